From an optimization exercise on the open Yosys and OpenROAD flow, aimed at small area and a short achievable clock period; shortcuts taken in it are not production practice. RTL that was checked went through simulation tests only; none was proved equivalent to the original. The runs stand in the order in which they began. Some may have run side by side, so a run need not build on the results above it, and the first need not be the original design. Some runs may be left out. An edit can pass the tests and still lose a function that they never use. Only the layout flow was run in runs 2 to 6, 8 to 13 and 16; the RTL was not checked for function there.

<file path="flow/design.v">
package lms_pkg;
    localparam int unsigned NUM_TAPS   = 32;
    localparam int unsigned WEIGHT_W   = 24;
    localparam int unsigned MU_SHIFT   = 20;
    localparam int unsigned LEAK_SHIFT = 12;
    localparam int unsigned TAP_IDX_W  = $clog2(NUM_TAPS);
    localparam int unsigned ACC_W      = 64;
    typedef logic signed [WEIGHT_W-1:0] weight_t;
    typedef logic signed [15:0]         sample_t;
    localparam logic [1:0] ST_IDLE   = 2'd0;
    localparam logic [1:0] ST_UPDATE = 2'd1;
    localparam logic [1:0] ST_DONE   = 2'd2;
    typedef enum logic [1:0] {
        IDLE   = ST_IDLE,
        UPDATE = ST_UPDATE,
        DONE   = ST_DONE
    } lms_state_t;
    function automatic logic signed [ACC_W-1:0] sat_weight(
        input logic signed [ACC_W-1:0] value,
        input int unsigned             width
    );
        logic signed [ACC_W-1:0] hi;
        logic signed [ACC_W-1:0] lo;
        hi = (64'sd1 <<< (width - 1)) - 64'sd1;
        lo = -hi - 64'sd1;
        if (value > hi) begin
            sat_weight = hi;
        end else if (value < lo) begin
            sat_weight = lo;
        end else begin
            sat_weight = value;
        end
    endfunction
endpackage
module ref_sample_buffer #(
    parameter int unsigned DEPTH = lms_pkg::NUM_TAPS
) (
    input  logic                     clk_in,
    input  logic                     rst_n_in,
    input  lms_pkg::sample_t                  wr_data,
    input  logic                     wr_en,
    input  logic [$clog2(DEPTH)-1:0] rd_offset,
    output lms_pkg::sample_t                  rd_data
);
    localparam int unsigned PTR_W = $clog2(DEPTH);
    lms_pkg::sample_t          mem [0:DEPTH-1];
    logic [PTR_W-1:0] wr_ptr;
    logic [PTR_W-1:0] rd_addr;
    always_ff @(posedge clk_in or negedge rst_n_in) begin
        if (!rst_n_in) begin
            for (int unsigned i = 0; i < DEPTH; i++) begin
                mem[i] <= '0;
            end
            wr_ptr <= '0;
        end else if (wr_en) begin
            mem[wr_ptr] <= wr_data;
            wr_ptr      <= wr_ptr + PTR_W'(1);
        end
    end
    assign rd_addr = wr_ptr - rd_offset - PTR_W'(1);
    assign rd_data = mem[rd_addr];
endmodule
module lms_weight_updater #(
    parameter int unsigned NUM_TAPS   = lms_pkg::NUM_TAPS,
    parameter int unsigned WEIGHT_W   = lms_pkg::WEIGHT_W,
    parameter int unsigned MU_SHIFT   = lms_pkg::MU_SHIFT,
    parameter int unsigned LEAK_SHIFT = lms_pkg::LEAK_SHIFT
) (
    input  logic                        clk_in,
    input  logic                        rst_n_in,
    input  lms_pkg::sample_t                     sample_in,
    input  logic                        sample_ready,
    input  lms_pkg::sample_t                     error_in,
    input  logic                        error_ready,
    input  logic                        freeze_in,
    output logic signed [WEIGHT_W-1:0]  weight_out,
    output logic [$clog2(NUM_TAPS)-1:0] weight_idx_out,
    output logic                        weight_valid_out,
    output logic                        busy_out,
    output logic                        done_out,
    output logic                        overrun_out
);
    localparam int unsigned      IDX_W    = $clog2(NUM_TAPS);
    localparam logic [IDX_W-1:0] LAST_TAP = IDX_W'(NUM_TAPS - 1);
    localparam bit LEAK_ON = 1'b0;
    lms_pkg::lms_state_t                 state;
    lms_pkg::sample_t                    err_q;
    lms_pkg::sample_t                    x_tap;
    lms_pkg::sample_t                    pend_data;
    logic                       pend_valid;
    lms_pkg::sample_t                    buf_wr_data;
    logic                       buf_wr_en;
    logic [IDX_W-1:0]           tap_idx;
    logic signed [WEIGHT_W-1:0] weights [0:NUM_TAPS-1];
    logic signed [WEIGHT_W-1:0] new_weight;
    logic signed [31:0]         prod;
    logic signed [31:0]         delta;
    logic signed [lms_pkg::ACC_W-1:0]    leak;
    logic signed [lms_pkg::ACC_W-1:0]    sum;
    ref_sample_buffer #(
        .DEPTH (NUM_TAPS)
    ) u_ref_buf (
        .clk_in    (clk_in),
        .rst_n_in  (rst_n_in),
        .wr_data   (buf_wr_data),
        .wr_en     (buf_wr_en),
        .rd_offset (tap_idx),
        .rd_data   (x_tap)
    );
    always_comb begin
        prod       = 32'(err_q) * 32'(x_tap);
        delta      = prod >>> MU_SHIFT;
        leak       = LEAK_ON ? lms_pkg::ACC_W'(weights[tap_idx] >>> LEAK_SHIFT) : '0;
        sum        = lms_pkg::ACC_W'(weights[tap_idx]) - leak + lms_pkg::ACC_W'(delta);
        new_weight = WEIGHT_W'(lms_pkg::sat_weight(sum, WEIGHT_W));
    end
    always_comb begin
        buf_wr_en   = 1'b0;
        buf_wr_data = sample_in;
        case (state)
            lms_pkg::IDLE: buf_wr_en = sample_ready;
            lms_pkg::DONE: begin
                buf_wr_en = sample_ready | pend_valid;
                if (!sample_ready) begin
                    buf_wr_data = pend_data;
                end
            end
            default: ;
        endcase
    end
    assign busy_out = (state != lms_pkg::IDLE);
    always_ff @(posedge clk_in or negedge rst_n_in) begin
        if (!rst_n_in) begin
            state            <= lms_pkg::IDLE;
            err_q            <= '0;
            tap_idx          <= '0;
            pend_data        <= '0;
            pend_valid       <= 1'b0;
            weight_out       <= '0;
            weight_idx_out   <= '0;
            weight_valid_out <= 1'b0;
            done_out         <= 1'b0;
            overrun_out      <= 1'b0;
            for (int unsigned i = 0; i < NUM_TAPS; i++) begin
                weights[i] <= '0;
            end
        end else begin
            weight_valid_out <= 1'b0;
            done_out         <= 1'b0;
            overrun_out      <= 1'b0;
            case (state)
                lms_pkg::IDLE: begin
                    if (error_ready && !freeze_in) begin
                        err_q   <= error_in;
                        tap_idx <= '0;
                        state   <= lms_pkg::UPDATE;
                    end
                end
                lms_pkg::UPDATE: begin
                    weights[tap_idx] <= new_weight;
                    weight_out       <= new_weight;
                    weight_idx_out   <= tap_idx;
                    weight_valid_out <= 1'b1;
                    tap_idx          <= tap_idx + IDX_W'(1);
                    if (tap_idx == LAST_TAP) begin
                        state <= lms_pkg::DONE;
                    end
                    if (sample_ready) begin
                        pend_data  <= sample_in;
                        pend_valid <= 1'b1;
                    end
                    overrun_out <= error_ready | (sample_ready & pend_valid);
                end
                lms_pkg::DONE: begin
                    done_out    <= 1'b1;
                    pend_valid  <= 1'b0;
                    state       <= lms_pkg::IDLE;
                    overrun_out <= error_ready | (sample_ready & pend_valid);
                end
                default: state <= lms_pkg::IDLE;
            endcase
        end
    end
endmodule
</file>
<file path="flow/run.sh">
#!/bin/bash
# synth_recipe.tcl (not shown) runs the flow's synth.tcl, then flattens the netlist and writes it again
# the make line also repeats each setting of config.mk as NAME=value (left out here)
make -C /OpenROAD-flow-scripts/flow DESIGN_CONFIG=/design/flow/config.mk WORK_HOME=/design/flow/orfs CLKGATE_MAP_FILE= SYNTH_SCRIPT=/design/flow/synth_recipe.tcl finish
</file>
<file path="flow/config.mk">
export PLATFORM = sky130hd
export DESIGN_NAME = lms_weight_updater
export DESIGN_NICKNAME = lms_weight_updater
export VERILOG_FILES = /design/flow/design.v
export SDC_FILE = /design/flow/constraint.sdc
export NUM_CORES = 4
export LEC_CHECK = 0
export CAP_MARGIN = 20
export CORE_MARGIN = 2
export CORE_UTILIZATION = 40
export SLEW_MARGIN = 20
</file>
<file path="flow/constraint.sdc">
create_clock -name core_clock -period 14.0 [get_ports {clk_in}]
set_input_delay 2.8000 -clock core_clock [delete_from_list [all_inputs] [get_ports {clk_in}]]
set_output_delay 2.8000 -clock core_clock [all_outputs]
set_load 0.01 [all_outputs]
</file>
==> metrics.cfg, run 1 <==
[detailed_routing]
routed_wl_um = 236000
routed-via-count = 54470
wl_per_cell_um = 25.2
ant_nets = 0
drc_errors = 0
firstDrtPassIters = 7
drtIter0Drc = 6235
avgViaCountPerCell = 5.81

[worst_setup_path]
r2r.worst_path.cells = 49
path_depth = 49
path_buf_inv = 9
cp_data_arrival_time_ps = 14020
cp_top_family = adder cells
cpPeakStageDelay_ps = 600
crit_top_cell = fa_1
cp-end-kind = flip-flop
critical_path_class = reg2reg
cp_slowest_cell = or3_1
crit_fanout = 33
worstSetupStartpointType = flip-flop
required_ps = 14690

[floorplanning]
floorplan.die.height_um = 416
start_util_pct = 40.2
dieArea_um2 = 173000
io_pins = 70
core_um2 = 169000
die_x_um = 416
num_rows = 151

[grt]
grt_use_total_pct = 27.2
antenna_found_initial = 3
grt_max_degree = 191
grt_pass1_vias = 53553
grt-ovfl-total = 0
grt_pass1_wl_um = 354000

[sta]
rsz0062_at_grt = false
fin_crit_sh_pct = 95.2
tightest_slew_ps = 1160
setup_viol = 0
hold_viol = 0
fin_skew_ps = 50.1
period_needed_ps = 13320
fin_ws_ps = 675
holdWs_ps = 475
fin_tns_setup_ps = 0
relSlewSlack_pct = 22.6
fmaxAchievable_ghz = 0.0750
slew_violations = 0

[yosys]
synthesis.nets = 7544
syn_area_um2 = 68000
syn-mean-instance-area_um2 = 9.54
synthSimpleGateAreaFrac_pct = 13.6
synthCells = 7122
ys_seq_elements = 1357
ys.flop_type = dfrtp_1
synth_edf_count = 0
synth_seq_area_share_pct = 50.0
muxShareOfSynthArea_pct = 2.53
synth_fa_ha_area_share_pct = 10.0
async_reset_ff_share_pct = 100
synth_compound_area_share_pct = 18.2
yosysUniqueCellTypes = 86
synth-xor-area-share_pct = 0.641
synth_comb_area_leader = compound AO/OA/AOI/OAI gates
ys_warn_count = 4

[placement]
portBuffers = 69
gp_congestion = 0.896
dp_hpwl_um = 152000
preCtsSetupSlack_ps = 420

[final_layout]
mostFrequentLayoutCell = dfrtp_1
layout-drive-gt1-share_pct = 9.41
area_growth_pct = 13.7
nNetsFinal = 7459
final_cell_mix = dfrtp_1, nand2_1, o21ai_0, nor2_1, a21oi_1

[run]
maxCapViolCount = 0

[hold_path]
hold_depth = 2
holdCritPathClass = reg2reg

[clock_network]
cts.htree.levels = 4
clk_latency_ps = 810
clkTransAtPathRegs_ps = 60
clk_path_buf_depth = 3
cts-buffers-inserted = 146
cts_root_buf = clkbuf_16
cts_tree = done
cts_num_sinks = 1357

[run_status]
status = finished clean

cells by family (layout without fill, tap and decap cells):
| kind of cell | after synthesis | in the layout |
|---|---|---|
| compound gates | 2072 | 2072 |
| xor+xnor | 48 | 48 |
| fa+ha+maj | 386 | 386 |
| buf+inv | 906 | 934 |
| flops | 1357 | 1357 |
| mux | 165 | 165 |
| other cells | 0 | 2 |
| simple gates | 2188 | 2188 |
flip-flops by register name, summed over array words and instances (netlist names):
signal	flops
done_out	1
err_q	16
overrun_out	1
pend_data	16
pend_valid	1
state	2
tap_idx	5
u_ref_buf.mem	512
u_ref_buf.wr_ptr	5
weight_idx_out	5
weight_out	24
weight_valid_out	1
weights	768
cells in the mapped netlist, types with 80 or more instances:
cell	n	area share, %
a221oi_1	134	1.7
nor2_1	510	2.8
o21ai_0	996	7.3
fa_1	264	7.8
dfrtp_1	1357	50
clkbuf_1	544	3.0
mux2i_1	109	1.6
nand2_1	1241	6.9
inv_1	336	1.9
and2_1	155	1.4
ha_1	121	2.2
a21oi_1	479	3.5
a22o_1	80	1.0
a22oi_1	174	1.9
final timing paths:
kind,startpoint,endpoint,slack (ps)
max in group asynchronous,rst_n_in,weights[7][3]$_DFFE_PN0P_,8970
hold reg to reg,weights[27][18]$_DFFE_PN0P_,weights[27][18]$_DFFE_PN0P_,470
setup / recovery,tap_idx[0]$_DFFE_PN0P_,weights[22][13]$_DFFE_PN0P_,680
min in group asynchronous,rst_n_in,weight_valid_out$_DFF_PN0_,1900
setup reg to reg,tap_idx[0]$_DFFE_PN0P_,weights[22][13]$_DFFE_PN0P_,680
hold / removal,weights[27][18]$_DFFE_PN0P_,weights[27][18]$_DFFE_PN0P_,470
stage by stage:
stage | utilization, % | cells | instance area, µm²
2_1_floorplan | - | 7122 | 68000
3_3_place_gp | 42.6 | 9098 | 72100
3_5_place_dp | 42.6 | 9100 | 72100
4_1_cts | 45.6 | 9361 | 77100
5_1_grt | 45.7 | 9368 | 77300
6_report | 45.7 | 9370 | 77300
worst reg2reg max path, delay by kind of cell (launching register included):
| kind | cells | cell delay [ps] |
|---|---|---|
| fa+ha+maj | 10 | 4100 |
| compound gates | 18 | 4050 |
| simple gates | 11 | 2680 |
| buf+inv | 9 | 1710 |
| flops | 1 | 440 |
| xor+xnor | 1 | 260 |
metal layers:
metal / vias to the layer above / global-route usage, % / routed length (µm)
met2: 2475 / 41.4 / 105000
met5: - / 0 / 22
li1: 24107 / - / -
met1: 27384 / 38.2 / 101000
met3: 500 / 5.42 / 20900
met4: 4 / 10.5 / 9440
area by class of cell:
type	count	area, µm²
Antenna cell	2	5.00
Clock inverter	32	465
Fill cell	15936	91800
Timing Repair Buffer	335	3180
Clock buffer	229	4470
Tap cell	2218	2780
Multi-Input combinational cell	4859	31100
Inverter	338	1270
Sequential cell	1357	34000
what timing repair did:
action,in CTS,in global routing
resized for setup,0,7
setup endpoints to repair,0,758
endpoints found under the hold margin,0,0
hold buffers,0,0
setup buffers,0,0
Power of run 1 is left out: the tool's default activity adds up to more than one toggle a clock period on the data nets, which glitch-free logic cannot reach.
==> run 2, diff against run 1 <==
==> flow/design.v (replaced) <==
package lms_pkg;
    localparam int unsigned NUM_TAPS   = 32;
    localparam int unsigned WEIGHT_W   = 24;
    localparam int unsigned MU_SHIFT   = 20;
    localparam int unsigned LEAK_SHIFT = 12;
    localparam int unsigned TAP_IDX_W  = $clog2(NUM_TAPS);
    typedef logic signed [WEIGHT_W-1:0] weight_t;
    typedef logic signed [15:0]         sample_t;
endpackage
module ref_sample_buffer #(
    parameter int unsigned DEPTH = lms_pkg::NUM_TAPS
) (
    input  logic                     clk_in,
    input  lms_pkg::sample_t         wr_data,
    input  logic                     wr_en,
    input  logic [$clog2(DEPTH)-1:0] rd_offset,
    output lms_pkg::sample_t         rd_data,
    output lms_pkg::sample_t         head
);
    lms_pkg::sample_t mem [0:DEPTH-1];
    always_ff @(posedge clk_in) begin
        if (wr_en) begin
            mem[0] <= wr_data;
            for (int unsigned i = 1; i < DEPTH; i++) begin
                mem[i] <= mem[i-1];
            end
        end
    end
    assign rd_data = mem[rd_offset];
    assign head    = mem[0];
endmodule
module lms_weight_updater #(
    parameter int unsigned NUM_TAPS   = lms_pkg::NUM_TAPS,
    parameter int unsigned WEIGHT_W   = lms_pkg::WEIGHT_W,
    parameter int unsigned MU_SHIFT   = lms_pkg::MU_SHIFT,
    parameter int unsigned LEAK_SHIFT = lms_pkg::LEAK_SHIFT
) (
    input  logic                        clk_in,
    input  logic                        rst_n_in,
    input  lms_pkg::sample_t            sample_in,
    input  logic                        sample_ready,
    input  lms_pkg::sample_t            error_in,
    input  logic                        error_ready,
    input  logic                        freeze_in,
    output logic signed [WEIGHT_W-1:0]  weight_out,
    output logic [$clog2(NUM_TAPS)-1:0] weight_idx_out,
    output logic                        weight_valid_out,
    output logic                        busy_out,
    output logic                        done_out,
    output logic                        overrun_out
);
    localparam int unsigned IDX_W = $clog2(NUM_TAPS);
    localparam int unsigned CNT_W = IDX_W + 1;
    localparam int unsigned QW    = 86;
    logic                       upd;         
    logic                       dn;          
    logic                       wz;          
    logic [CNT_W-1:0]           hist_n;      
    logic                       pend_valid;  
    logic                       samp_push;   
    lms_pkg::sample_t           samp_q;
    logic [7:0]                 e_one, e_two, e_neg;    
    logic signed [WEIGHT_W-1:0] ring [0:NUM_TAPS-1];
    logic                       start;
    logic                       last;
    logic                       buf_wr_en;
    lms_pkg::sample_t           buf_wr_data;
    logic                       hist_add;
    logic [IDX_W-1:0]           rd_base;
    logic [IDX_W-1:0]           rd_offset;
    logic                       pre_valid;
    logic                       hist_any;    
    lms_pkg::sample_t           x_idle;
    lms_pkg::sample_t           x_pre;
    lms_pkg::sample_t           x_pre_next;
    lms_pkg::sample_t           rd_data;
    lms_pkg::sample_t           head;
    lms_pkg::sample_t           x_next;
    logic [7:0]                 in_one, in_two, in_neg;   
    logic signed [WEIGHT_W-1:0] w_cur;
    logic signed [WEIGHT_W-1:0] new_weight;
    ref_sample_buffer #(
        .DEPTH (NUM_TAPS)
    ) u_ref_buf (
        .clk_in    (clk_in),
        .wr_data   (buf_wr_data),
        .wr_en     (buf_wr_en),
        .rd_offset (rd_offset),
        .rd_data   (rd_data),
        .head      (head)
    );
    assign start = !busy_out && error_ready && !freeze_in;
    assign last  = (weight_idx_out == IDX_W'(NUM_TAPS - 2));
    assign hist_add    = (!busy_out && sample_ready) || (dn && (sample_ready || pend_valid));
    assign buf_wr_en   = samp_push;
    assign buf_wr_data = samp_q;
    assign rd_base   = upd ? weight_idx_out + IDX_W'(3) : IDX_W'(1);
    assign rd_offset = rd_base - IDX_W'(samp_push);
    assign pre_valid = hist_n > CNT_W'(rd_base);
    always_comb begin
        x_idle = hist_any ? samp_q : '0;
        x_next = (!busy_out && sample_ready) ? sample_in : (upd ? x_pre : x_idle);
        x_pre_next = (!busy_out && sample_ready) ? x_idle : (pre_valid ? rd_data : '0);
    end
    always_comb begin
        for (int i = 0; i < 8; i++) begin
            logic bm, b0, b1;
            bm = (i == 0) ? 1'b0 : error_in[2*i-1];
            b0 = error_in[2*i];
            b1 = error_in[2*i+1];
            in_one[i] = b0 ^ bm;
            in_two[i] = (b1 & !b0 & !bm) | (!b1 & b0 & bm);
            in_neg[i] = b1;
        end
    end
    assign w_cur = wz ? '0 : ring[0];
    logic [QW-1:0] pp_bits;
    logic [QW-1:0] pipe_q;
    lms_tap_pp u_pp (
        .one (busy_out ? e_one : in_one),
        .two (busy_out ? e_two : in_two),
        .neg (busy_out ? e_neg : in_neg),
        .x   (x_next),
        .q   (pp_bits)
    );
    always_ff @(posedge clk_in) begin
        pipe_q <= pp_bits;
    end
    lms_tap_sum u_sum (
        .q     (pipe_q),
        .w     (w_cur),
        .new_w (new_weight)
    );
    assign weight_out = ring[NUM_TAPS-1];
    always_ff @(posedge clk_in) begin
        if (!busy_out) begin
            e_one <= in_one;
            e_two <= in_two;
            e_neg <= in_neg;
        end
        if (sample_ready) begin
            samp_q <= sample_in;
        end
        x_pre <= x_pre_next;
        weight_idx_out <= upd ? weight_idx_out + IDX_W'(1) : IDX_W'(NUM_TAPS - 1);
        if (upd) begin
            for (int unsigned i = 0; i < NUM_TAPS - 1; i++) begin
                ring[i] <= ring[i+1];
            end
            ring[NUM_TAPS-1] <= new_weight;
        end
    end
    always_ff @(posedge clk_in or negedge rst_n_in) begin
        if (!rst_n_in) begin
            upd              <= 1'b0;
            dn               <= 1'b0;
            busy_out         <= 1'b0;
            done_out         <= 1'b0;
            overrun_out      <= 1'b0;
            weight_valid_out <= 1'b0;
            pend_valid       <= 1'b0;
            samp_push        <= 1'b0;
            wz               <= 1'b1;
            hist_n           <= '0;
            hist_any         <= 1'b0;
        end else begin
            upd              <= start || (upd && !last);
            dn               <= upd && last;
            busy_out         <= start || upd;
            done_out         <= dn;
            weight_valid_out <= upd;
            overrun_out      <= (upd || dn) && (error_ready || (sample_ready && pend_valid));
            pend_valid       <= upd && (pend_valid || sample_ready);
            samp_push        <= (!busy_out && sample_ready) || (dn && (sample_ready || pend_valid));
            if (upd && last) begin
                wz <= 1'b0;
            end
            if (hist_add) begin
                hist_any <= 1'b1;
            end
            if (hist_add && !hist_n[CNT_W-1]) begin
                hist_n <= hist_n + CNT_W'(1);
            end
        end
    end
endmodule
module lms_tap_pp (
    input  logic [7:0]  one,
    input  logic [7:0]  two,
    input  logic [7:0]  neg,
    input  logic [15:0] x,
    output logic [85:0] q
);
    wire [16:0] xe = {x[15], x};
    wire [16:0] xs = {x, 1'b0};
    wire [16:0] one0 = {17{one[0]}};
    wire [16:0] two0 = {17{two[0]}};
    wire [16:0] ng0  = {17{neg[0]}};
    wire [16:0] pp0 = ((one0 & xe) | (two0 & xs)) ^ ng0;
    wire neg0 = neg[0];
    wire [16:0] one1 = {17{one[1]}};
    wire [16:0] two1 = {17{two[1]}};
    wire [16:0] ng1  = {17{neg[1]}};
    wire [16:0] pp1 = ((one1 & xe) | (two1 & xs)) ^ ng1;
    wire neg1 = neg[1];
    wire [16:0] one2 = {17{one[2]}};
    wire [16:0] two2 = {17{two[2]}};
    wire [16:0] ng2  = {17{neg[2]}};
    wire [16:0] pp2 = ((one2 & xe) | (two2 & xs)) ^ ng2;
    wire neg2 = neg[2];
    wire [16:0] one3 = {17{one[3]}};
    wire [16:0] two3 = {17{two[3]}};
    wire [16:0] ng3  = {17{neg[3]}};
    wire [16:0] pp3 = ((one3 & xe) | (two3 & xs)) ^ ng3;
    wire neg3 = neg[3];
    wire [16:0] one4 = {17{one[4]}};
    wire [16:0] two4 = {17{two[4]}};
    wire [16:0] ng4  = {17{neg[4]}};
    wire [16:0] pp4 = ((one4 & xe) | (two4 & xs)) ^ ng4;
    wire neg4 = neg[4];
    wire [16:0] one5 = {17{one[5]}};
    wire [16:0] two5 = {17{two[5]}};
    wire [16:0] ng5  = {17{neg[5]}};
    wire [16:0] pp5 = ((one5 & xe) | (two5 & xs)) ^ ng5;
    wire neg5 = neg[5];
    wire [16:0] one6 = {17{one[6]}};
    wire [16:0] two6 = {17{two[6]}};
    wire [16:0] ng6  = {17{neg[6]}};
    wire [16:0] pp6 = ((one6 & xe) | (two6 & xs)) ^ ng6;
    wire neg6 = neg[6];
    wire [16:0] one7 = {17{one[7]}};
    wire [16:0] two7 = {17{two[7]}};
    wire [16:0] ng7  = {17{neg[7]}};
    wire [16:0] pp7 = ((one7 & xe) | (two7 & xs)) ^ ng7;
    wire neg7 = neg[7];
    wire a0 = pp0[2] ^ pp1[0] ^ neg1;
    wire a1 = (pp0[2] & pp1[0]) | (pp0[2] & neg1) | (pp1[0] & neg1);
    wire a2 = pp0[4] ^ pp1[2] ^ pp2[0];
    wire a3 = (pp0[4] & pp1[2]) | (pp0[4] & pp2[0]) | (pp1[2] & pp2[0]);
    wire a4 = pp0[5] ^ pp1[3] ^ pp2[1];
    wire a5 = (pp0[5] & pp1[3]) | (pp0[5] & pp2[1]) | (pp1[3] & pp2[1]);
    wire a6 = pp0[6] ^ pp1[4] ^ pp2[2];
    wire a7 = (pp0[6] & pp1[4]) | (pp0[6] & pp2[2]) | (pp1[4] & pp2[2]);
    wire a8 = pp0[7] ^ pp1[5] ^ pp2[3];
    wire a9 = (pp0[7] & pp1[5]) | (pp0[7] & pp2[3]) | (pp1[5] & pp2[3]);
    wire a10 = pp0[8] ^ pp1[6] ^ pp2[4];
    wire a11 = (pp0[8] & pp1[6]) | (pp0[8] & pp2[4]) | (pp1[6] & pp2[4]);
    wire a12 = pp3[2] ^ pp4[0] ^ neg4;
    wire a13 = (pp3[2] & pp4[0]) | (pp3[2] & neg4) | (pp4[0] & neg4);
    wire a14 = pp0[9] ^ pp1[7] ^ pp2[5];
    wire a15 = (pp0[9] & pp1[7]) | (pp0[9] & pp2[5]) | (pp1[7] & pp2[5]);
    wire a16 = pp0[10] ^ pp1[8] ^ pp2[6];
    wire a17 = (pp0[10] & pp1[8]) | (pp0[10] & pp2[6]) | (pp1[8] & pp2[6]);
    wire a18 = pp3[4] ^ pp4[2] ^ pp5[0];
    wire a19 = (pp3[4] & pp4[2]) | (pp3[4] & pp5[0]) | (pp4[2] & pp5[0]);
    wire a20 = pp0[11] ^ pp1[9] ^ pp2[7];
    wire a21 = (pp0[11] & pp1[9]) | (pp0[11] & pp2[7]) | (pp1[9] & pp2[7]);
    wire a22 = pp3[5] ^ pp4[3] ^ pp5[1];
    wire a23 = (pp3[5] & pp4[3]) | (pp3[5] & pp5[1]) | (pp4[3] & pp5[1]);
    wire a24 = pp0[12] ^ pp1[10] ^ pp2[8];
    wire a25 = (pp0[12] & pp1[10]) | (pp0[12] & pp2[8]) | (pp1[10] & pp2[8]);
    wire a26 = pp3[6] ^ pp4[4] ^ pp5[2];
    wire a27 = (pp3[6] & pp4[4]) | (pp3[6] & pp5[2]) | (pp4[4] & pp5[2]);
    wire a28 = pp0[13] ^ pp1[11] ^ pp2[9];
    wire a29 = (pp0[13] & pp1[11]) | (pp0[13] & pp2[9]) | (pp1[11] & pp2[9]);
    wire a30 = pp3[7] ^ pp4[5] ^ pp5[3];
    wire a31 = (pp3[7] & pp4[5]) | (pp3[7] & pp5[3]) | (pp4[5] & pp5[3]);
    wire a32 = pp0[14] ^ pp1[12] ^ pp2[10];
    wire a33 = (pp0[14] & pp1[12]) | (pp0[14] & pp2[10]) | (pp1[12] & pp2[10]);
    wire a34 = pp3[8] ^ pp4[6] ^ pp5[4];
    wire a35 = (pp3[8] & pp4[6]) | (pp3[8] & pp5[4]) | (pp4[6] & pp5[4]);
    wire a36 = pp6[2] ^ pp7[0] ^ neg7;
    wire a37 = (pp6[2] & pp7[0]) | (pp6[2] & neg7) | (pp7[0] & neg7);
    wire a38 = pp0[15] ^ pp1[13] ^ pp2[11];
    wire a39 = (pp0[15] & pp1[13]) | (pp0[15] & pp2[11]) | (pp1[13] & pp2[11]);
    wire a40 = pp3[9] ^ pp4[7] ^ pp5[5];
    wire a41 = (pp3[9] & pp4[7]) | (pp3[9] & pp5[5]) | (pp4[7] & pp5[5]);
    wire a42 = ~pp0[16] ^ pp1[14] ^ pp2[12];
    wire a43 = (~pp0[16] & pp1[14]) | (~pp0[16] & pp2[12]) | (pp1[14] & pp2[12]);
    wire a44 = pp3[10] ^ pp4[8] ^ pp5[6];
    wire a45 = (pp3[10] & pp4[8]) | (pp3[10] & pp5[6]) | (pp4[8] & pp5[6]);
    wire a46 = pp6[4] ^ pp7[2] ^ 1'b1;
    wire a47 = (pp6[4] & pp7[2]) | (pp6[4] & 1'b1) | (pp7[2] & 1'b1);
    wire a48 = pp1[15] ^ pp2[13] ^ pp3[11];
    wire a49 = (pp1[15] & pp2[13]) | (pp1[15] & pp3[11]) | (pp2[13] & pp3[11]);
    wire a50 = pp4[9] ^ pp5[7] ^ pp6[5];
    wire a51 = (pp4[9] & pp5[7]) | (pp4[9] & pp6[5]) | (pp5[7] & pp6[5]);
    wire a52 = ~pp1[16] ^ pp2[14] ^ pp3[12];
    wire a53 = (~pp1[16] & pp2[14]) | (~pp1[16] & pp3[12]) | (pp2[14] & pp3[12]);
    wire a54 = pp4[10] ^ pp5[8] ^ pp6[6];
    wire a55 = (pp4[10] & pp5[8]) | (pp4[10] & pp6[6]) | (pp5[8] & pp6[6]);
    wire a56 = pp2[15] ^ pp3[13] ^ pp4[11];
    wire a57 = (pp2[15] & pp3[13]) | (pp2[15] & pp4[11]) | (pp3[13] & pp4[11]);
    wire a58 = pp5[9] ^ pp6[7] ^ pp7[5];
    wire a59 = (pp5[9] & pp6[7]) | (pp5[9] & pp7[5]) | (pp6[7] & pp7[5]);
    wire a60 = ~pp2[16] ^ pp3[14] ^ pp4[12];
    wire a61 = (~pp2[16] & pp3[14]) | (~pp2[16] & pp4[12]) | (pp3[14] & pp4[12]);
    wire a62 = pp5[10] ^ pp6[8] ^ pp7[6];
    wire a63 = (pp5[10] & pp6[8]) | (pp5[10] & pp7[6]) | (pp6[8] & pp7[6]);
    wire a64 = pp3[15] ^ pp4[13] ^ pp5[11];
    wire a65 = (pp3[15] & pp4[13]) | (pp3[15] & pp5[11]) | (pp4[13] & pp5[11]);
    wire a66 = pp6[9] ^ pp7[7] ^ 1'b1;
    wire a67 = (pp6[9] & pp7[7]) | (pp6[9] & 1'b1) | (pp7[7] & 1'b1);
    wire a68 = ~pp3[16] ^ pp4[14] ^ pp5[12];
    wire a69 = (~pp3[16] & pp4[14]) | (~pp3[16] & pp5[12]) | (pp4[14] & pp5[12]);
    wire a70 = pp4[15] ^ pp5[13] ^ pp6[11];
    wire a71 = (pp4[15] & pp5[13]) | (pp4[15] & pp6[11]) | (pp5[13] & pp6[11]);
    wire a72 = ~pp4[16] ^ pp5[14] ^ pp6[12];
    wire a73 = (~pp4[16] & pp5[14]) | (~pp4[16] & pp6[12]) | (pp5[14] & pp6[12]);
    wire a74 = pp5[15] ^ pp6[13] ^ pp7[11];
    wire a75 = (pp5[15] & pp6[13]) | (pp5[15] & pp7[11]) | (pp6[13] & pp7[11]);
    wire a76 = ~pp5[16] ^ pp6[14] ^ pp7[12];
    wire a77 = (~pp5[16] & pp6[14]) | (~pp5[16] & pp7[12]) | (pp6[14] & pp7[12]);
    wire a78 = pp6[15] ^ pp7[13] ^ 1'b1;
    wire a79 = (pp6[15] & pp7[13]) | (pp6[15] & 1'b1) | (pp7[13] & 1'b1);
    wire a80 = pp0[3] ^ pp1[1] ^ a1;
    wire a81 = (pp0[3] & pp1[1]) | (pp0[3] & a1) | (pp1[1] & a1);
    wire a82 = pp3[0] ^ neg3 ^ a5;
    wire a83 = (pp3[0] & neg3) | (pp3[0] & a5) | (neg3 & a5);
    wire a84 = pp3[1] ^ a7 ^ a8;
    wire a85 = (pp3[1] & a7) | (pp3[1] & a8) | (a7 & a8);
    wire a86 = a9 ^ a10 ^ a12;
    wire a87 = (a9 & a10) | (a9 & a12) | (a10 & a12);
    wire a88 = pp3[3] ^ pp4[1] ^ a11;
    wire a89 = (pp3[3] & pp4[1]) | (pp3[3] & a11) | (pp4[1] & a11);
    wire a90 = neg5 ^ a15 ^ a16;
    wire a91 = (neg5 & a15) | (neg5 & a16) | (a15 & a16);
    wire a92 = a17 ^ a19 ^ a20;
    wire a93 = (a17 & a19) | (a17 & a20) | (a19 & a20);
    wire a94 = pp6[0] ^ neg6 ^ a21;
    wire a95 = (pp6[0] & neg6) | (pp6[0] & a21) | (neg6 & a21);
    wire a96 = a23 ^ a24 ^ a26;
    wire a97 = (a23 & a24) | (a23 & a26) | (a24 & a26);
    wire a98 = pp6[1] ^ a25 ^ a27;
    wire a99 = (pp6[1] & a25) | (pp6[1] & a27) | (a25 & a27);
    wire a100 = a29 ^ a31 ^ a32;
    wire a101 = (a29 & a31) | (a29 & a32) | (a31 & a32);
    wire a102 = pp6[3] ^ pp7[1] ^ a33;
    wire a103 = (pp6[3] & pp7[1]) | (pp6[3] & a33) | (pp7[1] & a33);
    wire a104 = a35 ^ a37 ^ a38;
    wire a105 = (a35 & a37) | (a35 & a38) | (a37 & a38);
    wire a106 = a39 ^ a41 ^ a42;
    wire a107 = (a39 & a41) | (a39 & a42) | (a41 & a42);
    wire a108 = pp7[3] ^ 1'b1 ^ a43;
    wire a109 = (pp7[3] & 1'b1) | (pp7[3] & a43) | (1'b1 & a43);
    wire a110 = a45 ^ a47 ^ a48;
    wire a111 = (a45 & a47) | (a45 & a48) | (a47 & a48);
    wire a112 = pp7[4] ^ a49 ^ a51;
    wire a113 = (pp7[4] & a49) | (pp7[4] & a51) | (a49 & a51);
    wire a114 = 1'b1 ^ a53 ^ a55;
    wire a115 = (1'b1 & a53) | (1'b1 & a55) | (a53 & a55);
    wire a116 = a57 ^ a59 ^ a60;
    wire a117 = (a57 & a59) | (a57 & a60) | (a59 & a60);
    wire a118 = a61 ^ a63 ^ a64;
    wire a119 = (a61 & a63) | (a61 & a64) | (a63 & a64);
    wire a120 = pp6[10] ^ pp7[8] ^ a65;
    wire a121 = (pp6[10] & pp7[8]) | (pp6[10] & a65) | (pp7[8] & a65);
    wire a122 = pp7[9] ^ 1'b1 ^ a69;
    wire a123 = (pp7[9] & 1'b1) | (pp7[9] & a69) | (1'b1 & a69);
    wire a124 = pp7[10] ^ a71 ^ a72;
    wire a125 = (pp7[10] & a71) | (pp7[10] & a72) | (a71 & a72);
    wire a126 = 1'b1 ^ a73 ^ a74;
    wire a127 = (1'b1 & a73) | (1'b1 & a74) | (a73 & a74);
    wire a128 = ~pp6[16] ^ pp7[14] ^ a79;
    wire a129 = (~pp6[16] & pp7[14]) | (~pp6[16] & a79) | (pp7[14] & a79);
    assign q[0] = pp0[0];  
    assign q[1] = neg0;  
    assign q[2] = pp0[1];  
    assign q[3] = a0;  
    assign q[4] = a80;  
    assign q[5] = neg2;  
    assign q[6] = a2;  
    assign q[7] = a81;  
    assign q[8] = a3;  
    assign q[9] = a4;  
    assign q[10] = a6;  
    assign q[11] = a82;  
    assign q[12] = a83;  
    assign q[13] = a84;  
    assign q[14] = a85;  
    assign q[15] = a86;  
    assign q[16] = a13;  
    assign q[17] = a14;  
    assign q[18] = a87;  
    assign q[19] = a88;  
    assign q[20] = a18;  
    assign q[21] = a89;  
    assign q[22] = a90;  
    assign q[23] = a22;  
    assign q[24] = a91;  
    assign q[25] = a92;  
    assign q[26] = a93;  
    assign q[27] = a94;  
    assign q[28] = a96;  
    assign q[29] = a28;  
    assign q[30] = a30;  
    assign q[31] = a95;  
    assign q[32] = a97;  
    assign q[33] = a98;  
    assign q[34] = a34;  
    assign q[35] = a36;  
    assign q[36] = a99;  
    assign q[37] = a100;  
    assign q[38] = a40;  
    assign q[39] = a101;  
    assign q[40] = a102;  
    assign q[41] = a104;  
    assign q[42] = a44;  
    assign q[43] = a46;  
    assign q[44] = a103;  
    assign q[45] = a105;  
    assign q[46] = a106;  
    assign q[47] = a50;  
    assign q[48] = a107;  
    assign q[49] = a108;  
    assign q[50] = a110;  
    assign q[51] = a52;  
    assign q[52] = a54;  
    assign q[53] = a109;  
    assign q[54] = a111;  
    assign q[55] = a112;  
    assign q[56] = a56;  
    assign q[57] = a58;  
    assign q[58] = a113;  
    assign q[59] = a114;  
    assign q[60] = a62;  
    assign q[61] = a115;  
    assign q[62] = a116;  
    assign q[63] = a66;  
    assign q[64] = a117;  
    assign q[65] = a118;  
    assign q[66] = a67;  
    assign q[67] = a68;  
    assign q[68] = a119;  
    assign q[69] = a120;  
    assign q[70] = a70;  
    assign q[71] = a121;  
    assign q[72] = a122;  
    assign q[73] = a123;  
    assign q[74] = a124;  
    assign q[75] = a125;  
    assign q[76] = a126;  
    assign q[77] = a75;  
    assign q[78] = a76;  
    assign q[79] = a127;  
    assign q[80] = a77;  
    assign q[81] = a78;  
    assign q[82] = a128;  
    assign q[83] = pp7[15];  
    assign q[84] = a129;  
    assign q[85] = ~pp7[16];  
endmodule
module lms_tap_sum (
    input  logic [85:0] q,
    input  logic [23:0] w,
    output logic [23:0] new_w
);
    wire b0 = q[29] ^ q[30];
    wire b1 = q[29] & q[30];
    wire b2 = q[34] ^ q[35];
    wire b3 = q[34] & q[35];
    wire b4 = q[38] ^ q[39];
    wire b5 = q[38] & q[39];
    wire b6 = q[42] ^ q[43] ^ q[44];
    wire b7 = (q[42] & q[43]) | (q[42] & q[44]) | (q[43] & q[44]);
    wire b8 = q[47] ^ q[48];
    wire b9 = q[47] & q[48];
    wire b10 = q[51] ^ q[52] ^ q[53];
    wire b11 = (q[51] & q[52]) | (q[51] & q[53]) | (q[52] & q[53]);
    wire b12 = q[56] ^ q[57];
    wire b13 = q[56] & q[57];
    wire b14 = q[60] ^ q[61];
    wire b15 = q[60] & q[61];
    wire b16 = q[63] ^ q[64];
    wire b17 = q[63] & q[64];
    wire b18 = q[66] ^ q[67] ^ q[68];
    wire b19 = (q[66] & q[67]) | (q[66] & q[68]) | (q[67] & q[68]);
    wire b20 = q[70] ^ q[71];
    wire b21 = q[70] & q[71];
    wire b22 = q[16] ^ q[17];
    wire b23 = q[16] & q[17];
    wire b24 = q[20] ^ q[21];
    wire b25 = q[20] & q[21];
    wire b26 = q[23] ^ q[24];
    wire b27 = q[23] & q[24];
    wire b28 = q[26] ^ q[27];
    wire b29 = q[26] & q[27];
    wire b30 = q[31] ^ q[32] ^ q[33];
    wire b31 = (q[31] & q[32]) | (q[31] & q[33]) | (q[32] & q[33]);
    wire b32 = q[36] ^ q[37] ^ b1;
    wire b33 = (q[36] & q[37]) | (q[36] & b1) | (q[37] & b1);
    wire b34 = q[40] ^ q[41] ^ b3;
    wire b35 = (q[40] & q[41]) | (q[40] & b3) | (q[41] & b3);
    wire b36 = q[45] ^ q[46] ^ b5;
    wire b37 = (q[45] & q[46]) | (q[45] & b5) | (q[46] & b5);
    wire b38 = q[49] ^ q[50] ^ b8;
    wire b39 = (q[49] & q[50]) | (q[49] & b8) | (q[50] & b8);
    wire b40 = q[54] ^ q[55] ^ b9;
    wire b41 = (q[54] & q[55]) | (q[54] & b9) | (q[55] & b9);
    wire b42 = q[58] ^ q[59] ^ b12;
    wire b43 = (q[58] & q[59]) | (q[58] & b12) | (q[59] & b12);
    wire b44 = q[62] ^ w[0] ^ b13;
    wire b45 = (q[62] & w[0]) | (q[62] & b13) | (w[0] & b13);
    wire b46 = q[65] ^ w[1] ^ b15;
    wire b47 = (q[65] & w[1]) | (q[65] & b15) | (w[1] & b15);
    wire b48 = q[69] ^ w[2] ^ b17;
    wire b49 = (q[69] & w[2]) | (q[69] & b17) | (w[2] & b17);
    wire b50 = q[72] ^ w[3] ^ b20;
    wire b51 = (q[72] & w[3]) | (q[72] & b20) | (w[3] & b20);
    wire b52 = q[73] ^ q[74] ^ w[4];
    wire b53 = (q[73] & q[74]) | (q[73] & w[4]) | (q[74] & w[4]);
    wire b54 = q[75] ^ q[76];
    wire b55 = q[75] & q[76];
    wire b56 = q[77] ^ q[78] ^ q[79];
    wire b57 = (q[77] & q[78]) | (q[77] & q[79]) | (q[78] & q[79]);
    wire b58 = q[80] ^ q[81];
    wire b59 = q[80] & q[81];
    wire b60 = 1'b1 ^ q[83];
    wire b61 = 1'b1 & q[83];
    wire b62 = q[5] ^ q[6];
    wire b63 = q[5] & q[6];
    wire b64 = q[8] ^ q[9];
    wire b65 = q[8] & q[9];
    wire b66 = q[10] ^ q[11];
    wire b67 = q[10] & q[11];
    wire b68 = q[12] ^ q[13];
    wire b69 = q[12] & q[13];
    wire b70 = q[14] ^ q[15];
    wire b71 = q[14] & q[15];
    wire b72 = q[18] ^ q[19] ^ b22;
    wire b73 = (q[18] & q[19]) | (q[18] & b22) | (q[19] & b22);
    wire b74 = q[22] ^ b23 ^ b24;
    wire b75 = (q[22] & b23) | (q[22] & b24) | (b23 & b24);
    wire b76 = q[25] ^ b25 ^ b26;
    wire b77 = (q[25] & b25) | (q[25] & b26) | (b25 & b26);
    wire b78 = q[28] ^ b27 ^ b28;
    wire b79 = (q[28] & b27) | (q[28] & b28) | (b27 & b28);
    wire b80 = b29 ^ b0 ^ b30;
    wire b81 = (b29 & b0) | (b29 & b30) | (b0 & b30);
    wire b82 = b2 ^ b31 ^ b32;
    wire b83 = (b2 & b31) | (b2 & b32) | (b31 & b32);
    wire b84 = b4 ^ b33 ^ b34;
    wire b85 = (b4 & b33) | (b4 & b34) | (b33 & b34);
    wire b86 = b6 ^ b35 ^ b36;
    wire b87 = (b6 & b35) | (b6 & b36) | (b35 & b36);
    wire b88 = b7 ^ b37 ^ b38;
    wire b89 = (b7 & b37) | (b7 & b38) | (b37 & b38);
    wire b90 = b10 ^ b39 ^ b40;
    wire b91 = (b10 & b39) | (b10 & b40) | (b39 & b40);
    wire b92 = b11 ^ b41 ^ b42;
    wire b93 = (b11 & b41) | (b11 & b42) | (b41 & b42);
    wire b94 = b14 ^ b43 ^ b44;
    wire b95 = (b14 & b43) | (b14 & b44) | (b43 & b44);
    wire b96 = b16 ^ b45 ^ b46;
    wire b97 = (b16 & b45) | (b16 & b46) | (b45 & b46);
    wire b98 = b18 ^ b47 ^ b48;
    wire b99 = (b18 & b47) | (b18 & b48) | (b47 & b48);
    wire b100 = b19 ^ b49 ^ b50;
    wire b101 = (b19 & b49) | (b19 & b50) | (b49 & b50);
    wire b102 = b21 ^ b52 ^ b51;
    wire b103 = (b21 & b52) | (b21 & b51) | (b52 & b51);
    wire b104 = w[5] ^ b54 ^ b53;
    wire b105 = (w[5] & b54) | (w[5] & b53) | (b54 & b53);
    wire b106 = w[6] ^ b55 ^ b56;
    wire b107 = (w[6] & b55) | (w[6] & b56) | (b55 & b56);
    wire b108 = w[7] ^ b58 ^ b57;
    wire b109 = (w[7] & b58) | (w[7] & b57) | (b58 & b57);
    wire b110 = q[82] ^ w[8] ^ b59;
    wire b111 = (q[82] & w[8]) | (q[82] & b59) | (w[8] & b59);
    wire b112 = q[84] ^ w[9] ^ b60;
    wire b113 = (q[84] & w[9]) | (q[84] & b60) | (w[9] & b60);
    wire b114 = q[85] ^ w[10] ^ b61;
    wire b115 = (q[85] & w[10]) | (q[85] & b61) | (w[10] & b61);
    wire [32:0] ra, rb;
    assign ra[0] = q[0];
    assign rb[0] = q[1];
    assign ra[1] = q[2];
    assign rb[1] = 1'b0;
    assign ra[2] = q[3];
    assign rb[2] = 1'b0;
    assign ra[3] = q[4];
    assign rb[3] = 1'b0;
    assign ra[4] = q[7];
    assign rb[4] = b62;
    assign ra[5] = b63;
    assign rb[5] = b64;
    assign ra[6] = b65;
    assign rb[6] = b66;
    assign ra[7] = b67;
    assign rb[7] = b68;
    assign ra[8] = b69;
    assign rb[8] = b70;
    assign ra[9] = b71;
    assign rb[9] = b72;
    assign ra[10] = b73;
    assign rb[10] = b74;
    assign ra[11] = b75;
    assign rb[11] = b76;
    assign ra[12] = b77;
    assign rb[12] = b78;
    assign ra[13] = b79;
    assign rb[13] = b80;
    assign ra[14] = b81;
    assign rb[14] = b82;
    assign ra[15] = b83;
    assign rb[15] = b84;
    assign ra[16] = b85;
    assign rb[16] = b86;
    assign ra[17] = b87;
    assign rb[17] = b88;
    assign ra[18] = b89;
    assign rb[18] = b90;
    assign ra[19] = b91;
    assign rb[19] = b92;
    assign ra[20] = b93;
    assign rb[20] = b94;
    assign ra[21] = b95;
    assign rb[21] = b96;
    assign ra[22] = b97;
    assign rb[22] = b98;
    assign ra[23] = b99;
    assign rb[23] = b100;
    assign ra[24] = b101;
    assign rb[24] = b102;
    assign ra[25] = b104;
    assign rb[25] = b103;
    assign ra[26] = b105;
    assign rb[26] = b106;
    assign ra[27] = b107;
    assign rb[27] = b108;
    assign ra[28] = b110;
    assign rb[28] = b109;
    assign ra[29] = b111;
    assign rb[29] = b112;
    assign ra[30] = b113;
    assign rb[30] = b114;
    assign ra[31] = 1'b1;
    assign rb[31] = b115;
    assign ra[32] = 1'b1;
    assign rb[32] = 1'b0;
    wire [32:0] g0 = ra & rb;
    wire [32:0] p0 = ra ^ rb;
    wire b116 = g0[1] | (p0[1] & g0[0]);
    wire b117 = p0[1] & p0[0];
    wire b118 = g0[3] | (p0[3] & g0[2]);
    wire b119 = p0[3] & p0[2];
    wire b120 = g0[5] | (p0[5] & g0[4]);
    wire b121 = p0[5] & p0[4];
    wire b122 = g0[7] | (p0[7] & g0[6]);
    wire b123 = p0[7] & p0[6];
    wire b124 = g0[9] | (p0[9] & g0[8]);
    wire b125 = p0[9] & p0[8];
    wire b126 = g0[11] | (p0[11] & g0[10]);
    wire b127 = p0[11] & p0[10];
    wire b128 = g0[13] | (p0[13] & g0[12]);
    wire b129 = p0[13] & p0[12];
    wire b130 = g0[15] | (p0[15] & g0[14]);
    wire b131 = p0[15] & p0[14];
    wire b132 = g0[17] | (p0[17] & g0[16]);
    wire b133 = p0[17] & p0[16];
    wire b134 = g0[19] | (p0[19] & g0[18]);
    wire b135 = p0[19] & p0[18];
    wire b136 = g0[21] | (p0[21] & g0[20]);
    wire b137 = p0[21] & p0[20];
    wire b138 = g0[23] | (p0[23] & g0[22]);
    wire b139 = p0[23] & p0[22];
    wire b140 = g0[25] | (p0[25] & g0[24]);
    wire b141 = p0[25] & p0[24];
    wire b142 = g0[27] | (p0[27] & g0[26]);
    wire b143 = p0[27] & p0[26];
    wire b144 = g0[29] | (p0[29] & g0[28]);
    wire b145 = p0[29] & p0[28];
    wire b146 = g0[31] | (p0[31] & g0[30]);
    wire b147 = p0[31] & p0[30];
    wire b148 = g0[2] | (p0[2] & b116);
    wire b149 = p0[2] & b117;
    wire b150 = b118 | (b119 & b116);
    wire b151 = b119 & b117;
    wire b152 = g0[6] | (p0[6] & b120);
    wire b153 = p0[6] & b121;
    wire b154 = b122 | (b123 & b120);
    wire b155 = b123 & b121;
    wire b156 = g0[10] | (p0[10] & b124);
    wire b157 = p0[10] & b125;
    wire b158 = b126 | (b127 & b124);
    wire b159 = b127 & b125;
    wire b160 = g0[14] | (p0[14] & b128);
    wire b161 = p0[14] & b129;
    wire b162 = b130 | (b131 & b128);
    wire b163 = b131 & b129;
    wire b164 = g0[18] | (p0[18] & b132);
    wire b165 = p0[18] & b133;
    wire b166 = b134 | (b135 & b132);
    wire b167 = b135 & b133;
    wire b168 = g0[22] | (p0[22] & b136);
    wire b169 = p0[22] & b137;
    wire b170 = b138 | (b139 & b136);
    wire b171 = b139 & b137;
    wire b172 = g0[26] | (p0[26] & b140);
    wire b173 = p0[26] & b141;
    wire b174 = b142 | (b143 & b140);
    wire b175 = b143 & b141;
    wire b176 = g0[30] | (p0[30] & b144);
    wire b177 = p0[30] & b145;
    wire b178 = b146 | (b147 & b144);
    wire b179 = b147 & b145;
    wire b180 = g0[4] | (p0[4] & b150);
    wire b181 = p0[4] & b151;
    wire b182 = b120 | (b121 & b150);
    wire b183 = b121 & b151;
    wire b184 = b152 | (b153 & b150);
    wire b185 = b153 & b151;
    wire b186 = b154 | (b155 & b150);
    wire b187 = b155 & b151;
    wire b188 = g0[12] | (p0[12] & b158);
    wire b189 = p0[12] & b159;
    wire b190 = b128 | (b129 & b158);
    wire b191 = b129 & b159;
    wire b192 = b160 | (b161 & b158);
    wire b193 = b161 & b159;
    wire b194 = b162 | (b163 & b158);
    wire b195 = b163 & b159;
    wire b196 = g0[20] | (p0[20] & b166);
    wire b197 = p0[20] & b167;
    wire b198 = b136 | (b137 & b166);
    wire b199 = b137 & b167;
    wire b200 = b168 | (b169 & b166);
    wire b201 = b169 & b167;
    wire b202 = b170 | (b171 & b166);
    wire b203 = b171 & b167;
    wire b204 = g0[28] | (p0[28] & b174);
    wire b205 = p0[28] & b175;
    wire b206 = b144 | (b145 & b174);
    wire b207 = b145 & b175;
    wire b208 = b176 | (b177 & b174);
    wire b209 = b177 & b175;
    wire b210 = b178 | (b179 & b174);
    wire b211 = b179 & b175;
    wire b212 = g0[8] | (p0[8] & b186);
    wire b213 = p0[8] & b187;
    wire b214 = b124 | (b125 & b186);
    wire b215 = b125 & b187;
    wire b216 = b156 | (b157 & b186);
    wire b217 = b157 & b187;
    wire b218 = b158 | (b159 & b186);
    wire b219 = b159 & b187;
    wire b220 = b188 | (b189 & b186);
    wire b221 = b189 & b187;
    wire b222 = b190 | (b191 & b186);
    wire b223 = b191 & b187;
    wire b224 = b192 | (b193 & b186);
    wire b225 = b193 & b187;
    wire b226 = b194 | (b195 & b186);
    wire b227 = b195 & b187;
    wire b228 = g0[24] | (p0[24] & b202);
    wire b229 = p0[24] & b203;
    wire b230 = b140 | (b141 & b202);
    wire b231 = b141 & b203;
    wire b232 = b172 | (b173 & b202);
    wire b233 = b173 & b203;
    wire b234 = b174 | (b175 & b202);
    wire b235 = b175 & b203;
    wire b236 = b204 | (b205 & b202);
    wire b237 = b205 & b203;
    wire b238 = b206 | (b207 & b202);
    wire b239 = b207 & b203;
    wire b240 = b208 | (b209 & b202);
    wire b241 = b209 & b203;
    wire b242 = b210 | (b211 & b202);
    wire b243 = b211 & b203;
    wire b244 = g0[16] | (p0[16] & b226);
    wire b245 = p0[16] & b227;
    wire b246 = b132 | (b133 & b226);
    wire b247 = b133 & b227;
    wire b248 = b164 | (b165 & b226);
    wire b249 = b165 & b227;
    wire b250 = b166 | (b167 & b226);
    wire b251 = b167 & b227;
    wire b252 = b196 | (b197 & b226);
    wire b253 = b197 & b227;
    wire b254 = b198 | (b199 & b226);
    wire b255 = b199 & b227;
    wire b256 = b200 | (b201 & b226);
    wire b257 = b201 & b227;
    wire b258 = b202 | (b203 & b226);
    wire b259 = b203 & b227;
    wire b260 = b228 | (b229 & b226);
    wire b261 = b229 & b227;
    wire b262 = b230 | (b231 & b226);
    wire b263 = b231 & b227;
    wire b264 = b232 | (b233 & b226);
    wire b265 = b233 & b227;
    wire b266 = b234 | (b235 & b226);
    wire b267 = b235 & b227;
    wire b268 = b236 | (b237 & b226);
    wire b269 = b237 & b227;
    wire b270 = b238 | (b239 & b226);
    wire b271 = b239 & b227;
    wire b272 = b240 | (b241 & b226);
    wire b273 = b241 & b227;
    wire b274 = b242 | (b243 & b226);
    wire b275 = b243 & b227;
    wire b276 = g0[32] | (p0[32] & b274);
    wire b277 = p0[32] & b275;
    wire [32:20] t;
    assign t[20] = p0[20] ^ b250;
    assign t[21] = p0[21] ^ b252;
    assign t[22] = p0[22] ^ b254;
    assign t[23] = p0[23] ^ b256;
    assign t[24] = p0[24] ^ b258;
    assign t[25] = p0[25] ^ b260;
    assign t[26] = p0[26] ^ b262;
    assign t[27] = p0[27] ^ b264;
    assign t[28] = p0[28] ^ b266;
    assign t[29] = p0[29] ^ b268;
    assign t[30] = p0[30] ^ b270;
    assign t[31] = p0[31] ^ b272;
    assign t[32] = p0[32] ^ b274;
    wire [12:0] wh     = w[23:11];
    wire [12:0] wh_inc = wh + 13'd1;
    wire [12:0] wh_dec = wh - 13'd1;
    wire        wh_max = (wh == 13'h0fff);
    wire        wh_min = (wh == 13'h1000);
    wire        c_inc  = !t[32] && t[31];
    wire        c_dec  = t[32];
    wire        sat_hi = c_inc && wh_max;
    wire        sat_lo = c_dec && wh_min;
    wire [12:0] hi_inc = wh_max ? wh : wh_inc;
    wire [12:0] hi_dec = wh_min ? wh : wh_dec;
    assign new_w[23:11] = c_inc ? hi_inc : (c_dec ? hi_dec : wh);
    assign new_w[10:0]  = sat_hi ? 11'h7ff : (sat_lo ? 11'h000 : t[30:20]);
endmodule
==> flow/flow/run.sh (new file) <==
#!/bin/bash
# The standard layout, with timing repair aimed well below the clock period.
set -euo pipefail
export SETUP_SLACK_MARGIN=9.5
bash standard.sh > flow.log 2>&1
==> flow/standard.sh (new file) <==
#!/bin/bash
# synth_recipe.tcl (not shown) runs the flow's synth.tcl, then flattens the netlist and writes it again
# the make line also repeats each setting of config.mk as NAME=value (left out here)
make -C /OpenROAD-flow-scripts/flow DESIGN_CONFIG=/design/flow/config.mk WORK_HOME=/design/flow/orfs CLKGATE_MAP_FILE= SYNTH_SCRIPT=/design/flow/synth_recipe.tcl "${@:-finish}"
removed: flow/run.sh
==> run 2 against run 1 <==
Highest routed layer is now met4. Critical endpoint is now pipe_q[25]$_DFF_P_. Count of clock-buffer cells in the layout down 50. Area after synthesis down 20%. Core utilization up 1.7 points. Largest cell class unchanged. Flip-flop and latch count up 84. Sequential share of layout area up 22 points. Via count down 46%. Synthesized cell count down 56%. Critical path type is now in2reg. Worst setup slack better by 8800 ps. Non-clock buffer count down 44.
==> metrics.cfg, run 2 <==
[run_status]
status = finished clean

[worst_setup_path]
critical_path_class = in2reg
cp_top_family = adder cells
crit_fanout = 7  ; -79%
cp_slowest_cell = fa_1
r2r-end = x_pre[1]$_DFF_P_
path_cells = buf_6 -> buf_12 -> nand2b_4 -> buf_4 -> o211ai_1 -> o21ai_2 -> buf_6 -> buf_6 -> o22ai_1 -> xnor2_1 -> fa_1 -> inv_1 -> fa_1
worstSetupStartpointType = input port
required_ps = 14640  ; -50 ps
cp-end-kind = flip-flop
crit_top_cell = buf_6
cp_data_arrival_time_ps = 5150  ; -8870 ps
r2r-start = weight_idx_out[0]$_SDFF_PN1_
rrSetupSlack_ps = 9610  ; +8930 ps
path_buf_inv = 6  ; -3
cpPeakStageDelay_ps = 440  ; -160 ps
r2r.worst_path.cells = 11  ; -78%

[grt]
grtUsageMet3_pct = 3.94  ; -1.5 points
grtUsageMet2_pct = 25.7  ; -16 points
grt_use_met1_pct = 25.5  ; -13 points
grt_pass1_wl_um = 184000  ; -48%
grt-ovfl-total = 0  ; unchanged
grt_pass1_vias = 28535  ; -47%
grt_max_degree = 216  ; +13%
grt_use_total_pct = 17.5  ; -9.7 points
antenna_found_initial = 5  ; +2
grt-busiest-layer = met2

[clock_network]
cts_hold_buf = 0  ; unchanged
cts_tree = done
cts_num_sinks = 1441  ; +6.2%
clk_latency_ps = 770  ; -40 ps
clk_path_buf_depth = 3  ; unchanged
clkTransAtPathRegs_ps = 60  ; about the same
cts.htree.levels = 4  ; unchanged
cts_root_buf = clkbuf_16
cts-buffers-inserted = 140  ; -4.1%

[yosys]
syn_area_um2 = 54400  ; -20%
yosys.area.top_type_share_pct = 71.6  ; +22 points
synth-xor-area-share_pct = 2.79  ; +2.1 points
synth_fa_ha_area_share_pct = 4.87  ; -5.1 points
synth_seq_area_share_pct = 77.1  ; +27 points
yosys-top-cells-count = edfxtp_1, xnor2_1, nand2_1, dfxtp_1, inv_1
yosysUniqueCellTypes = 97  ; +13%
synth_edf_count = 1296  ; +1296
ys_warn_count = 4  ; unchanged
synth.largest_area_cell = edfxtp_1
synth_area_leaders = edfxtp_1, dfxtp_1, fa_1
synthSimpleGateAreaFrac_pct = 4.56  ; -9.0 points
synthCells = 3160  ; -56%
yosysMostFrequentCell = edfxtp_1
synth_comb_area_leader = compound AO/OA/AOI/OAI gates
syn-mean-instance-area_um2 = 17.2  ; +80%
ys.flop_type = edfxtp_1
ys_seq_elements = 1441  ; +6.2%
synth_compound_area_share_pct = 7.41  ; -11 points
synthesis.nets = 3354  ; -56%
muxShareOfSynthArea_pct = 1.29  ; -1.2 points
async_reset_ff_share_pct = 1.11  ; -99 points

[sta]
fin_tns_setup_ps = 0  ; unchanged
fin_skew_ps = 33.1  ; -17.0 ps
relSlewSlack_pct = 21.2  ; -1.4 points
fin_crit_sh_pct = 32.3  ; -63 points
period_needed_ps = 4520  ; -8810 ps
setup_viol = 0  ; unchanged
rsz0062_at_grt = true
slew_violations = 0  ; unchanged
hold_viol = 0  ; unchanged
fmaxAchievable_ghz = 0.221  ; +200%
tightest_slew_ps = 1180  ; +24.7 ps
holdWs_ps = 406  ; -68.3 ps

[placement]
portBuffers = 69  ; unchanged
dp_hpwl_um = 71900  ; -53%
gp_congestion = 0.843  ; -5.9%
placed_cell_area_um2 = 57600  ; -20%

[final_layout]
largest_register_ffs = 768  ; unchanged
num_antenna_cells = 0  ; -2
mostFrequentLayoutCell = edfxtp_1
nFillCells = 11394  ; -29%
top_regs = ring x768, u_ref_buf.mem x512, pipe_q x86
nNetsFinal = 3658  ; -51%
layout-drive-gt1-share_pct = 17.0  ; +7.5 points
top_register = ring
stdcell_area_um2 = 64000  ; -17%
area_growth_pct = 17.7
final_cell_mix = edfxtp_1, buf_4, xnor2_1, clkbuf_16, nand2_1
fin_util_pct = 47.4  ; +1.7 points

[detailed_routing]
avgViaCountPerCell = 5.46  ; -6.0%
wl_per_cell_um = 23.4  ; -7.3%
firstDrtPassIters = 6  ; -1
routed-via-count = 29242  ; -46%
ant_nets = 0  ; unchanged
routed_wl_um = 125000  ; -47%
drtIter0Drc = 3584  ; -43%
drc_errors = 0  ; unchanged

[floorplanning]
die_x_um = 373  ; -10%
floorplan.die.height_um = 373  ; -10%
io_pins = 70  ; unchanged
core_um2 = 135000  ; -20%
num_rows = 135  ; -11%
dieArea_um2 = 139000  ; -20%
start_util_pct = 40.2  ; +0.048 points

[run]
maxCapViolCount = 0  ; unchanged

[hold_path]
hold_depth = 0  ; -2
hp-start = ring[17][19]$_DFFE_PP_
holdCritPathClass = reg2reg
min_to = ring[16][19]$_DFFE_PP_

-- run 2: cell types whose count changed after synthesis, moves of 432 or more --
cell      previous run  this run
clkbuf_1           544        83
dfrtp_1           1357        15
edfxtp_1             0      1296
nand2_1           1241       133
nor2_1             510        78
o21ai_0            996        57
-- run 2: kinds of logic after synthesis --
| group | Yosys count |
|---|---|
| XOR/XNOR | 168 |
| AND/OR/NAND/NOR | 480 |
| multiplexers | 63 |
| AO/OA/AOI/OAI | 587 |
| adder cells (fa/ha/maj) | 157 |
| buffers and inverters | 264 |
| flip-flops | 1441 |
-- run 2: through the flow --
stage                     instances  setup WS [ps]
after floorplan                3160           5300
after global placement         4971           7240
after detailed placement       4971           7260
after CTS                      5321           9340
after global routing           5354           9440
final                          5354           9480
-- run 2: area by class of cell --
| cell class | count | area [µm²] | share of cell area, % |
|---|---|---|---|
| clock buffer | 179 | 3770 | 5.90 |
| timing repair buffer | 291 | 2820 | 4.40 |
| sequential | 1441 | 41900 | 65.5 |
| clock inverter | 72 | 682 | 1.07 |
| multi-input combinational | 1456 | 12100 | 18.8 |
| inverter | 134 | 513 | 0.802 |
| tap | 1781 | 2230 | 3.48 |
-- run 2: routing by layer --
layer | vias to the layer above | share of wire (%)
li1 | 12800 | -
met1 | 14854 | 44
met2 | 1330 | 44
met3 | 258 | 8.9
met4 | 0 | 3.4
met5 | - | 0
-- run 2: how the worst max path moves through the flow --
stage | start | endpoint | slack [ps] | cells past startpoint
finish | sample_ready | pipe_q[25]$_DFF_P_ | 9480 | 13
global route | sample_ready | pipe_q[25]$_DFF_P_ | 9440 | 13
CTS | error_in[0] | pipe_q[13]$_DFF_P_ | 9340 | 8
detailed placement | sample_ready | pipe_q[28]$_DFF_P_ | 7260 | 10
global placement | sample_ready | pipe_q[28]$_DFF_P_ | 7240 | 10
floorplan | upd$_DFF_PN0_ | x_pre[8]$_DFF_P_ | 5300 | 14
-- run 2: worst register-to-register path, stage by stage (launching register included) --
cell and delay [ps]:
dfxtp_1 470, inv_1 110, ha_1 370, and3b_1 340
mux2_4 390, nor3_2 670, nand2_2 310, a21oi_1 870
a22o_1 240, a221oi_1 50, and4_1 270, o21ai_0 210
-- run 2: what timing repair did --
action	4_1_cts	5_1_grt
cloned	13	2
resized for setup	151	104
endpoints found under the setup margin	326	242
setup buffers	86	30
pin swaps	11	37
Power of run 2 is left out for the same reason.
==> run 3, diff against run 2 <==
==> flow/flow/run.sh (replaced) <==
#!/bin/bash
# The standard layout, with timing repair aimed well below the clock period.
set -euo pipefail
export SETUP_SLACK_MARGIN=10.5
bash standard.sh > flow.log 2>&1
==> run 3 against run 2 <==
Still clean. Final cell count grew 4.3%. Sequential share of layout area shrank 4.5 points. First-iteration DRC count up 16%. Clock skew hardly changed. Via count rose by 5.7%. Area after synthesis unchanged. Count of clock-buffer cells in the layout unchanged.
==> metrics.cfg, run 3 <==
[sta]
fin_crit_sh_pct = 32.3  ; +0.046 points
rsz0062_at_grt = true
setup_viol = 0  ; unchanged
fin_tns_setup_ps = 0  ; unchanged
relSlewSlack_pct = 30.4  ; +9.1 points
hold_viol = 0  ; unchanged
slew_violations = 0  ; unchanged
fin_skew_ps = 33.3  ; +0.208 ps
fmaxAchievable_ghz = 0.221  ; -0.14%
period_needed_ps = 4520  ; +6.40 ps
tightest_slew_ps = 1040  ; -137 ps

[yosys]
ys_warn_count = 4  ; unchanged
synth_seq_area_share_pct = 77.1  ; unchanged
synthCells = 3160  ; unchanged
ys.flop_type = edfxtp_1
syn_area_um2 = 54400  ; unchanged
syn-mean-instance-area_um2 = 17.2  ; unchanged
synth.largest_area_cell = edfxtp_1
synthesis.nets = 3354  ; unchanged
async_reset_ff_share_pct = 1.11  ; unchanged
yosys.area.top_type_share_pct = 71.6  ; unchanged
ys_seq_elements = 1441  ; unchanged
synth_area_leaders = edfxtp_1, dfxtp_1, fa_1
yosysMostFrequentCell = edfxtp_1
yosysUniqueCellTypes = 97  ; unchanged
yosys-top-cells-count = edfxtp_1, xnor2_1, nand2_1, dfxtp_1, inv_1
synth_edf_count = 1296  ; unchanged

[clock_network]
clkTransAtPathRegs_ps = 60  ; about the same
cts_tree = done
cts.htree.levels = 4  ; unchanged
cts_num_sinks = 1441  ; unchanged
clk_latency_ps = 780  ; about the same
cts-buffers-inserted = 140  ; unchanged
cts_root_buf = clkbuf_16
clk_path_buf_depth = 3  ; unchanged
cts_hold_buf = 0  ; unchanged

[hold_path]
hold_depth = 0  ; unchanged
min_to = ring[11][7]$_DFFE_PP_
hp-start = ring[12][7]$_DFFE_PP_
holdCritPathClass = reg2reg

[worst_setup_path]
cp_slowest_cell = fa_2
path_cells = buf_8 -> buf_12 -> nand2b_4 -> buf_6 -> buf_16 -> o211ai_1 -> o21ai_4 -> o22ai_2 -> xnor2_2 -> fa_2 -> inv_2 -> fa_2
cp_data_arrival_time_ps = 5230  ; +80 ps
cp-end-kind = flip-flop
crit_fanout = 6  ; -1
critical_path_class = in2reg
r2r-end = ring[31][18]$_DFFE_PP_
cpPeakStageDelay_ps = 560  ; +120 ps
crit_top_cell = fa_2
r2r-start = pipe_q[56]$_DFF_P_
r2r.worst_path.cells = 18  ; +7
rrSetupSlack_ps = 9640  ; +30 ps
required_ps = 14710  ; +70 ps
worstSetupStartpointType = input port

[final_layout]
area_growth_pct = 26.4
stdcell_area_um2 = 68800  ; +7.5%
layout-drive-gt1-share_pct = 31.1  ; +14 points
largest_register_ffs = 768  ; unchanged
multi_input_area_um2 = 14300  ; +18%
nNetsFinal = 3889  ; +6.3%
nFillCells = 10808  ; -5.1%
top_regs = ring x768, u_ref_buf.mem x512, pipe_q x86
regArea_um2 = 41900  ; about the same
mostFrequentLayoutCell = edfxtp_1
top_register = ring
final_cell_mix = edfxtp_1, buf_4, clkbuf_16, buf_6, dfxtp_1

[placement]
dp_hpwl_um = 71900  ; unchanged
gp_congestion = 0.843  ; unchanged
placed_cell_area_um2 = 57600  ; unchanged
portBuffers = 69  ; unchanged

[grt]
antenna_found_initial = 6  ; +1
grt_pass1_vias = 29675  ; +4.0%
grt_use_total_pct = 18.1  ; +0.55 points
grt_max_degree = 216  ; unchanged
grt-ovfl-total = 0  ; unchanged
grt_pass1_wl_um = 189000  ; +3.1%

[detailed_routing]
routed_wl_um = 135000  ; +7.7%
avgViaCountPerCell = 5.53  ; +1.3%
ant_nets = 0  ; unchanged
drtIter0Drc = 4160  ; +16%
wl_per_cell_um = 24.1  ; +3.3%
firstDrtPassIters = 5  ; -1
drc_errors = 0  ; unchanged
routed-via-count = 30901  ; +5.7%

[floorplanning]
start_util_pct = 40.2  ; unchanged
floorplan.die.height_um = 373  ; unchanged
die_x_um = 373  ; unchanged
num_rows = 135  ; unchanged
core_um2 = 135000  ; unchanged
dieArea_um2 = 139000  ; unchanged
io_pins = 70  ; unchanged

[run_status]
status = finished clean

[run]
maxCapViolCount = 0  ; unchanged

==> run 3: cell counts after synthesis <==
Identical to the previous run, type by type.
==> run 3: worst max-delay path by stage <==
stage	start	end	slack [ps]	cells after the start
global placement	sample_ready	pipe_q[28]$_DFF_P_	7240	10
floorplan	upd$_DFF_PN0_	x_pre[8]$_DFF_P_	5300	14
CTS	sample_ready	pipe_q[50]$_DFF_P_	9600	12
global route	sample_ready	pipe_q[37]$_DFF_P_	9490	12
finish	sample_ready	pipe_q[28]$_DFF_P_	9480	12
detailed placement	sample_ready	pipe_q[28]$_DFF_P_	7260	10
==> run 3: layer usage <==
| layer | part of all wire, % | vias up | wire [µm] | track usage, % |
|---|---|---|---|---|
| met5 | 0 | - | 0 | 0 |
| li1 | - | 13298 | - | - |
| met3 | 9.3 | 277 | 12500 | 4.06 |
| met1 | 43 | 15821 | 57500 | 25.9 |
| met4 | 3.2 | 0 | 4300 | 6.70 |
| met2 | 45 | 1505 | 60500 | 26.9 |
==> run 3: worst max-delay path, delay by kind of cell <==
kind	cells	cell delay [ps]
buf+inv	5	520
simple gates	1	140
xor+xnor	1	160
compound gates	3	490
fa+ha+maj	2	1100
==> run 3: through the flow <==
step                      hold slack, ps  cells  worst slack, ps  util [%]
after detailed placement             405   4971             7260      42.6
after floorplan                      374   3160             5300         -
after global placement               401   4971             7240      42.6
after CTS                            407   5437             9600      48.5
final                                405   5586             9480      50.9
after global routing                 415   5585             9490      50.9
==> run 3: area by class of cell <==
cell class | count | area share, %
sequential | 1441 | 61.0
multi-input combinational | 1459 | 20.8
timing repair buffer | 519 | 7.76
clock buffer | 179 | 5.49
tap | 1781 | 3.24
clock inverter | 72 | 0.992
inverter | 134 | 0.750
antenna | 1 | 0.00364
==> run 3: kinds of logic (layout without fill, tap and decap cells) <==
group / Yosys count / in the layout / synth area share (%)
flip-flops: 1441 / 1441 / 77.1
AO/OA/AOI/OAI: 587 / 587 / 7.41
AND/OR/NAND/NOR: 480 / 484 / 4.56
buffers and inverters: 264 / 904 / 2.03
XOR/XNOR: 168 / 168 / 2.79
adder cells (fa/ha/maj): 157 / 157 / 4.87
multiplexers: 63 / 63 / 1.29
other: 0 / 1 / 0
==> run 3: what timing repair did <==
item                                   CTS  global route
cloned                                  20            10
setup buffers                          195           137
resized for setup                      628           364
pin swaps                              144           166
endpoints found under the hold margin    0             0
setup endpoints to repair              548           390
Power of run 3 is left out for the same reason.
==> run 4, diff against run 3 <==
==> flow/flow/run.sh (replaced) <==
#!/bin/bash
# The standard layout, with timing repair aimed well below the clock period.
set -euo pipefail
export SETUP_SLACK_MARGIN=9.5
bash standard.sh > flow.log 2>&1
--- a/flow/config.mk
+++ b/flow/config.mk
@@ -8,4 +8,6 @@
 export CAP_MARGIN = 20
 export CORE_MARGIN = 2
 export CORE_UTILIZATION = 40
+export CTS_BUF_LIST = sky130_fd_sc_hd__clkbuf_8
+export CTS_CLUSTER_SIZE = 24
 export SLEW_MARGIN = 20
==> run 4 against run 3 <==
Area after synthesis stayed put. Critical path depth is 1 lower. Still clean. Flip-flop and latch count stayed put. Via count is 4.1% lower. Wire length is 6.6% lower. Clock skew is 12 ps higher. Worst setup slack better by 42 ps.
==> metrics.cfg, run 4 <==
[run_status]
status = finished clean

[worst_setup_path]
cp-end-kind = flip-flop
required_ps = 14780  ; +70 ps
cpPeakStageDelay_ps = 550  ; about the same
cp_data_arrival_time_ps = 5260  ; +30 ps
worstSetupStartpointType = input port
crit_fanout = 14  ; +8
critical_path_class = in2reg
path_cells = clkdlybuf4s50_1 -> nor2_1 -> a21oi_1 -> nor2_1 -> a21oi_1 -> buf_6 -> o22ai_1 -> xnor2_1 -> fa_1 -> inv_1 -> fa_1
cp_slowest_cell = fa_1

[final_layout]
top_regs = ring x768, u_ref_buf.mem x512, pipe_q x86
nNetsFinal = 3720  ; -4.3%
final_cell_mix = edfxtp_1, clkbuf_8, inv_1, xnor2_1, buf_4
multi_input_area_um2 = 11900  ; -16%
regArea_um2 = 41900  ; about the same
mostFrequentLayoutCell = edfxtp_1
fin_util_pct = 46.8  ; -4.1 points
largest_register_ffs = 768  ; unchanged
nFillCells = 11490  ; +6.3%
area_growth_pct = 16.3
top_register = ring
layout-drive-gt1-share_pct = 18.3  ; -13 points

[yosys]
synth_seq_area_share_pct = 77.1  ; unchanged
ys_warn_count = 4  ; unchanged
synthCells = 3160  ; unchanged
synth_edf_count = 1296  ; unchanged
syn_area_um2 = 54400  ; unchanged
ys_seq_elements = 1441  ; unchanged
synth.largest_area_cell = edfxtp_1
synth_area_leaders = edfxtp_1, dfxtp_1, fa_1
yosys.area.top_type_share_pct = 71.6  ; unchanged
yosys-top-cells-count = edfxtp_1, xnor2_1, nand2_1, dfxtp_1, inv_1
synthesis.nets = 3354  ; unchanged
yosysMostFrequentCell = edfxtp_1
syn-mean-instance-area_um2 = 17.2  ; unchanged
ys.flop_type = edfxtp_1
async_reset_ff_share_pct = 1.11  ; unchanged
yosysUniqueCellTypes = 97  ; unchanged

[grt]
grt_pass1_wl_um = 184000  ; -2.8%
grt_pass1_vias = 28916  ; -2.6%
grt_max_degree = 216  ; unchanged
grt_use_total_pct = 17.5  ; -0.57 points
antenna_found_initial = 6  ; unchanged
grt-ovfl-total = 0  ; unchanged

[detailed_routing]
wl_met2_um = 56200  ; -7.2%
ant_nets = 0  ; unchanged
wl_per_cell_um = 23.0  ; -4.9%
firstDrtPassIters = 6  ; +1
routed-wl-met3_um = 11200  ; -11%
avgViaCountPerCell = 5.40  ; -2.3%
top_layer_used = met5
drtIter0Drc = 3697  ; -11%
routed_wl_um = 126000  ; -6.6%
drc_errors = 0  ; unchanged
wl_met1_um = 55400  ; -3.8%
routed-via-count = 29649  ; -4.1%

[floorplanning]
start_util_pct = 40.2  ; unchanged
floorplan.die.height_um = 373  ; unchanged
die_x_um = 373  ; unchanged
io_pins = 70  ; unchanged
dieArea_um2 = 139000  ; unchanged
num_rows = 135  ; unchanged
core_um2 = 135000  ; unchanged

[sta]
setup_viol = 0  ; unchanged
relSlewSlack_pct = 21.5  ; -8.8 points
fin_tns_setup_ps = 0  ; unchanged
fin_skew_ps = 45.1  ; +11.9 ps
period_needed_ps = 4480  ; -42.1 ps
rsz0062_at_grt = false
tightest_slew_ps = 1180  ; +132 ps
fin_ws_ps = 9520  ; +42.1 ps
hold_viol = 0  ; unchanged
fin_crit_sh_pct = 32.0  ; -0.30 points
slew_violations = 0  ; unchanged
fmaxAchievable_ghz = 0.223  ; +0.94%

[placement]
gp_congestion = 0.843  ; unchanged
portBuffers = 69  ; unchanged
dp_hpwl_um = 71900  ; unchanged
preCtsSetupSlack_ps = 7260  ; unchanged

[clock_network]
cts_tree = done
cts_num_sinks = 1441  ; unchanged
cts.htree.levels = 4  ; unchanged
cts_hold_buf = 0  ; unchanged
cts-buffers-inserted = 215  ; +54%
clk_latency_ps = 930  ; +150 ps
cts_root_buf = clkbuf_8
clk_path_buf_depth = 3  ; unchanged
clkTransAtPathRegs_ps = 70  ; about the same

[run]
maxCapViolCount = 0  ; unchanged

[hold_path]
holdCritPathClass = reg2reg

-- run 4: cell families (layout without fill, tap and decap cells) --
logic type,count (synthesis),count (layout),share of synthesized area [%]
adder cells (fa/ha/maj),157,157,4.87
other,0,2,0
flip-flops,1441,1441,77.1
XOR/XNOR,168,168,2.79
multiplexers,63,63,1.29
AND/OR/NAND/NOR,480,482,4.56
buffers and inverters,264,807,2.03
AO/OA/AOI/OAI,587,587,7.41
-- run 4: final timing paths --
kind	from	slack (ps)	end	cells past startpoint
setup / recovery	error_in[10]	9520	pipe_q[28]$_DFF_P_	11
hold / removal	ring[7][7]$_DFFE_PP_	400	ring[6][7]$_DFFE_PP_	0
setup reg to reg	pipe_q[56]$_DFF_P_	9570	ring[31][19]$_DFFE_PP_	18
hold reg to reg	ring[7][7]$_DFFE_PP_	400	ring[6][7]$_DFFE_PP_	0
max in group asynchronous	rst_n_in	10950	samp_push$_DFF_PN0_	1
min in group asynchronous	rst_n_in	2380	done_out$_DFF_PN0_	1
-- run 4: metal layers --
layer / track usage, % / vias up
met5: 0 / -
met4: 6.17 / 2
met3: 4.37 / 210
met2: 25.6 / 1378
met1: 25.3 / 15074
li1: - / 12985
-- run 4: final cells by class --
| class | count | area share [%] |
|---|---|---|
| flip-flops and latches | 1441 | 66.3 |
| repair buffers | 277 | 4.11 |
| clock inverters | 169 | 1.46 |
| diodes | 2 | 0.00791 |
| inverters | 134 | 0.811 |
| clock buffers | 227 | 4.94 |
| well taps | 1781 | 3.52 |
| multi-input cells | 1457 | 18.9 |
-- run 4: repair_timing --
item | 4_1_cts | 5_1_grt
pin swaps | 9 | 22
gates resized for setup | 185 | 68
endpoints found under the hold margin | 0 | 0
gates cloned | 5 | 12
endpoints found under the setup margin | 323 | 237
setup buffers | 37 | 63
-- run 4: per-stage QoR --
step,instance area (µm²),hold WS (ps),instances
4_1_cts,62300,409,5409
6_report,63300,401,5488
2_1_floorplan,54600,374,3160
5_1_grt,63300,412,5488
3_3_place_gp,57600,401,4971
3_5_place_dp,57600,405,4971
-- run 4: worst max-delay path: cells and delay by family --
kind	cells	cell delay, ps
adders and majority gates	2	1010
buffers and inverters	3	770
and+or+nand+nor	2	100
AOI/OAI and AO/OA	3	390
xor gates and xnor gates	1	170
Power of run 4 is left out for the same reason.
==> run 5, diff against run 4 <==
==> flow/flow/run.sh (replaced) <==
#!/bin/bash
# The standard layout, with timing repair aimed well below the clock period.
set -euo pipefail
export SETUP_SLACK_MARGIN=9.5
export BUFFER_PORTS_ARGS="-buffer_cell sky130_fd_sc_hd__buf_4"
bash standard.sh > flow.log 2>&1
==> run 5 against run 4 <==
Still clean on timing, DRC and antenna. Hold slack got worse by 1.5 ps. Critical path depth unchanged. Clock skew decreased by 2.7 ps. Wire length decreased by 3.1%. Global-route usage decreased by 0.33 points. Via count decreased by 1.9%. Cell area decreased by 1.9%. Area after synthesis unchanged. Final cell count decreased by 1.9%. Register-to-register slack about the same. First-iteration DRC count decreased by 8.3%. Critical endpoint is now pipe_q[50]$_DFF_P_.
==> metrics.cfg, run 5 <==
[yosys]
synth-xor-area-share_pct = 2.79  ; unchanged
async_reset_ff_share_pct = 1.11  ; unchanged
synthCells = 3160  ; unchanged
synthSimpleGateAreaFrac_pct = 4.56  ; unchanged
yosysUniqueCellTypes = 97  ; unchanged
muxShareOfSynthArea_pct = 1.29  ; unchanged
yosys-top-cells-count = edfxtp_1, xnor2_1, nand2_1, dfxtp_1, inv_1
synthesis.nets = 3354  ; unchanged
synth.largest_area_cell = edfxtp_1
synth_comb_area_leader = compound AO/OA/AOI/OAI gates
synth_edf_count = 1296  ; unchanged
yosys.area.top_type_share_pct = 71.6  ; unchanged
ys_seq_elements = 1441  ; unchanged
yosysMostFrequentCell = edfxtp_1
ys.flop_type = edfxtp_1
synth_compound_area_share_pct = 7.41  ; unchanged
ys_warn_count = 4  ; unchanged
synth_seq_area_share_pct = 77.1  ; unchanged
syn-mean-instance-area_um2 = 17.2  ; unchanged
synth_fa_ha_area_share_pct = 4.87  ; unchanged
syn_area_um2 = 54400  ; unchanged
synth_area_leaders = edfxtp_1, dfxtp_1, fa_1

[sta]
setup_viol = 0  ; unchanged
fin_ws_ps = 9550  ; +25.7 ps
tightest_slew_ps = 1270  ; +89.0 ps
period_needed_ps = 4450  ; -25.7 ps
fin_skew_ps = 42.4  ; -2.72 ps
fin_tns_setup_ps = 0  ; unchanged
rsz0062_at_grt = true
fin_crit_sh_pct = 31.8  ; -0.18 points
relSlewSlack_pct = 15.6  ; -5.9 points
hold_viol = 0  ; unchanged
slew_violations = 0  ; unchanged
fmaxAchievable_ghz = 0.224  ; +0.58%

[run]
maxCapViolCount = 0  ; unchanged

[clock_network]
cts_num_sinks = 1441  ; unchanged
cts_root_buf = clkbuf_8
clk_latency_ps = 900  ; -30 ps
clkTransAtPathRegs_ps = 60  ; about the same
cts_tree = done
cts-buffers-inserted = 211  ; -1.9%
cts.htree.levels = 4  ; unchanged
clk_path_buf_depth = 3  ; unchanged

[worst_setup_path]
crit_fanout = 22  ; +8
cp_data_arrival_time_ps = 5210  ; -50 ps
path_cells = buf_6 -> nand2b_4 -> buf_8 -> o211ai_1 -> o21ai_1 -> buf_4 -> o22ai_1 -> xnor2_1 -> fa_1 -> inv_1 -> fa_1
cp_slowest_cell = fa_1
cpPeakStageDelay_ps = 550  ; about the same
worstSetupStartpointType = input port
critical_path_class = in2reg
crit_top_cell = fa_1
cp-end-kind = flip-flop
startpoint = sample_ready
r2r-start = wz$_DFFE_PN1P_
required_ps = 14750  ; -30 ps

[detailed_routing]
ant_nets = 0  ; unchanged
wl_per_cell_um = 22.7  ; -1.2%
firstDrtPassIters = 6  ; unchanged
routed_wl_um = 122000  ; -3.1%
avgViaCountPerCell = 5.40  ; about the same
drc_errors = 0  ; unchanged
drtIter0Drc = 3391  ; -8.3%
routed-via-count = 29074  ; -1.9%

[floorplanning]
dieArea_um2 = 139000  ; unchanged
core_um2 = 135000  ; unchanged
floorplan.die.height_um = 373  ; unchanged
start_util_pct = 40.2  ; unchanged
num_rows = 135  ; unchanged
io_pins = 70  ; unchanged
die_x_um = 373  ; unchanged

[grt]
grt_max_degree = 207  ; -4.2%
grt_use_total_pct = 17.1  ; -0.33 points
grt_pass1_wl_um = 181000  ; -1.8%
grt_pass1_vias = 28662  ; -0.88%
grt-ovfl-total = 0  ; unchanged
antenna_found_initial = 4  ; -2

[placement]
gp_congestion = 0.840  ; -0.28%
dp_hpwl_um = 71300  ; -0.83%
preCtsSetupSlack_ps = 7880  ; +619 ps
portBuffers = 69  ; unchanged

[final_layout]
nNetsFinal = 3624  ; -2.6%
top_regs = ring x768, u_ref_buf.mem x512, pipe_q x86
area_growth_pct = 14.1
top_register = ring
largest_register_ffs = 768  ; unchanged
final_cell_mix = edfxtp_1, clkbuf_8, inv_1, buf_4, xnor2_1
mostFrequentLayoutCell = edfxtp_1
nFillCells = 11757  ; +2.3%
layout-drive-gt1-share_pct = 16.3  ; -2.0 points

[hold_path]
hp-start = ring[17][6]$_DFFE_PP_
holdCritPathClass = reg2reg

[run_status]
status = finished clean

-- run 5: cell counts after synthesis --
Identical to the previous run, type by type.
-- run 5: routing by layer --
metal / up-vias / track usage (%) / wire [µm] / share of wire (%)
met5: - / 0 / 0 / 0
met1: 14722 / 24.6 / 53900 / 44
met2: 1345 / 25.4 / 53900 / 44
met4: 0 / 6.12 / 3550 / 2.9
met3: 255 / 4.23 / 10700 / 8.7
li1: 12752 / - / - / -
-- run 5: path summary, 6_finish.rpt --
check,cells after the start,slack [ps],to
max,11,9550,pipe_q[50]$_DFF_P_
min,0,400,ring[16][6]$_DFFE_PP_
max reg2reg,12,9570,ring[31][14]$_DFFE_PP_
min reg2reg,0,400,ring[16][6]$_DFFE_PP_
max in group asynchronous,1,11940,wz$_DFFE_PN1P_
min in group asynchronous,1,1790,overrun_out$_DFF_PN0_
-- run 5: stage by stage --
step	instances	area (µm²)	hold slack (ps)	util [%]
2_1_floorplan	3160	54600	374	-
4_1_cts	5362	61700	402	45.7
5_1_grt	5385	62000	400	45.9
6_report	5385	62000	400	45.9
3_3_place_gp	4966	57400	400	42.5
3_5_place_dp	4966	57400	405	42.5
-- run 5: cell type report --
| class | instances | area [µm²] | area share [%] |
|---|---|---|---|
| antenna | 5 | 12.5 | 0.0202 |
| clock buffer | 217 | 2990 | 4.81 |
| clock inverter | 165 | 975 | 1.57 |
| inverter | 134 | 513 | 0.827 |
| multi-input combinational | 1456 | 11800 | 19.1 |
| sequential | 1441 | 41900 | 67.6 |
| tap | 1781 | 2230 | 3.59 |
| timing repair buffer | 186 | 1570 | 2.53 |
-- run 5: kinds of logic (layout without fill, tap and decap cells) --
| kind of cell | Yosys count | in the layout |
|---|---|---|
| fa+ha+maj | 157 | 157 |
| xor+xnor | 168 | 168 |
| compound gates | 587 | 587 |
| simple gates | 480 | 481 |
| mux | 63 | 63 |
| flops | 1441 | 1441 |
| other cells | 0 | 5 |
| buf+inv | 264 | 702 |
-- run 5: repair_timing --
item	4_1_cts	5_1_grt
cloned	1	0
hold buffers	0	0
setup buffers	13	17
pin swaps	8	16
gates resized for setup	45	29
endpoints found under the hold margin	0	0
setup endpoints to repair	112	46
-- run 5: critical path: cells and delay by family --
kind / cells / cell delay, ps
adder cells (fa/ha/maj): 2 / 1000
buffers and inverters: 4 / 680
AO/OA/AOI/OAI: 3 / 340
AND/OR/NAND/NOR: 1 / 170
XOR/XNOR: 1 / 170
Power of run 5 is left out for the same reason.
==> run 6, diff against run 5 <==
--- a/flow/design.v
+++ b/flow/design.v
@@ -59,7 +59,8 @@
     logic                       pend_valid;  
     logic                       samp_push;   
     lms_pkg::sample_t           samp_q;
-    logic [7:0]                 e_one, e_two, e_neg;    
+    lms_pkg::sample_t           err_q;       
+    lms_pkg::sample_t           e_cur;       
     logic signed [WEIGHT_W-1:0] ring [0:NUM_TAPS-1];
     logic                       start;
     logic                       last;
@@ -76,7 +77,7 @@
     lms_pkg::sample_t           rd_data;
     lms_pkg::sample_t           head;
     lms_pkg::sample_t           x_next;
-    logic [7:0]                 in_one, in_two, in_neg;   
+    logic [7:0]                 d_one, d_two, d_neg;   
     logic signed [WEIGHT_W-1:0] w_cur;
     logic signed [WEIGHT_W-1:0] new_weight;
     ref_sample_buffer #(
@@ -102,24 +103,25 @@
         x_next = (!busy_out && sample_ready) ? sample_in : (upd ? x_pre : x_idle);
         x_pre_next = (!busy_out && sample_ready) ? x_idle : (pre_valid ? rd_data : '0);
     end
+    assign e_cur = busy_out ? err_q : error_in;
     always_comb begin
         for (int i = 0; i < 8; i++) begin
             logic bm, b0, b1;
-            bm = (i == 0) ? 1'b0 : error_in[2*i-1];
-            b0 = error_in[2*i];
-            b1 = error_in[2*i+1];
-            in_one[i] = b0 ^ bm;
-            in_two[i] = (b1 & !b0 & !bm) | (!b1 & b0 & bm);
-            in_neg[i] = b1;
+            bm = (i == 0) ? 1'b0 : e_cur[2*i-1];
+            b0 = e_cur[2*i];
+            b1 = e_cur[2*i+1];
+            d_one[i] = b0 ^ bm;
+            d_two[i] = (b1 & !b0 & !bm) | (!b1 & b0 & bm);
+            d_neg[i] = b1;
         end
     end
     assign w_cur = wz ? '0 : ring[0];
     logic [QW-1:0] pp_bits;
     logic [QW-1:0] pipe_q;
     lms_tap_pp u_pp (
-        .one (busy_out ? e_one : in_one),
-        .two (busy_out ? e_two : in_two),
-        .neg (busy_out ? e_neg : in_neg),
+        .one (d_one),
+        .two (d_two),
+        .neg (d_neg),
         .x   (x_next),
         .q   (pp_bits)
     );
@@ -134,9 +136,7 @@
     assign weight_out = ring[NUM_TAPS-1];
     always_ff @(posedge clk_in) begin
         if (!busy_out) begin
-            e_one <= in_one;
-            e_two <= in_two;
-            e_neg <= in_neg;
+            err_q <= error_in;
         end
         if (sample_ready) begin
             samp_q <= sample_in;
==> run 6 against run 5 <==
Still clean on timing, DRC and antenna. Register-to-register slack worse by 20 ps. Worst setup slack worse by 85 ps. Area after synthesis is 0.56% lower. Critical endpoint is now pipe_q[13]$_DFF_P_.
==> metrics.cfg, run 6 <==
[run_status]
status = finished clean

[grt]
grt_max_degree = 213  ; +2.9%
grt_pass1_wl_um = 184000  ; +1.7%
grt_use_total_pct = 17.9  ; +0.77 points
grt_pass1_vias = 29047  ; +1.3%
grt-ovfl-total = 0  ; unchanged
antenna_found_initial = 10  ; +6

[yosys]
async_reset_ff_share_pct = 1.12  ; +0.0062 points
ys.flop_type = edfxtp_1
syn_area_um2 = 54100  ; -0.56%
ys_seq_elements = 1433  ; -0.56%
synthCells = 3160  ; unchanged
synth_fa_ha_area_share_pct = 4.90  ; +0.027 points
synth_comb_area_leader = compound AO/OA/AOI/OAI gates
syn-mean-instance-area_um2 = 17.1  ; -0.56%
synth_compound_area_share_pct = 7.35  ; -0.055 points
ys_warn_count = 4  ; unchanged
synth.largest_area_cell = edfxtp_1
yosysUniqueCellTypes = 94  ; -3.1%
synth_edf_count = 1296  ; unchanged
yosys-top-cells-count = edfxtp_1, nand2_1, xnor2_1, dfxtp_1, inv_1
yosysMostFrequentCell = edfxtp_1
synthSimpleGateAreaFrac_pct = 4.60  ; +0.040 points
synth_area_leaders = edfxtp_1, dfxtp_1, fa_1
muxShareOfSynthArea_pct = 1.63  ; +0.34 points
synth_seq_area_share_pct = 77.2  ; +0.14 points
yosys.area.top_type_share_pct = 72.0  ; +0.40 points
synth-xor-area-share_pct = 2.43  ; -0.36 points
synthesis.nets = 3354  ; unchanged

[hold_path]
holdCritPathClass = reg2reg
hold_depth = 0  ; unchanged
min_to = ring[12][6]$_DFFE_PP_
hp-start = ring[13][6]$_DFFE_PP_

[clock_network]
cts.htree.levels = 4  ; unchanged
clk_path_buf_depth = 3  ; unchanged
clkTransAtPathRegs_ps = 60  ; about the same
cts-buffers-inserted = 222  ; +5.2%
cts_num_sinks = 1433  ; -0.56%
cts_tree = done
clk_latency_ps = 940  ; +40 ps
cts_root_buf = clkbuf_8
cts_hold_buf = 0  ; unchanged

[detailed_routing]
firstDrtPassIters = 8  ; +2
routed_wl_um = 125000  ; +2.6%
drc_errors = 0  ; unchanged
avgViaCountPerCell = 5.37  ; -0.53%
routed-via-count = 29351  ; +0.95%
ant_nets = 0  ; unchanged
drtIter0Drc = 3352  ; -1.2%
wl_per_cell_um = 22.9  ; +1.1%

[run]
maxCapViolCount = 0  ; unchanged

[sta]
rsz0062_at_grt = true
setup_viol = 0  ; unchanged
fmaxAchievable_ghz = 0.220  ; -1.9%
slew_violations = 0  ; unchanged
fin_skew_ps = 54.4  ; +12.0 ps
relSlewSlack_pct = 24.9  ; +9.3 points
fin_crit_sh_pct = 32.4  ; +0.61 points
period_needed_ps = 4540  ; +84.8 ps
hold_viol = 0  ; unchanged
tightest_slew_ps = 1130  ; -140 ps
fin_tns_setup_ps = 0  ; unchanged

[floorplanning]
floorplan.die.height_um = 372  ; -0.28%
io_pins = 70  ; unchanged
num_rows = 134  ; -0.74%
core_um2 = 134000  ; -0.99%
start_util_pct = 40.4  ; +0.17 points
dieArea_um2 = 138000  ; -0.56%
die_x_um = 372  ; -0.28%

[final_layout]
final_cell_mix = edfxtp_1, clkbuf_8, buf_4, inv_1, nand2_1
mostFrequentLayoutCell = edfxtp_1
nNetsFinal = 3706  ; +2.3%
top_register = ring
area_growth_pct = 16.6
nFillCells = 11414  ; -2.9%
layout-drive-gt1-share_pct = 18.5  ; +2.2 points
largest_register_ffs = 768  ; unchanged
top_regs = ring x768, u_ref_buf.mem x512, pipe_q x86

[worst_setup_path]
rrSetupSlack_ps = 9550  ; -20 ps
critical_path_class = in2reg
cp-end-kind = flip-flop
cp_data_arrival_time_ps = 5320  ; +110 ps
crit_fanout = 15  ; -32%
r2r-end = x_pre[1]$_DFF_P_
required_ps = 14780  ; +30 ps
r2r-start = weight_idx_out[0]$_SDFF_PN1_
worstSetupStartpointType = input port
r2r.worst_path.cells = 12  ; unchanged

[placement]
gp_congestion = 0.857  ; +2.0%
dp_hpwl_um = 72000  ; +0.89%
portBuffers = 69  ; unchanged

## run 6: layer usage
metal	track usage, %	up-vias	share of wire (%)
li1	-	12945	-
met1	25.5	14863	43
met2	26.0	1291	44
met3	4.71	244	9.1
met4	7.48	8	3.2
met5	0	-	0.038
## run 6: cell families (layout without fill, tap and decap cells)
group	after synthesis	after routing
AOI/OAI and AO/OA	585	585
xor gates and xnor gates	148	148
adders and majority gates	157	157
buffers and inverters	254	786
DFF	1433	1433
muxes	84	84
other	0	4
and+or+nand+nor	499	500
## run 6: what timing repair did
action                                  in CTS  in global routing
endpoints found under the setup margin     229                165
setup buffers                               67                 42
resized for setup                          104                 36
pin swaps                                   14                  5
gates cloned                                 2                  1
## run 6: worst max path at each step
stage / start / end / slack (ps) / cells after the start
floorplan: upd$_DFF_PN0_ / x_pre[12]$_DFF_P_ / 4760 / 19
CTS: ring[31][1]$_SDFFCE_PP1P_ / weight_out[1] / 9410 / 1
finish: error_in[1] / pipe_q[13]$_DFF_P_ / 9460 / 10
detailed placement: sample_ready / pipe_q[28]$_DFF_P_ / 7680 / 8
global placement: error_in[3] / pipe_q[37]$_DFF_P_ / 7710 / 11
global route: ring[31][1]$_SDFFCE_PP1P_ / weight_out[1] / 9450 / 1
## run 6: through the flow
step                hold slack [ps]  instances  utilization, %  setup slack, ps  area (µm²)
finish                          391       5465            47.1             9460       63100
global route                    396       5464            47.1             9450       63100
global placement                401       4943            42.7             7710       57100
CTS                             381       5417            46.7             9410       62400
detailed placement              405       4943            42.7             7680       57100
floorplan                       374       3160               -             4760       54400
## run 6: area by class of cell
type                            instances  area (µm²)  area share [%]
Clock buffer                          227        3120            4.95
Inverter                              127         497           0.788
Multi-Input combinational cell       1474       12000            19.1
Antenna cell                            4        10.0          0.0159
Sequential cell                      1433       41800            66.2
Clock inverter                        178        1020            1.62
Tap cell                             1768        2210            3.51
Timing Repair Buffer                  254        2410            3.82
## run 6: worst max-delay path, cell delays in order
cell and delay, ps:
buf_4 120, mux2i_4 240, buf_12 190, clkinvlp_4 170, nor3_4 260, nor2_4 130, o22ai_1 250, xnor2_1 180
fa_1 470, fa_1 480
Power of run 6 is left out for the same reason.
==> run 7, diff against run 6 <==
--- a/flow/design.v
+++ b/flow/design.v
@@ -59,8 +59,7 @@
     logic                       pend_valid;  
     logic                       samp_push;   
     lms_pkg::sample_t           samp_q;
-    lms_pkg::sample_t           err_q;       
-    lms_pkg::sample_t           e_cur;       
+    logic [7:0]                 e_one, e_two, e_neg;    
     logic signed [WEIGHT_W-1:0] ring [0:NUM_TAPS-1];
     logic                       start;
     logic                       last;
@@ -77,7 +76,7 @@
     lms_pkg::sample_t           rd_data;
     lms_pkg::sample_t           head;
     lms_pkg::sample_t           x_next;
-    logic [7:0]                 d_one, d_two, d_neg;   
+    logic [7:0]                 in_one, in_two, in_neg;   
     logic signed [WEIGHT_W-1:0] w_cur;
     logic signed [WEIGHT_W-1:0] new_weight;
     ref_sample_buffer #(
@@ -103,25 +102,24 @@
         x_next = (!busy_out && sample_ready) ? sample_in : (upd ? x_pre : x_idle);
         x_pre_next = (!busy_out && sample_ready) ? x_idle : (pre_valid ? rd_data : '0);
     end
-    assign e_cur = busy_out ? err_q : error_in;
     always_comb begin
         for (int i = 0; i < 8; i++) begin
             logic bm, b0, b1;
-            bm = (i == 0) ? 1'b0 : e_cur[2*i-1];
-            b0 = e_cur[2*i];
-            b1 = e_cur[2*i+1];
-            d_one[i] = b0 ^ bm;
-            d_two[i] = (b1 & !b0 & !bm) | (!b1 & b0 & bm);
-            d_neg[i] = b1;
+            bm = (i == 0) ? 1'b0 : error_in[2*i-1];
+            b0 = error_in[2*i];
+            b1 = error_in[2*i+1];
+            in_one[i] = b0 ^ bm;
+            in_two[i] = (b1 & !b0 & !bm) | (!b1 & b0 & bm);
+            in_neg[i] = b1;
         end
     end
     assign w_cur = wz ? '0 : ring[0];
     logic [QW-1:0] pp_bits;
     logic [QW-1:0] pipe_q;
     lms_tap_pp u_pp (
-        .one (d_one),
-        .two (d_two),
-        .neg (d_neg),
+        .one (busy_out ? e_one : in_one),
+        .two (busy_out ? e_two : in_two),
+        .neg (busy_out ? e_neg : in_neg),
         .x   (x_next),
         .q   (pp_bits)
     );
@@ -136,7 +134,9 @@
     assign weight_out = ring[NUM_TAPS-1];
     always_ff @(posedge clk_in) begin
         if (!busy_out) begin
-            err_q <= error_in;
+            e_one <= in_one;
+            e_two <= in_two;
+            e_neg <= in_neg;
         end
         if (sample_ready) begin
             samp_q <= sample_in;
@@ -821,12 +821,11 @@
     wire [12:0] wh_dec = wh - 13'd1;
     wire        wh_max = (wh == 13'h0fff);
     wire        wh_min = (wh == 13'h1000);
-    wire        c_inc  = !t[32] && t[31];
-    wire        c_dec  = t[32];
-    wire        sat_hi = c_inc && wh_max;
-    wire        sat_lo = c_dec && wh_min;
     wire [12:0] hi_inc = wh_max ? wh : wh_inc;
     wire [12:0] hi_dec = wh_min ? wh : wh_dec;
-    assign new_w[23:11] = c_inc ? hi_inc : (c_dec ? hi_dec : wh);
-    assign new_w[10:0]  = sat_hi ? 11'h7ff : (sat_lo ? 11'h000 : t[30:20]);
+    wire [23:0] nw;
+    assign nw[23:11] = (t[32] == 1'b0 && t[31] == 1'b1) ? hi_inc : (t[32] ? hi_dec : wh);
+    assign nw[10:0]  = (t[32] == 1'b0 && t[31] == 1'b1 && wh_max) ? 11'h7ff :
+                          ((t[32] && wh_min) ? 11'h000 : t[30:20]);
+    assign new_w = nw;
 endmodule
==> flow/flow/run.sh (replaced) <==
#!/bin/bash
# The standard layout (standard.sh, unchanged synthesis and steps), with
# ORFS's timing repair asked to leave 9.5 ns of setup slack at the design's
# clock period, so that it keeps working on paths well inside the period.
set -euo pipefail
export SETUP_SLACK_MARGIN=9.5
# Port buffers: a plain buffer rather than the cell buffer_ports picks by itself.
export BUFFER_PORTS_ARGS="-buffer_cell sky130_fd_sc_hd__buf_4"
bash standard.sh > flow.log 2>&1
==> run 7 against run 6 <==
Cell area is 0.21% lower. Worst setup slack better by 53 ps. Flip-flop and latch count is 8 higher. Hold slack better by 6.1 ps. Non-clock buffer count is 40 lower. Register-to-register slack worse by 40 ps.
==> metrics.cfg, run 7 <==
[run_status]
status = finished clean

[yosys]
synth_seq_area_share_pct = 76.7  ; -0.46 points
yosysMostFrequentCell = edfxtp_1
synthCells = 3218  ; +1.8%
ys_warn_count = 4  ; unchanged
synthesis.nets = 3412  ; +1.7%
syn_area_um2 = 54600  ; +0.98%
yosys.area.top_type_share_pct = 71.3  ; -0.70 points
yosys-top-cells-count = edfxtp_1, xnor2_1, nand2_1, inv_1
ys_seq_elements = 1441  ; +0.56%
ys.flop_type = edfxtp_1
synth.largest_area_cell = edfxtp_1
syn-mean-instance-area_um2 = 17.0  ; -0.84%
synth_edf_count = 1296  ; unchanged
yosysUniqueCellTypes = 88  ; -6.4%
synth_area_leaders = edfxtp_1, dfxtp_1, fa_1
async_reset_ff_share_pct = 1.11  ; -0.0062 points

[grt]
grt_max_degree = 192  ; -9.9%
grt_use_total_pct = 17.8  ; -0.11 points
grt-ovfl-total = 0  ; unchanged
grt_pass1_vias = 29128  ; +0.28%
grt_pass1_wl_um = 187000  ; +1.7%
antenna_found_initial = 7  ; -3

[final_layout]
nNetsFinal = 3719  ; +0.35%
multi_input_area_um2 = 12100  ; +0.88%
top_register = ring
layout-drive-gt1-share_pct = 17.3  ; -1.3 points
fin_util_pct = 46.4  ; -0.68 points
largest_register_ffs = 768  ; unchanged
regArea_um2 = 41900  ; +0.39%
mostFrequentLayoutCell = edfxtp_1
stdcell_area_um2 = 62900  ; -0.21%
nFillCells = 11710  ; +2.6%
final_cell_mix = edfxtp_1, clkbuf_8, inv_1, buf_4, xnor2_1
top_regs = ring x768, u_ref_buf.mem x512, pipe_q x86
area_growth_pct = 15.2

[clock_network]
clk_path_buf_depth = 3  ; unchanged
cts_root_buf = clkbuf_8
cts_num_sinks = 1441  ; +0.56%
cts.htree.levels = 4  ; unchanged
cts-buffers-inserted = 224  ; +0.90%
cts_tree = done
clk_latency_ps = 950  ; about the same
clkTransAtPathRegs_ps = 60  ; about the same

[detailed_routing]
drtIter0Drc = 3519  ; +5.0%
drc_errors = 0  ; unchanged
routed-via-count = 29766  ; +1.4%
firstDrtPassIters = 6  ; -2
routed_wl_um = 127000  ; +1.7%
avgViaCountPerCell = 5.43  ; +1.2%
wl_per_cell_um = 23.2  ; +1.4%
ant_nets = 0  ; unchanged

[sta]
period_needed_ps = 4490  ; -53.3 ps
fmaxAchievable_ghz = 0.223  ; +1.2%
fin_crit_sh_pct = 32.0  ; -0.38 points
fin_tns_setup_ps = 0  ; unchanged
fin_skew_ps = 57.4  ; +3.01 ps
slew_violations = 0  ; unchanged
relSlewSlack_pct = 25.2  ; +0.31 points
tightest_slew_ps = 1120  ; -10.7 ps
setup_viol = 0  ; unchanged
hold_viol = 0  ; unchanged
rsz0062_at_grt = true

[worst_setup_path]
required_ps = 14820  ; +40 ps
crit_fanout = 78  ; +63
critical_path_class = reg2reg
cp-end-kind = flip-flop
worstSetupStartpointType = flip-flop
cp_data_arrival_time_ps = 5300  ; -20 ps

[floorplanning]
start_util_pct = 40.3  ; -0.11 points
num_rows = 135  ; +0.75%
die_x_um = 373  ; +0.48%
floorplan.die.height_um = 373  ; +0.48%
core_um2 = 135000  ; +1.3%
io_pins = 70  ; unchanged
dieArea_um2 = 139000  ; +0.97%

[placement]
gp_congestion = 0.875  ; +2.1%
dp_hpwl_um = 75200  ; +4.5%
placed_cell_area_um2 = 57600  ; +0.92%
portBuffers = 69  ; unchanged

[hold_path]
holdCritPathClass = reg2reg

[run]
maxCapViolCount = 0  ; unchanged

run 7: cell families after synthesis:
family	count (synthesis)	synth area share, %
AO/OA/AOI/OAI	595	7.53
XOR/XNOR	173	2.86
adder cells (fa/ha/maj)	157	4.85
buffers and inverters	274	1.99
flip-flops	1441	76.7
multiplexers	78	1.66
AND/OR/NAND/NOR	500	4.37
run 7: worst max-delay path, stage by stage, from the launching register on:
cell and delay [ps]:
dfrtp_4 550, buf_8 280, buf_12 300, nor3b_2 240
a221oi_2 330, o21ai_2 180, a21oi_4 510, nor2_1 350
a32o_1 290, or4_1 480, or3_4 410, a221o_1 320
run 7: metrics by stage:
stage | hold WS, ps | setup slack [ps] | instances
after floorplan | 374 | 4820 | 3218
after global placement | 400 | 8060 | 5011
after detailed placement | 405 | 8000 | 5011
after CTS | 390 | 9420 | 5444
after global routing | 395 | 9440 | 5478
final | 397 | 9510 | 5479
run 7: layout make-up:
class | instances | area share, %
Sequential cell | 1441 | 66.6
Multi-Input combinational cell | 1503 | 19.3
Clock buffer | 236 | 5.16
Tap cell | 1781 | 3.54
Timing Repair Buffer | 214 | 3.02
Clock inverter | 160 | 1.50
Inverter | 141 | 0.851
Antenna cell | 3 | 0.0119
run 7: path summary, 6_finish.rpt:
check / from / to / slack (ps) / cells after the start
worst min-delay path: ring[21][4]$_DFFE_PP_ / ring[20][4]$_DFFE_PP_ / 400 / 0
worst min register to register: ring[21][4]$_DFFE_PP_ / ring[20][4]$_DFFE_PP_ / 400 / 0
worst max-delay path: upd$_DFF_PN0_ / x_pre[1]$_DFF_P_ / 9510 / 11
min in group asynchronous: rst_n_in / done_out$_DFF_PN0_ / 1710 / 1
max in group asynchronous: rst_n_in / wz$_DFFE_PN1P_ / 11990 / 1
worst max register to register: upd$_DFF_PN0_ / x_pre[1]$_DFF_P_ / 9510 / 11
run 7: per-layer routing:
metal | up-vias | global-route usage [%] | wire [µm]
met2 | 1360 | 25.6 | 55700
met3 | 271 | 4.49 | 11600
li1 | 13051 | - | -
met4 | 6 | 6.94 | 4040
met5 | - | 0 | 221
met1 | 15078 | 25.9 | 55800
run 7: repair_timing:
item                                    in CTS  in global routing
setup buffers                               37                 31
pin swaps                                    8                  6
hold buffers                                 0                  0
cloned                                       0                  1
endpoints found under the setup margin     303                157
resized for setup                           77                 20
Power of run 7 is left out for the same reason.
==> run 8, diff against run 7 <==
--- a/flow/design.v
+++ b/flow/design.v
@@ -821,11 +821,12 @@
     wire [12:0] wh_dec = wh - 13'd1;
     wire        wh_max = (wh == 13'h0fff);
     wire        wh_min = (wh == 13'h1000);
+    wire        c_inc  = !t[32] && t[31];
+    wire        c_dec  = t[32];
+    wire        sat_hi = c_inc && wh_max;
+    wire        sat_lo = c_dec && wh_min;
     wire [12:0] hi_inc = wh_max ? wh : wh_inc;
     wire [12:0] hi_dec = wh_min ? wh : wh_dec;
-    wire [23:0] nw;
-    assign nw[23:11] = (t[32] == 1'b0 && t[31] == 1'b1) ? hi_inc : (t[32] ? hi_dec : wh);
-    assign nw[10:0]  = (t[32] == 1'b0 && t[31] == 1'b1 && wh_max) ? 11'h7ff :
-                          ((t[32] && wh_min) ? 11'h000 : t[30:20]);
-    assign new_w = nw;
+    assign new_w[23:11] = c_inc ? hi_inc : (c_dec ? hi_dec : wh);
+    assign new_w[10:0]  = sat_hi ? 11'h7ff : (sat_lo ? 11'h000 : t[30:20]);
 endmodule
==> flow/flow/run.sh (replaced) <==
#!/bin/bash
# The standard layout, with timing repair aimed well below the clock period.
set -euo pipefail
export SETUP_SLACK_MARGIN=9.5
export BUFFER_PORTS_ARGS="-buffer_cell sky130_fd_sc_hd__buf_4"
bash standard.sh > flow.log 2>&1
--- a/flow/config.mk
+++ b/flow/config.mk
@@ -8,6 +8,7 @@
 export CAP_MARGIN = 20
 export CORE_MARGIN = 2
 export CORE_UTILIZATION = 40
-export CTS_BUF_LIST = sky130_fd_sc_hd__clkbuf_8
-export CTS_CLUSTER_SIZE = 24
+export CTS_BUF_LIST = sky130_fd_sc_hd__clkbuf_16
+export CTS_CLUSTER_DIAMETER = 150
+export CTS_CLUSTER_SIZE = 30
 export SLEW_MARGIN = 20
==> run 8 against run 7 <==
Critical path depth unchanged. Area after synthesis decreased by 0.41%. Hold slack got worse by 15 ps. Flip-flop and latch count unchanged. Worst setup slack improved by 22 ps. First-iteration DRC count is 0.80% lower. Global-route usage fell by 1.3 points. Count of clock-buffer cells in the layout fell by 180. Clock skew rose by 0.68 ps. Synthesized cell count fell by 1.8%. Cell area is 4.8% lower. Critical endpoint is now pipe_q[50]$_DFF_P_. Largest cell class unchanged.
==> metrics.cfg, run 8 <==
[floorplanning]
start_util_pct = 40.2  ; -0.066 points
core_um2 = 135000  ; -0.25%
dieArea_um2 = 139000  ; -0.41%
floorplan.die.height_um = 373  ; -0.20%
io_pins = 70  ; unchanged
die_x_um = 373  ; -0.20%
num_rows = 135  ; unchanged

[yosys]
synth.largest_area_cell = edfxtp_1
yosysMostFrequentCell = edfxtp_1
synthCells = 3160  ; -1.8%
syn-mean-instance-area_um2 = 17.2  ; +1.4%
synthesis.nets = 3354  ; -1.7%
synth_area_leaders = edfxtp_1, dfxtp_1, fa_1
async_reset_ff_share_pct = 1.11  ; unchanged
yosysUniqueCellTypes = 97  ; +10%
ys.flop_type = edfxtp_1
ys_seq_elements = 1441  ; unchanged
syn_area_um2 = 54400  ; -0.41%
yosys-top-cells-count = edfxtp_1, xnor2_1, nand2_1, dfxtp_1, inv_1
yosys.area.top_type_share_pct = 71.6  ; +0.30 points
synth_seq_area_share_pct = 77.1  ; +0.32 points
synth_edf_count = 1296  ; unchanged
ys_warn_count = 4  ; unchanged

[clock_network]
clk_path_buf_depth = 3  ; unchanged
cts_tree = done
clk_latency_ps = 720  ; -230 ps
cts_root_buf = clkbuf_16
cts.htree.levels = 2  ; -2
cts-buffers-inserted = 54  ; -76%
cts_hold_buf = 0  ; unchanged
cts_num_sinks = 1441  ; unchanged
clkTransAtPathRegs_ps = 120  ; +60 ps

[detailed_routing]
ant_nets = 0  ; unchanged
routed_wl_um = 119000  ; -6.3%
routed-via-count = 28177  ; -5.3%
wl_per_cell_um = 23.3  ; +0.38%
avgViaCountPerCell = 5.51  ; +1.4%
firstDrtPassIters = 8  ; +2
drtIter0Drc = 3491  ; -0.80%
drc_errors = 0  ; unchanged

[final_layout]
final_cell_mix = edfxtp_1, buf_4, inv_1, xnor2_1, nand2_1
top_register = ring
largest_register_ffs = 768  ; unchanged
num_antenna_cells = 0  ; -3
mostFrequentLayoutCell = edfxtp_1
area_growth_pct = 10.2
nNetsFinal = 3492  ; -6.1%
top_regs = ring x768, u_ref_buf.mem x512, pipe_q x86
layout-drive-gt1-share_pct = 12.3  ; -5.0 points

[run_status]
status = finished clean

[sta]
fmaxAchievable_ghz = 0.224  ; +0.50%
fin_skew_ps = 58.1  ; +0.677 ps
rsz0062_at_grt = true
setup_viol = 0  ; unchanged
tightest_slew_ps = 1140  ; +22.3 ps
hold_viol = 0  ; unchanged
fin_crit_sh_pct = 31.9  ; -0.16 points
slew_violations = 0  ; unchanged
fin_tns_setup_ps = 0  ; unchanged
period_needed_ps = 4460  ; -22.5 ps
relSlewSlack_pct = 24.1  ; -1.1 points

[worst_setup_path]
cp-end-kind = flip-flop
worstSetupStartpointType = input port
cp_data_arrival_time_ps = 5120  ; -180 ps
r2r-end = ring[31][14]$_DFFE_PP_
critical_path_class = in2reg
required_ps = 14660  ; -160 ps
rrSetupSlack_ps = 9620  ; +110 ps
crit_fanout = 23  ; -71%
r2r.worst_path.cells = 13  ; +2
r2r-start = wz$_DFFE_PN1P_

[grt]
grt_pass1_vias = 27119  ; -6.9%
antenna_found_initial = 5  ; -2
grt_pass1_wl_um = 175000  ; -6.2%
grt-ovfl-total = 0  ; unchanged
grt_max_degree = 207  ; +7.8%
grt_use_total_pct = 16.5  ; -1.3 points

[run]
maxCapViolCount = 0  ; unchanged

[placement]
gp_congestion = 0.840  ; -4.0%
portBuffers = 69  ; unchanged
dp_hpwl_um = 71300  ; -5.1%

[hold_path]
hold_depth = 0  ; unchanged
holdCritPathClass = reg2reg
min_to = ring[8][2]$_DFFE_PP_
hp-start = ring[9][2]$_DFFE_PP_

[run 8: layer usage]
layer  track usage [%]  wire length, µm
met1              24.4            53200
met2              25.3            53200
met3              2.81             9470
met4              4.47             3390
met5                 0               23
[run 8: worst max-delay path: stages]
cell and delay (ps):
buf_12 140, nand2b_4 130, buf_12 170, o211ai_1 100, o21ai_1 120, buf_6 200
o22ai_1 110, xnor2_1 170, fa_1 550, inv_1 60, fa_1 530
[run 8: layout make-up]
cell class                 count  area (µm²)
multi-input combinational   1457       11900
tap                         1781        2230
sequential                  1441       41900
timing repair buffer         210        1800
clock inverter                34         180
fill                       11852       75200
inverter                     134         513
clock buffer                  56        1400
[run 8: worst max-delay path by stage]
stage	start	endpoint	slack, ps
detailed placement	sample_ready	pipe_q[28]$_DFF_P_	7880
finish	sample_ready	pipe_q[50]$_DFF_P_	9540
CTS	wz$_DFFE_PN1P_	ring[31][14]$_DFFE_PP_	9410
floorplan	upd$_DFF_PN0_	x_pre[8]$_DFF_P_	5300
global route	wz$_DFFE_PN1P_	ring[31][14]$_DFFE_PP_	9460
global placement	sample_ready	pipe_q[28]$_DFF_P_	7920
[run 8: cells by family (layout without fill, tap and decap cells)]
kind of cell	after synthesis	count (layout)	share of synthesized area (%)
flip-flops	1441	1441	77.1
AO/OA/AOI/OAI	587	587	7.41
AND/OR/NAND/NOR	480	482	4.56
buffers and inverters	264	434	2.03
XOR/XNOR	168	168	2.79
adder cells (fa/ha/maj)	157	157	4.87
multiplexers	63	63	1.29
[run 8: through the flow]
| stage | hold slack, ps | util [%] | cells | setup slack [ps] | area, µm² |
|---|---|---|---|---|---|
| floorplan | 374 | - | 3160 | 5300 | 54600 |
| global placement | 400 | 42.5 | 4966 | 7920 | 57400 |
| detailed placement | 405 | 42.5 | 4966 | 7880 | 57400 |
| CTS | 417 | 44.0 | 5086 | 9410 | 59500 |
| global route | 427 | 44.3 | 5113 | 9460 | 59900 |
| finish | 382 | 44.3 | 5113 | 9540 | 59900 |
[run 8: what timing repair did]
action | in CTS | in global routing
gates cloned | 1 | 3
pin swaps | 8 | 14
setup endpoints to repair | 116 | 52
setup buffers | 29 | 24
resized for setup | 47 | 40
Power of run 8 is left out for the same reason.
==> run 9, diff against run 8 <==
--- a/flow/config.mk
+++ b/flow/config.mk
@@ -8,7 +8,7 @@
 export CAP_MARGIN = 20
 export CORE_MARGIN = 2
 export CORE_UTILIZATION = 40
-export CTS_BUF_LIST = sky130_fd_sc_hd__clkbuf_16
-export CTS_CLUSTER_DIAMETER = 150
-export CTS_CLUSTER_SIZE = 30
+export CTS_BUF_LIST = sky130_fd_sc_hd__clkbuf_8
+export CTS_CLUSTER_DIAMETER = 100
+export CTS_CLUSTER_SIZE = 16
 export SLEW_MARGIN = 20
==> run 9 against run 8 <==
Still clean. Area after synthesis is the same. Critical path depth grew 2. Via count grew 0.29%. Core utilization shrank 0.14 points. Final cell count grew 0.74%. Critical endpoint is now ring[31][14]$_DFFE_PP_. Largest cell class unchanged.
==> metrics.cfg, run 9 <==
[run_status]
status = finished clean

[clock_network]
cts_num_sinks = 1441  ; unchanged
clkTransAtPathRegs_ps = 100  ; -20 ps
cts-buffers-inserted = 100  ; +85%
cts_hold_buf = 0  ; unchanged
cts.htree.levels = 3  ; +1
cts_tree = done
clk_path_buf_depth = 3  ; unchanged
cts_root_buf = clkbuf_8
clk_latency_ps = 860  ; +140 ps

[yosys]
yosysUniqueCellTypes = 97  ; unchanged
synth_seq_area_share_pct = 77.1  ; unchanged
yosysMostFrequentCell = edfxtp_1
syn_area_um2 = 54400  ; unchanged
synthCells = 3160  ; unchanged
async_reset_ff_share_pct = 1.11  ; unchanged
ys_warn_count = 4  ; unchanged
syn-mean-instance-area_um2 = 17.2  ; unchanged
synth_edf_count = 1296  ; unchanged
ys_seq_elements = 1441  ; unchanged
yosys-top-cells-count = edfxtp_1, xnor2_1, nand2_1, dfxtp_1, inv_1
synth.largest_area_cell = edfxtp_1
yosys.area.top_type_share_pct = 71.6  ; unchanged
synth_area_leaders = edfxtp_1, dfxtp_1, fa_1
ys.flop_type = edfxtp_1
synthesis.nets = 3354  ; unchanged

[sta]
fin_tns_setup_ps = 0  ; unchanged
fin_crit_sh_pct = 32.2  ; +0.27 points
fmaxAchievable_ghz = 0.222  ; -0.83%
period_needed_ps = 4500  ; +37.3 ps
setup_viol = 0  ; unchanged
tightest_slew_ps = 1210  ; +77.0 ps
relSlewSlack_pct = 19.0  ; -5.1 points
rsz0062_at_grt = true
slew_violations = 0  ; unchanged
holdWs_ps = 385  ; +3.33 ps
hold_viol = 0  ; unchanged
fin_skew_ps = 72.5  ; +14.4 ps

[grt]
grt_max_degree = 207  ; unchanged
grt_use_total_pct = 16.8  ; +0.24 points
grt_pass1_wl_um = 177000  ; +0.74%
grt_pass1_vias = 27497  ; +1.4%
antenna_found_initial = 5  ; unchanged
grt-ovfl-total = 0  ; unchanged

[detailed_routing]
firstDrtPassIters = 6  ; -2
routed_wl_um = 120000  ; +0.56%
drc_errors = 0  ; unchanged
wl_per_cell_um = 23.3  ; -0.18%
drtIter0Drc = 3328  ; -4.7%
routed-via-count = 28258  ; +0.29%
avgViaCountPerCell = 5.49  ; -0.45%
ant_nets = 0  ; unchanged

[floorplanning]
io_pins = 70  ; unchanged
dieArea_um2 = 139000  ; unchanged
start_util_pct = 40.2  ; unchanged
num_rows = 135  ; unchanged
die_x_um = 373  ; unchanged
core_um2 = 135000  ; unchanged
floorplan.die.height_um = 373  ; unchanged

[final_layout]
top_register = ring
nFillCells = 11882  ; +0.25%
mostFrequentLayoutCell = edfxtp_1
nNetsFinal = 3516  ; +0.69%
final_cell_mix = edfxtp_1, inv_1, buf_4, xnor2_1, nand2_1
layout-drive-gt1-share_pct = 12.9  ; +0.58 points
top_regs = ring x768, u_ref_buf.mem x512, pipe_q x86
area_growth_pct = 9.83
largest_register_ffs = 768  ; unchanged

[worst_setup_path]
r2r-start = wz$_DFFE_PN1P_
path_buf_inv = 1  ; -3
cp-end-kind = flip-flop
required_ps = 14550  ; -110 ps
startpoint = wz$_DFFE_PN1P_
critical_path_class = reg2reg
r2r-end = ring[31][14]$_DFFE_PP_
crit_top_cell = fa_1
cp_slowest_cell = o211ai_1
worstSetupStartpointType = flip-flop
r2r.worst_path.cells = 13  ; unchanged
cpPeakStageDelay_ps = 550  ; about the same
rrSetupSlack_ps = 9500  ; -120 ps
path_cells = nand2b_2 -> fa_1 -> inv_1 -> fa_1 -> ha_1 -> and4_1 -> and2_1 -> a22oi_2 -> nand2_2 -> o31a_4 -> nor2_4 -> a22oi_1 -> o211ai_1
cp_data_arrival_time_ps = 5050  ; -70 ps
crit_fanout = 10  ; -57%
cp_top_family = adder cells

[placement]
portBuffers = 69  ; unchanged
gp_congestion = 0.840  ; unchanged
dp_hpwl_um = 71300  ; unchanged

[hold_path]
hold_depth = 0  ; unchanged
hp-start = ring[3][22]$_DFFE_PP_
holdCritPathClass = reg2reg
min_to = ring[2][22]$_DFFE_PP_

[run]
maxCapViolCount = 0  ; unchanged

[run 9: cell counts after synthesis]
No cell type changed its count.
[run 9: area by class of cell]
| cell class | count | area [µm²] | share of cell area (%) |
|---|---|---|---|
| Clock buffer | 100 | 1380 | 2.30 |
| Antenna cell | 1 | 2.50 | 0.00419 |
| Timing Repair Buffer | 189 | 1600 | 2.68 |
| Inverter | 134 | 513 | 0.859 |
| Sequential cell | 1441 | 41900 | 70.2 |
| Tap cell | 1781 | 2230 | 3.73 |
| Clock inverter | 49 | 277 | 0.463 |
| Multi-Input combinational cell | 1456 | 11800 | 19.8 |
[run 9: worst max-delay path by stage]
stage	to	slack, ps	cells past startpoint
2_1_floorplan	x_pre[8]$_DFF_P_	5300	14
3_3_place_gp	pipe_q[28]$_DFF_P_	7920	7
3_5_place_dp	pipe_q[28]$_DFF_P_	7880	8
4_1_cts	ring[31][14]$_DFFE_PP_	9380	14
5_1_grt	ring[31][14]$_DFFE_PP_	9400	18
6_report	ring[31][14]$_DFFE_PP_	9500	13
[run 9: worst reg2reg max path, stage by stage, from the launching register on]
cell	delay, ps
dfstp_4	500
nand2b_2	230
fa_1	490
inv_1	70
fa_1	480
ha_1	350
and4_1	230
and2_1	180
a22oi_2	170
nand2_2	140
o31a_4	410
nor2_4	250
a22oi_1	160
o211ai_1	550
[run 9: logic make-up (layout without fill, tap and decap cells)]
family / Yosys count / in the layout / share of synthesized area (%)
flops: 1441 / 1441 / 77.1
compound gates: 587 / 587 / 7.41
simple gates: 480 / 481 / 4.56
buf+inv: 264 / 472 / 2.03
xor+xnor: 168 / 168 / 2.79
fa+ha+maj: 157 / 157 / 4.87
mux: 63 / 63 / 1.29
other cells: 0 / 1 / 0
[run 9: timing repair]
item	4_1_cts	5_1_grt
endpoints found under the setup margin	115	50
endpoints found under the hold margin	0	0
setup buffers	21	13
pin swaps	9	12
cloned	1	0
gates resized for setup	43	31
[run 9: layer usage]
layer / part of all wire (%) / up-vias / global-route usage, %
met5: 0.0075 / - / 0
met3: 8.3 / 223 / 3.34
met1: 45 / 14474 / 24.6
li1: - / 12398 / -
met2: 44 / 1161 / 25.0
met4: 3.1 / 2 / 5.65
[run 9: stage by stage]
| stage | instance area, µm² | cells | setup WS [ps] | utilization (%) |
|---|---|---|---|---|
| after CTS | 59400 | 5137 | 9380 | 44.0 |
| after floorplan | 54600 | 3160 | 5300 | - |
| after detailed placement | 57400 | 4966 | 7880 | 42.5 |
| final | 59700 | 5151 | 9500 | 44.2 |
| after global routing | 59700 | 5151 | 9400 | 44.2 |
| after global placement | 57400 | 4966 | 7920 | 42.5 |
Power of run 9 is left out for the same reason.
==> run 10, diff against run 9 <==
--- a/flow/config.mk
+++ b/flow/config.mk
@@ -8,7 +8,7 @@
 export CAP_MARGIN = 20
 export CORE_MARGIN = 2
 export CORE_UTILIZATION = 40
-export CTS_BUF_LIST = sky130_fd_sc_hd__clkbuf_8
-export CTS_CLUSTER_DIAMETER = 100
-export CTS_CLUSTER_SIZE = 16
+export CTS_BUF_LIST = sky130_fd_sc_hd__clkbuf_16
+export CTS_CLUSTER_DIAMETER = 120
+export CTS_CLUSTER_SIZE = 24
 export SLEW_MARGIN = 20
==> run 10 against run 9 <==
Still clean on timing, DRC and antenna. Hold slack better by 24 ps. Die area is the same. Worst setup slack improved by 34 ps. Final cell count shrank 0.37%. Core utilization is 0.49 points higher. First-iteration DRC count increased by 7.9%. Count of clock-buffer cells in the layout down 30. Area after synthesis did not move. Largest cell class unchanged.
==> metrics.cfg, run 10 <==
[detailed_routing]
firstDrtPassIters = 6  ; unchanged
drtIter0Drc = 3591  ; +7.9%
avgViaCountPerCell = 5.51  ; +0.51%
routed-via-count = 28297  ; +0.14%
wl_per_cell_um = 23.3  ; about the same
ant_nets = 0  ; unchanged
routed_wl_um = 120000  ; -0.31%
drc_errors = 0  ; unchanged

[hold_path]
holdCritPathClass = reg2reg
hp-start = ring[10][1]$_DFFE_PP_

[final_layout]
largest_register_ffs = 768  ; unchanged
top_regs = ring x768, u_ref_buf.mem x512, pipe_q x86
final_cell_mix = edfxtp_1, buf_4, xnor2_1, inv_1, nand2_1
layout-drive-gt1-share_pct = 13.0  ; +0.099 points
nNetsFinal = 3515  ; -0.028%
num_antenna_cells = 0  ; -1
top_register = ring
mostFrequentLayoutCell = edfxtp_1
area_growth_pct = 11.0

[clock_network]
clkTransAtPathRegs_ps = 100  ; about the same
clk_path_buf_depth = 3  ; unchanged
cts-buffers-inserted = 70  ; -30%
cts_hold_buf = 0  ; unchanged
cts_tree = done
cts_num_sinks = 1441  ; unchanged
cts.htree.levels = 3  ; unchanged
cts_root_buf = clkbuf_16
clk_latency_ps = 690  ; -170 ps

[sta]
holdWs_ps = 409  ; +23.9 ps
tightest_slew_ps = 1210  ; -4.25 ps
hold_viol = 0  ; unchanged
period_needed_ps = 4470  ; -34.4 ps
slew_violations = 0  ; unchanged
relSlewSlack_pct = 19.3  ; +0.28 points
fmaxAchievable_ghz = 0.224  ; +0.77%
fin_skew_ps = 36.4  ; -36.0 ps
fin_tns_setup_ps = 0  ; unchanged
rsz0062_at_grt = true
fin_crit_sh_pct = 31.9  ; -0.25 points
setup_viol = 0  ; unchanged

[worst_setup_path]
cp_top_family = adder cells
worstSetupStartpointType = flip-flop
cp_slowest_cell = fa_1
path_buf_inv = 1  ; unchanged
cp_data_arrival_time_ps = 4880  ; -170 ps
crit_top_cell = fa_1
cp-end-kind = flip-flop
startpoint = wz$_DFFE_PN1P_
path_cells = nand2b_2 -> fa_1 -> inv_1 -> fa_1 -> ha_4 -> and4_1 -> and2_1 -> a22oi_2 -> nand2_2 -> o31a_4 -> nor2_4 -> a22oi_1 -> o211ai_1
cpPeakStageDelay_ps = 610  ; +60 ps
crit_fanout = 10  ; unchanged
required_ps = 14410  ; -140 ps
r2r-start = wz$_DFFE_PN1P_
critical_path_class = reg2reg

[grt]
grt_max_degree = 207  ; unchanged
grt_pass1_vias = 27397  ; -0.36%
antenna_found_initial = 5  ; unchanged
grt_use_total_pct = 16.7  ; -0.059 points
grt-ovfl-total = 0  ; unchanged
grt_pass1_wl_um = 176000  ; -0.17%

[run_status]
status = finished clean

[floorplanning]
start_util_pct = 40.2  ; unchanged
core_um2 = 135000  ; unchanged
floorplan.die.height_um = 373  ; unchanged
io_pins = 70  ; unchanged
dieArea_um2 = 139000  ; unchanged
die_x_um = 373  ; unchanged
num_rows = 135  ; unchanged

[yosys]
synthCells = 3160  ; unchanged
synth_area_leaders = edfxtp_1, dfxtp_1, fa_1
synthesis.nets = 3354  ; unchanged
yosysUniqueCellTypes = 97  ; unchanged
async_reset_ff_share_pct = 1.11  ; unchanged
yosys-top-cells-count = edfxtp_1, xnor2_1, nand2_1, dfxtp_1, inv_1
synth_seq_area_share_pct = 77.1  ; unchanged
syn-mean-instance-area_um2 = 17.2  ; unchanged
syn_area_um2 = 54400  ; unchanged
synth.largest_area_cell = edfxtp_1
ys_warn_count = 4  ; unchanged
synth_edf_count = 1296  ; unchanged
yosysMostFrequentCell = edfxtp_1
yosys.area.top_type_share_pct = 71.6  ; unchanged
ys_seq_elements = 1441  ; unchanged
ys.flop_type = edfxtp_1

[placement]
gp_congestion = 0.840  ; unchanged
portBuffers = 69  ; unchanged
dp_hpwl_um = 71300  ; unchanged

[run]
maxCapViolCount = 0  ; unchanged

## run 10: cell types whose count changed in the layout (fill, tap and decap cells not counted), moves of 2 or more
cell       delta
clkbuf_16    +70
buf_4        +12
inv_16        +2
ha_1          -3
inv_8         -2
buf_12        +6
buf_6        +11
clkbuf_8    -100
inv_12        -2
ha_4          +3
clkinv_8      +4
inv_1        -16
## run 10: path summary, 6_finish.rpt
| check | endpoint | slack, ps | cells past startpoint |
|---|---|---|---|
| setup / recovery | ring[31][14]$_DFFE_PP_ | 9530 | 13 |
| hold / removal | ring[9][1]$_DFFE_PP_ | 410 | 0 |
| setup reg to reg | ring[31][14]$_DFFE_PP_ | 9530 | 13 |
| hold reg to reg | ring[9][1]$_DFFE_PP_ | 410 | 0 |
| max in group asynchronous | wz$_DFFE_PN1P_ | 11750 | 1 |
| min in group asynchronous | weight_valid_out$_DFF_PN0_ | 1980 | 1 |
## run 10: area by class of cell
class / instances / area, µm²
clock inverter: 32 / 220
timing repair buffer: 218 / 1900
multi-input combinational: 1456 / 11900
inverter: 134 / 513
tap: 1781 / 2230
fill: 11822 / 74700
sequential: 1441 / 41900
clock buffer: 70 / 1750
## run 10: cells by family after synthesis
family                   share of synthesized area [%]
AND/OR/NAND/NOR                                   4.56
XOR/XNOR                                          2.79
adder cells (fa/ha/maj)                           4.87
multiplexers                                      1.29
buffers and inverters                             2.03
flip-flops                                        77.1
AO/OA/AOI/OAI                                     7.41
## run 10: what timing repair did
action,in CTS,in global routing
resized for setup,42,50
pin swaps,9,17
setup buffers,36,25
cloned,1,2
endpoints found under the setup margin,117,52
## run 10: routing by layer
layer  wire length [µm]  global-route usage, %  share of wire [%]
met1              53200                   24.4                 45
met2              53100                   25.1                 44
met3               9530                   3.02                8.0
met4               3740                   5.77                3.1
met5                 27                      0              0.023
## run 10: per-stage QoR
stage / setup WS (ps) / utilization [%] / instance area, µm² / std cells
2_1_floorplan: 5300 / - / 54600 / 3160
3_3_place_gp: 7920 / 42.5 / 57400 / 4966
3_5_place_dp: 7880 / 42.5 / 57400 / 4966
4_1_cts: 9380 / 44.3 / 59900 / 5105
5_1_grt: 9400 / 44.7 / 60400 / 5132
6_report: 9530 / 44.7 / 60400 / 5132
Power of run 10 is left out for the same reason.
==> run 11, diff against run 10 <==
--- a/flow/config.mk
+++ b/flow/config.mk
@@ -9,6 +9,6 @@
 export CORE_MARGIN = 2
 export CORE_UTILIZATION = 40
 export CTS_BUF_LIST = sky130_fd_sc_hd__clkbuf_16
-export CTS_CLUSTER_DIAMETER = 120
-export CTS_CLUSTER_SIZE = 24
+export CTS_CLUSTER_DIAMETER = 100
+export CTS_CLUSTER_SIZE = 30
 export SLEW_MARGIN = 20
==> run 11 against run 10 <==
Flip-flop and latch count is the same. Register-to-register slack is essentially flat. Hold slack lost 10 ps. Critical path depth shrank 2. Wire length shrank 0.13%. Critical endpoint is now pipe_q[25]$_DFF_P_. Via count shrank 0.18%. Core utilization shrank 0.28 points. Synthesized cell count is the same. Final cell count shrank 0.23%. Sequential share of layout area grew 0.43 points.
==> metrics.cfg, run 11 <==
[yosys]
yosys.area.top_type_share_pct = 71.6  ; unchanged
synth_area_leaders = edfxtp_1, dfxtp_1, fa_1
synthCells = 3160  ; unchanged
synth_edf_count = 1296  ; unchanged
synth_seq_area_share_pct = 77.1  ; unchanged
yosysUniqueCellTypes = 97  ; unchanged
ys_warn_count = 4  ; unchanged
yosys-top-cells-count = edfxtp_1, xnor2_1, nand2_1, dfxtp_1, inv_1
ys_seq_elements = 1441  ; unchanged
syn-mean-instance-area_um2 = 17.2  ; unchanged
async_reset_ff_share_pct = 1.11  ; unchanged
syn_area_um2 = 54400  ; unchanged
yosysMostFrequentCell = edfxtp_1
synth.largest_area_cell = edfxtp_1
ys.flop_type = edfxtp_1
synthesis.nets = 3354  ; unchanged

[grt]
grt_pass1_vias = 27292  ; -0.38%
grt_use_total_pct = 16.5  ; -0.16 points
grt_max_degree = 207  ; unchanged
grt-ovfl-total = 0  ; unchanged
antenna_found_initial = 4  ; -1
grt_pass1_wl_um = 176000  ; -0.39%

[detailed_routing]
firstDrtPassIters = 9  ; +3
drtIter0Drc = 3521  ; -1.9%
avgViaCountPerCell = 5.52  ; about the same
routed_wl_um = 119000  ; -0.13%
routed-via-count = 28247  ; -0.18%
drc_errors = 0  ; unchanged
ant_nets = 0  ; unchanged
wl_per_cell_um = 23.3  ; +0.11%

[final_layout]
stdcell_area_um2 = 60000  ; -0.62%
top_regs = ring x768, u_ref_buf.mem x512, pipe_q x86
top_register = ring
area_growth_pct = 10.4
mostFrequentLayoutCell = edfxtp_1
largest_register_ffs = 768  ; unchanged
nNetsFinal = 3497  ; -0.51%
fin_util_pct = 44.4  ; -0.28 points
layout-drive-gt1-share_pct = 12.6  ; -0.34 points
final_cell_mix = edfxtp_1, buf_4, xnor2_1, inv_1, nand2_1

[sta]
period_needed_ps = 4450  ; -14.5 ps
fin_skew_ps = 49.2  ; +12.8 ps
relSlewSlack_pct = 20.7  ; +1.4 points
fin_ws_ps = 9550  ; +14.5 ps
slew_violations = 0  ; unchanged
hold_viol = 0  ; unchanged
fin_crit_sh_pct = 31.8  ; -0.10 points
fin_tns_setup_ps = 0  ; unchanged
fmaxAchievable_ghz = 0.225  ; +0.33%
rsz0062_at_grt = true
setup_viol = 0  ; unchanged
tightest_slew_ps = 1190  ; -21.1 ps

[worst_setup_path]
worstSetupStartpointType = input port
cp_slowest_cell = fa_1
cp-end-kind = flip-flop
required_ps = 14570  ; +160 ps
crit_fanout = 22  ; +12
path_cells = buf_12 -> nand2b_4 -> buf_12 -> o211ai_1 -> o21ai_1 -> buf_6 -> o22ai_1 -> xnor2_1 -> fa_1 -> inv_1 -> fa_1
r2r-start = pipe_q[57]$_DFF_P_
critical_path_class = in2reg
r2r-end = ring[31][14]$_DFFE_PP_
cp_data_arrival_time_ps = 5020  ; +140 ps
rrSetupSlack_ps = 9550  ; about the same
r2r.worst_path.cells = 18  ; +5
cpPeakStageDelay_ps = 540  ; -70 ps

[placement]
placed_cell_area_um2 = 57400  ; unchanged
preCtsSetupSlack_ps = 7880  ; unchanged
dp_hpwl_um = 71300  ; unchanged
gp_congestion = 0.840  ; unchanged
portBuffers = 69  ; unchanged

[floorplanning]
floorplan.die.height_um = 373  ; unchanged
core_um2 = 135000  ; unchanged
io_pins = 70  ; unchanged
dieArea_um2 = 139000  ; unchanged
start_util_pct = 40.2  ; unchanged
num_rows = 135  ; unchanged
die_x_um = 373  ; unchanged

[hold_path]
hp-start = ring[7][2]$_DFFE_PP_
hold_depth = 0  ; unchanged
min_to = ring[6][2]$_DFFE_PP_
holdCritPathClass = reg2reg

[clock_network]
cts-buffers-inserted = 55  ; -21%
cts_tree = done
clkTransAtPathRegs_ps = 120  ; +20 ps
cts.htree.levels = 2  ; -1
clk_latency_ps = 720  ; +30 ps
clk_path_buf_depth = 3  ; unchanged
cts_num_sinks = 1441  ; unchanged
cts_root_buf = clkbuf_16

[run]
maxCapViolCount = 0  ; unchanged

[run_status]
status = finished clean

-- run 11: cell types whose count changed in the layout (fill, tap and decap cells not counted), sizes merged --
| cell | delta |
|---|---|
| bufinv | +2 |
| clkinv | -1 |
| diode | +1 |
| inv | +4 |
| buf | -2 |
| clkbuf | -16 |
-- run 11: how the worst max path moves through the flow --
stage | startpoint | endpoint | cells past startpoint
after floorplan | upd$_DFF_PN0_ | x_pre[8]$_DFF_P_ | 14
after global placement | sample_ready | pipe_q[28]$_DFF_P_ | 7
after detailed placement | sample_ready | pipe_q[28]$_DFF_P_ | 8
after CTS | wz$_DFFE_PN1P_ | ring[31][14]$_DFFE_PP_ | 14
after global routing | pipe_q[57]$_DFF_P_ | ring[31][14]$_DFFE_PP_ | 18
final | sample_ready | pipe_q[25]$_DFF_P_ | 11
-- run 11: metal layers --
metal	part of all wire (%)	wire, µm	vias to the layer above	track usage (%)
met2	44	53000	1166	25.1
met5	0.0075	9	-	0
met4	3.2	3850	2	5.15
li1	-	-	12395	-
met1	45	53500	14475	24.3
met3	7.6	9110	209	2.82
-- run 11: what timing repair did --
item / 4_1_cts / 5_1_grt
gates resized for setup: 51 / 47
setup endpoints to repair: 117 / 49
hold buffers: 0 / 0
pin swaps: 10 / 11
setup buffers: 36 / 21
gates cloned: 1 / 3
-- run 11: stage by stage --
step / std cells / hold WS (ps)
4_1_cts: 5095 / 408
3_3_place_gp: 4966 / 400
2_1_floorplan: 3160 / 374
3_5_place_dp: 4966 / 405
5_1_grt: 5119 / 416
6_report: 5120 / 399
-- run 11: cell type report --
cell class | instances | area, µm²
multi-input combinational | 1456 | 11800
fill | 11878 | 75100
sequential | 1441 | 41900
clock inverter | 37 | 270
clock buffer | 55 | 1380
timing repair buffer | 215 | 1860
tap | 1781 | 2230
inverter | 134 | 513
antenna | 1 | 2.50
-- run 11: cells by family after synthesis --
group	Yosys count	synth area share, %
flip-flops	1441	77.1
adder cells (fa/ha/maj)	157	4.87
multiplexers	63	1.29
AO/OA/AOI/OAI	587	7.41
AND/OR/NAND/NOR	480	4.56
buffers and inverters	264	2.03
XOR/XNOR	168	2.79
-- run 11: critical path: cells and delay by family --
family	cells	cell delay, ps
AO/OA/AOI/OAI	3	340
AND/OR/NAND/NOR	1	110
buffers and inverters	4	550
adder cells (fa/ha/maj)	2	1020
XOR/XNOR	1	160
Power of run 11 is left out for the same reason.
==> run 12, diff against run 11 <==
--- a/flow/config.mk
+++ b/flow/config.mk
@@ -7,8 +7,8 @@
 export LEC_CHECK = 0
 export CAP_MARGIN = 20
 export CORE_MARGIN = 2
-export CORE_UTILIZATION = 40
+export CORE_UTILIZATION = 55
 export CTS_BUF_LIST = sky130_fd_sc_hd__clkbuf_16
-export CTS_CLUSTER_DIAMETER = 100
-export CTS_CLUSTER_SIZE = 30
+export CTS_CLUSTER_DIAMETER = 120
+export CTS_CLUSTER_SIZE = 24
 export SLEW_MARGIN = 20
==> run 12 against run 11 <==
Final cell count is 9.0% lower. Still clean on timing, DRC and antenna. Area after synthesis stayed put. Non-clock buffer count is 34 higher. Critical path depth stayed put. Core utilization is 17 points higher. Largest cell class unchanged. Cell area is 0.60% higher. Hold slack better by 13 ps. Critical path type unchanged. Highest routed layer unchanged. Die area is 27% lower. Flip-flop and latch count stayed put.
==> metrics.cfg, run 12 <==
[detailed_routing]
routed-via-count = 28573  ; +1.2%
routed_wl_um = 124000  ; +3.9%
drtIter0Drc = 3330  ; -5.4%
ant_nets = 0  ; unchanged
wl_per_cell_um = 26.6  ; +14%
firstDrtPassIters = 5  ; -4
drc_errors = 0  ; unchanged
avgViaCountPerCell = 6.14  ; +11%

[grt]
grt_use_total_pct = 24.0  ; +7.5 points
antenna_found_initial = 2  ; -2
grt_pass1_wl_um = 182000  ; +3.6%
grt-ovfl-total = 0  ; unchanged
grt_pass1_vias = 28138  ; +3.1%
grt_max_degree = 209  ; +0.97%

[clock_network]
cts_tree = done
clk_latency_ps = 670  ; -50 ps
cts-buffers-inserted = 70  ; +27%
cts_root_buf = clkbuf_16
clkTransAtPathRegs_ps = 100  ; -20 ps
cts.htree.levels = 3  ; +1
cts_num_sinks = 1441  ; unchanged
clk_path_buf_depth = 3  ; unchanged
cts_hold_buf = 0  ; unchanged

[worst_setup_path]
worstSetupStartpointType = input port
cp-end-kind = flip-flop
crit_top_cell = fa_1
crit_fanout = 11  ; -50%
path_cells = buf_16 -> nand2b_4 -> buf_12 -> o211ai_1 -> o21ai_2 -> buf_6 -> o22ai_2 -> xnor2_1 -> fa_1 -> inv_1 -> fa_1
cp_data_arrival_time_ps = 5050  ; +30 ps
required_ps = 14540  ; -30 ps
path_buf_inv = 4  ; unchanged
cp_top_family = adder cells
critical_path_class = in2reg
cp_slowest_cell = fa_1
cpPeakStageDelay_ps = 580  ; +40 ps
rrSetupSlack_ps = 9560  ; about the same

[run_status]
status = finished clean

[sta]
setup_viol = 0  ; unchanged
relSlewSlack_pct = 28.4  ; +7.7 points
rsz0062_at_grt = true
period_needed_ps = 4510  ; +58.9 ps
hold_viol = 0  ; unchanged
slew_violations = 0  ; unchanged
fin_tns_setup_ps = 0  ; unchanged
fin_skew_ps = 25.1  ; -24.1 ps
fin_crit_sh_pct = 32.2  ; +0.42 points
tightest_slew_ps = 1070  ; -116 ps
fmaxAchievable_ghz = 0.222  ; -1.3%

[floorplanning]
num_rows = 115  ; -15%
io_pins = 70  ; unchanged
start_util_pct = 55.4  ; +15 points
floorplan.die.height_um = 318  ; -15%
die_x_um = 318  ; -15%
core_um2 = 98100  ; -27%
dieArea_um2 = 101000  ; -27%

[yosys]
synth_fa_ha_area_share_pct = 4.87  ; unchanged
async_reset_ff_share_pct = 1.11  ; unchanged
synth_comb_area_leader = compound AO/OA/AOI/OAI gates
synthCells = 3160  ; unchanged
muxShareOfSynthArea_pct = 1.29  ; unchanged
yosys.area.top_type_share_pct = 71.6  ; unchanged
synthSimpleGateAreaFrac_pct = 4.56  ; unchanged
synth.largest_area_cell = edfxtp_1
synth-xor-area-share_pct = 2.79  ; unchanged
yosysUniqueCellTypes = 97  ; unchanged
ys.flop_type = edfxtp_1
ys_warn_count = 4  ; unchanged
yosys-top-cells-count = edfxtp_1, xnor2_1, nand2_1, dfxtp_1, inv_1
synth_compound_area_share_pct = 7.41  ; unchanged
synthesis.nets = 3354  ; unchanged
syn_area_um2 = 54400  ; unchanged
synth_area_leaders = edfxtp_1, dfxtp_1, fa_1
synth_edf_count = 1296  ; unchanged
ys_seq_elements = 1441  ; unchanged
synth_seq_area_share_pct = 77.1  ; unchanged
yosysMostFrequentCell = edfxtp_1
syn-mean-instance-area_um2 = 17.2  ; unchanged

[final_layout]
top_register = ring
layout-drive-gt1-share_pct = 15.0  ; +2.4 points
area_growth_pct = 11.0
mostFrequentLayoutCell = edfxtp_1
nNetsFinal = 3547  ; +1.4%
final_cell_mix = edfxtp_1, buf_4, xnor2_1, inv_1, nand2_1
largest_register_ffs = 768  ; unchanged
top_regs = ring x768, u_ref_buf.mem x512, pipe_q x86

[hold_path]
holdCritPathClass = reg2reg

[placement]
portBuffers = 69  ; unchanged
gp_congestion = 0.889  ; +5.7%
dp_hpwl_um = 72700  ; +1.9%

[run]
maxCapViolCount = 0  ; unchanged

## run 12: cell count changes in the layout (fill, tap and decap cells not counted), sizes merged
cell and delta:
buf +30, clkbuf +22, inv -18, clkinv -4, bufinv -2, diode +2
nor2 +2, nand2b -1
## run 12: metrics by stage
stage / util (%) / std cells / setup WS (ps) / hold WS [ps] / cell area, µm²
after floorplan: - / 3160 / 5300 / 374 / 54600
after global placement: 57.8 / 4462 / 7800 / 400 / 56700
after detailed placement: 57.8 / 4462 / 7780 / 405 / 56700
after CTS: 60.7 / 4610 / 9500 / 419 / 59600
after global routing: 61.5 / 4654 / 9460 / 423 / 60400
final: 61.5 / 4657 / 9490 / 412 / 60400
## run 12: worst paths after layout
path                                              start              endpoint  cells after the start
setup / recovery                           sample_ready    pipe_q[50]$_DFF_P_                     11
hold / removal                     ring[1][3]$_DFFE_PP_  ring[0][3]$_DFFE_PP_                      0
setup reg to reg           weight_idx_out[1]$_SDFF_PN1_      x_pre[1]$_DFF_P_                     14
hold reg to reg                    ring[1][3]$_DFFE_PP_  ring[0][3]$_DFFE_PP_                      0
max in group asynchronous                      rst_n_in        wz$_DFFE_PN1P_                      1
min in group asynchronous                      rst_n_in    done_out$_DFF_PN0_                      1
## run 12: cell families (layout without fill, tap and decap cells)
kind of cell             Yosys count  after routing
other                              0              3
XOR/XNOR                         168            168
AO/OA/AOI/OAI                    587            587
flip-flops                      1441           1441
buffers and inverters            264            469
AND/OR/NAND/NOR                  480            482
adder cells (fa/ha/maj)          157            157
multiplexers                      63             63
## run 12: what timing repair did
action | in CTS | in global routing
setup endpoints to repair | 120 | 61
setup buffers | 60 | 33
gates cloned | 2 | 10
pin swaps | 8 | 31
resized for setup | 76 | 70
## run 12: per-layer routing
metal / track usage, % / wire length (µm) / vias up
met5: 0 / 13 / -
met4: 7.17 / 3810 / 2
met3: 4.44 / 9360 / 225
met2: 36.5 / 56500 / 1218
met1: 35.9 / 54400 / 14669
li1: - / - / 12459
## run 12: area by class of cell
| class | count | area, µm² |
|---|---|---|
| clock inverters | 13 | 92.6 |
| diodes | 3 | 7.51 |
| flip-flops and latches | 1441 | 41900 |
| repair buffers | 249 | 2280 |
| clock buffers | 73 | 1830 |
| inverters | 134 | 513 |
| well taps | 1287 | 1610 |
| fillers | 7211 | 37800 |
| multi-input cells | 1457 | 12100 |
## run 12: worst reg2reg max path, cell delays in order, from the launching register on
cell and delay [ps]:
dfxtp_1 580, inv_1 80, ha_1 310, nand2b_1 220, ha_4 270, nor3_1 220
a311oi_1 100, o32a_4 590, nor3_4 630, buf_4 350, a22oi_1 120, nand4_1 170
a221oi_1 60, and4_1 410, o21ai_0 250
Power of run 12 is left out for the same reason.
==> run 13, diff against run 12 <==
--- a/flow/config.mk
+++ b/flow/config.mk
@@ -5,9 +5,10 @@
 export SDC_FILE = /design/flow/constraint.sdc
 export NUM_CORES = 4
 export LEC_CHECK = 0
+export ABC_AREA = 1
 export CAP_MARGIN = 20
 export CORE_MARGIN = 2
-export CORE_UTILIZATION = 55
+export CORE_UTILIZATION = 40
 export CTS_BUF_LIST = sky130_fd_sc_hd__clkbuf_16
 export CTS_CLUSTER_DIAMETER = 120
 export CTS_CLUSTER_SIZE = 24
==> run 13 against run 12 <==
Core utilization is 17 points lower. Area after synthesis up 2.4%. Highest routed layer is now met4. Count of clock-buffer cells in the layout is 3 lower. Synthesized cell count up 24%. Wire length decreased by 4.9%.
==> metrics.cfg, run 13 <==
[clock_network]
clkTransAtPathRegs_ps = 90  ; about the same
clk_path_buf_depth = 3  ; unchanged
cts_num_sinks = 1441  ; unchanged
cts_tree = done
clk_latency_ps = 730  ; +60 ps
cts-buffers-inserted = 70  ; unchanged
cts.htree.levels = 3  ; unchanged
cts_hold_buf = 0  ; unchanged
cts_root_buf = clkbuf_16

[floorplanning]
num_rows = 136  ; +18%
io_pins = 70  ; unchanged
dieArea_um2 = 142000  ; +40%
die_x_um = 377  ; +18%
floorplan.die.height_um = 377  ; +18%
core_um2 = 138000  ; +40%
start_util_pct = 40.4  ; -15 points

[grt]
grt_use_total_pct = 16.4  ; -7.6 points
antenna_found_initial = 1  ; -1
grt_pass1_vias = 29267  ; +4.0%
grt-ovfl-total = 0  ; unchanged
grt_pass1_wl_um = 179000  ; -1.5%
grt_max_degree = 199  ; -4.8%

[yosys]
syn-mean-instance-area_um2 = 14.2  ; -17%
yosysMostFrequentCell = edfxtp_1
async_reset_ff_share_pct = 1.11  ; unchanged
ys.flop_type = edfxtp_1
synth_edf_count = 1296  ; unchanged
synthSimpleGateAreaFrac_pct = 11.7  ; +7.1 points
synth.largest_area_cell = edfxtp_1
synth_fa_ha_area_share_pct = 4.76  ; -0.11 points
synthCells = 3910  ; +24%
yosysUniqueCellTypes = 46  ; -53%
synth_area_leaders = edfxtp_1, nand3_1, dfxtp_1
synth_seq_area_share_pct = 75.3  ; -1.8 points
ys_warn_count = 4  ; unchanged
synthesis.nets = 4104  ; +22%
yosys.area.top_type_share_pct = 69.9  ; -1.7 points
muxShareOfSynthArea_pct = 0  ; -1.3 points
synth-xor-area-share_pct = 2.55  ; -0.24 points
yosys-top-cells-count = edfxtp_1, nand3_1, nand2_1, nor2_1, inv_1
synth_comb_area_leader = simple AND/OR/NAND/NOR gates
synth_compound_area_share_pct = 2.65  ; -4.8 points
syn_area_um2 = 55700  ; +2.4%
ys_seq_elements = 1441  ; unchanged

[detailed_routing]
drc_errors = 0  ; unchanged
routed-via-count = 30489  ; +6.7%
routed_wl_um = 118000  ; -4.9%
drtIter0Drc = 3126  ; -6.1%
wl_per_cell_um = 20.2  ; -24%
ant_nets = 0  ; unchanged
firstDrtPassIters = 5  ; unchanged
avgViaCountPerCell = 5.23  ; -15%

[final_layout]
fin_util_pct = 44.8  ; -17 points
layout-drive-gt1-share_pct = 10.7  ; -4.3 points
nNetsFinal = 4207  ; +19%
multi_input_area_um2 = 12700  ; +4.4%
top_register = ring
mostFrequentLayoutCell = edfxtp_1
num_antenna_cells = 0  ; -3
final_cell_mix = edfxtp_1, nand3_1, nand2_1, nor2_1, inv_1
nFillCells = 12110  ; +68%
largest_register_ffs = 768  ; unchanged
stdcell_area_um2 = 61700  ; +2.3%
area_growth_pct = 10.9  ; about the same
top_regs = ring x768, u_ref_buf.mem x512, pipe_q x86
regArea_um2 = 41900  ; unchanged

[placement]
gp_congestion = 0.845  ; -4.9%
portBuffers = 69  ; unchanged
preCtsSetupSlack_ps = 7530  ; -248 ps
placed_cell_area_um2 = 58300  ; +2.8%
dp_hpwl_um = 66900  ; -7.9%

[sta]
rsz0062_at_grt = true
fin_tns_setup_ps = 0  ; unchanged
fin_ws_ps = 9480  ; -11.5 ps
fin_crit_sh_pct = 32.3  ; +0.082 points
fin_skew_ps = 50.0  ; +24.9 ps
tightest_slew_ps = 1080  ; +2.16 ps
period_needed_ps = 4520  ; +11.5 ps
fmaxAchievable_ghz = 0.221  ; -0.25%
hold_viol = 0  ; unchanged
slew_violations = 0  ; unchanged
setup_viol = 0  ; unchanged
relSlewSlack_pct = 28.3  ; -0.14 points

[worst_setup_path]
cp_data_arrival_time_ps = 5130  ; +80 ps
required_ps = 14600  ; +60 ps
crit_fanout = 10  ; -1
critical_path_class = in2reg
worstSetupStartpointType = input port
cp-end-kind = flip-flop

[run]
maxCapViolCount = 0  ; unchanged

[run_status]
status = finished clean

[hold_path]
holdCritPathClass = reg2reg

[run 13: changes by cell type after synthesis, moves of 23 or more]
cell and delta:
nand2_1 +404, buf_2 +58, a22oi_1 -63, a22o_1 -23, nor2b_1 -25, inv_1 +98, mux2i_1 -42, xnor2_1 -150
a21oi_1 -70, nand3_1 +549, xor2_1 +147, nor2_1 +213
[run 13: final timing paths]
kind / end / startpoint / slack, ps / depth (start not counted)
max: pipe_q[50]$_DFF_P_ / sample_ready / 9480 / 13
min: ring[20][7]$_DFFE_PP_ / ring[21][7]$_DFFE_PP_ / 390 / 0
max reg2reg: ring[31][11]$_DFFE_PP_ / wz$_DFFE_PN1P_ / 9780 / 16
min reg2reg: ring[20][7]$_DFFE_PP_ / ring[21][7]$_DFFE_PP_ / 390 / 0
max in group asynchronous: wz$_DFFE_PN1P_ / rst_n_in / 11760 / 1
min in group asynchronous: weight_valid_out$_DFF_PN0_ / rst_n_in / 1950 / 1
[run 13: area by class of cell]
type                    instances  share of cell area [%]
clock buffers                  70                    2.84
clock inverters                28                   0.403
inverters                     228                    1.46
multi-input cells            2060                    20.5
flip-flops and latches       1441                    67.9
well taps                    1794                    3.64
repair buffers                212                    3.28
[run 13: timing repair]
action,CTS,global route
gates cloned,2,3
endpoints found under the setup margin,117,66
setup buffers,68,20
gates resized for setup,69,48
pin swaps,17,10
[run 13: logic make-up (layout without fill, tap and decap cells)]
logic type / Yosys count / in the layout
xor gates and xnor gates: 162 / 162
buffers and inverters: 410 / 538
and+or+nand+nor: 1493 / 1493
adders and majority gates: 157 / 157
DFF: 1441 / 1441
AOI/OAI and AO/OA: 247 / 248
[run 13: per-layer routing]
layer / wire length (µm) / track usage [%]
met1: 54700 / 24.1
met2: 53800 / 25.2
met3: 6720 / 2.73
met4: 2900 / 4.72
met5: 0 / 0
[run 13: critical path: stages]
cell,delay (ps)
buf_16,110
inv_2,50
nor2_4,110
inv_4,80
buf_16,140
buf_12,140
o21ai_4,220
buf_12,180
o22ai_1,90
xor2_1,170
fa_1,510
inv_1,50
fa_1,470
[run 13: stage by stage]
stage	instances	hold WS (ps)
global route	5833	410
detailed placement	5642	405
floorplan	3910	354
finish	5833	393
CTS	5810	394
global placement	5641	400
Power of run 13 is left out for the same reason.
==> run 14, diff against run 13 <==
--- a/flow/design.v
+++ b/flow/design.v
@@ -821,12 +821,11 @@
     wire [12:0] wh_dec = wh - 13'd1;
     wire        wh_max = (wh == 13'h0fff);
     wire        wh_min = (wh == 13'h1000);
-    wire        c_inc  = !t[32] && t[31];
-    wire        c_dec  = t[32];
-    wire        sat_hi = c_inc && wh_max;
-    wire        sat_lo = c_dec && wh_min;
     wire [12:0] hi_inc = wh_max ? wh : wh_inc;
     wire [12:0] hi_dec = wh_min ? wh : wh_dec;
-    assign new_w[23:11] = c_inc ? hi_inc : (c_dec ? hi_dec : wh);
-    assign new_w[10:0]  = sat_hi ? 11'h7ff : (sat_lo ? 11'h000 : t[30:20]);
+    wire [23:0] nw;
+    assign nw[23:11] = (t[32] == 1'b0 && t[31] == 1'b1) ? hi_inc : (t[32] ? hi_dec : wh);
+    assign nw[10:0]  = (t[32] == 1'b0 && t[31] == 1'b1 && wh_max) ? 11'h7ff :
+                          ((t[32] && wh_min) ? 11'h000 : t[30:20]);
+    assign new_w = nw;
 endmodule
==> flow/flow/run.sh (replaced) <==
#!/bin/bash
# The standard layout (standard.sh, unchanged synthesis and steps), with
# ORFS's timing repair asked to leave 9.5 ns of setup slack at the design's
# clock period, so that it keeps working on paths well inside the period.
set -euo pipefail
export SETUP_SLACK_MARGIN=9.5
# Port buffers: a plain buffer rather than the cell buffer_ports picks by itself.
export BUFFER_PORTS_ARGS="-buffer_cell sky130_fd_sc_hd__buf_4"
bash standard.sh > flow.log 2>&1
--- a/flow/config.mk
+++ b/flow/config.mk
@@ -5,7 +5,6 @@
 export SDC_FILE = /design/flow/constraint.sdc
 export NUM_CORES = 4
 export LEC_CHECK = 0
-export ABC_AREA = 1
 export CAP_MARGIN = 20
 export CORE_MARGIN = 2
 export CORE_UTILIZATION = 40
==> run 14 against run 13 <==
Still clean. Wire length is 6.3% higher. Maximum frequency is 0.67% higher. Die area down 1.9%. Clock skew down 6.1 ps. Critical endpoint is now pipe_q[41]$_DFF_P_.
==> metrics.cfg, run 14 <==
[grt]
grt_use_total_pct = 17.3  ; +0.95 points
grt_pass1_vias = 27803  ; -5.0%
antenna_found_initial = 2  ; +1
grt_max_degree = 192  ; -3.5%
grt-ovfl-total = 0  ; unchanged
grt_pass1_wl_um = 183000  ; +2.1%

[worst_setup_path]
cp-end-kind = flip-flop
crit_fanout = 11  ; +1
critical_path_class = in2reg
rrSetupSlack_ps = 9600  ; -180 ps
cp_data_arrival_time_ps = 5040  ; -90 ps
worstSetupStartpointType = input port
required_ps = 14550  ; -50 ps

[sta]
tightest_slew_ps = 1120  ; +47.3 ps
fin_skew_ps = 43.9  ; -6.06 ps
slew_violations = 0  ; unchanged
fin_crit_sh_pct = 32.1  ; -0.21 points
period_needed_ps = 4490  ; -30.1 ps
hold_viol = 0  ; unchanged
fmaxAchievable_ghz = 0.223  ; +0.67%
rsz0062_at_grt = true
setup_viol = 0  ; unchanged
fin_tns_setup_ps = 0  ; unchanged
relSlewSlack_pct = 24.7  ; -3.6 points

[floorplanning]
io_pins = 70  ; unchanged
start_util_pct = 40.3  ; -0.081 points
dieArea_um2 = 139000  ; -1.9%
core_um2 = 135000  ; -1.7%
num_rows = 135  ; -0.74%
die_x_um = 373  ; -0.95%
floorplan.die.height_um = 373  ; -0.95%

[run]
maxCapViolCount = 0  ; unchanged

[placement]
dpl.cell_count = 5011  ; -11%
dp_hpwl_um = 75200  ; +12%
portBuffers = 69  ; unchanged
placed_cell_area_um2 = 57600  ; -1.1%
gp_congestion = 0.875  ; +3.6%

[final_layout]
area_growth_pct = 12.0
top_register = ring
final_cell_mix = edfxtp_1, buf_4, xnor2_1, inv_1, nand2_1
num_antenna_cells = 0  ; unchanged
largest_register_ffs = 768  ; unchanged
regArea_um2 = 41900  ; about the same
top_regs = ring x768, u_ref_buf.mem x512, pipe_q x86
fin_cells = 5212  ; -11%
nNetsFinal = 3595  ; -15%
stdcell_area_um2 = 61100  ; -1.0%
nFillCells = 11764  ; -2.9%
mostFrequentLayoutCell = edfxtp_1
layout-drive-gt1-share_pct = 13.9  ; +3.3 points
multi_input_area_um2 = 12300  ; -3.2%

[run_status]
status = finished clean

[yosys]
synth.largest_area_cell = edfxtp_1
syn-mean-instance-area_um2 = 17.0  ; +19%
synth_fa_ha_area_share_pct = 4.85  ; +0.093 points
syn_area_um2 = 54600  ; -1.9%
yosys-top-cells-count = edfxtp_1, xnor2_1, nand2_1, inv_1
yosysMostFrequentCell = edfxtp_1
yosysUniqueCellTypes = 88  ; +91%
synth_compound_area_share_pct = 7.53  ; +4.9 points
async_reset_ff_share_pct = 1.11  ; unchanged
synthesis.nets = 3412  ; -17%
yosys.area.top_type_share_pct = 71.3  ; +1.4 points
ys.flop_type = edfxtp_1
synth_area_leaders = edfxtp_1, dfxtp_1, fa_1
ys_seq_elements = 1441  ; unchanged
synth_comb_area_leader = compound AO/OA/AOI/OAI gates
synth-xor-area-share_pct = 2.86  ; +0.31 points
synthSimpleGateAreaFrac_pct = 4.37  ; -7.3 points
ys_warn_count = 4  ; unchanged
muxShareOfSynthArea_pct = 1.66  ; +1.7 points
synth_seq_area_share_pct = 76.7  ; +1.5 points
synthCells = 3218  ; -18%
synth_edf_count = 1296  ; unchanged

[detailed_routing]
routed-wl-met3_um = 11000  ; +63%
wl_met2_um = 55400  ; +3.0%
routed-via-count = 29084  ; -4.6%
wl_met1_um = 55600  ; +1.7%
avgViaCountPerCell = 5.58  ; +6.8%
firstDrtPassIters = 8  ; +3
wl_per_cell_um = 24.1  ; +19%
routed_wl_um = 125000  ; +6.3%
top_layer_used = met4
drtIter0Drc = 3795  ; +21%
drc_errors = 0  ; unchanged
ant_nets = 0  ; unchanged

[clock_network]
cts_hold_buf = 0  ; unchanged
cts_num_sinks = 1441  ; unchanged
cts_tree = done
cts-buffers-inserted = 70  ; unchanged
cts.htree.levels = 3  ; unchanged
clkTransAtPathRegs_ps = 90  ; about the same
clk_path_buf_depth = 3  ; unchanged
clk_latency_ps = 710  ; -20 ps
cts_root_buf = clkbuf_16

[hold_path]
holdCritPathClass = reg2reg

-- run 14: cell types whose count changed after synthesis, sizes merged, moves of 65 or more --
| cell | before | now |
|---|---|---|
| nand2 | 538 | 149 |
| xor2 | 156 | 15 |
| xnor2 | 6 | 158 |
| a22oi | 1 | 66 |
| a21oi | 34 | 109 |
| nor2 | 292 | 124 |
| inv | 226 | 139 |
| nand3 | 607 | 61 |
-- run 14: worst max-delay path: stages --
cell and delay, ps:
buf_16 120, nand2b_4 120, buf_6 140, o211ai_1 210
o21ai_4 230, o22ai_2 270, xnor2_2 110, fa_1 600
fa_1 430
-- run 14: cell type report --
| class | count | share of cell area, % |
|---|---|---|
| well taps | 1781 | 3.65 |
| clock buffers | 73 | 2.99 |
| multi-input cells | 1506 | 20.1 |
| clock inverters | 29 | 0.252 |
| repair buffers | 241 | 3.61 |
| flip-flops and latches | 1441 | 68.6 |
| inverters | 141 | 0.882 |
-- run 14: logic make-up (layout without fill, tap and decap cells) --
| family | Yosys count | after routing |
|---|---|---|
| buffers and inverters | 274 | 484 |
| xor gates and xnor gates | 173 | 173 |
| DFF | 1441 | 1441 |
| and+or+nand+nor | 500 | 501 |
| muxes | 78 | 78 |
| adders and majority gates | 157 | 157 |
| AOI/OAI and AO/OA | 595 | 597 |
-- run 14: path summary, 6_finish.rpt --
kind                       depth (start not counted)                         start                         end
max in group asynchronous                          1                      rst_n_in              wz$_DFFE_PN1P_
min reg2reg                                        0          ring[5][1]$_DFFE_PP_        ring[4][1]$_DFFE_PP_
max                                                9                  sample_ready          pipe_q[41]$_DFF_P_
min                                                0          ring[5][1]$_DFFE_PP_        ring[4][1]$_DFFE_PP_
max reg2reg                                       15  weight_idx_out[0]$_SDFF_PN1_            x_pre[1]$_DFF_P_
min in group asynchronous                          1                      rst_n_in  weight_valid_out$_DFF_PN0_
-- run 14: through the flow --
| step | util (%) | hold slack (ps) | worst slack, ps |
|---|---|---|---|
| 5_1_grt | 45.1 | 420 | 9480 |
| 4_1_cts | 44.8 | 418 | 9400 |
| 3_3_place_gp | 42.5 | 400 | 8060 |
| 6_report | 45.1 | 403 | 9510 |
| 2_1_floorplan | - | 374 | 4820 |
| 3_5_place_dp | 42.5 | 405 | 8000 |
-- run 14: per-layer routing --
layer,vias up,GRT usage (%)
met5,-,0
met3,204,3.52
met1,14909,25.9
met2,1315,25.5
li1,12656,-
met4,0,5.35
-- run 14: timing repair --
| item | in CTS | in global routing |
|---|---|---|
| hold endpoints to repair | 0 | 0 |
| gates cloned | 4 | 2 |
| pin swaps | 15 | 20 |
| setup buffers | 67 | 26 |
| resized for setup | 61 | 43 |
| setup endpoints to repair | 283 | 157 |
Power of run 14 is left out for the same reason.
==> run 15, diff against run 14 <==
==> flow/flow/run.sh (replaced) <==
#!/bin/bash
# The standard layout (standard.sh, unchanged synthesis and steps), with
# ORFS's timing repair asked to leave 9.5 ns of setup slack at the design's
# clock period, so that it keeps working on paths well inside the period.
set -euo pipefail
export SETUP_SLACK_MARGIN=9.7
# Port buffers: a plain buffer rather than the cell buffer_ports picks by itself.
export BUFFER_PORTS_ARGS="-buffer_cell sky130_fd_sc_hd__buf_4"
bash standard.sh > flow.log 2>&1
==> run 15 against run 14 <==
Still clean on timing, DRC and antenna. Cell area is 1.9% higher. First-iteration DRC count increased by 2.0%. Clock skew down 6.5 ps.
==> metrics.cfg, run 15 <==
[run_status]
status = finished clean

[grt]
grt_pass1_wl_um = 186000  ; +1.8%
grt_pass1_vias = 28172  ; +1.3%
grt-ovfl-total = 0  ; unchanged
antenna_found_initial = 4  ; +2
grt_use_total_pct = 17.7  ; +0.34 points
grt_max_degree = 192  ; unchanged

[sta]
slew_violations = 0  ; unchanged
tightest_slew_ps = 1130  ; +11.9 ps
rsz0062_at_grt = true
fin_skew_ps = 37.4  ; -6.46 ps
fin_tns_setup_ps = 0  ; unchanged
period_needed_ps = 4550  ; +54.4 ps
fin_crit_sh_pct = 32.5  ; +0.39 points
hold_viol = 0  ; unchanged
relSlewSlack_pct = 23.9  ; -0.80 points
fmaxAchievable_ghz = 0.220  ; -1.2%
setup_viol = 0  ; unchanged

[clock_network]
clkTransAtPathRegs_ps = 100  ; about the same
clk_path_buf_depth = 3  ; unchanged
cts_num_sinks = 1441  ; unchanged
cts_hold_buf = 0  ; unchanged
cts-buffers-inserted = 70  ; unchanged
cts_tree = done
clk_latency_ps = 700  ; about the same
cts.htree.levels = 3  ; unchanged
cts_root_buf = clkbuf_16

[yosys]
async_reset_ff_share_pct = 1.11  ; unchanged
synth_edf_count = 1296  ; unchanged
synthesis.nets = 3412  ; unchanged
synth.largest_area_cell = edfxtp_1
ys_seq_elements = 1441  ; unchanged
yosys-top-cells-count = edfxtp_1, xnor2_1, nand2_1, inv_1
synth_seq_area_share_pct = 76.7  ; unchanged
synth_area_leaders = edfxtp_1, dfxtp_1, fa_1
yosys.area.top_type_share_pct = 71.3  ; unchanged
yosysUniqueCellTypes = 88  ; unchanged
syn-mean-instance-area_um2 = 17.0  ; unchanged
yosysMostFrequentCell = edfxtp_1
syn_area_um2 = 54600  ; unchanged
ys.flop_type = edfxtp_1
ys_warn_count = 4  ; unchanged
synthCells = 3218  ; unchanged

[worst_setup_path]
worstSetupStartpointType = input port
r2r.worst_path.cells = 13  ; -2
critical_path_class = in2reg
crit_fanout = 7  ; -4
required_ps = 14630  ; +80 ps
cp_data_arrival_time_ps = 5170  ; +130 ps
cp-end-kind = flip-flop

[floorplanning]
core_um2 = 135000  ; unchanged
num_rows = 135  ; unchanged
die_x_um = 373  ; unchanged
io_pins = 70  ; unchanged
start_util_pct = 40.3  ; unchanged
dieArea_um2 = 139000  ; unchanged
floorplan.die.height_um = 373  ; unchanged

[final_layout]
nNetsFinal = 3628  ; +0.92%
layout-drive-gt1-share_pct = 17.7  ; +3.8 points
top_register = ring
mostFrequentLayoutCell = edfxtp_1
top_regs = ring x768, u_ref_buf.mem x512, pipe_q x86
area_growth_pct = 14.1
final_cell_mix = edfxtp_1, buf_4, nand2_1, inv_1, xnor2_1
largest_register_ffs = 768  ; unchanged

[hold_path]
hold_depth = 0  ; unchanged
holdCritPathClass = reg2reg

[placement]
gp_congestion = 0.875  ; unchanged
dp_hpwl_um = 75200  ; unchanged
portBuffers = 69  ; unchanged

[run]
maxCapViolCount = 0  ; unchanged

[detailed_routing]
drc_errors = 0  ; unchanged
routed_wl_um = 127000  ; +1.4%
avgViaCountPerCell = 5.57  ; -0.13%
wl_per_cell_um = 24.2  ; +0.74%
drtIter0Drc = 3870  ; +2.0%
routed-via-count = 29235  ; +0.52%
ant_nets = 0  ; unchanged
firstDrtPassIters = 5  ; -3

==> run 15: cell counts after synthesis <==
No cell type changed its count.
==> run 15: worst paths after layout <==
kind	slack [ps]	endpoint	startpoint
max	9450	pipe_q[50]$_DFF_P_	sample_ready
min	410	ring[4][1]$_DFFE_PP_	ring[5][1]$_DFFE_PP_
max reg2reg	9770	x_pre[1]$_DFF_P_	weight_idx_out[0]$_SDFF_PN1_
min reg2reg	410	ring[4][1]$_DFFE_PP_	ring[5][1]$_DFFE_PP_
max in group asynchronous	11740	wz$_DFFE_PN1P_	rst_n_in
min in group asynchronous	1990	weight_valid_out$_DFF_PN0_	rst_n_in
==> run 15: area by class of cell <==
cell class,count,area [µm²]
clock inverters,29,154
clock buffers,73,1830
repair buffers,274,2780
repair inverters,1,7.51
diodes,1,2.50
flip-flops and latches,1441,41900
inverters,141,542
multi-input cells,1505,12800
well taps,1781,2230
fillers,11623,73200
==> run 15: per-stage QoR <==
stage / instance area, µm² / worst slack, ps / instances / utilization, % / hold WS (ps)
after CTS: 61600 / 9570 / 5226 / 45.5 / 418
final: 62300 / 9450 / 5246 / 46.0 / 410
after global placement: 57600 / 8060 / 5011 / 42.5 / 400
after global routing: 62300 / 9450 / 5245 / 46.0 / 420
after floorplan: 55000 / 4820 / 3218 / - / 374
after detailed placement: 57600 / 8000 / 5011 / 42.5 / 405
==> run 15: cells by family (layout without fill, tap and decap cells) <==
| logic type | after synthesis | count (layout) | synth area share [%] |
|---|---|---|---|
| adder cells (fa/ha/maj) | 157 | 157 | 4.85 |
| buffers and inverters | 274 | 518 | 1.99 |
| other | 0 | 1 | 0 |
| AO/OA/AOI/OAI | 595 | 596 | 7.53 |
| flip-flops | 1441 | 1441 | 76.7 |
| multiplexers | 78 | 78 | 1.66 |
| AND/OR/NAND/NOR | 500 | 501 | 4.37 |
| XOR/XNOR | 173 | 173 | 2.86 |
==> run 15: routing by layer <==
metal	global-route usage (%)	vias to the layer above	share of wire, %
met1	26.1	15004	44
met5	0	-	0
met3	3.77	225	8.7
li1	-	12734	-
met4	5.55	0	2.8
met2	26.2	1272	44
==> run 15: repair_timing <==
item / 4_1_cts / 5_1_grt
gates cloned: 10 / 2
setup buffers: 103 / 17
endpoints found under the setup margin: 369 / 171
pin swaps: 65 / 68
hold endpoints to repair: 0 / 0
gates resized for setup: 144 / 127
==> run 15: worst max-delay path, cell delays in order <==
cell       delay (ps)
buf_16             90
nand2b_4          150
buf_4             180
buf_4             130
o21ai_4           230
clkbuf_16         200
o22ai_2            90
xnor2_2           170
fa_2              560
inv_1              50
fa_2              520
Power of run 15 is left out for the same reason.
==> run 16, diff against run 15 <==
--- a/flow/design.v
+++ b/flow/design.v
@@ -59,7 +59,8 @@
     logic                       pend_valid;  
     logic                       samp_push;   
     lms_pkg::sample_t           samp_q;
-    logic [7:0]                 e_one, e_two, e_neg;    
+    lms_pkg::sample_t           err_q;       
+    lms_pkg::sample_t           e_cur;       
     logic signed [WEIGHT_W-1:0] ring [0:NUM_TAPS-1];
     logic                       start;
     logic                       last;
@@ -76,7 +77,7 @@
     lms_pkg::sample_t           rd_data;
     lms_pkg::sample_t           head;
     lms_pkg::sample_t           x_next;
-    logic [7:0]                 in_one, in_two, in_neg;   
+    logic [7:0]                 d_one, d_two, d_neg;   
     logic signed [WEIGHT_W-1:0] w_cur;
     logic signed [WEIGHT_W-1:0] new_weight;
     ref_sample_buffer #(
@@ -102,24 +103,25 @@
         x_next = (!busy_out && sample_ready) ? sample_in : (upd ? x_pre : x_idle);
         x_pre_next = (!busy_out && sample_ready) ? x_idle : (pre_valid ? rd_data : '0);
     end
+    assign e_cur = busy_out ? err_q : error_in;
     always_comb begin
         for (int i = 0; i < 8; i++) begin
             logic bm, b0, b1;
-            bm = (i == 0) ? 1'b0 : error_in[2*i-1];
-            b0 = error_in[2*i];
-            b1 = error_in[2*i+1];
-            in_one[i] = b0 ^ bm;
-            in_two[i] = (b1 & !b0 & !bm) | (!b1 & b0 & bm);
-            in_neg[i] = b1;
+            bm = (i == 0) ? 1'b0 : e_cur[2*i-1];
+            b0 = e_cur[2*i];
+            b1 = e_cur[2*i+1];
+            d_one[i] = b0 ^ bm;
+            d_two[i] = (b1 & !b0 & !bm) | (!b1 & b0 & bm);
+            d_neg[i] = b1;
         end
     end
     assign w_cur = wz ? '0 : ring[0];
     logic [QW-1:0] pp_bits;
     logic [QW-1:0] pipe_q;
     lms_tap_pp u_pp (
-        .one (busy_out ? e_one : in_one),
-        .two (busy_out ? e_two : in_two),
-        .neg (busy_out ? e_neg : in_neg),
+        .one (d_one),
+        .two (d_two),
+        .neg (d_neg),
         .x   (x_next),
         .q   (pp_bits)
     );
@@ -134,9 +136,7 @@
     assign weight_out = ring[NUM_TAPS-1];
     always_ff @(posedge clk_in) begin
         if (!busy_out) begin
-            e_one <= in_one;
-            e_two <= in_two;
-            e_neg <= in_neg;
+            err_q <= error_in;
         end
         if (sample_ready) begin
             samp_q <= sample_in;
==> flow/flow/run.sh (replaced) <==
#!/bin/bash
# The standard layout (standard.sh, unchanged synthesis and steps), with
# ORFS's timing repair asked to leave 9.5 ns of setup slack at the design's
# clock period, so that it keeps working on paths well inside the period.
set -euo pipefail
export SETUP_SLACK_MARGIN=9.5
# Port buffers: a plain buffer rather than the cell buffer_ports picks by itself.
export BUFFER_PORTS_ARGS="-buffer_cell sky130_fd_sc_hd__buf_4"
bash standard.sh > flow.log 2>&1
==> run 16 against run 15 <==
Via count shrank 1.7%. Cell area shrank 1.1%. First-iteration DRC count decreased by 0.65%. Wire length fell by 3.6%. Synthesized cell count down 1.9%. Register-to-register slack lost 100 ps. Flip-flop and latch count decreased by 8. Maximum frequency decreased by 2.6%. Count of clock-buffer cells in the layout unchanged.
==> metrics.cfg, run 16 <==
[grt]
grt_use_total_pct = 17.4  ; -0.33 points
grt-ovfl-total = 0  ; unchanged
antenna_found_initial = 2  ; -2
grt_pass1_vias = 27075  ; -3.9%
grt_pass1_wl_um = 180000  ; -3.5%
grt_max_degree = 215  ; +12%

[detailed_routing]
routed_wl_um = 123000  ; -3.6%
firstDrtPassIters = 8  ; +3
routed-via-count = 28741  ; -1.7%
drc_errors = 0  ; unchanged
avgViaCountPerCell = 5.54  ; -0.59%
wl_per_cell_um = 23.6  ; -2.5%
drtIter0Drc = 3845  ; -0.65%
ant_nets = 0  ; unchanged

[sta]
setup_viol = 0  ; unchanged
slew_violations = 0  ; unchanged
fmaxAchievable_ghz = 0.214  ; -2.6%
period_needed_ps = 4670  ; +124 ps
holdWs_ps = 415  ; +5.09 ps
tightest_slew_ps = 1080  ; -51.8 ps
relSlewSlack_pct = 27.4  ; +3.5 points
hold_viol = 0  ; unchanged
fin_skew_ps = 45.2  ; +7.74 ps
rsz0062_at_grt = true
fin_tns_setup_ps = 0  ; unchanged
fin_crit_sh_pct = 33.4  ; +0.88 points

[worst_setup_path]
cp-end-kind = flip-flop
cp_slowest_cell = fa_1
cp_top_family = adder cells
critical_path_class = in2reg
crit_fanout = 7  ; unchanged
required_ps = 14580  ; -50 ps
worstSetupStartpointType = input port
path_buf_inv = 4  ; -1
path_cells = buf_4 -> mux2i_2 -> buf_6 -> clkinvlp_4 -> nor3_4 -> nor2_4 -> buf_6 -> o22ai_2 -> xnor2_1 -> fa_1 -> fa_1
cpPeakStageDelay_ps = 470  ; -90 ps
cp_data_arrival_time_ps = 5250  ; +80 ps

[clock_network]
clk_path_buf_depth = 3  ; unchanged
cts.htree.levels = 3  ; unchanged
cts_tree = done
cts_hold_buf = 0  ; unchanged
cts-buffers-inserted = 69  ; -1.4%
cts_root_buf = clkbuf_16
cts_num_sinks = 1433  ; -0.56%
clkTransAtPathRegs_ps = 100  ; about the same
clk_latency_ps = 710  ; about the same

[final_layout]
top_regs = ring x768, u_ref_buf.mem x512, pipe_q x86
num_antenna_cells = 0  ; -1
final_cell_mix = edfxtp_1, buf_4, nand2_1, inv_1, dfxtp_1
nNetsFinal = 3579  ; -1.4%
mostFrequentLayoutCell = edfxtp_1
nFillCells = 11292  ; -2.8%
fin_util_pct = 46.0  ; about the same
layout-drive-gt1-share_pct = 17.3  ; -0.44 points
area_growth_pct = 13.9
top_register = ring
largest_register_ffs = 768  ; unchanged

[run_status]
status = finished clean

[floorplanning]
floorplan.die.height_um = 372  ; -0.42%
num_rows = 134  ; -0.74%
die_x_um = 372  ; -0.42%
start_util_pct = 40.4  ; +0.10 points
core_um2 = 134000  ; -1.1%
dieArea_um2 = 138000  ; -0.85%
io_pins = 70  ; unchanged

[run]
maxCapViolCount = 0  ; unchanged

[yosys]
synthSimpleGateAreaFrac_pct = 4.40  ; +0.029 points
synth_comb_area_leader = compound AO/OA/AOI/OAI gates
synth_fa_ha_area_share_pct = 4.89  ; +0.042 points
ys_warn_count = 4  ; unchanged
syn_area_um2 = 54100  ; -0.86%
synthCells = 3157  ; -1.9%
ys.flop_type = edfxtp_1
synth_seq_area_share_pct = 77.1  ; +0.37 points
synth_edf_count = 1296  ; unchanged
synth-xor-area-share_pct = 2.53  ; -0.33 points
yosys.area.top_type_share_pct = 71.9  ; +0.62 points
synth_area_leaders = edfxtp_1, dfxtp_1, fa_1
yosys-top-cells-count = edfxtp_1, nand2_1, xnor2_1, inv_1, dfxtp_1
yosysUniqueCellTypes = 87  ; -1.1%
ys_seq_elements = 1433  ; -0.56%
synth.largest_area_cell = edfxtp_1
synth_compound_area_share_pct = 7.49  ; -0.037 points
async_reset_ff_share_pct = 1.12  ; +0.0062 points
synthesis.nets = 3351  ; -1.8%
syn-mean-instance-area_um2 = 17.1  ; +1.1%
yosysMostFrequentCell = edfxtp_1
muxShareOfSynthArea_pct = 1.54  ; -0.12 points

[hold_path]
holdCritPathClass = reg2reg

[placement]
portBuffers = 69  ; unchanged
gp_congestion = 0.838  ; -4.2%
dp_hpwl_um = 71000  ; -5.5%

## run 16: cell count changes in the layout (fill, tap and decap cells not counted), sizes merged, moves of 19 or more
| cell | previous run | this run |
|---|---|---|
| xnor2 | 158 | 135 |
| nor3 | 28 | 52 |
| nor2 | 124 | 86 |
| o21ai | 65 | 109 |
| a21oi | 109 | 72 |
| o22ai | 129 | 110 |
## run 16: path summary, 6_finish.rpt
kind / from / end / slack (ps) / depth (start not counted)
setup / recovery: error_in[5] / pipe_q[13]$_DFF_P_ / 9330 / 11
hold / removal: ring[11][8]$_DFFE_PP_ / ring[10][8]$_DFFE_PP_ / 420 / 0
setup reg to reg: weight_idx_out[0]$_SDFF_PN1_ / x_pre[9]$_DFF_P_ / 9670 / 13
hold reg to reg: ring[11][8]$_DFFE_PP_ / ring[10][8]$_DFFE_PP_ / 420 / 0
max in group asynchronous: rst_n_in / wz$_DFFE_PN1P_ / 11720 / 1
min in group asynchronous: rst_n_in / weight_valid_out$_DFF_PN0_ / 1970 / 1
## run 16: logic make-up after synthesis
family | after synthesis
compound gates | 587
xor+xnor | 149
fa+ha+maj | 157
buf+inv | 265
flops | 1433
mux | 77
simple gates | 489
## run 16: final cells by class
class                           instances  area (µm²)  share of cell area, %
Clock buffer                           73        1830                   2.96
Clock inverter                         33         159                  0.258
Inverter                              131         536                  0.869
Multi-Input combinational cell       1461       12500                   20.2
Sequential cell                      1433       41800                   67.7
Tap cell                             1768        2210                   3.59
Timing Repair Buffer                  289        2680                   4.35
## run 16: per-layer routing
layer / GRT usage, % / wire length [µm] / vias up
li1: - / - / 12565
met1: 26.1 / 54500 / 14689
met2: 25.9 / 55200 / 1269
met3: 2.74 / 9300 / 218
met4: 5.41 / 3610 / 0
met5: 0 / 0 / -
## run 16: what timing repair did
item	in CTS	in global routing
setup buffers	110	34
pin swaps	20	36
resized for setup	98	114
setup endpoints to repair	113	70
gates cloned	2	5
## run 16: per-stage QoR
stage	cells	cell area, µm²	setup slack (ps)
6_report	5188	61600	9330
4_1_cts	5148	60700	9440
3_5_place_dp	4930	57200	7850
3_3_place_gp	4929	57100	7850
2_1_floorplan	3157	54500	4920
5_1_grt	5188	61600	9300
Power of run 16 is left out for the same reason.

[static timing again, ports no longer ideal]
No port has a modelled driver above. Below, the same layouts with a new extraction and two added sets of constraints.
Step 1 (the two cells are an assumption about what drives the block):
set clk [get_ports {clk_in}]
set_driving_cell -lib_cell sky130_fd_sc_hd__clkbuf_16 $clk
set_driving_cell -lib_cell sky130_fd_sc_hd__buf_2 [delete_from_list [all_inputs] $clk]
Step 2 also shifts input and output timing later by t, the mid clock arrival at the registers, as if the neighbouring blocks saw the same clock.
a / b / c = ideal / step 1 / step 2; a / b = the first two.
run	shift t [ns]	setup slack, ns	worst setup path at the end	latest minus earliest clock arrival (ns)	slew at the worst register clock pin (ns)
run 1	0.869	0.675 / 0.675 / 0.675	register to register	0.050 / 0.050	0.06 / 0.06
run 2	0.828	9.484 / 9.501 / 8.693	input to register	0.033 / 0.033	0.07 / 0.07
run 3	0.837	9.477 / 9.507 / 8.670	input to register	0.034 / 0.033	0.07 / 0.07
run 4	0.979	9.520 / 9.538 / 8.589	input to register	0.053 / 0.054	0.07 / 0.07
run 5	0.950	9.545 / 9.564 / 8.614	input to register	0.052 / 0.052	0.07 / 0.07
run 6	0.988	9.460 / 9.474 / 8.503	input to register	0.075 / 0.075	0.07 / 0.07
run 7	0.998	9.514 / 9.463 / 8.586	input to register	0.070 / 0.070	0.07 / 0.07
run 8	0.758	9.536 / 9.529 / 8.771	input to register	0.073 / 0.072	0.13 / 0.13
run 9	0.895	9.499 / 9.499 / 8.742	input to register	0.078 / 0.078	0.13 / 0.13
run 10	0.750	9.533 / 9.533 / 8.807	input to register	0.051 / 0.051	0.11 / 0.11
run 11	0.763	9.548 / 9.552 / 8.793	input to register	0.068 / 0.068	0.12 / 0.12
run 12	0.722	9.489 / 9.407 / 8.685	input to register	0.035 / 0.035	0.10 / 0.10
run 13	0.778	9.477 / 9.441 / 8.663	input to register	0.052 / 0.052	0.11 / 0.11
run 14	0.750	9.508 / 9.423 / 8.673	input to register	0.055 / 0.055	0.11 / 0.11
run 15	0.746	9.453 / 9.383 / 8.637	input to register	0.049 / 0.049	0.11 / 0.11
run 16	0.760	9.330 / 9.370 / 8.610	input to register	0.051 / 0.051	0.10 / 0.10
After both steps every run listed still meets setup and hold. For run 6, which loses most, drivers alone change the setup slack by +0.014 ns; drivers and shift together by -0.957 ns.
